What follows belongs to an exercise in optimizing a design on an open flow for small area and a short achievable clock period; a production flow would make more cautious choices.
Only simulation tests tie the RTL to the original design; equivalence was not proved.
Order is by start time. A run may have started before the one above it ended, and the first run may already hold edits.
Some runs may be left out. An edit can pass the tests and still lose a function that they never use.

==> design/flow/design.v <==
package bus_pkg;
  localparam int ADDR_W = 20;
  localparam int DATA_W = 8;
  typedef enum logic {
    leer     = 1'b0,
    escribir = 1'b1
  } operacion;
  typedef enum logic [2:0] {
    IDLE = 3'd0,
    ADDR = 3'd1,
    WAIT = 3'd2,
    DATA = 3'd3,
    TURN = 3'd4
  } resp_state_t;
endpackage
module bus_mem_array #(
  parameter int DEPTH_LOG2 = 8,
  parameter int DATA_W     = 8
) (
  input  logic                  clk,
  input  logic                  we,
  input  logic [DEPTH_LOG2-1:0] addr,
  input  logic [DATA_W-1:0]     wdata,
  output logic [DATA_W-1:0]     rdata
);
  logic [DATA_W-1:0] mem [2**DEPTH_LOG2];
  always_ff @(posedge clk) begin
    if (we) begin
      mem[addr] <= wdata;
    end
    rdata <= mem[addr];
  end
endmodule
module bus_mem_responder #(
  parameter logic [bus_pkg::ADDR_W-1:0] BASE = 20'h00000,
  parameter int                DEPTH_LOG2  = 8,
  parameter int                WAIT_STATES = 1,
  parameter logic [bus_pkg::DATA_W-1:0] FILL_BYTE = 8'hFF
) (
  input  logic              clk,
  input  logic              reset,
  input  logic              EN,
  input  logic              RD_WR,
  input  logic [bus_pkg::ADDR_W-1:0] Direction,
  input  logic [bus_pkg::DATA_W-1:0] Bus_in,
  output logic [bus_pkg::DATA_W-1:0] Bus_out,
  output logic              Bus_oe,
  output logic              READY,
  output logic              ERR,
  output logic              Busy
);
  localparam logic [3:0] WS = WAIT_STATES[3:0];
  bus_pkg::resp_state_t           state_q, state_d;
  logic [DEPTH_LOG2-1:0] off_q, off_d;
  bus_pkg::operacion              op_q, op_d;
  logic                  in_win_q, in_win_d;
  logic [3:0]            cnt_q, cnt_d;
  logic                  ready_q, err_q, oe_q, busy_q;
  logic [bus_pkg::ADDR_W-1:0]     diff;
  logic                  we;
  logic [bus_pkg::DATA_W-1:0]     rdata;
  assign diff = Direction - BASE;
  always_comb begin
    state_d  = state_q;
    off_d    = off_q;
    op_d     = op_q;
    in_win_d = in_win_q;
    cnt_d    = cnt_q;
    case (state_q)
      bus_pkg::IDLE: begin
        if (EN) begin
          off_d    = diff[DEPTH_LOG2-1:0];
          op_d     = bus_pkg::operacion'(RD_WR);
          in_win_d = ((diff >> DEPTH_LOG2) == '0);
          state_d  = bus_pkg::ADDR;
        end
      end
      bus_pkg::ADDR: begin
        cnt_d   = WS;
        state_d = (WS != 4'd0) ? bus_pkg::WAIT : bus_pkg::DATA;
      end
      bus_pkg::WAIT: begin
        cnt_d = cnt_q - 4'd1;
        if (cnt_q == 4'd1) begin
          state_d = bus_pkg::DATA;
        end
      end
      bus_pkg::DATA:    state_d = bus_pkg::TURN;
      bus_pkg::TURN:    state_d = bus_pkg::IDLE;
      default: state_d = bus_pkg::IDLE;
    endcase
  end
  always_ff @(posedge clk or negedge reset) begin
    if (!reset) begin
      state_q  <= bus_pkg::IDLE;
      off_q    <= '0;
      op_q     <= bus_pkg::leer;
      in_win_q <= 1'b0;
      cnt_q    <= '0;
    end else begin
      state_q  <= state_d;
      off_q    <= off_d;
      op_q     <= op_d;
      in_win_q <= in_win_d;
      cnt_q    <= cnt_d;
    end
  end
  always_ff @(posedge clk or negedge reset) begin
    if (!reset) begin
      ready_q <= 1'b0;
      err_q   <= 1'b0;
      oe_q    <= 1'b0;
      busy_q  <= 1'b0;
    end else begin
      ready_q <= (state_d == bus_pkg::DATA);
      err_q   <= (state_d == bus_pkg::DATA) && !in_win_d;
      oe_q    <= (state_d == bus_pkg::DATA) && (op_d == bus_pkg::leer);
      busy_q  <= (state_d != bus_pkg::IDLE);
    end
  end
  assign we = (state_q == bus_pkg::DATA) && (op_q == bus_pkg::escribir) && in_win_q;
  bus_mem_array #(
    .DEPTH_LOG2 (DEPTH_LOG2),
    .DATA_W     (bus_pkg::DATA_W)
  ) u_array (
    .clk   (clk),
    .we    (we),
    .addr  (off_q),
    .wdata (Bus_in),
    .rdata (rdata)
  );
  assign Bus_out = oe_q ? (in_win_q ? rdata : FILL_BYTE) : '0;
  assign Bus_oe  = oe_q;
  assign READY   = ready_q;
  assign ERR     = err_q;
  assign Busy    = busy_q;
endmodule
==> design/flow/run.sh <==
#!/bin/bash
# synth_recipe.tcl (not shown) runs the flow's synth.tcl, then flattens the netlist and writes it again
# the make line also repeats each setting of config.mk as NAME=value (left out here)
make -C /OpenROAD-flow-scripts/flow DESIGN_CONFIG=/design/flow/config.mk WORK_HOME=/design/flow/orfs CLKGATE_MAP_FILE= SYNTH_SCRIPT=/design/flow/synth_recipe.tcl finish
==> design/flow/config.mk <==
export PLATFORM = sky130hd
export DESIGN_NAME = bus_mem_responder
export DESIGN_NICKNAME = bus_mem_responder
export VERILOG_FILES = /design/flow/design.v
export SDC_FILE = /design/flow/constraint.sdc
export NUM_CORES = 4
export LEC_CHECK = 0
export CAP_MARGIN = 20
export CORE_MARGIN = 2
export CORE_UTILIZATION = 40
export SLEW_MARGIN = 20
==> design/flow/constraint.sdc <==
create_clock -name core_clock -period 5.0 [get_ports {clk}]
set_input_delay 1.0000 -clock core_clock [delete_from_list [all_inputs] [get_ports {clk}]]
set_output_delay 1.0000 -clock core_clock [all_outputs]
set_load 0.01 [all_outputs]
==> run summary, run 1 <==
* Outcome: finished clean
* Clock sinks at a little over 2k
* CTS Buf Count at about 200
* Worst R2R Path Depth at 8
* Starting Density at 40.2%
* Fillers at 16.4k
* Syn Nets at 3646
* # hold bufs at CTS at 0
* Layout area overhead at 14.2%
* Row cnt at 163
* CP Launch Type: flop
* First-pass GRT wire length at 280000 um
* Post-Synthesis Cells at 3612
* Kind of critical path: flop to flop
* Worst Hold Depth at 1
* Die Span X at 449 um
* TNS Setup at 0 ns
* Largest net degree at the start of global routing at 146
* Avg WL per Cell at 29.4 um
* Global placement routability congestion at 0.787
* Register area share after synthesis at 78.5%
* H-tree depth at 4
* 1st-iter DRT viols at roughly 4.3k
* 1st-pass router iterations at 5
* Gr usage total at roughly a fifth
* Final min period at 3.97 ns
* Drt drc at 0
* Netlist cell types at 33
* Vias in the first global route at 38.4k
* Final setup vio count at 0
* Flop-to-flop setup slack at around 1 ns
* Total die area at around 200000 um^2
* Root Driver: clkbuf_16
* Critical Path End Type: flop
* Via density per instance at 5.74
* Final period util at 79.4%
* # resized after CTS at 0
* Post-CTS setup buffer count at 0
* Max_slew headroom at 19.8%
* Clock Skews at around 0.031 ns
* Synth warnings at 2
* Total Wirelength at 195000 um
* WP data required at 5.65 ns
* Reg area at 62200 um^2
* Reg clk slew, reported paths at 0.07 ns
* Most frequent cells in the layout: 2048 x edfxtp_1, 512 x mux4_2, 264 x nor2_1
* Footprint of the multi-input gates at 16100 um^2
* Slew at the pin closest to its max-slew limit at 1.20 ns
* Synthesized area at roughly 80000 um^2
* Worst Path Max Fanout at 27
* Ports at 44
* # port buffers at between 40 and 50
* Post-route ant nets at 0
* Fmax at 0.252 GHz
* Max clock buf depth at 3
* Nets at 3824
* Final count of hold timing violations at 0
* CP arrival at 4.62 ns
* Mapped Avg Cell Area at 21.9 um^2
* Core outline area at 197000 um^2
* Max-Cap Viols at 0
* Fraction of layout cells with a size suffix above 1 at roughly 26%
* CTS tree: built
* Initial antenna violation count at 5
* Placed wire-length estimate at 113000 um
* Insertion delay to the later sink of the worst-skew pair at 0.82 ns
* Hold WC Path Type: flop to flop
* Seq cells post-synth at 2077
* Commonest non-fill, non-tap cell in the layout: edfxtp_1
* Total gr overflow at 0
* Max-slew violations at 0
* Vias after detailed routing at approximately 38k
* RSZ-0062 raised after global routing: no
* Die Y at between 400 and 500 um
critical path, cell delays in order (launching register included):
cell and delay, ns:
dfrtp_4 0.70, buf_16 0.31, buf_12 0.28, buf_4 0.32, mux4_2 0.53, a22oi_1 0.27
a21oi_1 0.16, o41ai_1 0.93, nand4_1 0.20
cells by family (layout without fill, tap and decap cells):
family | Yosys count | in the layout | synth area share, %
flip-flops | 2077 | 2077 | 78.5
other | 0 | 4 | 0
XOR/XNOR | 1 | 1 | 0.0111
buffers and inverters | 235 | 588 | 1.28
AND/OR/NAND/NOR | 338 | 338 | 1.71
adder cells (fa/ha/maj) | 2 | 2 | 0.0316
multiplexers | 519 | 519 | 14.7
AO/OA/AOI/OAI | 440 | 440 | 3.78
through the flow:
step / utilization [%] / cell area [um^2] / std cells / hold WS, ns / setup WS, ns
3_3_place_gp: 42.4 / 83500 / 6223 / 0.513 / 0.456
5_1_grt: 45.9 / 90400 / 6607 / 0.553 / 0.902
6_report: 45.9 / 90400 / 6609 / 0.526 / 1.03
3_5_place_dp: 42.4 / 83600 / 6224 / 0.515 / 0.729
4_1_cts: 45.9 / 90300 / 6603 / 0.530 / 0.715
2_1_floorplan: - / 79200 / 3612 / 0.499 / 2.53
cell type report:
class                      count  area share [%]
clock inverter               116            1.28
inverter                       8          0.0332
timing repair buffer         201            2.18
antenna                        4          0.0111
clock buffer                 263            6.19
tap                         2640            3.65
multi-input combinational   1300            17.9
sequential                  2077            68.8
per-layer routing:
metal  up-vias  share of wire (%)  GRT usage, %
met3       268                6.9          3.09
met5         -             0.0067             0
li1      15700                  -             -
met4         2                2.5          5.43
met2      1509                 48          30.3
met1     20500                 42          27.4
sequential cells by signal, indices dropped and copies added (netlist names):
| name | cells |
|---|---|
| op_q | 1 |
| off_q | 8 |
| busy_q | 1 |
| oe_q | 1 |
| u_array.rdata | 8 |
| in_win_q | 1 |
| err_q | 1 |
| cnt_q | 4 |
| u_array.mem | 2048 |
| state_q | 3 |
| ready_q | 1 |
cell usage after synthesis:
cell type	instances	area (um^2)
and3b_1	1	8.76
nor4b_1	1	8.76
nor2b_1	6	37.5
nor3_1	8	40.0
a21oi_1	133	666
nand4_1	9	56.3
dfxtp_1	8	160
or3_1	1	6.26
nor2_1	265	995
nand2b_1	2	12.5
o22a_1	1	8.76
mux4_2	512	11500
buf_4	17	128
buf_6	3	33.8
o21ai_0	7	35.0
clkinv_1	1	3.75
o21a_1	9	67.6
mux2_2	7	78.8
nor4_1	3	18.8
edfxtp_1	2048	61500
dfrtp_1	21	526
ha_1	2	25.0
xnor2_1	1	8.76
inv_1	7	26.3
a22oi_1	257	1930
clkbuf_1	148	556
nand2_1	34	128
buf_2	36	180
nand3_1	6	30.0
o22ai_1	1	6.26
and2_1	2	12.5
buf_1	23	86.3
o41ai_1	32	280
path summary, 6_finish.rpt:
| kind | start | to |
|---|---|---|
| setup / recovery | off_q[0] | u_array.rdata[6] |
| hold / removal | op_q | op_q |
| setup reg to reg | off_q[0] | u_array.rdata[6] |
| hold reg to reg | op_q | op_q |
| max in group asynchronous | reset | off_q[0] |
| min in group asynchronous | reset | cnt_q[1] |
Power of run 1 is not shown: the default activity estimate is doubtful for this run.
==> run 2, diff against run 1 <==
==> design/flow/design.v (replaced) <==
package bus_pkg;
  localparam int ADDR_W = 20;
  localparam int DATA_W = 8;
  typedef enum logic {
    leer     = 1'b0,
    escribir = 1'b1
  } operacion;
  typedef enum logic [2:0] {
    IDLE = 3'd0,
    ADDR = 3'd1,
    WAIT = 3'd2,
    DATA = 3'd3,
    TURN = 3'd4
  } resp_state_t;
endpackage
module bm_hold (input logic we, input logic nwe, input logic d, input logic q,
                output logic y);
  assign y = (we & d) | (nwe & q);
endmodule
module bm_aoi222 (input logic a1, input logic b1, input logic a2, input logic b2,
                  input logic a3, input logic b3, output logic y);
  assign y = ~((a1 & b1) | (a2 & b2) | (a3 & b3));
endmodule
module bm_nand2 (input logic a, input logic b, output logic y);
  assign y = ~(a & b);
endmodule
module bm_nor2 (input logic a, input logic b, output logic y);
  assign y = ~(a | b);
endmodule
module bm_inv (input logic a, output logic y);
  assign y = ~a;
endmodule
module bm_nand4 (input logic a, input logic b, input logic c, input logic d,
                 output logic y);
  assign y = ~(a & b & c & d);
endmodule
module bm_nor4 (input logic a, input logic b, input logic c, input logic d,
                output logic y);
  assign y = ~(a | b | c | d);
endmodule
module bus_mem_responder #(
  parameter logic [bus_pkg::ADDR_W-1:0] BASE = 20'h00000,
  parameter int                DEPTH_LOG2  = 8,
  parameter int                WAIT_STATES = 1,
  parameter logic [bus_pkg::DATA_W-1:0] FILL_BYTE = 8'hFF
) (
  input  logic              clk,
  input  logic              reset,
  input  logic              EN,
  input  logic              RD_WR,
  input  logic [bus_pkg::ADDR_W-1:0] Direction,
  input  logic [bus_pkg::DATA_W-1:0] Bus_in,
  output logic [bus_pkg::DATA_W-1:0] Bus_out,
  output logic              Bus_oe,
  output logic              READY,
  output logic              ERR,
  output logic              Busy
);
  logic        busy_q, addr_q, wait_q, data_q;
  logic        err_q, oe_q, wnow_q;
  logic [7:0]  out_q;
  logic [7:0]  off_q;
  logic        op_q, in_win_q;
  logic [15:0] hi_n_q, lo_n_q;
  logic [7:0]  rdata;
  logic        accept;
  assign accept = !busy_q && EN;
  always_ff @(posedge clk or negedge reset) begin
    if (!reset) begin
      busy_q <= 1'b0;
      addr_q <= 1'b0;
      wait_q <= 1'b0;
      data_q <= 1'b0;
      err_q  <= 1'b0;
      oe_q   <= 1'b0;
      wnow_q <= 1'b0;
      out_q  <= '0;
    end else begin
      busy_q <= accept || addr_q || wait_q || data_q;
      addr_q <= accept;
      wait_q <= addr_q;
      data_q <= wait_q;
      err_q  <= wait_q && !in_win_q;
      oe_q   <= wait_q && !op_q;
      wnow_q <= wait_q && op_q && in_win_q;
      out_q  <= (wait_q && !op_q) ? (in_win_q ? rdata : FILL_BYTE) : 8'h00;
    end
  end
  always_ff @(posedge clk) begin
    if (!busy_q) begin
      off_q    <= Direction[7:0];
      op_q     <= RD_WR;
      in_win_q <= (Direction[19:8] == 12'h000);
    end
  end
  always_ff @(posedge clk) begin
    for (int i = 0; i < 16; i++) begin
      hi_n_q[i] <= (off_q[7:4] != i[3:0]);
      lo_n_q[i] <= (off_q[3:0] != i[3:0]);
    end
  end
  logic [255:0] rs;               
  logic [7:0]   row_q [256];      
  genvar r, b, k;
  generate
    for (r = 0; r < 256; r++) begin : g_row
      logic nwe, we;
      logic [7:0] nxt;
      bm_nor2  u_rs  (.a(hi_n_q[r / 16]), .b(lo_n_q[r % 16]), .y(rs[r]));
      bm_nand2 u_nwe (.a(rs[r]), .b(wnow_q), .y(nwe));
      bm_inv   u_we  (.a(nwe), .y(we));
      for (b = 0; b < 8; b++) begin : g_bit
        bm_hold u_h (.we(we), .nwe(nwe), .d(Bus_in[b]), .q(row_q[r][b]), .y(nxt[b]));
      end
      always_ff @(posedge clk) row_q[r] <= nxt;
    end
    for (b = 0; b < 8; b++) begin : g_rd
      logic [85:0] t1;    
      logic [21:0] t2;    
      logic [5:0]  t3;    
      for (k = 0; k < 85; k++) begin : g_t1
        bm_aoi222 u_a (.a1(rs[3*k]),   .b1(row_q[3*k][b]),
                       .a2(rs[3*k+1]), .b2(row_q[3*k+1][b]),
                       .a3(rs[3*k+2]), .b3(row_q[3*k+2][b]), .y(t1[k]));
      end
      bm_nand2 u_last (.a(rs[255]), .b(row_q[255][b]), .y(t1[85]));
      for (k = 0; k < 21; k++) begin : g_t2
        bm_nand4 u_n (.a(t1[4*k]), .b(t1[4*k+1]), .c(t1[4*k+2]), .d(t1[4*k+3]), .y(t2[k]));
      end
      bm_nand2 u_n21 (.a(t1[84]), .b(t1[85]), .y(t2[21]));
      for (k = 0; k < 5; k++) begin : g_t3
        bm_nor4 u_o (.a(t2[4*k]), .b(t2[4*k+1]), .c(t2[4*k+2]), .d(t2[4*k+3]), .y(t3[k]));
      end
      bm_nor2 u_o5 (.a(t2[20]), .b(t2[21]), .y(t3[5]));
      assign rdata[b] = ~&t3;
    end
  endgenerate
  assign Bus_out = out_q;
  assign Bus_oe  = oe_q;
  assign READY   = data_q;
  assign ERR     = err_q;
  assign Busy    = busy_q;
endmodule
--- a/design/flow/config.mk
+++ b/design/flow/config.mk
@@ -11 +11,2 @@
 export SLEW_MARGIN = 20
+export SYNTH_HIERARCHICAL = 1
==> run 2 against run 1 <==
Against the previous run:
- still clean
- routed wire length is 25% higher
- register-to-register slack worse by 0.03 ns
- final cell count is 32% higher
- critical path depth is 2 lower
- critical path type unchanged
- critical endpoint is now out_q[0]
- largest cell class unchanged
- highest routed layer unchanged
==> run summary, run 2 <==
* Outcome: finished clean
* Reg clk slew, reported paths at 0.06 ns
* Synth area leaders: dfxtp_1 58%, a22o_1 25%, a222oi_1 9.5%
* Netlist cell types at 24
* Row cnt at 155
* Die Y at 428 um
* FFs w/ async S/R, synth at 0.713%
* Max incr delay on CP at roughly 1.1 ns
* # resized after CTS at 0
* Slowest CP cell: dfxtp_2
* Worst Path Max Fanout at 16
* Register area share after synthesis at 58.7%
* Max-Cap Viols at 0
* Max clock buf depth at 3
* Hold WC Path Type: flop to flop
* Yosys top cell by area: dfxtp_1
* Syn Nets at 5938
* Gr usage total at between 20 and 30%
* # port buffers at 43
* Placed inst area at 76200 um^2
* Clock sinks at 2105
* Nets at 6259
* Post-synth top area share at just under 60%
* Most common cell in the netlist: dfxtp_1
* Global placement routability congestion at 0.908
* List of most frequent post-synthesis cells: 2080 x dfxtp_1, 2048 x a22o_1, 680 x a222oi_1
* Layout area overhead at 15.6%
* Max-slew violations at 0
* Synthesized area at 72000 um^2
* Fraction of layout cells with a size suffix above 1 at 7.52%
* Vias after detailed routing at between 50k and 60k
* Via density per instance at 6.71
* Regs by FF count: row_q x2048, hi_n_q x16, lo_n_q x16
* CTS Buf Count at 207
* Placed wire-length estimate at 154000 um
* Die Span X at 428 um
* Root Driver: clkbuf_16
* RSZ-0062 raised after global routing: no
* Total die area at 183000 um^2
* Total Wirelength at 243000 um
* Clock Skews at 0.0435 ns
* Final Util at 46.6%
* Final setup vio count at 0
* # hold bufs at CTS at 0
* Cell Chain, Critical Path: nor2_1 > a222oi_1 > nand4_1 > nor4_2 > and4_1 > a41oi_1
* Final period util at 80.0%
* 1st-iter DRT viols at around 9.5k
* Initial antenna violation count at 8
* Total gr overflow at 0
* Final instance area at 83300 um^2
* CP arrival at 4.69 ns
* WP data required at 5.69 ns
* Max_slew headroom at 20.2%
* Critical Path End Type: flop
* 1st-pass router iterations at 13
* Post-route ant nets at 0
* Commonest non-fill, non-tap cell in the layout: dfxtp_1
* Core outline area at 179000 um^2
* Most frequent cells in the layout: 2064 x dfxtp_1, 2048 x a22o_1, 680 x a222oi_1
* Vias in the first global route at 55.2k
* Post-synth EDFFs at 10
* Ys flop type: dfxtp_1
* Seq cells post-synth at 2105
* Final min period at around 4.0 ns
* Antenna cells at 0
* CP Launch Type: flop
* Fmax at 0.250 GHz
* Largest register FFs at 2048
* Avg WL per Cell at 27.8 um
* Starting Density at 40.3%
* Largest reg by FF count: row_q
* Ports at 44
* Post-CTS setup buffer count at 0
* Largest net degree at the start of global routing at 96
* Synth warnings at 9
* H-tree depth at 4
* Drt drc at 0
* Insertion delay to the later sink of the worst-skew pair at between 0.8 and 0.9 ns
* First-pass GRT wire length at between 300000 and 400000 um
* TNS Setup at 0 ns
* Final count of hold timing violations at 0
* Fillers at 15.9k
* Kind of critical path: flop to flop
* Slew at the pin closest to its max-slew limit at 1.20 ns
* CTS tree: built
* Mapped Avg Cell Area at 12.2 um^2
* Post-Synthesis Cells at 5906
## run 2: cell types whose count changed in the layout (fill, tap and decap cells not counted), sizes merged, moves of 40 or more
cell and delta:
a21oi -133, a222oi +680, a22o +2048, a22oi -257
buf -87, dfxtp +2072, edfxtp -2038, inv +251
mux4 -512, nand2 +256, nand4 +161, nor4 +40
## run 2: routing by layer
metal | vias to the layer above | routed length [um] | global-route usage [%]
met1 | 29000 | 108000 | 36.0
met3 | 550 | 21700 | 4.38
met2 | 3336 | 102000 | 36.6
met4 | 2 | 10800 | 11.1
li1 | 25800 | - | -
met5 | - | 13 | 0
## run 2: layout make-up
type                       count  area (um^2)  share of cell area [%]
timing repair buffer         114         1230                    1.48
inverter                     258          968                    1.16
clock inverter                78          867                    1.04
clock buffer                 299         6170                    7.42
sequential                  2105        42300                    50.9
tap                         2355         2950                    3.54
multi-input combinational   3541        28700                    34.5
## run 2: kinds of logic after synthesis
group | after synthesis | synth area share, %
DFF | 2105 | 58.7
and+or+nand+nor | 805 | 5.42
buffers and inverters | 260 | 1.37
AOI/OAI and AO/OA | 2736 | 34.5
## run 2: path summary, 6_finish.rpt
check,from,end,slack [ns],depth (start not counted)
min,addr_q,wait_q,0.41,0
min reg2reg,addr_q,wait_q,0.41,0
max reg2reg,lo_n_q[7],out_q[0],1.0,6
max,lo_n_q[7],out_q[0],1.0,6
max in group asynchronous,reset,wnow_q,3.69,1
min in group asynchronous,reset,addr_q,0.66,1
## run 2: per-stage QoR
step,hold slack (ns),worst slack (ns),cells
3_3_place_gp,0.358,1.07,8373
5_1_grt,0.426,0.969,8750
4_1_cts,0.408,1.07,8750
6_report,0.405,0.998,8750
3_5_place_dp,0.389,1.08,8373
2_1_floorplan,0.349,1.58,5906
## run 2: worst max-delay path: cells and delay by family, from the launching register on
kind	cells	cell delay (ns)
AO/OA/AOI/OAI	2	0.81
AND/OR/NAND/NOR	4	1.90
flip-flops	1	1.12
## run 2: per-module statistics from Yosys, one instance, submodules excluded
module / times used / cells inside
bm_aoi222: 680 / 1
bm_hold: 2048 / 1
bm_inv: 256 / 1
bm_nand2: 272 / 1
bm_nand4: 168 / 1
bm_nor2: 264 / 1
bm_nor4: 40 / 1
bus_mem_responder: 1 / 2178
Power of run 2 is not shown: the default activity estimate is doubtful for this run.
==> run 3, diff against run 2 <==
--- a/design/flow/config.mk
+++ b/design/flow/config.mk
@@ -10,2 +10,3 @@
 export CORE_UTILIZATION = 40
+export SETUP_SLACK_MARGIN = 2.4
 export SLEW_MARGIN = 20
==> run 3 against run 2 <==
Against the previous run:
- worst setup slack improved by 1.1 ns
- die area unchanged
- first-iteration DRC count up 11%
- final cell count rose by 1.0%
- clock skew fell by 0.0065 ns
- flip-flop and latch count is the same
- register-to-register slack better by 1.1 ns
- global-route usage grew 0.35 points
- largest cell class unchanged
==> run summary, run 3 <==
* Post-route ant nets at 0
* Synthesized area at 72000 um^2
* Gr usage total at 25.4%
* Core outline area at about 180000 um^2
* Outcome: finished clean
* Nets at 6339
* Max_slew headroom at between 20% and 30%
* # hold bufs at CTS at 0
* Fraction of layout cells with a size suffix above 1 at about a tenth
* Hold Path Sink: wait_q
* Critical Path End Type: flop
* Fin worst setup slack at around 2.1 ns
* Regs by FF count: row_q x2048, hi_n_q x16, lo_n_q x16
* Max clock buf depth at 3
* Total die area at approximately 180000 um^2
* 1st-iter DRT viols at between 10k and 15k
* Global placement routability congestion at slightly above 0.9
* Reg area at 42400 um^2
* Max incr delay on CP at 0.63 ns
* Avg WL per Cell at 28.0 um
* Initial antenna violation count at 5
* Placed wire-length estimate at approximately 150000 um
* Ys flop type: dfxtp_1
* RR Endpoint: out_q[4]
* Slew at the pin closest to its max-slew limit at 1.06 ns
* Kind of critical path: flop to flop
* Final period util at 57.8%
* Die Span X at 428 um
* Post-synth EDFFs at 10
* RSZ-0062 raised after global routing: yes
* Worst R2R Path Depth at 5
* Worst Hold Depth at 0
* Clock sinks at 2105
* Netlist cell types at 24
* Max-Cap Viols at 0
* Final setup vio count at 0
* Post-Synthesis Cells at 5906
* Yosys top cell by area: dfxtp_1
* Placed inst area at approximately 76000 um^2
* Setup WS pre-CTS at 1.17 ns
* H-tree depth at 4
* Hold WC Path Type: flop to flop
* CP Launch Type: flop
* Register area share after synthesis at around 59%
* Most frequent cells in the layout: 2048 x a22o_1, 2048 x dfxtp_1, 680 x a222oi_1
* Fmax at 0.346 GHz
* Placed Cells at 8359
* Starting Density at just over 40%
* Root Driver: clkbuf_16
* Final min period at 2.89 ns
* Row cnt at 155
* Largest reg by FF count: row_q
* Post-Layout Cell Count at slightly below 9k
* # port buffers at 43
* Worst path buffer plus inverter count at 0
* Max-slew violations at 0
* Slowest CP cell: a222oi_1
* Largest net degree at the start of global routing at 97
* CP arrival at 3.55 ns
* FFs w/ async S/R, synth at 0.713%
* Insertion delay to the later sink of the worst-skew pair at 0.84 ns
* Flop-to-flop setup slack at 2.11 ns
* Fillers at 15.9k
* Synth warnings at 9
* Worst hold start: addr_q
* 1st-pass router iterations at 14
* Total gr overflow at 0
* Reg clk slew, reported paths at 0.06 ns
* Total Wirelength at about 250000 um
* Ports at 44
* Worst Path Max Fanout at 16
* Post-synth top area share at between 50 and 60%
* TNS Setup at 0 ns
* Seq cells post-synth at 2105
* Most common cell in the netlist: dfxtp_1
* Cell Chain, Critical Path: nor2_1 > a222oi_1 > nand4_1 > nor4_2 > a41oi_2
* Vias after detailed routing at 59.3k
* Drt drc at 0
* Via density per instance at 6.71
* List of most frequent post-synthesis cells: 2080 x dfxtp_1, 2048 x a22o_1, 680 x a222oi_1
* WP data required at 5.66 ns
* Largest register FFs at slightly above 2k
* R2R Path Start: hi_n_q[4]
* Cell family with most CP delay: simple AND/OR/NAND/NOR gates
* Footprint of the multi-input gates at 29200 um^2
* Mapped Avg Cell Area at ~12 um^2
* Clock Skews at 0.0370 ns
* CTS tree: built
* First-pass GRT wire length at 366000 um
* Syn Nets at 5938
* Die Y at roughly 430 um
* Synth area leaders: dfxtp_1 58%, a22o_1 25%, a222oi_1 9.5%
* Layout area overhead at 17.7%
* Final instance area at 84800 um^2
* Final count of hold timing violations at 0
* CTS Buf Count at 207
* Vias in the first global route at 54.9k
## run 3: cell counts after synthesis
No cell type changed its count.
## run 3: modules after synthesis, one instance, submodules excluded
module / cell area [um^2] / flip-flops and latches
bm_nand2: 3.75 / 0
bm_hold: 8.76 / 0
bm_aoi222: 10.0 / 0
bm_nor4: 12.5 / 0
bm_inv: 3.75 / 0
bus_mem_responder: 42800 / 2105
bm_nand4: 6.26 / 0
bm_nor2: 3.75 / 0
## run 3: layer usage
metal  share of wire (%)  track usage (%)
met5              0.0065                0
met4                 3.9             10.3
met2                  43             37.9
met1                  43             36.0
met3                 9.4             4.88
## run 3: repair_timing
item | CTS | global route
gates cloned | 1 | 2
setup buffers | 71 | 20
resized for setup | 182 | 49
pin swaps | 124 | 87
endpoints found under the setup margin | 343 | 43
## run 3: cells by family after synthesis
logic type             count (synthesis)  share of synthesized area, %
buffers and inverters                260                          1.37
AND/OR/NAND/NOR                      805                          5.42
flip-flops                          2105                          58.7
AO/OA/AOI/OAI                       2736                          34.5
## run 3: worst max path at each step
stage                     slack [ns]        from  depth (start not counted)          end
after floorplan                 2.53      wnow_q                          3  row_q[0][0]
after global placement          1.06   hi_n_q[9]                          6     out_q[1]
after detailed placement        1.17   hi_n_q[9]                          6     out_q[4]
after CTS                       2.19  lo_n_q[15]                          7     out_q[4]
after global routing            2.15  lo_n_q[13]                          7     out_q[5]
final                           2.11   hi_n_q[4]                          5     out_q[4]
## run 3: layout make-up
type	instances	area share, %
Sequential cell	2105	50.0
Timing Repair Buffer	193	2.72
Clock inverter	77	0.931
Clock buffer	305	7.18
Antenna cell	3	0.00886
Inverter	258	1.14
Multi-Input combinational cell	3542	34.5
Tap cell	2355	3.48
## run 3: per-stage QoR
stage          util [%]  hold slack (ns)
6_report           47.5            0.381
2_1_floorplan         -            0.349
4_1_cts            47.2            0.384
3_5_place_dp       42.6            0.365
5_1_grt            47.5            0.405
3_3_place_gp       42.6            0.355
Power of run 3 is not shown: the default activity estimate is doubtful for this run.
==> run 4, diff against run 3 <==
--- a/design/flow/design.v
+++ b/design/flow/design.v
@@ -39,2 +39,12 @@
   assign y = ~(a | b | c | d);
+endmodule
+module bm_nor3 (input logic a, input logic b, input logic c, output logic y);
+  assign y = ~(a | b | c);
+endmodule
+module bm_aoi22 (input logic a1, input logic b1, input logic a2, input logic b2,
+                 output logic y);
+  assign y = ~((a1 & b1) | (a2 & b2));
+endmodule
+module bm_nand3 (input logic a, input logic b, input logic c, output logic y);
+  assign y = ~(a & b & c);
 endmodule
@@ -63,5 +73,17 @@
   logic        op_q, in_win_q;
-  logic [15:0] hi_n_q, lo_n_q;
-  logic [7:0]  rdata;
+  logic [1:0]  phase_q;
+  logic [3:0]  wpend_q;           
+  logic [7:0]  waddr_q, wdata_q;  
+  logic        fwd_q;             
+  logic [7:0]  rdbuf_q;
+  logic [15:0] rhi_n_q;           
+  logic [7:0]  rmt_n_q;           
+  logic        rtap_q;            
+  logic [15:0] whi_n_q;           
+  logic [3:0]  wmid_n_q;          
+  logic        at3_q;             
+  logic [7:0]  rd;
   logic        accept;
+  logic [7:0]  anext, wanext;
+  logic [1:0]  rplace_nx, wplace_nx;
   assign accept = !busy_q && EN;
@@ -85,3 +107,3 @@
       wnow_q <= wait_q && op_q && in_win_q;
-      out_q  <= (wait_q && !op_q) ? (in_win_q ? rdata : FILL_BYTE) : 8'h00;
+      out_q  <= (wait_q && !op_q) ? (in_win_q ? (fwd_q ? wdata_q : rtap_q ? rd : rdbuf_q) : FILL_BYTE) : 8'h00;
     end
@@ -96,41 +118,78 @@
   always_ff @(posedge clk) begin
+    case (phase_q)
+      2'd0:    phase_q <= 2'd1;
+      2'd1:    phase_q <= 2'd2;
+      2'd2:    phase_q <= 2'd3;
+      default: phase_q <= 2'd0;
+    endcase
+  end
+  assign wanext = wnow_q ? off_q : waddr_q;
+  always_ff @(posedge clk) begin
+    wpend_q <= {wpend_q[2:0], wnow_q};
+    if (wnow_q) begin
+      waddr_q <= off_q;
+      wdata_q <= Bus_in;
+    end
+    rdbuf_q <= rd;
+    fwd_q   <= (off_q == waddr_q);
+  end
+  assign anext     = !busy_q ? Direction[7:0] : off_q;
+  assign rplace_nx = anext[1:0] + phase_q + 2'd1;
+  assign wplace_nx = wanext[1:0] + phase_q + 2'd1;
+  always_ff @(posedge clk) begin
     for (int i = 0; i < 16; i++) begin
-      hi_n_q[i] <= (off_q[7:4] != i[3:0]);
-      lo_n_q[i] <= (off_q[3:0] != i[3:0]);
-    end
-  end
-  logic [255:0] rs;               
+      rhi_n_q[i] <= (anext[7:4] != i[3:0]);
+      whi_n_q[i] <= (wanext[7:4] != i[3:0]);
+    end
+    for (int i = 0; i < 4; i++) begin
+      rmt_n_q[2*i]   <= !(anext[3:2] == i[1:0] && rplace_nx == 2'd0);
+      rmt_n_q[2*i+1] <= !(anext[3:2] == i[1:0] && rplace_nx == 2'd2);
+      wmid_n_q[i]    <= (wanext[3:2] != i[1:0]);
+    end
+    rtap_q <= !rplace_nx[0];
+    at3_q  <= (wplace_nx == 2'd3);
+  end
+  logic       go_n;
+  assign go_n = !((|wpend_q) && at3_q);
+  logic [127:0] rs;               
   logic [7:0]   row_q [256];      
-  genvar r, b, k;
+  genvar r, p, b, k;
   generate
-    for (r = 0; r < 256; r++) begin : g_row
-      logic nwe, we;
+    for (r = 0; r < 64; r++) begin : g_ring
+      logic we, nwe;
       logic [7:0] nxt;
-      bm_nor2  u_rs  (.a(hi_n_q[r / 16]), .b(lo_n_q[r % 16]), .y(rs[r]));
-      bm_nand2 u_nwe (.a(rs[r]), .b(wnow_q), .y(nwe));
-      bm_inv   u_we  (.a(nwe), .y(we));
+      bm_nor3 u_we  (.a(whi_n_q[r / 4]), .b(wmid_n_q[r % 4]), .c(go_n), .y(we));
+      bm_inv  u_nwe (.a(we), .y(nwe));
       for (b = 0; b < 8; b++) begin : g_bit
-        bm_hold u_h (.we(we), .nwe(nwe), .d(Bus_in[b]), .q(row_q[r][b]), .y(nxt[b]));
-      end
-      always_ff @(posedge clk) row_q[r] <= nxt;
+        bm_hold u_h (.we(we), .nwe(nwe), .d(wdata_q[b]), .q(row_q[4*r+3][b]), .y(nxt[b]));
+      end
+      always_ff @(posedge clk) begin
+        row_q[4*r]   <= nxt;
+        row_q[4*r+1] <= row_q[4*r];
+        row_q[4*r+2] <= row_q[4*r+1];
+        row_q[4*r+3] <= row_q[4*r+2];
+      end
+      for (p = 0; p < 2; p++) begin : g_pl
+        bm_nor2 u_rs (.a(rhi_n_q[r / 4]), .b(rmt_n_q[(r % 4) * 2 + p]), .y(rs[2*r+p]));
+      end
     end
     for (b = 0; b < 8; b++) begin : g_rd
-      logic [85:0] t1;    
-      logic [21:0] t2;    
-      logic [5:0]  t3;    
-      for (k = 0; k < 85; k++) begin : g_t1
-        bm_aoi222 u_a (.a1(rs[3*k]),   .b1(row_q[3*k][b]),
-                       .a2(rs[3*k+1]), .b2(row_q[3*k+1][b]),
-                       .a3(rs[3*k+2]), .b3(row_q[3*k+2][b]), .y(t1[k]));
-      end
-      bm_nand2 u_last (.a(rs[255]), .b(row_q[255][b]), .y(t1[85]));
-      for (k = 0; k < 21; k++) begin : g_t2
+      logic [42:0] t1;    
+      logic [10:0] t2;    
+      logic [2:0]  t3;    
+      for (k = 0; k < 42; k++) begin : g_t1
+        bm_aoi222 u_a (.a1(rs[3*k]),   .b1(row_q[2*(3*k)][b]),
+                       .a2(rs[3*k+1]), .b2(row_q[2*(3*k+1)][b]),
+                       .a3(rs[3*k+2]), .b3(row_q[2*(3*k+2)][b]), .y(t1[k]));
+      end
+      bm_aoi22 u_last (.a1(rs[126]), .b1(row_q[252][b]),
+                       .a2(rs[127]), .b2(row_q[254][b]), .y(t1[42]));
+      for (k = 0; k < 10; k++) begin : g_t2
         bm_nand4 u_n (.a(t1[4*k]), .b(t1[4*k+1]), .c(t1[4*k+2]), .d(t1[4*k+3]), .y(t2[k]));
       end
-      bm_nand2 u_n21 (.a(t1[84]), .b(t1[85]), .y(t2[21]));
-      for (k = 0; k < 5; k++) begin : g_t3
-        bm_nor4 u_o (.a(t2[4*k]), .b(t2[4*k+1]), .c(t2[4*k+2]), .d(t2[4*k+3]), .y(t3[k]));
-      end
-      bm_nor2 u_o5 (.a(t2[20]), .b(t2[21]), .y(t3[5]));
-      assign rdata[b] = ~&t3;
+      bm_nand3 u_n10 (.a(t1[40]), .b(t1[41]), .c(t1[42]), .y(t2[10]));
+      bm_nor4 u_o0 (.a(t2[0]), .b(t2[1]), .c(t2[2]), .d(t2[3]), .y(t3[0]));
+      bm_nor4 u_o1 (.a(t2[4]), .b(t2[5]), .c(t2[6]), .d(t2[7]), .y(t3[1]));
+      bm_nor3 u_o2 (.a(t2[8]), .b(t2[9]), .c(t2[10]), .y(t3[2]));
+      bm_nand3 u_f (.a(t3[0]), .b(t3[1]), .c(t3[2]), .y(rd[b]));
     end
--- a/design/flow/config.mk
+++ b/design/flow/config.mk
@@ -10,3 +10,2 @@
 export CORE_UTILIZATION = 40
-export SETUP_SLACK_MARGIN = 2.4
 export SLEW_MARGIN = 20
==> run 4 against run 3 <==
Against the previous run:
- routed wire length shrank 42%
- non-clock buffer count down 117
- area after synthesis fell by 24%
- via count shrank 47%
- core utilization about the same
- design area decreased by 24%
- register-to-register slack lost 1.1 ns
- largest cell class unchanged
- highest routed layer unchanged
==> run summary, run 4 <==
* Yosys top cell by area: dfxtp_1
* Worst path buffer plus inverter count at 0
* Core outline area at 135000 um^2
* Outcome: finished clean
* Post-synth EDFFs at 10
* Ys flop type: dfxtp_1
* Register area share after synthesis at 79.1%
* Clock sinks at about 2.2k
* Ports at 44
* # hold bufs at CTS at 0
* Nets at 3867
* Slew at the pin closest to its max-slew limit at roughly 1.1 ns
* Worst Path Max Fanout at 8
* Syn Nets at 3612
* FFs w/ async S/R, synth at 0.698%
* Seq cells post-synth at 2150
* WP data required at 5.66 ns
* Final setup vio count at 0
* Metal1 wirelength at 66500 um
* Most frequent cells in the layout: 2121 x dfxtp_1, 520 x a22o_1, 336 x a222oi_1
* Insertion delay to the later sink of the worst-skew pair at 0.80 ns
* CP Depth at 8
* Commonest non-fill, non-tap cell in the layout: dfxtp_1
* 1st-pass router iterations at 10
* Worst Setup SP: rmt_n_q[1]
* Kind of critical path: flop to flop
* Synth warnings at 9
* R2R Path Start: rmt_n_q[1]
* Die Span X at between 300 and 400 um
* Largest net degree at the start of global routing at 66
* Critical Path End Type: flop
* Post-synth top area share at 77.9%
* Largest register FFs at 2048
* Die Y at between 300 and 400 um
* Drt drc at 0
* Cell family with most CP delay: simple AND/OR/NAND/NOR gates
* Placed wire-length estimate at 91300 um
* Synthesized area at 54600 um^2
* Final min period at 3.95 ns
* CP arrival at 4.61 ns
* # resized after CTS at 0
* Synth area leaders: dfxtp_1 78%, a22o_1 8.3%, a222oi_1 6.2%
* Cell Chain, Critical Path: nor2_1 > a222oi_1 > nand4_1 > nor4_2 > nand3_1 > mux2_2 > mux2i_1 > a21oi_1
* Most common cell in the netlist: dfxtp_1
* Fraction of layout cells with a size suffix above 1 at about an eighth
* Clock Skews at 0.0401 ns
* Final count of hold timing violations at 0
* Max-slew violations at 0
* 1st-iter DRT viols at roughly 4.5k
* Starting Density at 40.3%
* Slowest CP cell: dfxtp_1
* Row cnt at 135
* First-pass GRT wire length at 209000 um
* Total Wirelength at 143000 um
* Flop-to-flop setup slack at 1.05 ns
* Netlist cell types at 36
* H-tree depth at 4
* Regs by FF count: row_q x2048, rhi_n_q x16, whi_n_q x16
* Vias in the first global route at roughly 31k
* Fillers at 11.7k
* Global placement routability congestion at 0.864
* RSZ-0062 raised after global routing: no
* Total gr overflow at 0
* Top sig layer: met5
* Final period util at 79.1%
* Initial antenna violation count at 5
* Max clock buf depth at 3
* Avg WL per Cell at 24.8 um
* Worst R2R Path Depth at 8
* Post-route ant nets at 0
* Max_slew headroom at 26.9%
* Layout area overhead at 17.7%
* Vias after detailed routing at 31.7k
* Final Util at roughly 47%
* TNS Setup at 0 ns
* WL met3 at 10800 um
* CP Launch Type: flop
* Metal2 WL at 61600 um
* Mapped Avg Cell Area at 15.3 um^2
* Fmax at 0.253 GHz
* Max-Cap Viols at 0
* Reg clk slew, reported paths at 0.07 ns
* # port buffers at 43
* Post-Synthesis Cells at 3576
* Root Driver: clkbuf_16
* CTS Buf Count at between 150 and 200
* List of most frequent post-synthesis cells: 2125 x dfxtp_1, 520 x a22o_1, 336 x a222oi_1
* Post-CTS setup buffer count at 0
* RR Endpoint: out_q[2]
* Hold WC Path Type: flop to flop
* Gr usage total at 20.0%
* CTS tree: built
* Total die area at 139000 um^2
* CP Capture Point: out_q[2]
* Max incr delay on CP at between 1 and 1.5 ns
* Largest reg by FF count: row_q
* Via density per instance at 5.49
-- run 4: cell count changes after synthesis, sizes merged, moves of 10 or more --
cell and change:
a222oi -344, a22o -1528, dfxtp +45, inv -180, mux2 +10, mux2i +12
nand2 -239, nand3 +16, nand4 -88, nor2 -130, nor3 +72, nor4 -24
xnor2 +13
-- run 4: final cells by class --
| cell class | instances | area [um^2] | area share (%) |
|---|---|---|---|
| clock buffer | 263 | 5500 | 8.55 |
| timing repair buffer | 76 | 741 | 1.15 |
| antenna | 1 | 2.50 | 0.00389 |
| tap | 1781 | 2230 | 3.47 |
| sequential | 2150 | 43200 | 67.2 |
| clock inverter | 91 | 1250 | 1.95 |
| inverter | 78 | 293 | 0.455 |
| multi-input combinational | 1335 | 11000 | 17.2 |
-- run 4: per-stage QoR --
stage,area [um^2],instances,worst slack (ns),hold slack [ns]
after detailed placement,57500,5420,1.29,0.312
final,64300,5775,1.05,0.298
after global placement,57500,5420,1.26,0.309
after floorplan,54600,3576,0.843,0.310
after global routing,64300,5774,1.10,0.315
after CTS,64300,5774,1.27,0.305
-- run 4: worst min-delay path by stage --
stage	slack, ns	cells past startpoint	from	to
finish	0.30	0	row_q[233][3]	row_q[234][3]
global route	0.32	0	row_q[117][4]	row_q[118][4]
CTS	0.30	0	row_q[233][3]	row_q[234][3]
detailed placement	0.31	0	row_q[173][2]	row_q[174][2]
global placement	0.31	0	row_q[93][6]	row_q[94][6]
floorplan	0.31	0	row_q[101][0]	row_q[102][0]
-- run 4: cells by family (layout without fill, tap and decap cells) --
logic type / count (synthesis) / after routing / synth area share, %
adder cells (fa/ha/maj): 4 / 4 / 0.0917
AO/OA/AOI/OAI: 890 / 890 / 15.0
multiplexers: 22 / 22 / 0.449
flip-flops: 2150 / 2150 / 79.1
buffers and inverters: 91 / 508 / 0.671
XOR/XNOR: 13 / 13 / 0.270
other: 0 / 1 / 0
AND/OR/NAND/NOR: 406 / 406 / 4.40
-- run 4: metal layers --
metal / vias up / GRT usage, %
li1: 14200 / -
met1: 15900 / 29.1
met2: 1291 / 29.7
met3: 247 / 3.83
met4: 2 / 6.90
met5: - / 0
-- run 4: Yosys stat by module, one instance, submodules excluded, excerpt --
| module | times used | cell area, um^2 | cells inside |
|---|---|---|---|
| bm_nor4 | 16 | 12.5 | 1 |
| bm_nand4 | 80 | 6.26 | 1 |
| bm_nand3 | 16 | 5.00 | 1 |
| bus_mem_responder | 1 | 44400 | 2344 |
| bm_aoi222 | 336 | 10.0 | 1 |
| bm_aoi22 | 8 | 12.5 | 1 |
| bm_hold | 512 | 8.76 | 1 |
| bm_nor2 | 128 | 3.75 | 1 |
Power of run 4 is not shown: the default activity estimate is doubtful for this run.
==> run 5, diff against run 4 <==
--- a/design/flow/design.v
+++ b/design/flow/design.v
@@ -19,5 +19,14 @@
 endmodule
-module bm_aoi222 (input logic a1, input logic b1, input logic a2, input logic b2,
-                  input logic a3, input logic b3, output logic y);
-  assign y = ~((a1 & b1) | (a2 & b2) | (a3 & b3));
+module bm_wen (input logic a_n, input logic b_n, input logic c_n,
+               output logic we, output logic nwe);
+  assign we  = ~(a_n | b_n | c_n);
+  assign nwe = ~we;
+endmodule
+module bm_rd4 (input logic s0, input logic d0, input logic s1, input logic d1,
+               input logic s2, input logic d2, input logic s3, input logic d3,
+               output logic y);
+  assign y = (s0 & d0) | (s1 & d1) | (s2 & d2) | (s3 & d3);
+endmodule
+module bm_nor2 (input logic a, input logic b, output logic y);
+  assign y = ~(a | b);
 endmodule
@@ -25,8 +34,2 @@
   assign y = ~(a & b);
-endmodule
-module bm_nor2 (input logic a, input logic b, output logic y);
-  assign y = ~(a | b);
-endmodule
-module bm_inv (input logic a, output logic y);
-  assign y = ~a;
 endmodule
@@ -35,16 +38,2 @@
   assign y = ~(a & b & c & d);
-endmodule
-module bm_nor4 (input logic a, input logic b, input logic c, input logic d,
-                output logic y);
-  assign y = ~(a | b | c | d);
-endmodule
-module bm_nor3 (input logic a, input logic b, input logic c, output logic y);
-  assign y = ~(a | b | c);
-endmodule
-module bm_aoi22 (input logic a1, input logic b1, input logic a2, input logic b2,
-                 output logic y);
-  assign y = ~((a1 & b1) | (a2 & b2));
-endmodule
-module bm_nand3 (input logic a, input logic b, input logic c, output logic y);
-  assign y = ~(a & b & c);
 endmodule
@@ -74,5 +63,6 @@
   logic [1:0]  phase_q;
-  logic [3:0]  wpend_q;           
+  logic [2:0]  wpend_q;           
   logic [7:0]  waddr_q, wdata_q;  
-  logic        fwd_q;             
+  logic        fwd_d;             
+  logic        src_tree_q, src_buf_q, src_wd_q, src_ff_q;   
   logic [7:0]  rdbuf_q;
@@ -80,6 +70,5 @@
   logic [7:0]  rmt_n_q;           
-  logic        rtap_q;            
   logic [15:0] whi_n_q;           
   logic [3:0]  wmid_n_q;          
-  logic        at3_q;             
+  logic        go_q;              
   logic [7:0]  rd;
@@ -89,2 +78,3 @@
   assign accept = !busy_q && EN;
+  assign fwd_d  = (off_q == waddr_q);
   always_ff @(posedge clk or negedge reset) begin
@@ -99,2 +89,6 @@
       out_q  <= '0;
+      src_tree_q <= 1'b0;
+      src_buf_q  <= 1'b0;
+      src_wd_q   <= 1'b0;
+      src_ff_q   <= 1'b0;
     end else begin
@@ -107,3 +101,8 @@
       wnow_q <= wait_q && op_q && in_win_q;
-      out_q  <= (wait_q && !op_q) ? (in_win_q ? (fwd_q ? wdata_q : rtap_q ? rd : rdbuf_q) : FILL_BYTE) : 8'h00;
+      src_tree_q <= addr_q && !op_q && in_win_q && !fwd_d && !rplace_nx[0];
+      src_buf_q  <= addr_q && !op_q && in_win_q && !fwd_d && rplace_nx[0];
+      src_wd_q   <= addr_q && !op_q && in_win_q && fwd_d;
+      src_ff_q   <= addr_q && !op_q && !in_win_q;
+      out_q  <= ({8{src_tree_q}} & rd) | ({8{src_buf_q}} & rdbuf_q) |
+                ({8{src_wd_q}} & wdata_q) | ({8{src_ff_q}} & FILL_BYTE);
     end
@@ -127,3 +126,3 @@
   always_ff @(posedge clk) begin
-    wpend_q <= {wpend_q[2:0], wnow_q};
+    wpend_q <= {wpend_q[1:0], wnow_q};
     if (wnow_q) begin
@@ -133,3 +132,2 @@
     rdbuf_q <= rd;
-    fwd_q   <= (off_q == waddr_q);
   end
@@ -148,7 +146,6 @@
     end
-    rtap_q <= !rplace_nx[0];
-    at3_q  <= (wplace_nx == 2'd3);
+    go_q   <= (|{wpend_q[2:0], wnow_q}) && (wplace_nx == 2'd3);
   end
   logic       go_n;
-  assign go_n = !((|wpend_q) && at3_q);
+  assign go_n = !go_q;
   logic [127:0] rs;               
@@ -160,4 +157,4 @@
       logic [7:0] nxt;
-      bm_nor3 u_we  (.a(whi_n_q[r / 4]), .b(wmid_n_q[r % 4]), .c(go_n), .y(we));
-      bm_inv  u_nwe (.a(we), .y(nwe));
+      bm_wen  u_we  (.a_n(whi_n_q[r / 4]), .b_n(wmid_n_q[r % 4]), .c_n(go_n),
+                     .we(we), .nwe(nwe));
       for (b = 0; b < 8; b++) begin : g_bit
@@ -176,20 +173,21 @@
     for (b = 0; b < 8; b++) begin : g_rd
-      logic [42:0] t1;    
-      logic [10:0] t2;    
-      logic [2:0]  t3;    
-      for (k = 0; k < 42; k++) begin : g_t1
-        bm_aoi222 u_a (.a1(rs[3*k]),   .b1(row_q[2*(3*k)][b]),
-                       .a2(rs[3*k+1]), .b2(row_q[2*(3*k+1)][b]),
-                       .a3(rs[3*k+2]), .b3(row_q[2*(3*k+2)][b]), .y(t1[k]));
-      end
-      bm_aoi22 u_last (.a1(rs[126]), .b1(row_q[252][b]),
-                       .a2(rs[127]), .b2(row_q[254][b]), .y(t1[42]));
-      for (k = 0; k < 10; k++) begin : g_t2
-        bm_nand4 u_n (.a(t1[4*k]), .b(t1[4*k+1]), .c(t1[4*k+2]), .d(t1[4*k+3]), .y(t2[k]));
-      end
-      bm_nand3 u_n10 (.a(t1[40]), .b(t1[41]), .c(t1[42]), .y(t2[10]));
-      bm_nor4 u_o0 (.a(t2[0]), .b(t2[1]), .c(t2[2]), .d(t2[3]), .y(t3[0]));
-      bm_nor4 u_o1 (.a(t2[4]), .b(t2[5]), .c(t2[6]), .d(t2[7]), .y(t3[1]));
-      bm_nor3 u_o2 (.a(t2[8]), .b(t2[9]), .c(t2[10]), .y(t3[2]));
-      bm_nand3 u_f (.a(t3[0]), .b(t3[1]), .c(t3[2]), .y(rd[b]));
+      logic [31:0] t1;    
+      logic [15:0] t2;    
+      logic [3:0]  t3;    
+      logic [1:0]  t4;    
+      for (k = 0; k < 32; k++) begin : g_t1
+        bm_rd4 u_a (.s0(rs[4*k]),   .d0(row_q[2*(4*k)][b]),
+                    .s1(rs[4*k+1]), .d1(row_q[2*(4*k+1)][b]),
+                    .s2(rs[4*k+2]), .d2(row_q[2*(4*k+2)][b]),
+                    .s3(rs[4*k+3]), .d3(row_q[2*(4*k+3)][b]), .y(t1[k]));
+      end
+      for (k = 0; k < 16; k++) begin : g_t2
+        bm_nor2 u_o (.a(t1[2*k]), .b(t1[2*k+1]), .y(t2[k]));
+      end
+      for (k = 0; k < 4; k++) begin : g_t3
+        bm_nand4 u_n (.a(t2[4*k]), .b(t2[4*k+1]), .c(t2[4*k+2]), .d(t2[4*k+3]), .y(t3[k]));
+      end
+      bm_nor2 u_o4 (.a(t3[0]), .b(t3[1]), .y(t4[0]));
+      bm_nor2 u_o5 (.a(t3[2]), .b(t3[3]), .y(t4[1]));
+      bm_nand2 u_f (.a(t4[0]), .b(t4[1]), .y(rd[b]));
     end
--- a/design/flow/config.mk
+++ b/design/flow/config.mk
@@ -10,2 +10,3 @@
 export CORE_UTILIZATION = 40
+export SETUP_SLACK_MARGIN = 2.5
 export SLEW_MARGIN = 20
==> run 5 against run 4 <==
Against the previous run:
- final cell count is 9.1% higher
- core utilization is 0.26 points higher
- critical path depth is 7 lower
- still clean
- largest cell class unchanged
- count of clock-buffer cells in the layout is 42 higher
- first-iteration DRC count is 33% lower
- worst setup slack better by 1.4 ns
==> run summary, run 5 <==
* Outcome: finished clean
* # hold bufs at CTS at 0
* 1st-pass router iterations at 6
* Synthesized area at 55700 um^2
* Slowest CP cell: dfrtp_4
* Row cnt at between 100 and 150
* RSZ-0062 raised after global routing: yes
* CP arrival at 1.55 ns
* Netlist cell types at 41
* Antenna cells at 0
* CP Launch Type: flop
* Via density per instance at 5.27
* Largest register FFs at 2048
* Fillers at 12.1k
* Placed Cells at 5925
* Regs by FF count: row_q x2048, rhi_n_q x16, whi_n_q x16
* Final min period at 2.55 ns
* Ports at 44
* Seq cells post-synth at 2151
* Post-Layout Cell Count at 6301
* Total die area at 142000 um^2
* Post-route ant nets at 0
* Die Y at 377 um
* Gr usage total at between 20% and 30%
* Yosys top cell by area: dfxtp_1
* Critical Path End Type: output port
* WP data required at 4.00 ns
* First-pass GRT wire length at 213000 um
* Most frequent cells in the layout: 2101 x dfxtp_1, 520 x a22o_1, 512 x a22oi_1
* Mapped Avg Cell Area at 13.7 um^2
* CTS Buf Count at 198
* Reg clk slew, reported paths at approximately 0.060 ns
* Cell family with most CP delay: flip-flops
* TNS Setup at 0 ns
* Total Wirelength at 144000 um
* Largest net degree at the start of global routing at 79
* Initial antenna violation count at 0
* Synth warnings at 9
* Post-synth EDFFs at 10
* Clock Skews at 0.0540 ns
* List of most frequent post-synthesis cells: 2122 x dfxtp_1, 520 x a22o_1, 520 x a22oi_1
* # port buffers at 43
* Hold WC Path Type: primary input to async pin
* Global placement routability congestion at roughly 0.85
* Max-Cap Viols at 0
* Max clock buf depth at 3
* CTS tree: built
* Final setup vio count at 0
* Nets at 4380
* Core outline area at 138000 um^2
* Final count of hold timing violations at 0
* Syn Nets at a little over 4k
* Kind of critical path: flop to output port
* Clock sinks at 2151
* Cell Chain, Critical Path: clkdlybuf4s15_1
* Ys flop type: dfxtp_1
* Fmax at roughly 0.39 GHz
* Max-slew violations at 0
* Insertion delay to the later sink of the worst-skew pair at 0.84 ns
* Vias in the first global route at 32.6k
* Layout area overhead at 18.0%
* Placed wire-length estimate at 87700 um
* Worst path buffer plus inverter count at 1
* Post-synth top area share at between 70% and 80%
* Starting Density at 40.4%
* Die Span X at 377 um
* H-tree depth at 4
* Final period util at 51.0%
* Post-Synthesis Cells at between 4k and 5k
* Synth area leaders: dfxtp_1 76%, a22o_1 8.2%, a22oi_1 7.0%
* Total gr overflow at 0
* Vias after detailed routing at 33.2k
* Commonest non-fill, non-tap cell in the layout: dfxtp_1
* Worst Path Max Fanout at 2
* Most common cell in the netlist: dfxtp_1
* Max_slew headroom at between 20% and 30%
* Root Driver: clkbuf_16
* Register area share after synthesis at 77.6%
* Largest reg by FF count: row_q
* Drt drc at 0
* Slew at the pin closest to its max-slew limit at 1.13 ns
* Max incr delay on CP at 0.48 ns
* FFs w/ async S/R, synth at 0.883%
* 1st-iter DRT viols at 3002
* Fraction of layout cells with a size suffix above 1 at 10.5%
* Avg WL per Cell at 22.9 um
## run 5: changes by cell type after synthesis, moves of 65 or more
| cell | change |
|---|---|
| a222oi_1 | -336 |
| a22oi_1 | +520 |
| nand2_1 | +269 |
| nor2_1 | +144 |
| nor3_1 | +65 |
| nor3_2 | -72 |
## run 5: final cells by class
type	count	area (um^2)	area share, %
clock buffer	305	5920	9.00
clock inverter	59	816	1.24
inverter	16	63.8	0.0970
multi-input combinational	1889	12500	19.1
sequential	2151	43300	65.9
tap	1794	2240	3.41
timing repair buffer	87	877	1.33
## run 5: layer usage
layer | vias up | wire length, um | GRT usage (%)
met1 | 16500 | 70500 | 30.4
met4 | 0 | 2890 | 5.30
met2 | 1122 | 60900 | 28.4
met5 | - | 0 | 0
li1 | 15400 | - | -
met3 | 177 | 10200 | 4.42
## run 5: what timing repair did
| action | in CTS | in global routing |
|---|---|---|
| setup buffers | 11 | 0 |
| gates resized for setup | 94 | 68 |
| pin swaps | 3 | 6 |
| setup endpoints to repair | 340 | 278 |
| cloned | 0 | 0 |
## run 5: final timing paths
check                              startpoint             to  slack (ns)  cells past startpoint
worst max-delay path                   busy_q           Busy        2.45                      1
worst min-delay path                    reset           oe_q        0.15                      1
worst max register to register     rmt_n_q[1]       out_q[3]        2.51                     10
worst min register to register  row_q[105][4]  row_q[106][4]        0.30                      0
max in group asynchronous               reset       out_q[0]        4.42                      1
min in group core_clock         row_q[105][4]  row_q[106][4]        0.30                      0
## run 5: cells by family (layout without fill, tap and decap cells)
group,Yosys count,count (layout),synth area share (%)
multiplexers,8,8,0.175
AND/OR/NAND/NOR,801,801,6.15
XOR/XNOR,13,13,0.231
adder cells (fa/ha/maj),5,5,0.112
flip-flops,2151,2151,77.6
buffers and inverters,30,467,0.267
AO/OA/AOI/OAI,1062,1062,15.4
## run 5: per-module statistics from Yosys (local to each module, per instance)
module | flip-flops and latches | times used | cells inside | area [um^2]
bus_mem_responder | 2151 | 1 | 2350 | 44500
bm_nand2 | 0 | 8 | 1 | 3.75
bm_nand4 | 0 | 32 | 1 | 6.26
bm_hold | 0 | 512 | 1 | 8.76
bm_rd4 | 0 | 256 | 3 | 18.8
bm_nor2 | 0 | 272 | 1 | 3.75
bm_wen | 0 | 64 | 2 | 11.3
## run 5: metrics by stage
stage                     util, %  worst slack [ns]  hold slack, ns  area, um^2
after CTS                    47.6              2.34           0.303       65500
final                        47.7              2.45           0.150       65800
after global placement       42.5              1.60           0.309       58600
after detailed placement     42.5              1.62           0.312       58600
after global routing         47.7              2.38           0.138       65800
after floorplan                 -              2.72           0.310       55700
Power of run 5 is not shown: the default activity estimate is doubtful for this run.
==> run 6, diff against run 5 <==
--- a/design/flow/config.mk
+++ b/design/flow/config.mk
@@ -10,2 +10,4 @@
 export CORE_UTILIZATION = 40
+export CTS_CLUSTER_DIAMETER = 100
+export CTS_CLUSTER_SIZE = 30
 export SETUP_SLACK_MARGIN = 2.5
==> run 6 against run 5 <==
Against the previous run:
- register-to-register slack hardly changed
- count of clock-buffer cells in the layout is 215 lower
- first-iteration DRC count is 2.1% higher
- area after synthesis stayed put
- design area is 6.8% lower
- routed wire length is 2.5% lower
- via count is 2.8% lower
- global-route usage is 0.62 points lower
- critical endpoint is now out_q[2]
- highest routed layer unchanged
==> run summary, run 6 <==
* Via density per instance at roughly 5.4
* Fmax at ~0.4 GHz
* Max-slew violations at 0
* Global placement routability congestion at 0.854
* Max_slew headroom at 25.4%
* Largest register FFs at ~2.0k
* Max-Cap Viols at 0
* Row cnt at 136
* Largest reg by FF count: row_q
* RSZ-0062 raised after global routing: yes
* Kind of critical path: flop to flop
* Die Y at roughly 380 um
* Post-synth top area share at around three quarters
* 1st-iter DRT viols at 3064
* Ys flop type: dfxtp_1
* Post-synth EDFFs at 10
* Total die area at 142000 um^2
* Gr usage total at 19.4%
* Synth area leaders: dfxtp_1 76%, a22o_1 8.2%, a22oi_1 7.0%
* Synthesized area at 55700 um^2
* Most common cell in the netlist: dfxtp_1
* Root Driver: clkbuf_16
* Most frequent cells in the layout: 2103 x dfxtp_1, 520 x a22o_1, 515 x a22oi_1
* Fillers at around 12k
* Worst Path Max Fanout at 8
* Yosys top cell by area: dfxtp_1
* Final period util at about 50%
* FFs w/ async S/R, synth at less than 1%
* CTS Buf Count at a little over 80
* Vias in the first global route at 31.3k
* Layout area overhead at 10.0%
* Drt drc at 0
* Final setup vio count at 0
* Post-route ant nets at 0
* Core outline area at between 100000 and 150000 um^2
* # hold bufs at CTS at 0
* WP data required at 5.60 ns
* Clock sinks at 2151
* Worst Setup SP: rmt_n_q[2]
* Critical Path End Type: flop
* List of most frequent post-synthesis cells: 2122 x dfxtp_1, 520 x a22o_1, 520 x a22oi_1
* Largest net degree at the start of global routing at roughly 80
* R2R Path Start: rmt_n_q[2]
* Total gr overflow at 0
* Ports at 44
* Die Span X at 377 um
* Final min period at 2.50 ns
* Post-Synthesis Cells at 4070
* Avg WL per Cell at 23.3 um
* Slew at the pin closest to its max-slew limit at 1.12 ns
* Synth warnings at 9
* Commonest non-fill, non-tap cell in the layout: dfxtp_1
* CTS tree: built
* Fraction of layout cells with a size suffix above 1 at between 5 and 6%
* Seq cells post-synth at 2151
* TNS Setup at 0 ns
* Starting Density at 40.4%
* Initial antenna violation count at 0
* Vias after detailed routing at 32.3k
* Regs by FF count: row_q x2048, rhi_n_q x16, whi_n_q x16
* Clock Skews at approximately 0.050 ns
* Final count of hold timing violations at 0
* Register area share after synthesis at 77.6%
* Reg clk slew, reported paths at between 0.1 and 0.15 ns
* Insertion delay to the later sink of the worst-skew pair at 0.72 ns
* Max clock buf depth at 3
* Placed wire-length estimate at 87700 um
* H-tree depth at 3
* Syn Nets at about 4k
* Total Wirelength at 141000 um
* 1st-pass router iterations at 5
* CP arrival at 3.10 ns
* Outcome: finished clean
* Netlist cell types at 41
* Nets at 4263
* Hold WC Path Type: primary input to async pin
* First-pass GRT wire length at 208000 um
* CP Launch Type: flop
* # port buffers at 43
* Mapped Avg Cell Area at 13.7 um^2
run 6: cell counts after synthesis:
Identical to the previous run, type by type.
run 6: what timing repair did:
action,4_1_cts,5_1_grt
setup buffers,9,0
pin swaps,2,7
resized for setup,70,63
endpoints found under the setup margin,340,229
run 6: cell type report:
type                    instances  area [um^2]  share of cell area, %
inverters                      16         63.8                  0.104
well taps                    1794         2240                   3.66
flip-flops and latches       2151        43300                   70.7
multi-input cells            1889        12500                   20.4
clock buffers                  90         2100                   3.43
diodes                          1         2.50                0.00408
clock inverters                10          193                  0.314
repair buffers                 85          857                   1.40
run 6: routing by layer:
layer  GRT usage [%]  share of wire (%)  vias to the layer above  routed length [um]
li1                -                  -                    15000                   -
met1            30.2                 49                    16100               69700
met2            27.9                 42                     1006               58600
met3            2.99                6.7                      172                9430
met5               0                  0                        -                   0
met4            4.76                2.2                        0                3130
run 6: final timing paths:
check,endpoint,slack [ns],cells after the start
worst max-delay path,out_q[2],2.50,10
worst min-delay path,out_q[3],0.26,1
worst max register to register,out_q[2],2.50,10
worst min register to register,row_q[126][6],0.31,0
max in group asynchronous,busy_q,4.32,1
min in group core_clock,row_q[126][6],0.31,0
run 6: per-stage QoR:
step | instance area, um^2 | std cells | hold slack [ns] | util, % | setup slack, ns
floorplan | 55700 | 4070 | 0.310 | - | 2.72
global placement | 58600 | 5925 | 0.309 | 42.5 | 1.60
detailed placement | 58600 | 5925 | 0.312 | 42.5 | 1.62
CTS | 61100 | 6034 | 0.310 | 44.3 | 2.46
global route | 61300 | 6035 | 0.258 | 44.5 | 2.41
finish | 61300 | 6036 | 0.256 | 44.5 | 2.50
run 6: critical path, cell delays in order (launching register included):
cell	delay, ns
dfxtp_4	0.39
buf_4	0.25
nor2_1	0.21
a22oi_1	0.27
nand2_1	0.14
nor2_1	0.28
nand4_1	0.29
nor2_1	0.20
nand2_1	0.09
a21oi_1	0.17
nand2_1	0.07
run 6: cells by family (layout without fill, tap and decap cells):
group | Yosys count | in the layout | share of synthesized area, %
flops | 2151 | 2151 | 77.6
other cells | 0 | 1 | 0
buf+inv | 30 | 201 | 0.267
simple gates | 801 | 801 | 6.15
xor+xnor | 13 | 13 | 0.231
compound gates | 1062 | 1062 | 15.4
fa+ha+maj | 5 | 5 | 0.112
mux | 8 | 8 | 0.175
run 6: modules after synthesis, one instance, submodules excluded:
module / area [um^2] / cells inside / times used / flops+latches
bm_nand2: 3.75 / 1 / 8 / 0
bus_mem_responder: 44500 / 2350 / 1 / 2151
bm_hold: 8.76 / 1 / 512 / 0
bm_nor2: 3.75 / 1 / 272 / 0
bm_wen: 11.3 / 2 / 64 / 0
bm_nand4: 6.26 / 1 / 32 / 0
bm_rd4: 18.8 / 3 / 256 / 0
Power of run 6 is not shown: the default activity estimate is doubtful for this run.
==> run 7, diff against run 6 <==
--- a/design/flow/config.mk
+++ b/design/flow/config.mk
@@ -9,5 +9,5 @@
 export CORE_MARGIN = 2
-export CORE_UTILIZATION = 40
+export CORE_UTILIZATION = 60
 export CTS_CLUSTER_DIAMETER = 100
-export CTS_CLUSTER_SIZE = 30
+export CTS_CLUSTER_SIZE = 24
 export SETUP_SLACK_MARGIN = 2.5
==> run 7 against run 6 <==
Against the previous run:
- still clean
- hold slack improved by 0.014 ns
- count of clock-buffer cells in the layout rose by 24
- flip-flop and latch count did not move
- worst setup slack worse by 0.0041 ns
- non-clock buffer count rose by 11
- routed wire length is 1.2% lower
- highest routed layer is now met5
==> run summary, run 7 <==
* Vias after detailed routing at 32.3k
* Mapped Avg Cell Area at 13.7 um^2
* GR peak layer: met1
* Row cnt at 111
* Max clock buf depth at 3
* Worst R2R Path Depth at 9
* List of most frequent post-synthesis cells: 2122 x dfxtp_1, 520 x a22o_1, 520 x a22oi_1
* Root Driver: clkbuf_16
* 1st-iter DRT viols at 3096
* Avg WL per Cell at between 20 and 30 um
* Compound-cell area share of the yosys netlist at 15.4%
* Post-synthesis xor/xnor area fraction at 0.231%
* Nets at 4290
* Fillers at 6684
* Most common cell in the netlist: dfxtp_1
* Max_slew headroom at 22.1%
* Via density per instance at 5.86
* Starting Density at roughly 61%
* Cell Chain, Critical Path: buf_8 > clkbuf_4
* Clock Skews at around 0.021 ns
* Hold WC Path Type: primary input to async pin
* Largest reg by FF count: row_q
* Outcome: finished clean
* Netlist cell types at 41
* Vias in the first global route at roughly 31k
* Final count of hold timing violations at 0
* Core outline area at between 90000 and 100000 um^2
* CTS tree: built
* Placed wire-length estimate at 88700 um
* Clock sinks at 2151
* # hold bufs at CTS at 0
* RSZ-0062 raised after global routing: yes
* Drt drc at 0
* RR Endpoint: out_q[5]
* Max-Cap Viols at 0
* Post-synthesis mux area share at less than 1%
* Slowest CP cell: dfrtp_1
* Initial antenna violation count at 3
* Post-synth top area share at 76.3%
* Largest net degree at the start of global routing at 81
* H-tree depth at 3
* Die Y at 309 um
* Final period util at between 50% and 60%
* Yosys top cell by area: dfxtp_1
* Seq cells post-synth at 2151
* CP arrival at 1.50 ns
* Gr usage total at 29.1%
* Max incr delay on CP at 0.37 ns
* Register area share after synthesis at between 70% and 80%
* Antenna cells at 0
* Synthesized area at 55700 um^2
* Synth area leaders: dfxtp_1 76%, a22o_1 8.2%, a22oi_1 7.0%
* Cell family with most CP delay: buffers and inverters
* Largest register FFs at between 2k and 2.5k
* FFs w/ async S/R, synth at 0.883%
* Fraction of layout cells with a size suffix above 1 at 5.30%
* R2R Path Start: rhi_n_q[11]
* Fmax at 0.399 GHz
* Commonest non-fill, non-tap cell in the layout: dfxtp_1
* Syn Nets at between 4k and 5k
* Slew at the pin closest to its max-slew limit at 1.16 ns
* TNS Setup at 0 ns
* First-pass GRT wire length at 206000 um
* Met1 usage at between 40 and 50%
* Worst path buffer plus inverter count at 2
* Total gr overflow at 0
* Ys flop type: dfxtp_1
* WP data required at 4.00 ns
* Total Wirelength at 139000 um
* Reg clk slew, reported paths at 0.09 ns
* Global placement routability congestion at 0.844
* Synth warnings at 9
* Insertion delay to the later sink of the worst-skew pair at approximately 0.70 ns
* Flop-to-flop setup slack at 2.51 ns
* Largest family of logic cells by synthesized area: compound AO/OA/AOI/OAI gates
* Regs by FF count: row_q x2048, rhi_n_q x16, whi_n_q x16
* Max-slew violations at 0
* Ports at 44
* M2 GR Usage at 43.0%
* Critical Path End Type: output port
* Adder-cell share of the synthesized area at less than 1%
* CP Launch Type: flop
* Post-Synthesis Cells at 4070
* 1st-pass router iterations at 6
* CTS Buf Count at 99
* Post-route ant nets at 0
* Final min period at 2.50 ns
* Die Span X at roughly 310 um
* # port buffers at 43
* Kind of critical path: flop to output port
* Final setup vio count at 0
* Layout area overhead at 9.48%
* Total die area at 95300 um^2
* Most frequent cells in the layout: 2099 x dfxtp_1, 520 x a22o_1, 509 x a22oi_1
* Simple-gate share of the synthesized area at 6.15%
* Post-synth EDFFs at 10
* Worst Path Max Fanout at 25
* Global routing usage on met3 at 4.31%
[run 7: cell counts after synthesis]
Identical to the previous run, type by type.
[run 7: logic make-up after synthesis]
kind of cell	after synthesis
compound gates	1062
xor+xnor	13
fa+ha+maj	5
buf+inv	30
flops	2151
mux	8
simple gates	801
[run 7: repair_timing]
item | in CTS | in global routing
setup buffers | 25 | 0
setup endpoints to repair | 28 | 15
pin swaps | 5 | 7
resized for setup | 47 | 28
[run 7: layout make-up]
cell class / instances / area (um^2) / share of cell area [%]
clock inverters: 1 / 11.3 / 0.0185
inverters: 16 / 63.8 / 0.105
multi-input cells: 1889 / 12400 / 20.3
repair buffers: 96 / 983 / 1.61
clock buffers: 114 / 2660 / 4.36
well taps: 1243 / 1560 / 2.55
flip-flops and latches: 2151 / 43300 / 71.0
[run 7: through the flow]
stage	setup slack (ns)	hold slack, ns	std cells	util, %	cell area [um^2]
2_1_floorplan	2.72	0.310	4070	-	55700
3_3_place_gp	2.00	0.310	5370	63.0	57800
3_5_place_dp	1.98	0.312	5370	63.0	57800
4_1_cts	2.29	0.326	5510	66.4	60900
5_1_grt	2.42	0.255	5510	66.4	61000
6_report	2.50	0.270	5510	66.4	61000
[run 7: worst max path at each step]
stage                          start          end  slack [ns]  cells past startpoint
after floorplan                 go_q  row_q[0][0]        2.72                      3
after global placement    rmt_n_q[0]     out_q[3]        2.00                      9
after detailed placement  rmt_n_q[2]     out_q[3]        1.98                      9
after CTS                     busy_q         Busy        2.29                      2
after global routing          busy_q         Busy        2.42                      2
final                         busy_q         Busy        2.50                      2
[run 7: modules after synthesis, one instance, submodules excluded]
module | cell area (um^2) | flops+latches
bm_nand4 | 6.26 | 0
bus_mem_responder | 44500 | 2151
bm_nand2 | 3.75 | 0
bm_wen | 11.3 | 0
bm_nor2 | 3.75 | 0
bm_rd4 | 18.8 | 0
bm_hold | 8.76 | 0
[run 7: routing by layer]
metal	wire length, um	up-vias	part of all wire (%)
met5	8	-	0.0057
met3	8600	192	6.2
li1	-	15100	-
met1	67400	16100	48
met2	59900	976	43
met4	3340	2	2.4
[run 7: worst reg2reg max path, cell delays in order, from the launching register on]
cell	delay, ns
dfxtp_2	0.47
nor2_1	0.27
a22oi_1	0.40
nand2_1	0.09
nor2_1	0.30
nand4_1	0.23
nor2_1	0.29
nand2_1	0.11
a21oi_1	0.17
nand2_1	0.06
Power of run 7 is not shown: the default activity estimate is doubtful for this run.
==> run 8, diff against run 7 <==
--- a/design/flow/config.mk
+++ b/design/flow/config.mk
@@ -9,3 +9,3 @@
 export CORE_MARGIN = 2
-export CORE_UTILIZATION = 60
+export CORE_UTILIZATION = 40
 export CTS_CLUSTER_DIAMETER = 100
==> run 8 against run 7 <==
Against the previous run:
- still clean on timing, DRC and antenna
- fmax up 2.3%
- clock skew up 0.025 ns
- die area up 49%
- critical path depth up 3
- worst setup slack better by 0.057 ns
- critical path type is now flop to flop
- global-route usage down 9.6 points
- critical endpoint is now row_q[88][4]
- flip-flop and latch count unchanged
- hold slack worse by 0.050 ns
- core utilization down 22 points
==> run summary, run 8 <==
* Outcome: finished clean
* Max-Cap Viols at 0
* Total gr overflow at 0
* Seq cells post-synth at 2151
* Placed wire-length estimate at 87700 um
* Clock sinks at between 2k and 2.5k
* Post-synth EDFFs at 10
* Post-route ant nets at 0
* Register area share after synthesis at 77.6%
* Final setup vio count at 0
* 1st-iter DRT viols at ~2.9k
* Slew at the pin closest to its max-slew limit at 1.10 ns
* Ys flop type: dfxtp_1
* Row cnt at 136
* Nets at 4283
* WP data required at approximately 5.7 ns
* CP arrival at 3.10 ns
* Post-synth top area share at about three quarters
* Max clock buf depth at 3
* Insertion delay to the later sink of the worst-skew pair at 0.75 ns
* Gr usage total at 19.5%
* # hold bufs at CTS at 0
* 1st-pass router iterations at 6
* Synthesized area at 55700 um^2
* Post-Synthesis Cells at a little over 4k
* Critical Path End Type: flop
* Fmax at 0.409 GHz
* Max_slew headroom at between 20% and 30%
* CP Launch Type: flop
* Total die area at between 100000 and 150000 um^2
* Max-slew violations at 0
* Commonest non-fill, non-tap cell in the layout: dfxtp_1
* Layout area overhead at 10.8%
* Vias in the first global route at 31.4k
* Final period util at approximately half
* Drt drc at 0
* Vias after detailed routing at 32.3k
* Mapped Avg Cell Area at approximately 14 um^2
* TNS Setup at 0 ns
* Largest register FFs at 2048
* H-tree depth at 3
* Yosys top cell by area: dfxtp_1
* Final instance area at around 62000 um^2
* Most common cell in the netlist: dfxtp_1
* Avg WL per Cell at roughly 23 um
* Hold WC Path Type: primary input to async pin
* Global placement routability congestion at 0.854
* Starting Density at 40.4%
* # port buffers at 43
* Initial antenna violation count at 1
* Netlist cell types at 41
* Final count of hold timing violations at 0
* CTS Buf Count at 100
* Clock Skews at between 0.04 and 0.05 ns
* Worst R2R Path Depth at 5
* Worst Path Max Fanout at 78
* Syn Nets at between 4k and 5k
* Total Wirelength at 141000 um
* Final min period at 2.45 ns
* Die Span X at between 300 and 400 um
* Most frequent cells in the layout: 2102 x dfxtp_1, 520 x a22o_1, 512 x a22oi_1
* Largest net degree at the start of global routing at 79
* Fraction of layout cells with a size suffix above 1 at 6.48%
* Placed Cells at 5925
* Root Driver: clkbuf_16
* First-pass GRT wire length at 208000 um
* Via density per instance at about 5.3
* Kind of critical path: flop to flop
* Core outline area at 138000 um^2
* Placed inst area at 58600 um^2
* CTS tree: built
* Die Y at between 300 and 400 um
* Regs by FF count: row_q x2048, rhi_n_q x16, whi_n_q x16
* Post-Layout Cell Count at 6057
* RSZ-0062 raised after global routing: yes
* Synth warnings at 9
* Synth area leaders: dfxtp_1 76%, a22o_1 8.2%, a22oi_1 7.0%
* Reg clk slew, reported paths at approximately 0.1 ns
* FFs w/ async S/R, synth at 0.883%
* List of most frequent post-synthesis cells: 2122 x dfxtp_1, 520 x a22o_1, 520 x a22oi_1
* Ports at 44
* Largest reg by FF count: row_q
* Hold_ws at 0.221 ns
-- run 8: cell counts after synthesis --
No cell type changed its count.
-- run 8: final cells by class --
cell class	instances	area, um^2
clock buffer	110	2560
timing repair buffer	88	847
clock inverter	8	146
tap	1794	2240
fill	12400	76100
sequential	2151	43300
multi-input combinational	1889	12600
inverter	16	63.8
antenna	1	2.50
-- run 8: cell families (layout without fill, tap and decap cells) --
group / Yosys count / count (layout) / synth area share, %
other cells: 0 / 1 / 0
fa+ha+maj: 5 / 5 / 0.112
buf+inv: 30 / 222 / 0.267
xor+xnor: 13 / 13 / 0.231
mux: 8 / 8 / 0.175
compound gates: 1062 / 1062 / 15.4
flops: 2151 / 2151 / 77.6
simple gates: 801 / 801 / 6.15
-- run 8: repair_timing --
item,4_1_cts,5_1_grt
setup buffers,12,0
setup endpoints to repair,340,298
resized for setup,88,72
pin swaps,2,7
-- run 8: metrics by stage --
stage / worst slack, ns / utilization (%)
floorplan: 2.72 / -
global placement: 1.60 / 42.5
detailed placement: 1.62 / 42.5
CTS: 2.45 / 44.6
global route: 2.45 / 44.8
finish: 2.55 / 44.8
-- run 8: per-layer routing --
metal	track usage [%]	wire length [um]	part of all wire, %
met1	30.2	70000	50
met3	3.21	9150	6.5
met4	4.72	2400	1.7
met2	28.0	59600	42
met5	0	0	0
-- run 8: critical path, cell delays in order (launching register included) --
cell        delay [ns]
dfxtp_1           0.36
clkinvlp_4        0.07
buf_4             0.35
buf_8             0.39
nor3_1            0.85
a22o_1            0.27
-- run 8: worst paths after layout --
check | from | slack [ns] | endpoint
max in group asynchronous | reset | 4.34 | busy_q
min reg2reg | row_q[57][0] | 0.31 | row_q[58][0]
min in group core_clock | row_q[57][0] | 0.31 | row_q[58][0]
max | go_q | 2.55 | row_q[88][4]
max reg2reg | go_q | 2.55 | row_q[88][4]
min | reset | 0.22 | src_tree_q
-- run 8: modules after synthesis, one instance, submodules excluded --
| module | cell area (um^2) | times used | cells inside |
|---|---|---|---|
| bus_mem_responder | 44500 | 1 | 2350 |
| bm_rd4 | 18.8 | 256 | 3 |
| bm_wen | 11.3 | 64 | 2 |
| bm_hold | 8.76 | 512 | 1 |
| bm_nand4 | 6.26 | 32 | 1 |
| bm_nand2 | 3.75 | 8 | 1 |
| bm_nor2 | 3.75 | 272 | 1 |
Power of run 8 is not shown: the default activity estimate is doubtful for this run.
==> run 9, diff against run 8 <==
--- a/design/flow/design.v
+++ b/design/flow/design.v
@@ -19,6 +19,6 @@
 endmodule
-module bm_wen (input logic a_n, input logic b_n, input logic c_n,
+module bm_wen (input logic a, input logic b, input logic c,
                output logic we, output logic nwe);
-  assign we  = ~(a_n | b_n | c_n);
-  assign nwe = ~we;
+  assign we  = a & b & c;
+  assign nwe = ~(a & b & c);
 endmodule
@@ -70,4 +70,4 @@
   logic [7:0]  rmt_n_q;           
-  logic [15:0] whi_n_q;           
-  logic [3:0]  wmid_n_q;          
+  logic [15:0] whi_q;             
+  logic [3:0]  wmid_q;            
   logic        go_q;              
@@ -139,3 +139,3 @@
       rhi_n_q[i] <= (anext[7:4] != i[3:0]);
-      whi_n_q[i] <= (wanext[7:4] != i[3:0]);
+      whi_q[i] <= (wanext[7:4] == i[3:0]);
     end
@@ -144,3 +144,3 @@
       rmt_n_q[2*i+1] <= !(anext[3:2] == i[1:0] && rplace_nx == 2'd2);
-      wmid_n_q[i]    <= (wanext[3:2] != i[1:0]);
+      wmid_q[i]      <= (wanext[3:2] == i[1:0]);
     end
@@ -148,4 +148,2 @@
   end
-  logic       go_n;
-  assign go_n = !go_q;
   logic [127:0] rs;               
@@ -157,3 +155,3 @@
       logic [7:0] nxt;
-      bm_wen  u_we  (.a_n(whi_n_q[r / 4]), .b_n(wmid_n_q[r % 4]), .c_n(go_n),
+      bm_wen  u_we  (.a(whi_q[r / 4]), .b(wmid_q[r % 4]), .c(go_q),
                      .we(we), .nwe(nwe));
@@ -191,3 +189,3 @@
       bm_nor2 u_o5 (.a(t3[2]), .b(t3[3]), .y(t4[1]));
-      bm_nand2 u_f (.a(t4[0]), .b(t4[1]), .y(rd[b]));
+      assign rd[b] = ~(t4[0] & t4[1]);
     end
==> run 9 against run 8 <==
Against the previous run:
- fmax fell by 0.40%
- first-iteration DRC count rose by 4.7%
- clock skew fell by 0.0092 ns
- highest routed layer unchanged
- critical path type is now flop to output port
- final cell count barely moved
- core utilization barely moved
- via count rose by 0.32%
- synthesized cell count barely moved
- sequential share of layout area barely moved
- non-clock buffer count rose by 5
==> run summary, run 9 <==
* Max-Cap Viols at 0
* 1st-pass router iterations at 6
* Post-synthesis xor/xnor area fraction at less than 1%
* Root Driver: clkbuf_16
* Synthesized area at 55700 um^2
* Post-synth EDFFs at 10
* Slew at the pin closest to its max-slew limit at 1.23 ns
* Max clock buf depth at 3
* Kind of critical path: flop to output port
* Reg clk slew, reported paths at 0.09 ns
* Total die area at 142000 um^2
* Most frequent cells in the layout: 2100 x dfxtp_1, 516 x a22o_1, 512 x a22oi_1
* Fraction of layout cells with a size suffix above 1 at 5.25%
* Mapped Avg Cell Area at about 14 um^2
* Post-Synthesis Cells at between 4k and 5k
* Worst R2R Path Depth at 9
* Adder-cell share of the synthesized area at 0.112%
* Starting Density at 40.4%
* Placed wire-length estimate at 90100 um
* Post-Layout Cell Count at 6060
* Antenna cells at 0
* WP data required at 4.00 ns
* Yosys top cell by area: dfxtp_1
* Syn Nets at approximately 4k
* Vias in the first global route at 31.8k
* Metal2 WL at between 60000 and 70000 um
* H-tree depth at 3
* Final min period at 2.46 ns
* Hold_ws at ~0.22 ns
* Worst path buffer plus inverter count at 1
* Die Y at 377 um
* Synth warnings at 9
* Post-route ant nets at 0
* Worst Path Max Fanout at 1
* Compound-cell area share of the yosys netlist at around 15%
* Synth area leaders: dfxtp_1 76%, a22o_1 8.1%, a22oi_1 6.9%
* Seq cells post-synth at around 2.2k
* Fillers at 12.3k
* CP Launch Type: flop
* Core outline area at 138000 um^2
* Final period util at 49.1%
* Post-synthesis mux area share at 0.216%
* 1st-iter DRT viols at 3052
* Max_slew headroom at 18.1%
* Ys flop type: dfxtp_1
* CP arrival at between 1 and 1.5 ns
* Largest register FFs at a little over 2k
* Final setup vio count at 0
* Regs by FF count: row_q x2048, rhi_n_q x16, whi_q x16
* Cell family with most CP delay: flip-flops
* TNS Setup at 0 ns
* Commonest non-fill, non-tap cell in the layout: dfxtp_1
* CP Capture Point: Bus_out[6]
* Metal1 wirelength at 69700 um
* Row cnt at 136
* Slowest CP cell: dfrtp_2
* List of most frequent post-synthesis cells: 2122 x dfxtp_1, 516 x a22o_1, 514 x a22oi_1
* Flop-to-flop setup slack at 2.55 ns
* Cell Chain, Critical Path: clkdlybuf4s15_1
* Ports at 44
* Fmax at 0.407 GHz
* Vias after detailed routing at 32.4k
* Final count of hold timing violations at 0
* CP Depth at 1
* Register area share after synthesis at 77.6%
* Clock sinks at 2151
* Top sig layer: met4
* Layout area overhead at 10.8%
* Critical Path End Type: output port
* Worst Setup SP: out_q[6]
* CTS Buf Count at 100
* Outcome: finished clean
* RR Endpoint: out_q[6]
* Placed Cells at 5919
* RSZ-0062 raised after global routing: yes
* Largest net degree at the start of global routing at 58
* Simple-gate share of the synthesized area at 6.23%
* # hold bufs at CTS at 0
* Avg WL per Cell at 23.7 um
* Max incr delay on CP at about 0.46 ns
* # port buffers at 43
* Gr usage total at 19.8%
* Die Span X at 377 um
* Hold WC Path Type: primary input to async pin
* Clock Skews at 0.0374 ns
* Global placement routability congestion at between 0.8 and 0.9
* First-pass GRT wire length at between 200000 and 250000 um
* Largest reg by FF count: row_q
* CTS tree: built
* Most common cell in the netlist: dfxtp_1
* R2R Path Start: rmt_n_q[4]
* Via density per instance at 5.35
* Largest family of logic cells by synthesized area: compound AO/OA/AOI/OAI gates
* FFs w/ async S/R, synth at 0.883%
* Total gr overflow at 0
* Insertion delay to the later sink of the worst-skew pair at 0.74 ns
* Nets at between 4k and 5k
* Drt drc at 0
* Max-slew violations at 0
* Initial antenna violation count at 2
* Total Wirelength at 143000 um
* Netlist cell types at 43
* WL met3 at 8160 um
* Post-synth top area share at 76.3%
-- run 9: changes by cell type in the layout (fill, tap and decap cells not counted), moves of 8 or more --
| cell | change |
|---|---|
| nor2_1 | +53 |
| or3_1 | -64 |
| nand2_1 | -14 |
| and3_1 | +64 |
| nor3_1 | -49 |
| nor3_2 | -13 |
| nand3_1 | +62 |
| a221oi_1 | +8 |
| nor2_2 | -32 |
-- run 9: stage by stage --
step | util, % | cell area (um^2) | setup WS (ns)
2_1_floorplan | - | 55700 | 3.02
3_3_place_gp | 42.4 | 58500 | 1.17
3_5_place_dp | 42.5 | 58600 | 1.61
4_1_cts | 44.7 | 61700 | 2.50
5_1_grt | 44.8 | 61700 | 2.46
6_report | 44.8 | 61700 | 2.54
-- run 9: routing by layer --
metal | GRT usage (%) | vias up
met5 | 0 | -
li1 | - | 15000
met3 | 2.79 | 171
met1 | 29.5 | 16300
met2 | 29.9 | 937
met4 | 5.22 | 0
-- run 9: how the worst min path moves through the flow --
stage | cells after the start | startpoint | to | slack (ns)
after global routing | 1 | reset | data_q | 0.23
after global placement | 0 | row_q[137][5] | row_q[138][5] | 0.31
after floorplan | 0 | row_q[101][0] | row_q[102][0] | 0.31
final | 1 | reset | err_q | 0.22
after detailed placement | 0 | row_q[117][0] | row_q[118][0] | 0.31
after CTS | 0 | row_q[149][7] | row_q[150][7] | 0.30
-- run 9: final cells by class --
type	instances	area, um^2	share of cell area (%)
Sequential cell	2151	43300	70.2
Multi-Input combinational cell	1889	12400	20.1
Clock buffer	113	2620	4.24
Tap cell	1794	2240	3.64
Timing Repair Buffer	93	1000	1.62
Clock inverter	7	111	0.180
Inverter	13	48.8	0.0791
-- run 9: cell families after synthesis --
family	Yosys count
muxes	10
buffers and inverters	27
DFF	2151
and+or+nand+nor	809
AOI/OAI and AO/OA	1052
adders and majority gates	5
xor gates and xnor gates	13
-- run 9: modules after synthesis, one instance, submodules excluded --
module / flops+latches / times used / cells inside
bm_nor2: 0 / 272 / 1
bm_nand4: 0 / 32 / 1
bm_hold: 0 / 512 / 1
bm_wen: 0 / 64 / 2
bm_rd4: 0 / 256 / 3
bus_mem_responder: 2151 / 1 / 2355
-- run 9: what timing repair did --
action / CTS / global route
resized for setup: 60 / 20
gates cloned: 1 / 0
pin swaps: 1 / 7
endpoints found under the hold margin: 0 / 0
setup endpoints to repair: 28 / 9
setup buffers: 18 / 1
Power of run 9 is not shown: the default activity estimate is doubtful for this run.
==> run 10, diff against run 9 <==
--- a/design/flow/config.mk
+++ b/design/flow/config.mk
@@ -12,3 +12,3 @@
 export CTS_CLUSTER_SIZE = 24
-export SETUP_SLACK_MARGIN = 2.5
+export SETUP_SLACK_MARGIN = 2.8
 export SLEW_MARGIN = 20
==> run 10 against run 9 <==
Against the previous run:
- first-iteration DRC count fell by 5.6%
- flip-flop and latch count stayed put
- worst setup slack gained 0.066 ns
- critical path depth rose by 1
- routed wire length is 1.1% higher
- non-clock buffer count increased by 18
- critical endpoint is now Busy
- count of clock-buffer cells in the layout did not move
- synthesized cell count unchanged
==> run summary, run 10 <==
* Outcome: finished clean
* FFs w/ async S/R, synth at 0.883%
* Max clock buf depth at 3
* Clock sinks at 2151
* Placed wire-length estimate at 90100 um
* Initial antenna violation count at 4
* Final setup vio count at 0
* Fmax at 0.418 GHz
* Post-route ant nets at 0
* Most frequent cells in the layout: 2093 x dfxtp_1, 516 x a22o_1, 421 x a22oi_1
* List of most frequent post-synthesis cells: 2122 x dfxtp_1, 516 x a22o_1, 514 x a22oi_1
* R2R Path Start: rmt_n_q[2]
* 1st-pass router iterations at 6
* Register area share after synthesis at 77.6%
* Global placement routability congestion at 0.832
* First-pass GRT wire length at 213000 um
* CTS tree: built
* Seq cells post-synth at 2151
* Largest net degree at the start of global routing at 58
* Row cnt at 136
* Core outline area at 138000 um^2
* Worst R2R Path Depth at 11
* # port buffers at 43
* Fillers at 12.2k
* Layout area overhead at 13.2%
* Max-slew violations at 0
* Insertion delay to the later sink of the worst-skew pair at between 0.7 and 0.8 ns
* Die Span X at 377 um
* Drt drc at 0
* Kind of critical path: flop to output port
* # hold bufs at CTS at 0
* Clock Skews at 0.0426 ns
* Critical Path End Type: output port
* Max_slew headroom at around a quarter
* Post-Synthesis Cells at 4067
* H-tree depth at 3
* CTS Buf Count at 100
* RSZ-0062 raised after global routing: yes
* Worst Path Max Fanout at 2
* Largest register FFs at 2048
* Synth warnings at 9
* Total Wirelength at 145000 um
* Reg clk slew, reported paths at about 0.090 ns
* Commonest non-fill, non-tap cell in the layout: dfxtp_1
* Syn Nets at 4104
* Total die area at ~140000 um^2
* Synth area leaders: dfxtp_1 76%, a22o_1 8.1%, a22oi_1 6.9%
* Flop-to-flop setup slack at 2.71 ns
* Final period util at between 40% and 50%
* Fraction of layout cells with a size suffix above 1 at 11.9%
* Vias after detailed routing at 32.7k
* Vias in the first global route at 32.0k
* Yosys top cell by area: dfxtp_1
* Total gr overflow at 0
* Netlist cell types at 43
* Gr usage total at approximately 20%
* Regs by FF count: row_q x2048, rhi_n_q x16, whi_q x16
* Mapped Avg Cell Area at 13.7 um^2
* Max-Cap Viols at 0
* Avg WL per Cell at 23.8 um
* Final min period at 2.39 ns
* Post-synth EDFFs at 10
* Final count of hold timing violations at 0
* Slew at the pin closest to its max-slew limit at 1.10 ns
* WP data required at 4.00 ns
* Die Y at around 380 um
* Most common cell in the netlist: dfxtp_1
* TNS Setup at 0 ns
* Nets at 4303
* Starting Density at between 40% and 50%
* Hold WC Path Type: primary input to async pin
* Ports at 44
* CP Launch Type: flop
* Ys flop type: dfxtp_1
* Largest reg by FF count: row_q
* Via density per instance at 5.37
* 1st-iter DRT viols at 2881
* Root Driver: clkbuf_16
* Post-synth top area share at 76.3%
* Synthesized area at about 56000 um^2
* RR Endpoint: out_q[3]
* CP arrival at 1.39 ns
[run 10: cell type report]
cell class                      instances  area [um^2]  area share [%]
Sequential cell                      2151        43300            68.7
Multi-Input combinational cell       1889        13400            21.3
Clock buffer                          113         2620            4.15
Tap cell                             1794         2240            3.56
Timing Repair Buffer                  111         1270            2.01
Clock inverter                          7          111           0.177
Inverter                               13         48.8          0.0774
Antenna cell                            1         2.50         0.00397
[run 10: critical path: stages (launching register included)]
cell,delay (ns)
dfrtp_2,0.43
buf_12,0.13
buf_6,0.11
[run 10: through the flow]
step	worst slack [ns]	util, %	area (um^2)	std cells	hold WS (ns)
4_1_cts	2.57	45.1	62200	6074	0.300
3_3_place_gp	1.17	42.4	58500	5915	0.310
6_report	2.61	45.8	63100	6079	0.227
2_1_floorplan	3.02	-	55700	4067	0.310
3_5_place_dp	1.61	42.5	58600	5919	0.312
5_1_grt	2.57	45.8	63100	6078	0.229
[run 10: how the worst max path moves through the flow]
stage	to	cells past startpoint	slack, ns	from
2_1_floorplan	rmt_n_q[1]	5	3.02	Direction[0]
3_3_place_gp	out_q[3]	9	1.17	rmt_n_q[1]
3_5_place_dp	out_q[3]	10	1.61	rmt_n_q[2]
4_1_cts	Busy	2	2.57	busy_q
5_1_grt	Busy	2	2.57	busy_q
6_report	Busy	2	2.61	busy_q
[run 10: timing repair]
action,in CTS,in global routing
pin swaps,28,130
gates resized for setup,204,227
cloned,2,1
setup buffers,33,3
setup endpoints to repair,59,48
[run 10: per-module statistics from Yosys, one instance, submodules excluded]
module | cells | cell area [um^2]
bm_hold | 1 | 8.76
bm_nor2 | 1 | 3.75
bm_rd4 | 3 | 18.8
bm_wen | 2 | 11.3
bm_nand4 | 1 | 6.26
bus_mem_responder | 2355 | 44500
[run 10: logic make-up after synthesis]
group | after synthesis | synth area share (%)
flip-flops | 2151 | 77.6
AO/OA/AOI/OAI | 1052 | 15.3
adder cells (fa/ha/maj) | 5 | 0.112
buffers and inverters | 27 | 0.247
XOR/XNOR | 13 | 0.218
AND/OR/NAND/NOR | 809 | 6.23
multiplexers | 10 | 0.216
[run 10: metal layers]
metal  vias up  GRT usage, %  share of wire, %
met5         -             0                 0
met4         0          5.48               2.2
met3       171          3.10               6.1
met2       996          30.0                44
met1     16400          29.4                48
li1      15100             -                 -
Power of run 10 is not shown: the default activity estimate is doubtful for this run.
==> run 11, diff against run 10 <==
--- a/design/flow/config.mk
+++ b/design/flow/config.mk
@@ -12,3 +12,3 @@
 export CTS_CLUSTER_SIZE = 24
-export SETUP_SLACK_MARGIN = 2.8
+export SETUP_SLACK_MARGIN = 3.0
 export SLEW_MARGIN = 20
==> run 11 against run 10 <==
Against the previous run:
- sequential share of layout area down 0.94 points
- final cell count increased by 0.31%
- die area stayed put
- non-clock buffer count up 20
- clock skew shrank 0.0034 ns
- design area increased by 1.4%
- routed wire length is 0.69% higher
- core utilization increased by 0.64 points
- fmax is essentially flat
- synthesized cell count stayed put
- register-to-register slack improved by 0.08 ns
- critical path type unchanged
==> run summary, run 11 <==
* Synth area leaders: dfxtp_1 76%, a22o_1 8.1%, a22oi_1 6.9%
* Outcome: finished clean
* Kind of critical path: flop to output port
* Post-route ant nets at 0
* Fraction of layout cells with a size suffix above 1 at 14.7%
* Post-synth EDFFs at 10
* Via density per instance at 5.40
* Drt drc at 0
* Vias after detailed routing at 32.9k
* Synth warnings at 9
* Die Span X at ~380 um
* Initial antenna violation count at 2
* Slew at the pin closest to its max-slew limit at 0.901 ns
* Root Driver: clkbuf_16
* Most common cell in the netlist: dfxtp_1
* Largest net degree at the start of global routing at 58
* Avg WL per Cell at between 20 and 25 um
* Total gr overflow at 0
* Ports at 44
* Clock Skews at 0.0392 ns
* CP arrival at 1.39 ns
* Nets at approximately 4.3k
* 1st-pass router iterations at 5
* TNS Setup at 0 ns
* H-tree depth at 3
* Row cnt at between 100 and 150
* Most frequent cells in the layout: 2093 x dfxtp_1, 516 x a22o_1, 373 x a22oi_1
* Critical Path End Type: output port
* Total die area at about 140000 um^2
* Synthesized area at 55700 um^2
* CTS tree: built
* Largest reg by FF count: row_q
* 1st-iter DRT viols at 2739
* Post-Synthesis Cells at 4067
* Final period util at 47.8%
* Max clock buf depth at 3
* Register area share after synthesis at 77.6%
* Reg clk slew, reported paths at 0.09 ns
* # port buffers at 43
* Regs by FF count: row_q x2048, rhi_n_q x16, whi_q x16
* First-pass GRT wire length at roughly 210000 um
* FFs w/ async S/R, synth at 0.883%
* Metal2 WL at 63800 um
* List of most frequent post-synthesis cells: 2122 x dfxtp_1, 516 x a22o_1, 514 x a22oi_1
* Placed wire-length estimate at approximately 90000 um
* R2R Path Start: rmt_n_q[0]
* Die Y at 377 um
* Metal1 wirelength at approximately 70000 um
* Worst Path Max Fanout at 2
* Final min period at about 2.4 ns
* Insertion delay to the later sink of the worst-skew pair at 0.74 ns
* WP data required at 4.00 ns
* Antenna cells at 0
* Commonest non-fill, non-tap cell in the layout: dfxtp_1
* Total Wirelength at 146000 um
* Starting Density at 40.4%
* Final setup vio count at 0
* Hold WC Path Type: primary input to async pin
* CTS Buf Count at 100
* WL met3 at 8340 um
* Max-slew violations at 0
* Post-synth top area share at 76.3%
* Netlist cell types at 43
* Seq cells post-synth at 2151
* Mapped Avg Cell Area at 13.7 um^2
* Worst Setup SP: busy_q
* Ys flop type: dfxtp_1
* Fmax at 0.418 GHz
* Clock sinks at about 2.2k
* Top sig layer: met4
* Syn Nets at 4104
* Vias in the first global route at 32.2k
* CP Launch Type: flop
* RSZ-0062 raised after global routing: yes
* Largest register FFs at roughly 2.0k
* Max_slew headroom at 39.9%
* Max-Cap Viols at 0
* Core outline area at 138000 um^2
* Final count of hold timing violations at 0
* Layout area overhead at 14.8%
* Global placement routability congestion at 0.832
* Gr usage total at between 20% and 30%
* Yosys top cell by area: dfxtp_1
[run 11: cell counts after synthesis]
Identical to the previous run, type by type.
[run 11: worst max-delay path, stage by stage (launching register included)]
cell and delay (ns):
dfrtp_2 0.43, buf_12 0.13, buf_6 0.11
[run 11: layout make-up]
| cell class | instances | area [um^2] |
|---|---|---|
| Clock buffer | 113 | 2620 |
| Fill cell | 12100 | 73900 |
| Tap cell | 1794 | 2240 |
| Timing Repair Buffer | 131 | 1620 |
| Inverter | 13 | 48.8 |
| Clock inverter | 7 | 111 |
| Multi-Input combinational cell | 1889 | 14000 |
| Sequential cell | 2151 | 43400 |
[run 11: metrics by stage]
step	util, %	setup slack (ns)	hold slack (ns)	instances	area (um^2)
after global routing	46.4	2.57	0.229	6098	64000
after CTS	46.0	2.57	0.300	6091	63400
final	46.4	2.61	0.220	6098	64000
after global placement	42.4	1.17	0.310	5915	58500
after detailed placement	42.5	1.61	0.312	5919	58600
after floorplan	-	3.02	0.310	4067	55700
[run 11: timing repair]
action | 4_1_cts | 5_1_grt
hold buffers | 0 | 0
setup buffers | 47 | 7
gates cloned | 5 | 0
resized for setup | 461 | 132
setup endpoints to repair | 443 | 72
pin swaps | 171 | 92
[run 11: final timing paths]
kind,slack [ns],cells after the start,endpoint
min reg2reg,0.30,0,row_q[94][3]
min in group core_clock,0.30,0,row_q[94][3]
max,2.61,2,Busy
min,0.22,1,err_q
max reg2reg,2.79,12,out_q[1]
max in group asynchronous,4.38,1,out_q[0]
[run 11: modules after synthesis (local to each module, per instance)]
module             cell area, um^2  times used  flip-flops and latches  cells inside
bus_mem_responder            44500           1                    2151          2355
bm_rd4                        18.8         256                       0             3
bm_wen                        11.3          64                       0             2
bm_hold                       8.76         512                       0             1
bm_nand4                      6.26          32                       0             1
bm_nor2                       3.75         272                       0             1
[run 11: cell families after synthesis]
family                   share of synthesized area [%]
XOR/XNOR                                         0.218
multiplexers                                     0.216
flip-flops                                        77.6
adder cells (fa/ha/maj)                          0.112
buffers and inverters                            0.247
AO/OA/AOI/OAI                                     15.3
AND/OR/NAND/NOR                                   6.23
[run 11: per-layer routing]
metal / up-vias / global-route usage [%]
met2: 942 / 30.5
li1: 15100 / -
met1: 16600 / 29.6
met4: 0 / 5.62
met3: 186 / 2.98
met5: - / 0
Power of run 11 is not shown: the default activity estimate is doubtful for this run.
==> run 12, diff against run 11 <==
--- a/design/flow/design.v
+++ b/design/flow/design.v
@@ -57,3 +57,3 @@
 );
-  logic        busy_q, addr_q, wait_q, data_q;
+  logic        busy_q, idle_q, addr_q, wait_q, data_q;
   logic        err_q, oe_q, wnow_q;
@@ -77,3 +77,3 @@
   logic [1:0]  rplace_nx, wplace_nx;
-  assign accept = !busy_q && EN;
+  assign accept = idle_q && EN;
   assign fwd_d  = (off_q == waddr_q);
@@ -82,2 +82,3 @@
       busy_q <= 1'b0;
+      idle_q <= 1'b1;
       addr_q <= 1'b0;
@@ -95,2 +96,3 @@
       busy_q <= accept || addr_q || wait_q || data_q;
+      idle_q <= !(accept || addr_q || wait_q || data_q);
       addr_q <= accept;
@@ -110,3 +112,3 @@
   always_ff @(posedge clk) begin
-    if (!busy_q) begin
+    if (idle_q) begin
       off_q    <= Direction[7:0];
@@ -133,3 +135,3 @@
   end
-  assign anext     = !busy_q ? Direction[7:0] : off_q;
+  assign anext     = idle_q ? Direction[7:0] : off_q;
   assign rplace_nx = anext[1:0] + phase_q + 2'd1;
--- a/design/flow/config.mk
+++ b/design/flow/config.mk
@@ -12,3 +12,3 @@
 export CTS_CLUSTER_SIZE = 24
-export SETUP_SLACK_MARGIN = 3.0
+export SETUP_SLACK_MARGIN = 3.2
 export SLEW_MARGIN = 20
==> run 12 against run 11 <==
Against the previous run:
- core utilization is 0.070 points lower
- count of clock-buffer cells in the layout is 3 lower
- clock skew is 0.016 ns higher
- worst setup slack worse by 0.031 ns
- critical endpoint is now Bus_out[3]
- routed wire length is 1.2% higher
- largest cell class unchanged
==> run summary, run 12 <==
* Max incr delay on CP at roughly 0.5 ns
* Post-route ant nets at 0
* 1st-pass router iterations at 5
* 1st-iter DRT viols at 3294
* Vias in the first global route at 32.2k
* Core outline area at 138000 um^2
* Synth warnings at 9
* Die Y at 377 um
* Seq cells post-synth at between 2k and 2.5k
* First-pass GRT wire length at 216000 um
* Placed wire-length estimate at 90100 um
* Most frequent cells in the layout: 2093 x dfxtp_1, 512 x a22o_1, 395 x a22oi_1
* List of most frequent post-synthesis cells: 2122 x dfxtp_1, 514 x a22oi_1, 512 x a22o_1
* Slew at the pin closest to its max-slew limit at 0.799 ns
* TNS Setup at 0 ns
* Final period util at slightly below 50%
* Clock Skews at 0.0554 ns
* H-tree depth at 3
* Max_slew headroom at 46.8%
* Layout area overhead at 14.7%
* Regs by FF count: row_q x2048, rhi_n_q x16, whi_q x16
* Fmax at between 0.4 and 0.5 GHz
* Synth area leaders: dfxtp_1 76%, a22o_1 8.1%, a22oi_1 6.9%
* Mapped Avg Cell Area at 13.7 um^2
* Starting Density at 40.4%
* Final instance area at 63900 um^2
* Final setup vio count at 0
* Ys flop type: dfxtp_1
* # hold bufs at CTS at 0
* Placed Cells at 5921
* Synthesized area at 55700 um^2
* Total die area at 142000 um^2
* Global placement routability congestion at 0.844
* Commonest non-fill, non-tap cell in the layout: dfxtp_1
* FFs w/ async S/R, synth at 0.929%
* RSZ-0062 raised after global routing: yes
* Die Span X at 377 um
* Clock sinks at 2152
* Largest register FFs at 2048
* Outcome: finished clean
* Max clock buf depth at 3
* Post-Synthesis Cells at 4064
* Ports at 44
* Reg clk slew, reported paths at 0.09 ns
* Avg WL per Cell at roughly 24 um
* Placed inst area at 58600 um^2
* Gr usage total at 20.4%
* Vias after detailed routing at 32.9k
* Final count of hold timing violations at 0
* Hold WC Path Type: flop to flop
* Post-synth top area share at 76.3%
* Most common cell in the netlist: dfxtp_1
* CTS tree: built
* Critical Path End Type: output port
* Largest reg by FF count: row_q
* Insertion delay to the later sink of the worst-skew pair at 0.77 ns
* Kind of critical path: flop to output port
* Worst path buffer plus inverter count at 1
* WP data required at 4.00 ns
* Post-Layout Cell Count at about 6.1k
* Max-Cap Viols at 0
* Register area share after synthesis at 77.7%
* Nets at 4319
* Total gr overflow at 0
* Post-synth EDFFs at 10
* CP arrival at 1.42 ns
* Cell family with most CP delay: flip-flops
* Max-slew violations at 0
* Cell Chain, Critical Path: buf_6
* Syn Nets at 4101
* Final min period at 2.42 ns
* Netlist cell types at 42
* Largest net degree at the start of global routing at 54
* Yosys top cell by area: dfxtp_1
* Slowest CP cell: dfrtp_2
* Fraction of layout cells with a size suffix above 1 at 13.6%
* Root Driver: clkbuf_16
* CP Launch Type: flop
* Initial antenna violation count at 4
* Row cnt at 136
* Via density per instance at 5.40
* # port buffers at 43
* Final Util at between 40% and 50%
* Worst Path Max Fanout at 1
* Drt drc at 0
* CTS Buf Count at 100
* Total Wirelength at roughly 150000 um
## run 12: cell types whose count changed after synthesis, moves of 3 or more
cell / delta
inv_1: +4
o21ai_0: +3
buf_2: -3
nor2b_1: -3
o22a_1: +4
a22o_1: -4
buf_6: -3
## run 12: Yosys stat by module, one instance, submodules excluded
| module | times used | flip-flops and latches | cells |
|---|---|---|---|
| bm_hold | 512 | 0 | 1 |
| bm_wen | 64 | 0 | 2 |
| bm_rd4 | 256 | 0 | 3 |
| bm_nand4 | 32 | 0 | 1 |
| bus_mem_responder | 1 | 2152 | 2352 |
| bm_nor2 | 272 | 0 | 1 |
## run 12: cell families after synthesis
family	count (synthesis)	synth area share (%)
buffers and inverters	26	0.207
muxes	12	0.249
DFF	2152	77.7
xor gates and xnor gates	13	0.218
AOI/OAI and AO/OA	1053	15.3
adders and majority gates	5	0.112
and+or+nand+nor	803	6.14
## run 12: worst paths after layout
| kind | from | slack [ns] | cells after the start | to |
|---|---|---|---|---|
| setup / recovery | out_q[3] | 2.58 | 1 | Bus_out[3] |
| hold / removal | row_q[113][2] | 0.30 | 0 | row_q[114][2] |
| setup reg to reg | rmt_n_q[3] | 2.84 | 14 | out_q[7] |
| hold reg to reg | row_q[113][2] | 0.30 | 0 | row_q[114][2] |
| max in group asynchronous | reset | 4.00 | 2 | wnow_q |
| min in group asynchronous | reset | 0.64 | 2 | out_q[3] |
## run 12: area by class of cell
cell class                      instances  area (um^2)
Timing Repair Buffer                  126         1620
Fill cell                           12200        74000
Multi-Input combinational cell       1886        13800
Tap cell                             1794         2240
Sequential cell                      2152        43400
Clock buffer                          110         2560
Clock inverter                          9          148
Inverter                               16         60.1
Antenna cell                            3         7.51
## run 12: through the flow
stage               setup slack (ns)  hold WS [ns]
global route                    2.55         0.314
finish                          2.58         0.305
floorplan                       3.06         0.310
global placement                1.49         0.310
detailed placement              1.77         0.312
CTS                             2.54         0.303
## run 12: timing repair
| item | 4_1_cts | 5_1_grt |
|---|---|---|
| gates cloned | 4 | 0 |
| setup buffers | 42 | 7 |
| setup endpoints to repair | 573 | 42 |
| pin swaps | 151 | 77 |
| gates resized for setup | 503 | 63 |
## run 12: per-layer routing
| metal | track usage [%] | up-vias | wire length (um) |
|---|---|---|---|
| met5 | 0 | - | 13 |
| met4 | 5.60 | 2 | 3370 |
| met3 | 2.83 | 188 | 10900 |
| met2 | 29.2 | 1120 | 61800 |
| met1 | 31.6 | 16500 | 71600 |
| li1 | - | 15100 | - |
Power of run 12 is not shown: the default activity estimate is doubtful for this run.
==> run 13, diff against run 12 <==
--- a/design/flow/config.mk
+++ b/design/flow/config.mk
@@ -12,3 +12,3 @@
 export CTS_CLUSTER_SIZE = 24
-export SETUP_SLACK_MARGIN = 3.2
+export SETUP_SLACK_MARGIN = 3.5
 export SLEW_MARGIN = 20
==> run 13 against run 12 <==
Against the previous run:
- still clean
- die area unchanged
- via count fell by 0.39%
- register-to-register slack worse by 0.05 ns
- routed wire length down 0.56%
- flip-flop and latch count unchanged
- hold slack better by 0.0053 ns
- non-clock buffer count rose by 25
- global-route usage fell by 0.10 points
- highest routed layer unchanged
==> run summary, run 13 <==
* Outcome: finished clean
* Post-Synthesis Cells at 4064
* H-tree depth at 3
* Register area share after synthesis at 77.7%
* Netlist cell types at between 40 and 50
* Most common cell in the netlist: dfxtp_1
* CTS Buf Count at 100
* Clock Skews at 0.0417 ns
* Total die area at 142000 um^2
* Max incr delay on CP at 0.50 ns
* Gr usage total at about a fifth
* Nets at 4344
* Via density per instance at 5.36
* Yosys top cell by area: dfxtp_1
* Placed Cells at ~6k
* List of most frequent post-synthesis cells: 2122 x dfxtp_1, 514 x a22oi_1, 512 x a22o_1
* Placed wire-length estimate at 89500 um
* Starting Density at slightly above 40%
* Worst path buffer plus inverter count at 1
* Die Y at 377 um
* Cell Chain, Critical Path: buf_6
* Total Wirelength at 147000 um
* Total gr overflow at 0
* Critical Path End Type: output port
* Hold WC Path Type: flop to flop
* TNS Setup at 0 ns
* Mapped Avg Cell Area at 13.7 um^2
* Syn Nets at 4101
* Final min period at 2.41 ns
* Max_slew headroom at 44.5%
* Largest register FFs at 2048
* Post-synth top area share at between 70 and 80%
* CP Launch Type: flop
* Slew at the pin closest to its max-slew limit at 0.833 ns
* # hold bufs at CTS at 0
* Post-synth EDFFs at 10
* Largest reg by FF count: row_q
* CP arrival at 1.41 ns
* RSZ-0062 raised after global routing: yes
* Initial antenna violation count at 2
* Insertion delay to the later sink of the worst-skew pair at 0.75 ns
* Synthesized area at about 56000 um^2
* Avg WL per Cell at 24.0 um
* Root Driver: clkbuf_16
* Post-route ant nets at 0
* Placed inst area at 58700 um^2
* Final instance area at 64500 um^2
* WP data required at 4.00 ns
* Cell family with most CP delay: flip-flops
* 1st-iter DRT viols at roughly 3.0k
* Vias after detailed routing at 32.8k
* Worst Path Max Fanout at 1
* Fmax at 0.415 GHz
* Ys flop type: dfxtp_1
* Clock sinks at between 2k and 2.5k
* Max clock buf depth at 3
* Max-slew violations at 0
* Regs by FF count: row_q x2048, rhi_n_q x16, whi_q x16
* Row cnt at 136
* Largest net degree at the start of global routing at 66
* Commonest non-fill, non-tap cell in the layout: dfxtp_1
* First-pass GRT wire length at 216000 um
* Most frequent cells in the layout: 2089 x dfxtp_1, 512 x a22o_1, 416 x a22oi_1
* Fraction of layout cells with a size suffix above 1 at 16.1%
* Max-Cap Viols at 0
* Post-Layout Cell Count at 6118
* CTS tree: built
* Reg clk slew, reported paths at 0.09 ns
* Final setup vio count at 0
* Kind of critical path: flop to output port
* Slowest CP cell: dfrtp_2
* Die Span X at 377 um
* Seq cells post-synth at 2152
* Core outline area at 138000 um^2
* Synth area leaders: dfxtp_1 76%, a22o_1 8.1%, a22oi_1 6.9%
* Final period util at 48.2%
* Global placement routability congestion at 0.873
* # port buffers at 43
* Final count of hold timing violations at 0
* Drt drc at 0
* 1st-pass router iterations at 5
* Ports at 44
* Layout area overhead at 15.8%
* Synth warnings at 9
* Vias in the first global route at 32.5k
* FFs w/ async S/R, synth at 0.929%
## run 13: repair_timing
action                     in CTS  in global routing
gates cloned                    3                  0
setup buffers                  56                 20
setup endpoints to repair     583                253
pin swaps                     189                 81
resized for setup             532                127
## run 13: per-stage QoR
stage	setup slack [ns]	hold slack (ns)	util, %
after floorplan	3.06	0.310	-
after global placement	2.00	0.310	42.6
after detailed placement	1.90	0.312	42.6
after CTS	2.55	0.298	46.3
after global routing	2.53	0.310	46.8
final	2.59	0.310	46.8
## run 13: worst paths after layout
| check | slack, ns | cells after the start | start | to |
|---|---|---|---|---|
| max | 2.59 | 1 | out_q[4] | Bus_out[4] |
| min | 0.31 | 0 | row_q[161][7] | row_q[162][7] |
| max reg2reg | 2.79 | 11 | rmt_n_q[5] | out_q[0] |
| min reg2reg | 0.31 | 0 | row_q[161][7] | row_q[162][7] |
| max in group asynchronous | 4.02 | 2 | reset | idle_q |
| min in group asynchronous | 0.63 | 2 | reset | out_q[1] |
## run 13: Yosys stat by module (local to each module, per instance)
module / cell area [um^2] / flip-flops and latches
bm_nor2: 3.75 / 0
bus_mem_responder: 44400 / 2152
bm_nand4: 6.26 / 0
bm_rd4: 18.8 / 0
bm_wen: 11.3 / 0
bm_hold: 8.76 / 0
## run 13: layout make-up
| class | instances | area [um^2] |
|---|---|---|
| clock buffer | 108 | 2530 |
| tap | 1794 | 2240 |
| inverter | 16 | 60.1 |
| timing repair buffer | 151 | 1840 |
| antenna | 1 | 2.50 |
| fill | 12100 | 73400 |
| clock inverter | 10 | 174 |
| sequential | 2152 | 43400 |
| multi-input combinational | 1886 | 14200 |
## run 13: layer usage
metal / global-route usage, % / vias up / wire [um]
met2: 29.7 / 928 / 62900
met5: 0 / - / 13
li1: - / 15200 / -
met3: 3.61 / 200 / 9220
met1: 30.3 / 16500 / 71300
met4: 5.71 / 2 / 3460
## run 13: cells by family (layout without fill, tap and decap cells)
group / Yosys count / after routing / share of synthesized area (%)
XOR/XNOR: 13 / 13 / 0.218
flip-flops: 2152 / 2152 / 77.7
AND/OR/NAND/NOR: 803 / 803 / 6.14
buffers and inverters: 26 / 285 / 0.207
multiplexers: 12 / 12 / 0.249
other: 0 / 1 / 0
AO/OA/AOI/OAI: 1053 / 1053 / 15.3
adder cells (fa/ha/maj): 5 / 5 / 0.112
Power of run 13 is not shown: the default activity estimate is doubtful for this run.
==> run 14, diff against run 13 <==
--- a/design/flow/design.v
+++ b/design/flow/design.v
@@ -19,6 +19,5 @@
 endmodule
-module bm_wen (input logic a, input logic b, input logic c,
-               output logic we, output logic nwe);
-  assign we  = a & b & c;
-  assign nwe = ~(a & b & c);
+module bm_wen (input logic a, input logic b, output logic we, output logic nwe);
+  assign we  = a & b;
+  assign nwe = ~(a & b);
 endmodule
@@ -70,5 +69,4 @@
   logic [7:0]  rmt_n_q;           
-  logic [15:0] whi_q;             
+  logic [15:0] wgo_q;             
   logic [3:0]  wmid_q;            
-  logic        go_q;              
   logic [7:0]  rd;
@@ -141,3 +139,4 @@
       rhi_n_q[i] <= (anext[7:4] != i[3:0]);
-      whi_q[i] <= (wanext[7:4] == i[3:0]);
+      wgo_q[i] <= (|{wpend_q[2:0], wnow_q}) && (wplace_nx == 2'd3) &&
+                  (wanext[7:4] == i[3:0]);
     end
@@ -148,3 +147,2 @@
     end
-    go_q   <= (|{wpend_q[2:0], wnow_q}) && (wplace_nx == 2'd3);
   end
@@ -157,4 +155,3 @@
       logic [7:0] nxt;
-      bm_wen  u_we  (.a(whi_q[r / 4]), .b(wmid_q[r % 4]), .c(go_q),
-                     .we(we), .nwe(nwe));
+      bm_wen  u_we  (.a(wgo_q[r / 4]), .b(wmid_q[r % 4]), .we(we), .nwe(nwe));
       for (b = 0; b < 8; b++) begin : g_bit
--- a/design/flow/config.mk
+++ b/design/flow/config.mk
@@ -12,3 +12,3 @@
 export CTS_CLUSTER_SIZE = 24
-export SETUP_SLACK_MARGIN = 3.5
+export SETUP_SLACK_MARGIN = 3.2
 export SLEW_MARGIN = 20
==> run 14 against run 13 <==
Against the previous run:
- still clean
- design area down 1.3%
- synthesized cell count is essentially flat
- count of clock-buffer cells in the layout rose by 2
- worst setup slack gained 0.016 ns
- area after synthesis about the same
- first-iteration DRC count rose by 1.9%
- die area about the same
- non-clock buffer count is 21 lower
- critical endpoint is now Bus_out[5]
- highest routed layer unchanged
==> run summary, run 14 <==
* # port buffers at 43
* CP Launch Type: flop
* Max-slew violations at 0
* Total Wirelength at 143000 um
* Max_slew headroom at between 40 and 50%
* Outcome: finished clean
* Regs by FF count: row_q x2048, rhi_n_q x16, wgo_q x16
* Placed wire-length estimate at ~90000 um
* Register area share after synthesis at 77.7%
* 1st-pass router iterations at 6
* Reg clk slew, reported paths at 0.09 ns
* Final period util at 47.9%
* Final count of hold timing violations at 0
* Post-route ant nets at 0
* Final min period at 2.39 ns
* Kind of critical path: flop to output port
* Fillers at 12.3k
* Die Span X at around 380 um
* Critical Path End Type: output port
* Max incr delay on CP at just over 0.5 ns
* CTS tree: built
* Netlist cell types at 44
* Post-synth top area share at 76.3%
* Synthesized area at 55700 um^2
* Initial antenna violation count at 3
* Starting Density at 40.4%
* Nets at roughly 4.3k
* Root Driver: clkbuf_16
* Largest register FFs at around 2k
* Syn Nets at 4102
* Yosys top cell by area: dfxtp_1
* 1st-iter DRT viols at a little over 3k
* CP arrival at 1.39 ns
* Commonest non-fill, non-tap cell in the layout: dfxtp_1
* Clock Skews at ~0.061 ns
* Cell family with most CP delay: flip-flops
* Fmax at 0.418 GHz
* Antenna cells at 0
* Die Y at 377 um
* WP data required at about 4.0 ns
* Cell Chain, Critical Path: buf_6
* Fraction of layout cells with a size suffix above 1 at 12.9%
* Core outline area at 138000 um^2
* Largest net degree at the start of global routing at 66
* Mapped Avg Cell Area at 13.7 um^2
* Post-Synthesis Cells at 4065
* Clock sinks at 2151
* Worst path buffer plus inverter count at 1
* RSZ-0062 raised after global routing: yes
* Vias in the first global route at 32.2k
* Synth warnings at 9
* Footprint of the multi-input gates at about 14000 um^2
* Final setup vio count at 0
* Ports at 44
* Row cnt at 136
* Max-Cap Viols at 0
* TNS Setup at 0 ns
* Avg WL per Cell at 23.5 um
* Setup WS pre-CTS at 1.72 ns
* Worst Path Max Fanout at 1
* Layout area overhead at 14.2%
* Gr usage total at 19.9%
* H-tree depth at 3
* Post-synth EDFFs at 10
* # hold bufs at CTS at 0
* Reg area at 43400 um^2
* Insertion delay to the later sink of the worst-skew pair at 0.74 ns
* Hold WC Path Type: primary input to async pin
* CTS Buf Count at 100
* FFs w/ async S/R, synth at 0.930%
* Largest reg by FF count: row_q
* Synth area leaders: dfxtp_1 76%, a22o_1 8.1%, a22oi_1 6.9%
* Slowest CP cell: dfrtp_2
* Fin worst setup slack at 2.61 ns
* List of most frequent post-synthesis cells: 2121 x dfxtp_1, 513 x a22oi_1, 512 x a22o_1
* Most common cell in the netlist: dfxtp_1
* Most frequent cells in the layout: 2093 x dfxtp_1, 512 x a22o_1, 423 x a22oi_1
* Drt drc at 0
* Final Util at between 40% and 50%
* Total gr overflow at 0
* Seq cells post-synth at 2151
* Ys flop type: dfxtp_1
* Via density per instance at 5.30
* First-pass GRT wire length at about 210000 um
* Global placement routability congestion at 0.858
* Slew at the pin closest to its max-slew limit at 0.835 ns
* Total die area at around 140000 um^2
* Vias after detailed routing at between 30k and 40k
* Max clock buf depth at 3
-- run 14: cell count changes after synthesis, sizes merged, moves of 4 or more --
cell / before / now
and3: 67 / 4
and2: 1 / 65
o211ai: 0 / 4
nor3: 1 / 17
nor2: 304 / 285
nand3: 74 / 9
o32ai: 0 / 4
nand2: 304 / 365
-- run 14: repair_timing --
action,4_1_cts,5_1_grt
pin swaps,155,55
cloned,0,0
resized for setup,432,91
setup buffers,56,3
endpoints found under the setup margin,339,54
-- run 14: per-module statistics from Yosys (local to each module, per instance) --
| module | cells inside | flops+latches |
|---|---|---|
| bus_mem_responder | 2353 | 2151 |
| bm_rd4 | 3 | 0 |
| bm_wen | 2 | 0 |
| bm_hold | 1 | 0 |
| bm_nand4 | 1 | 0 |
| bm_nor2 | 1 | 0 |
-- run 14: final timing paths --
check,startpoint,cells past startpoint,slack (ns),to
max,out_q[5],1,2.61,Bus_out[5]
min,reset,1,0.25,busy_q
max reg2reg,rmt_n_q[6],11,2.73,out_q[6]
min reg2reg,row_q[245][6],0,0.30,row_q[246][6]
max in group asynchronous,reset,1,4.27,out_q[0]
min in group core_clock,row_q[245][6],0,0.30,row_q[246][6]
-- run 14: through the flow --
step	cells	instance area, um^2	hold WS (ns)
after floorplan	4065	55700	0.310
after global placement	5918	58600	0.309
after detailed placement	5918	58500	0.312
after CTS	6094	63200	0.224
after global routing	6097	63600	0.265
final	6097	63600	0.253
-- run 14: kinds of logic after synthesis --
logic type | Yosys count | share of synthesized area, %
buffers and inverters | 30 | 0.249
multiplexers | 12 | 0.234
adder cells (fa/ha/maj) | 5 | 0.112
XOR/XNOR | 13 | 0.252
flip-flops | 2151 | 77.7
AO/OA/AOI/OAI | 1054 | 15.4
AND/OR/NAND/NOR | 800 | 6.08
-- run 14: area by class of cell --
class / instances / share of cell area (%)
tap: 1794 / 3.53
inverter: 18 / 0.110
multi-input combinational: 1884 / 21.6
sequential: 2151 / 68.2
clock buffer: 110 / 3.99
timing repair buffer: 130 / 2.29
clock inverter: 10 / 0.311
-- run 14: routing by layer --
metal | track usage (%) | wire length (um)
met5 | 0 | 12
met4 | 4.93 | 3050
met3 | 2.47 | 8030
met2 | 29.6 | 62000
met1 | 30.4 | 70300
Power of run 14 is not shown: the default activity estimate is doubtful for this run.
==> run 15, diff against run 14 <==
--- a/design/flow/design.v
+++ b/design/flow/design.v
@@ -19,5 +19,6 @@
 endmodule
-module bm_wen (input logic a, input logic b, output logic we, output logic nwe);
-  assign we  = a & b;
-  assign nwe = ~(a & b);
+module bm_wen (input logic a, input logic b, input logic c,
+               output logic we, output logic nwe);
+  assign we  = a & b & c;
+  assign nwe = ~(a & b & c);
 endmodule
@@ -56,3 +57,3 @@
 );
-  logic        busy_q, idle_q, addr_q, wait_q, data_q;
+  logic        busy_q, addr_q, wait_q, data_q;
   logic        err_q, oe_q, wnow_q;
@@ -69,4 +70,5 @@
   logic [7:0]  rmt_n_q;           
-  logic [15:0] wgo_q;             
+  logic [15:0] whi_q;             
   logic [3:0]  wmid_q;            
+  logic        go_q;              
   logic [7:0]  rd;
@@ -75,3 +77,3 @@
   logic [1:0]  rplace_nx, wplace_nx;
-  assign accept = idle_q && EN;
+  assign accept = !busy_q && EN;
   assign fwd_d  = (off_q == waddr_q);
@@ -80,3 +82,2 @@
       busy_q <= 1'b0;
-      idle_q <= 1'b1;
       addr_q <= 1'b0;
@@ -94,3 +95,2 @@
       busy_q <= accept || addr_q || wait_q || data_q;
-      idle_q <= !(accept || addr_q || wait_q || data_q);
       addr_q <= accept;
@@ -110,3 +110,3 @@
   always_ff @(posedge clk) begin
-    if (idle_q) begin
+    if (!busy_q) begin
       off_q    <= Direction[7:0];
@@ -133,3 +133,3 @@
   end
-  assign anext     = idle_q ? Direction[7:0] : off_q;
+  assign anext     = !busy_q ? Direction[7:0] : off_q;
   assign rplace_nx = anext[1:0] + phase_q + 2'd1;
@@ -139,4 +139,3 @@
       rhi_n_q[i] <= (anext[7:4] != i[3:0]);
-      wgo_q[i] <= (|{wpend_q[2:0], wnow_q}) && (wplace_nx == 2'd3) &&
-                  (wanext[7:4] == i[3:0]);
+      whi_q[i] <= (wanext[7:4] == i[3:0]);
     end
@@ -147,2 +146,3 @@
     end
+    go_q   <= (|{wpend_q[2:0], wnow_q}) && (wplace_nx == 2'd3);
   end
@@ -155,3 +155,4 @@
       logic [7:0] nxt;
-      bm_wen  u_we  (.a(wgo_q[r / 4]), .b(wmid_q[r % 4]), .we(we), .nwe(nwe));
+      bm_wen  u_we  (.a(whi_q[r / 4]), .b(wmid_q[r % 4]), .c(go_q),
+                     .we(we), .nwe(nwe));
       for (b = 0; b < 8; b++) begin : g_bit
==> run 15 against run 14 <==
Against the previous run:
- synthesized cell count about the same
- area after synthesis barely moved
- die area about the same
- global-route usage increased by 0.11 points
- final cell count up 0.16%
- critical path depth did not move
- first-iteration DRC count down 2.8%
- count of clock-buffer cells in the layout rose by 4
- via count increased by 1.3%
- routed wire length rose by 1.4%
- critical endpoint is now Bus_out[7]
==> run summary, run 15 <==
* Register area share after synthesis at 77.6%
* Worst R2R Path Depth at 10
* Hold WC Path Type: primary input to async pin
* Yosys top cell by area: dfxtp_1
* Post-Synthesis Cells at 4067
* Vias in the first global route at 32.4k
* CTS tree: built
* Max-slew violations at 0
* Setup WS pre-CTS at 1.49 ns
* Post-route ant nets at 0
* Insertion delay to the later sink of the worst-skew pair at 0.73 ns
* WP data required at 4.00 ns
* H-tree depth at 3
* FFs w/ async S/R, synth at 0.883%
* Worst path buffer plus inverter count at 1
* List of most frequent post-synthesis cells: 2122 x dfxtp_1, 516 x a22o_1, 514 x a22oi_1
* Fin worst setup slack at 2.70 ns
* Synth area leaders: dfxtp_1 76%, a22o_1 8.1%, a22oi_1 6.9%
* Max clock buf depth at 3
* CP Launch Type: flop
* First-pass GRT wire length at roughly 210000 um
* Fmax at 0.435 GHz
* Largest net degree at the start of global routing at 66
* Slew at the pin closest to its max-slew limit at 0.837 ns
* Max_slew headroom at 44.2%
* Syn Nets at around 4.1k
* Drt drc at 0
* Fraction of layout cells with a size suffix above 1 at about 15%
* Layout area overhead at 15.2%
* RSZ-0062 raised after global routing: yes
* Nets at about 4.3k
* Antenna cells at 0
* Via density per instance at approximately 5.4
* Post-Layout Cell Count at 6107
* Simple-gate share of the synthesized area at under 10%
* Die Span X at 377 um
* Ports at 44
* Final setup vio count at 0
* Initial antenna violation count at 2
* Total gr overflow at 0
* Row cnt at 136
* Root Driver: clkbuf_16
* Global placement routability congestion at 0.848
* Final count of hold timing violations at 0
* 1st-pass router iterations at 7
* Max incr delay on CP at 0.42 ns
* Mapped Avg Cell Area at 13.7 um^2
* Final period util at 45.9%
* Post-synth EDFFs at 10
* Synth warnings at 9
* Post-synthesis mux area share at 0.216%
* Total Wirelength at 145000 um
* CTS Buf Count at 101
* Die Y at roughly 380 um
* Final min period at 2.30 ns
* Gr usage total at 20.0%
* Outcome: finished clean
* Total die area at 142000 um^2
* Placed inst area at about 59000 um^2
* Commonest non-fill, non-tap cell in the layout: dfxtp_1
* Most frequent cells in the layout: 2093 x dfxtp_1, 516 x a22o_1, 386 x a22oi_1
* # port buffers at 43
* Placed Cells at 5921
* Netlist cell types at 43
* Avg WL per Cell at 23.8 um
* Ys flop type: dfxtp_1
* Largest reg by FF count: row_q
* 1st-iter DRT viols at 2990
* Clock Skews at 0.0389 ns
* CP arrival at 1.30 ns
* Post-synthesis xor/xnor area fraction at 0.218%
* Placed wire-length estimate at 89200 um
* Max-Cap Viols at 0
* CP Depth at 1
* # hold bufs at CTS at 0
* Cell family with most CP delay: flip-flops
* Final instance area at 64200 um^2
* Compound-cell area share of the yosys netlist at 15.3%
* Critical Path End Type: output port
* Seq cells post-synth at 2151
* Worst Path Max Fanout at 1
* Synthesized area at 55700 um^2
* Largest family of logic cells by synthesized area: compound AO/OA/AOI/OAI gates
* Vias after detailed routing at 32.7k
* Most common cell in the netlist: dfxtp_1
* Post-synth top area share at 76.3%
* Cell Chain, Critical Path: buf_6
* Clock sinks at roughly 2.2k
* Core outline area at 138000 um^2
* Reg clk slew, reported paths at 0.10 ns
* Adder-cell share of the synthesized area at 0.112%
* Starting Density at around two fifths
* Largest register FFs at 2048
* Slowest CP cell: dfrtp_1
* Kind of critical path: flop to output port
* TNS Setup at 0 ns
* Regs by FF count: row_q x2048, rhi_n_q x16, whi_q x16
## run 15: changes by cell type after synthesis, moves of 6 or more
cell,delta
nor2_1,+17
and2_1,-65
and3_1,+63
nand2_1,-59
inv_1,-6
nand3_1,+65
nor3_1,-11
## run 15: metrics by stage
| stage | hold WS, ns | utilization (%) |
|---|---|---|
| finish | 0.231 | 46.6 |
| global route | 0.241 | 46.6 |
| CTS | 0.311 | 46.2 |
| detailed placement | 0.312 | 42.5 |
| global placement | 0.309 | 42.5 |
| floorplan | 0.310 | - |
## run 15: kinds of logic (layout without fill, tap and decap cells)
logic type               Yosys count  count (layout)
XOR/XNOR                          13              13
buffers and inverters             27             273
AO/OA/AOI/OAI                   1052            1052
flip-flops                      2151            2151
multiplexers                      10              10
adder cells (fa/ha/maj)            5               5
AND/OR/NAND/NOR                  809             809
## run 15: modules after synthesis (local to each module, per instance)
module             times used  cell area [um^2]  flops+latches
bm_nor2                   272              3.75              0
bm_hold                   512              8.76              0
bus_mem_responder           1             44500           2151
bm_nand4                   32              6.26              0
bm_wen                     64              11.3              0
bm_rd4                    256              18.8              0
## run 15: final timing paths
path                       slack [ns]          from      endpoint
setup / recovery                 2.70      out_q[7]    Bus_out[7]
hold / removal                   0.23         reset        busy_q
setup reg to reg                 2.75    rhi_n_q[2]      out_q[6]
hold reg to reg                  0.31  row_q[61][1]  row_q[62][1]
max in group asynchronous        4.39         reset        wnow_q
min in group core_clock          0.31  row_q[61][1]  row_q[62][1]
## run 15: final cells by class
class / count / area [um^2]
fill: 12100 / 73600
sequential: 2151 / 43400
multi-input combinational: 1889 / 14000
clock buffer: 114 / 2670
tap: 1794 / 2240
timing repair buffer: 138 / 1740
clock inverter: 8 / 100
inverter: 13 / 48.8
## run 15: metal layers
layer	vias up	routed length, um	track usage [%]
met5	-	13	0
met4	2	2950	5.34
met3	176	9200	4.00
met2	936	62600	29.6
met1	16500	70600	29.5
li1	15200	-	-
## run 15: timing repair
action | 4_1_cts | 5_1_grt
hold endpoints to repair | 0 | 0
gates cloned | 1 | 1
gates resized for setup | 546 | 78
pin swaps | 178 | 76
setup buffers | 44 | 18
endpoints found under the setup margin | 475 | 169
Power of run 15 is not shown: the default activity estimate is doubtful for this run.
==> run 16, diff against run 15 <==
--- a/design/flow/design.v
+++ b/design/flow/design.v
@@ -19,6 +19,5 @@
 endmodule
-module bm_wen (input logic a, input logic b, input logic c,
-               output logic we, output logic nwe);
-  assign we  = a & b & c;
-  assign nwe = ~(a & b & c);
+module bm_wen (input logic a, input logic b, output logic we, output logic nwe);
+  assign we  = a & b;
+  assign nwe = ~(a & b);
 endmodule
@@ -57,3 +56,3 @@
 );
-  logic        busy_q, addr_q, wait_q, data_q;
+  logic        busy_q, idle_q, addr_q, wait_q, data_q;
   logic        err_q, oe_q, wnow_q;
@@ -70,5 +69,4 @@
   logic [7:0]  rmt_n_q;           
-  logic [15:0] whi_q;             
+  logic [15:0] wgo_q;             
   logic [3:0]  wmid_q;            
-  logic        go_q;              
   logic [7:0]  rd;
@@ -77,3 +75,3 @@
   logic [1:0]  rplace_nx, wplace_nx;
-  assign accept = !busy_q && EN;
+  assign accept = idle_q && EN;
   assign fwd_d  = (off_q == waddr_q);
@@ -82,2 +80,3 @@
       busy_q <= 1'b0;
+      idle_q <= 1'b1;
       addr_q <= 1'b0;
@@ -95,2 +94,3 @@
       busy_q <= accept || addr_q || wait_q || data_q;
+      idle_q <= !(accept || addr_q || wait_q || data_q);
       addr_q <= accept;
@@ -110,3 +110,3 @@
   always_ff @(posedge clk) begin
-    if (!busy_q) begin
+    if (idle_q) begin
       off_q    <= Direction[7:0];
@@ -133,3 +133,3 @@
   end
-  assign anext     = !busy_q ? Direction[7:0] : off_q;
+  assign anext     = idle_q ? Direction[7:0] : off_q;
   assign rplace_nx = anext[1:0] + phase_q + 2'd1;
@@ -139,3 +139,4 @@
       rhi_n_q[i] <= (anext[7:4] != i[3:0]);
-      whi_q[i] <= (wanext[7:4] == i[3:0]);
+      wgo_q[i] <= (|{wpend_q[2:0], wnow_q}) && (wplace_nx == 2'd3) &&
+                  (wanext[7:4] == i[3:0]);
     end
@@ -146,3 +147,2 @@
     end
-    go_q   <= (|{wpend_q[2:0], wnow_q}) && (wplace_nx == 2'd3);
   end
@@ -155,4 +155,3 @@
       logic [7:0] nxt;
-      bm_wen  u_we  (.a(whi_q[r / 4]), .b(wmid_q[r % 4]), .c(go_q),
-                     .we(we), .nwe(nwe));
+      bm_wen  u_we  (.a(wgo_q[r / 4]), .b(wmid_q[r % 4]), .we(we), .nwe(nwe));
       for (b = 0; b < 8; b++) begin : g_bit
--- a/design/flow/config.mk
+++ b/design/flow/config.mk
@@ -9,3 +9,3 @@
 export CORE_MARGIN = 2
-export CORE_UTILIZATION = 40
+export CORE_UTILIZATION = 50
 export CTS_CLUSTER_DIAMETER = 100
==> run 16 against run 15 <==
Against the previous run:
- synthesized cell count barely moved
- fmax shrank 3.5%
- final cell count down 4.6%
- design area is 0.34% higher
- die area shrank 20%
- critical path depth unchanged
- global-route usage grew 5.2 points
- core utilization grew 12 points
==> run summary, run 16 <==
* Outcome: finished clean
* Post-synth EDFFs at 10
* Insertion delay to the later sink of the worst-skew pair at 0.72 ns
* # hold bufs at CTS at 0
* Slew at the pin closest to its max-slew limit at 0.963 ns
* TNS Setup at 0 ns
* Placed Cells at about 5.6k
* List of most frequent post-synthesis cells: 2121 x dfxtp_1, 513 x a22oi_1, 512 x a22o_1
* Nets at 4360
* Cell family with most CP delay: flip-flops
* Root Driver: clkbuf_16
* Most frequent cells in the layout: 2093 x dfxtp_1, 512 x a22o_1, 335 x nand2_1
* Fmax at 0.420 GHz
* Final count of hold timing violations at 0
* Register area share after synthesis at between 70 and 80%
* Row cnt at ~120
* Gr usage total at 25.2%
* Post-route ant nets at 0
* Cell Chain, Critical Path: buf_6
* Synth area leaders: dfxtp_1 76%, a22o_1 8.1%, a22oi_1 6.9%
* Post-Layout Cell Count at 5824
* WP data required at approximately 4.0 ns
* Largest reg by FF count: row_q
* Fillers at 8881
* Max incr delay on CP at 0.51 ns
* Netlist cell types at 44
* Syn Nets at ~4k
* Total Wirelength at between 100000 and 150000 um
* Total die area at around 110000 um^2
* Final period util at 47.6%
* Synth warnings at 9
* Final setup vio count at 0
* FFs w/ async S/R, synth at 0.930%
* Ports at 44
* Layout area overhead at 15.7%
* Worst Path Max Fanout at 1
* Vias in the first global route at ~32k
* H-tree depth at 3
* 1st-pass router iterations at 5
* Ys flop type: dfxtp_1
* Starting Density at 50.4%
* Post-synth top area share at 76.3%
* Largest net degree at the start of global routing at 66
* Most common cell in the netlist: dfxtp_1
* Max-slew violations at 0
* Largest register FFs at 2048
* Clock Skews at about 0.037 ns
* CTS Buf Count at around 100
* Fraction of layout cells with a size suffix above 1 at 17.5%
* Max-Cap Viols at 0
* Final Util at 58.3%
* Initial antenna violation count at 2
* Reg clk slew, reported paths at roughly 0.1 ns
* Commonest non-fill, non-tap cell in the layout: dfxtp_1
* CP arrival at 1.38 ns
* Post-Synthesis Cells at just over 4k
* 1st-iter DRT viols at 2842
* CTS tree: built
* Max clock buf depth at 3
* Regs by FF count: row_q x2048, rhi_n_q x16, wgo_q x16
* Die Y at 338 um
* Synthesized area at 55700 um^2
* Final min period at 2.38 ns
* Via density per instance at 5.61
* Placed wire-length estimate at 88000 um
* Antenna cells at 0
* Total gr overflow at 0
* Core outline area at about 110000 um^2
* Avg WL per Cell at around 25 um
* Vias after detailed routing at 32.7k
* CP Launch Type: flop
* Max_slew headroom at 35.8%
* Yosys top cell by area: dfxtp_1
* Clock sinks at 2151
* Kind of critical path: flop to output port
* Slowest CP cell: dfrtp_2
* Drt drc at 0
* Hold WC Path Type: primary input to async pin
* Mapped Avg Cell Area at between 10 and 15 um^2
* Die Span X at around 340 um
* Worst path buffer plus inverter count at 1
* First-pass GRT wire length at 212000 um
* # port buffers at 43
* RSZ-0062 raised after global routing: yes
* Global placement routability congestion at 0.841
* Seq cells post-synth at between 2k and 2.5k
* Critical Path End Type: output port
run 16: cell types whose count changed in the layout (fill, tap and decap cells not counted), moves of 51 or more:
cell | before | now
a22oi_1 | 386 | 326
and2_1 | 0 | 65
a22oi_2 | 128 | 187
nand2_1 | 282 | 335
and3_1 | 67 | 4
nand3_1 | 58 | 7
run 16: per-module statistics from Yosys, one instance, submodules excluded:
module / flops+latches / cells inside
bm_nand4: 0 / 1
bm_nor2: 0 / 1
bus_mem_responder: 2151 / 2353
bm_hold: 0 / 1
bm_rd4: 0 / 3
bm_wen: 0 / 2
run 16: worst paths after layout:
kind,endpoint,cells after the start,slack (ns),start
hold reg to reg,row_q[118][1],0,0.32,row_q[117][1]
min in group core_clock,row_q[118][1],0,0.32,row_q[117][1]
hold / removal,err_q,1,0.29,reset
setup / recovery,Bus_out[4],1,2.62,out_q[4]
setup reg to reg,out_q[1],12,2.81,rmt_n_q[4]
max in group asynchronous,wnow_q,1,4.26,reset
run 16: layer usage:
| metal | vias up | share of wire (%) | track usage [%] |
|---|---|---|---|
| met5 | - | 0 | 0 |
| met4 | 0 | 2.5 | 6.69 |
| met3 | 182 | 5.9 | 3.34 |
| met2 | 951 | 43 | 36.7 |
| met1 | 16400 | 49 | 39.0 |
| li1 | 15100 | - | - |
run 16: stage by stage:
step	hold WS [ns]	area (um^2)	setup slack, ns
global placement	0.310	58100	1.85
detailed placement	0.312	58100	1.79
floorplan	0.310	55700	3.03
global route	0.289	64400	2.59
finish	0.289	64400	2.62
CTS	0.258	63400	2.59
run 16: final cells by class:
cell class	count	area, um^2	share of cell area [%]
flip-flops and latches	2151	43400	67.3
clock buffers	112	2590	4.02
clock inverters	2	25.0	0.0389
multi-input cells	1885	14500	22.5
repair buffers	168	1980	3.07
well taps	1488	1860	2.89
inverters	18	70.1	0.109
run 16: cell families (layout without fill, tap and decap cells):
group	after synthesis	after routing	synth area share, %
simple gates	800	800	6.08
mux	12	12	0.234
buf+inv	30	300	0.249
fa+ha+maj	5	5	0.112
flops	2151	2151	77.7
compound gates	1054	1054	15.4
xor+xnor	13	14	0.252
run 16: repair_timing:
item,in CTS,in global routing
gates cloned,4,0
setup endpoints to repair,368,63
pin swaps,183,157
resized for setup,522,191
setup buffers,79,24
Power of run 16 is not shown: the default activity estimate is doubtful for this run.
==> run 17, diff against run 16 <==
--- a/design/flow/design.v
+++ b/design/flow/design.v
@@ -65,4 +65,4 @@
   logic        fwd_d;             
-  logic        src_tree_q, src_buf_q, src_wd_q, src_ff_q;   
-  logic [7:0]  rdbuf_q;
+  logic        src_tree_q;        
+  logic [7:0]  alt_q;             
   logic [15:0] rhi_n_q;           
@@ -89,5 +89,3 @@
       src_tree_q <= 1'b0;
-      src_buf_q  <= 1'b0;
-      src_wd_q   <= 1'b0;
-      src_ff_q   <= 1'b0;
+      alt_q      <= '0;
     end else begin
@@ -102,7 +100,6 @@
       src_tree_q <= addr_q && !op_q && in_win_q && !fwd_d && !rplace_nx[0];
-      src_buf_q  <= addr_q && !op_q && in_win_q && !fwd_d && rplace_nx[0];
-      src_wd_q   <= addr_q && !op_q && in_win_q && fwd_d;
-      src_ff_q   <= addr_q && !op_q && !in_win_q;
-      out_q  <= ({8{src_tree_q}} & rd) | ({8{src_buf_q}} & rdbuf_q) |
-                ({8{src_wd_q}} & wdata_q) | ({8{src_ff_q}} & FILL_BYTE);
+      alt_q      <= ({8{addr_q && !op_q && in_win_q && !fwd_d && rplace_nx[0]}} & rd) |
+                    ({8{addr_q && !op_q && in_win_q && fwd_d}} & wdata_q) |
+                    ({8{addr_q && !op_q && !in_win_q}} & FILL_BYTE);
+      out_q      <= ({8{src_tree_q}} & rd) | alt_q;
     end
@@ -131,3 +128,2 @@
     end
-    rdbuf_q <= rd;
   end
--- a/design/flow/config.mk
+++ b/design/flow/config.mk
@@ -9,3 +9,3 @@
 export CORE_MARGIN = 2
-export CORE_UTILIZATION = 50
+export CORE_UTILIZATION = 40
 export CTS_CLUSTER_DIAMETER = 100
==> run 17 against run 16 <==
Against the previous run:
- still clean on timing, DRC and antenna
- routed wire length shrank 2.9%
- flip-flop and latch count down 3
- first-iteration DRC count decreased by 0.60%
- clock skew down 0.00053 ns
- via count fell by 1.5%
- hold slack improved by 0.030 ns
- non-clock buffer count is 29 lower
- die area is 24% higher
- final cell count rose by 4.5%
- critical path type unchanged
==> run summary, run 17 <==
* Regs by FF count: row_q x2048, rhi_n_q x16, wgo_q x16
* List of most frequent post-synthesis cells: 2113 x dfxtp_1, 512 x a22o_1, 512 x a22oi_1
* Drt drc at 0
* Largest register FFs at 2048
* Post-synth top area share at between 70% and 80%
* Seq cells post-synth at 2148
* Vias after detailed routing at around 32k
* Final instance area at 64100 um^2
* Die Span X at 377 um
* Post-route ant nets at 0
* Avg WL per Cell at 23.2 um
* Largest reg by FF count: row_q
* CTS Buf Count at 100
* Core outline area at 138000 um^2
* Max_slew headroom at between 30% and 40%
* Worst R2R Path Depth at 10
* RSZ-0062 raised after global routing: yes
* Fraction of layout cells with a size suffix above 1 at 16.3%
* Slew at the pin closest to its max-slew limit at 0.999 ns
* Post-synthesis xor/xnor area fraction at less than 1%
* Post-Layout Cell Count at 6087
* Outcome: finished clean
* 1st-pass router iterations at 7
* Placed wire-length estimate at 87900 um
* Kind of critical path: flop to output port
* Vias in the first global route at 31.7k
* Synth area leaders: dfxtp_1 76%, a22o_1 8.1%, a22oi_1 6.9%
* Cell Chain, Critical Path: buf_6
* Total die area at 142000 um^2
* # hold bufs at CTS at 0
* Post-synth EDFFs at 10
* FFs w/ async S/R, synth at between 1 and 1.5%
* Max incr delay on CP at about 0.5 ns
* Total Wirelength at approximately 140000 um
* Row cnt at roughly 140
* Yosys top cell by area: dfxtp_1
* Worst Path Max Fanout at 1
* Compound-cell area share of the yosys netlist at 15.3%
* Worst Hold Depth at 0
* Final Util at 46.5%
* Max-slew violations at 0
* Ports at 44
* CP Depth at 1
* Slowest CP cell: dfrtp_2
* 1st-iter DRT viols at 2825
* Insertion delay to the later sink of the worst-skew pair at 0.75 ns
* Clock sinks at around 2.1k
* Adder-cell share of the synthesized area at 0.113%
* Post-Synthesis Cells at approximately 4.0k
* Synthesized area at about 56000 um^2
* Die Y at 377 um
* Antenna cells at 0
* Synth warnings at 9
* Netlist cell types at 31
* Fmax at 0.414 GHz
* # port buffers at 43
* Hold WC Path Type: flop to flop
* Syn Nets at 4082
* Worst path buffer plus inverter count at 1
* Register area share after synthesis at 77.8%
* Initial antenna violation count at 4
* Final setup vio count at 0
* Critical Path End Type: output port
* Final count of hold timing violations at 0
* Global placement routability congestion at between 0.8 and 0.9
* Most common cell in the netlist: dfxtp_1
* Simple-gate share of the synthesized area at 6.08%
* Total gr overflow at 0
* WP data required at 4.00 ns
* Clock Skews at ~0.036 ns
* First-pass GRT wire length at 208000 um
* Via density per instance at around 5.3
* Largest family of logic cells by synthesized area: compound AO/OA/AOI/OAI gates
* Cell family with most CP delay: flip-flops
* Mapped Avg Cell Area at 13.7 um^2
* Max-Cap Viols at 0
* Max clock buf depth at 3
* Reg clk slew, reported paths at 0.09 ns
* Placed Cells at 5894
* Nets at 4315
* CTS tree: built
* Commonest non-fill, non-tap cell in the layout: dfxtp_1
* CP Launch Type: flop
* Post-synthesis mux area share at 0.297%
* H-tree depth at 3
* Starting Density at 40.3%
* TNS Setup at 0 ns
* Placed inst area at 58300 um^2
* Most frequent cells in the layout: 2085 x dfxtp_1, 512 x a22o_1, 343 x a22oi_1
* Root Driver: clkbuf_16
* Gr usage total at about a fifth
* Ys flop type: dfxtp_1
* Layout area overhead at 15.4%
* Final period util at 48.3%
* CP arrival at 1.41 ns
* Final min period at 2.41 ns
* Largest net degree at the start of global routing at 46
==> run 17: cell types whose count changed after synthesis, moves of 7 or more <==
cell	delta
nor3_1	-14
a21o_1	+8
o21ai_0	-7
o211ai_2	+8
nor2_1	+23
a221oi_1	-8
nand3_1	-9
nand4_1	+12
nand2_1	-8
dfxtp_1	-8
mux2i_1	+8
==> run 17: final timing paths <==
check	startpoint	end	slack, ns
max	out_q[5]	Bus_out[5]	2.59
min	row_q[45][4]	row_q[46][4]	0.32
max reg2reg	rmt_n_q[2]	alt_q[1]	2.82
min reg2reg	row_q[45][4]	row_q[46][4]	0.32
max in group asynchronous	reset	wnow_q	3.89
min in group asynchronous	reset	out_q[2]	0.69
==> run 17: per-layer routing <==
layer	global-route usage [%]	up-vias	wire [um]
met5	0	-	13
met4	4.41	2	3150
met3	2.82	191	7890
met2	28.7	874	60800
met1	29.7	16100	69200
li1	-	15000	-
==> run 17: through the flow <==
stage | worst slack (ns) | hold WS [ns]
3_5_place_dp | 2.01 | 0.312
6_report | 2.59 | 0.319
4_1_cts | 2.53 | 0.319
2_1_floorplan | 3.01 | 0.310
3_3_place_gp | 1.94 | 0.310
5_1_grt | 2.52 | 0.318
==> run 17: cell type report <==
class | count | area (um^2)
fill | 12000 | 73600
clock buffer | 108 | 2550
sequential | 2148 | 43300
timing repair buffer | 139 | 1480
tap | 1794 | 2240
multi-input combinational | 1871 | 14200
clock inverter | 9 | 151
inverter | 18 | 67.6
==> run 17: per-module statistics from Yosys, one instance, submodules excluded <==
module,area [um^2],cells,flops+latches,copies in the design
bm_nor2,3.75,1,0,272
bm_nand4,6.26,1,0,32
bm_hold,8.76,1,0,512
bm_rd4,18.8,3,0,256
bm_wen,10.0,2,0,64
bus_mem_responder,44400,2333,2148,1
==> run 17: kinds of logic (layout without fill, tap and decap cells) <==
family          count (synthesis)  count (layout)
flops                        2148            2148
compound gates               1040            1040
simple gates                  798             798
buf+inv                        26             274
mux                            16              16
xor+xnor                       12              12
fa+ha+maj                       5               5
==> run 17: repair_timing <==
action / CTS / global route
pin swaps: 127 / 160
resized for setup: 413 / 251
setup buffers: 55 / 21
setup endpoints to repair: 391 / 97
Power of run 17 is not shown: the default activity estimate is doubtful for this run.
==> run 18, diff against run 17 <==
--- a/design/flow/config.mk
+++ b/design/flow/config.mk
@@ -12,3 +12,3 @@
 export CTS_CLUSTER_SIZE = 24
-export SETUP_SLACK_MARGIN = 3.2
+export SETUP_SLACK_MARGIN = 3.0
 export SLEW_MARGIN = 20
==> run 18 against run 17 <==
Against the previous run:
- routed wire length rose by 0.15%
- worst setup slack got worse by 0.017 ns
- fmax fell by 0.68%
- hold slack got worse by 0.050 ns
- largest cell class unchanged
- critical path depth did not move
- final cell count fell by 0.16%
- via count fell by 0.52%
- core utilization barely moved
- sequential share of layout area barely moved
- area after synthesis did not move
- still clean
- register-to-register slack got worse by 0.05 ns
==> run summary, run 18 <==
* Outcome: finished clean
* Netlist cell types at 31
* List of most frequent post-synthesis cells: 2113 x dfxtp_1, 512 x a22o_1, 512 x a22oi_1
* # hold bufs at CTS at 0
* Critical Path End Type: output port
* Via density per instance at roughly 5.3
* Root Driver: clkbuf_16
* Fmax at roughly 0.41 GHz
* Mapped Avg Cell Area at 13.7 um^2
* Reg area at 43300 um^2
* Post-synth EDFFs at 10
* CP Launch Type: flop
* 1st-pass router iterations at 5
* Synthesized area at about 56000 um^2
* First-pass GRT wire length at 210000 um
* Final Util at a little under half
* 1st-iter DRT viols at 2634
* Regs by FF count: row_q x2048, rhi_n_q x16, wgo_q x16
* Insertion delay to the later sink of the worst-skew pair at 0.75 ns
* Fillers at 12.1k
* Seq cells post-synth at between 2k and 2.5k
* Largest reg by FF count: row_q
* Vias after detailed routing at 32.0k
* Largest net degree at the start of global routing at 66
* CTS Buf Count at between 100 and 150
* Footprint of the multi-input gates at 14000 um^2
* CTS tree: built
* Total Wirelength at 141000 um
* Hold_ws at roughly 0.27 ns
* Total gr overflow at 0
* CP arrival at about 1.4 ns
* Final period util at about half
* Max-slew violations at 0
* Worst path buffer plus inverter count at 1
* Worst Path Max Fanout at 1
* Die Y at about 380 um
* Hold WC Path Type: primary input to async pin
* Die Span X at 377 um
* Post-Synthesis Cells at 4045
* Final count of hold timing violations at 0
* Commonest non-fill, non-tap cell in the layout: dfxtp_1
* Post-route ant nets at 0
* Starting Density at 40.3%
* Cell Chain, Critical Path: buf_6
* FFs w/ async S/R, synth at 1.16%
* Slowest CP cell: dfrtp_2
* Most common cell in the netlist: dfxtp_1
* Clock Skews at 0.0507 ns
* Ports at 44
* Syn Nets at 4082
* Cell family with most CP delay: flip-flops
* Total die area at 142000 um^2
* Avg WL per Cell at between 20 and 25 um
* Drt drc at 0
* Reg clk slew, reported paths at 0.10 ns
* Register area share after synthesis at 77.8%
* # port buffers at 43
* Final min period at around 2.4 ns
* Kind of critical path: flop to output port
* Max_slew headroom at 33.5%
* Placed wire-length estimate at 87000 um
* Ys flop type: dfxtp_1
* Fin worst setup slack at approximately 2.6 ns
* Final setup vio count at 0
* Yosys top cell by area: dfxtp_1
* RSZ-0062 raised after global routing: yes
* Clock sinks at 2148
* Max clock buf depth at 3
* Largest register FFs at 2048
* Post-synth top area share at 76.2%
* Fraction of layout cells with a size suffix above 1 at 15.7%
* Vias in the first global route at about 32k
* Synth warnings at 9
* Nets at ~4.3k
* Synth area leaders: dfxtp_1 76%, a22o_1 8.1%, a22oi_1 6.9%
* Row cnt at 136
* Core outline area at 138000 um^2
* Layout area overhead at 15.3%
* TNS Setup at 0 ns
* Most frequent cells in the layout: 2085 x dfxtp_1, 512 x a22o_1, 356 x a22oi_1
* Setup WS pre-CTS at between 1.5 and 2 ns
* H-tree depth at 3
* Global placement routability congestion at 0.827
* Slew at the pin closest to its max-slew limit at 0.997 ns
* Initial antenna violation count at 3
* Max incr delay on CP at 0.51 ns
* Gr usage total at 19.5%
* Max-Cap Viols at 0
* WP data required at 4.00 ns
run 18: cell counts after synthesis:
Identical to the previous run, type by type.
run 18: worst paths after layout:
path | to | from | cells after the start | slack, ns
max in group asynchronous | wnow_q | reset | 1 | 4.20
worst min-delay path | out_q[6] | reset | 1 | 0.27
worst max register to register | alt_q[0] | rmt_n_q[4] | 12 | 2.77
worst max-delay path | Bus_out[5] | out_q[5] | 1 | 2.57
worst min register to register | row_q[142][6] | row_q[141][6] | 0 | 0.32
min in group core_clock | row_q[142][6] | row_q[141][6] | 0 | 0.32
run 18: final cells by class:
class | count | share of cell area, %
clock inverters | 9 | 0.178
diodes | 1 | 0.00391
well taps | 1794 | 3.50
flip-flops and latches | 2148 | 67.7
multi-input cells | 1871 | 21.9
clock buffers | 110 | 4.08
repair buffers | 126 | 2.56
inverters | 18 | 0.105
run 18: logic make-up after synthesis:
kind of cell,Yosys count,synth area share [%]
flops,2148,77.8
compound gates,1040,15.3
simple gates,798,6.08
buf+inv,26,0.196
mux,16,0.297
xor+xnor,12,0.203
fa+ha+maj,5,0.113
run 18: repair_timing:
item | CTS | global route
setup endpoints to repair | 129 | 58
setup buffers | 44 | 11
pin swaps | 187 | 124
gates cloned | 4 | 0
resized for setup | 498 | 156
run 18: modules after synthesis (local to each module, per instance):
module             flops+latches  cells
bm_rd4                         0      3
bm_hold                        0      1
bus_mem_responder           2148   2333
bm_nand4                       0      1
bm_nor2                        0      1
bm_wen                         0      2
run 18: routing by layer:
metal	part of all wire (%)	vias to the layer above	global-route usage (%)
li1	-	14900	-
met4	2.0	0	4.54
met1	50	16100	30.0
met5	0	-	0
met2	43	783	28.6
met3	5.3	172	3.06
run 18: stage by stage:
step / cell area, um^2 / instances
after global routing: 64100 / 6076
final: 64100 / 6077
after global placement: 58400 / 5898
after detailed placement: 58400 / 5898
after floorplan: 55500 / 4045
after CTS: 63300 / 6065
Power of run 18 is not shown: the default activity estimate is doubtful for this run.
==> run 19, diff against run 18 <==
--- a/design/flow/design.v
+++ b/design/flow/design.v
@@ -65,4 +65,4 @@
   logic        fwd_d;             
-  logic        src_tree_q;        
-  logic [7:0]  alt_q;             
+  logic        src_tree_q, src_buf_q, src_wd_q, src_ff_q;   
+  logic [7:0]  rdbuf_q;
   logic [15:0] rhi_n_q;           
@@ -89,3 +89,5 @@
       src_tree_q <= 1'b0;
-      alt_q      <= '0;
+      src_buf_q  <= 1'b0;
+      src_wd_q   <= 1'b0;
+      src_ff_q   <= 1'b0;
     end else begin
@@ -100,6 +102,7 @@
       src_tree_q <= addr_q && !op_q && in_win_q && !fwd_d && !rplace_nx[0];
-      alt_q      <= ({8{addr_q && !op_q && in_win_q && !fwd_d && rplace_nx[0]}} & rd) |
-                    ({8{addr_q && !op_q && in_win_q && fwd_d}} & wdata_q) |
-                    ({8{addr_q && !op_q && !in_win_q}} & FILL_BYTE);
-      out_q      <= ({8{src_tree_q}} & rd) | alt_q;
+      src_buf_q  <= addr_q && !op_q && in_win_q && !fwd_d && rplace_nx[0];
+      src_wd_q   <= addr_q && !op_q && in_win_q && fwd_d;
+      src_ff_q   <= addr_q && !op_q && !in_win_q;
+      out_q  <= ({8{src_tree_q}} & rd) | ({8{src_buf_q}} & rdbuf_q) |
+                ({8{src_wd_q}} & wdata_q) | ({8{src_ff_q}} & FILL_BYTE);
     end
@@ -128,2 +131,3 @@
     end
+    rdbuf_q <= rd;
   end
--- a/design/flow/config.mk
+++ b/design/flow/config.mk
@@ -12,3 +12,3 @@
 export CTS_CLUSTER_SIZE = 24
-export SETUP_SLACK_MARGIN = 3.0
+export SETUP_SLACK_MARGIN = 3.4
 export SLEW_MARGIN = 20
==> run 19 against run 18 <==
Against the previous run:
- synthesized cell count increased by 0.49%
- sequential share of layout area decreased by 0.38 points
- worst setup slack improved by 0.0089 ns
- critical path depth unchanged
- largest cell class unchanged
- routed wire length increased by 0.29%
- first-iteration DRC count increased by 15%
- global-route usage about the same
- highest routed layer unchanged
==> run summary, run 19 <==
* Most frequent cells in the layout: 2092 x dfxtp_1, 512 x a22o_1, 406 x a22oi_1
* CP arrival at 1.42 ns
* Register area share after synthesis at 77.7%
* Slew at the pin closest to its max-slew limit at 1.04 ns
* Largest net degree at the start of global routing at 64
* Synth area leaders: dfxtp_1 76%, a22o_1 8.1%, a22oi_1 6.9%
* CP Launch Type: flop
* Largest reg by FF count: row_q
* Final min period at 2.42 ns
* TNS Setup at 0 ns
* Layout area overhead at 15.8%
* Yosys top cell by area: dfxtp_1
* Root Driver: clkbuf_16
* Final period util at 48.4%
* CTS tree: built
* List of most frequent post-synthesis cells: 2121 x dfxtp_1, 513 x a22oi_1, 512 x a22o_1
* Kind of critical path: flop to output port
* Slowest CP cell: dfrtp_2
* Worst Path Max Fanout at 1
* Nets at 4352
* Outcome: finished clean
* Final setup vio count at 0
* Commonest non-fill, non-tap cell in the layout: dfxtp_1
* Core outline area at about 140000 um^2
* Post-synth EDFFs at 10
* 1st-pass router iterations at 5
* Cell Chain, Critical Path: buf_6
* Ports at 44
* Max incr delay on CP at approximately 0.52 ns
* # port buffers at 43
* Total die area at 142000 um^2
* Total gr overflow at 0
* First-pass GRT wire length at 210000 um
* Flop-to-flop setup slack at 2.79 ns
* Fraction of layout cells with a size suffix above 1 at between 10% and 20%
* Fillers at 12.0k
* Gr usage total at about 20%
* Final count of hold timing violations at 0
* CTS Buf Count at 100
* Synth warnings at 9
* Most common cell in the netlist: dfxtp_1
* Starting Density at between 40% and 50%
* 1st-iter DRT viols at 3027
* Critical Path End Type: output port
* Post-route ant nets at 0
* Reg clk slew, reported paths at 0.10 ns
* Mapped Avg Cell Area at 13.7 um^2
* Drt drc at 0
* Clock sinks at roughly 2.2k
* Vias after detailed routing at 32.3k
* Total Wirelength at 142000 um
* Seq cells post-synth at between 2k and 2.5k
* Fmax at between 0.4 and 0.5 GHz
* # hold bufs at CTS at 0
* Global placement routability congestion at around 0.84
* Post-synth top area share at 76.3%
* Via density per instance at 5.28
* Row cnt at 136
* Max_slew headroom at 30.6%
* FFs w/ async S/R, synth at 0.930%
* Die Y at 377 um
* Antenna cells at 0
* Max-slew violations at 0
* WP data required at 4.00 ns
* Max-Cap Viols at 0
* Regs by FF count: row_q x2048, rhi_n_q x16, wgo_q x16
* Largest register FFs at 2048
* Initial antenna violation count at 2
* Synthesized area at 55700 um^2
* Clock Skews at 0.0352 ns
* Insertion delay to the later sink of the worst-skew pair at 0.75 ns
* Avg WL per Cell at 23.1 um
* RSZ-0062 raised after global routing: yes
* H-tree depth at 3
* Worst path buffer plus inverter count at 1
* Hold WC Path Type: flop to flop
* Ys flop type: dfxtp_1
* Max clock buf depth at 3
* Cell family with most CP delay: flip-flops
* Die Span X at 377 um
* Post-Synthesis Cells at around 4k
* Syn Nets at 4102
* Vias in the first global route at 32.1k
* Placed wire-length estimate at about 88000 um
* Netlist cell types at 44
run 19: changes by cell type after synthesis, sizes merged, moves of 9 or more:
cell / change
nand3: +9
nand4: -12
nor2: -23
nor3: +17
run 19: final cells by class:
type | instances | area (um^2) | share of cell area [%]
Multi-Input combinational cell | 1884 | 14000 | 21.7
Sequential cell | 2151 | 43400 | 67.3
Clock inverter | 8 | 140 | 0.217
Inverter | 18 | 67.6 | 0.105
Clock buffer | 114 | 2640 | 4.09
Timing Repair Buffer | 160 | 1990 | 3.08
Tap cell | 1794 | 2240 | 3.48
run 19: cells by family (layout without fill, tap and decap cells):
family | after synthesis | count (layout) | share of synthesized area [%]
adders and majority gates | 5 | 5 | 0.112
muxes | 12 | 12 | 0.234
DFF | 2151 | 2151 | 77.7
xor gates and xnor gates | 13 | 13 | 0.252
buffers and inverters | 30 | 300 | 0.249
AOI/OAI and AO/OA | 1054 | 1054 | 15.4
and+or+nand+nor | 800 | 800 | 6.08
run 19: layer usage:
layer | wire (um) | up-vias | track usage [%]
met1 | 69100 | 16100 | 29.6
met3 | 8310 | 176 | 2.76
met5 | 0 | - | 0
met2 | 61100 | 929 | 29.0
met4 | 3110 | 0 | 5.29
li1 | - | 15100 | -
run 19: path summary, 6_finish.rpt:
path,startpoint,endpoint,cells after the start
max,oe_q,Bus_oe,1
max reg2reg,rmt_n_q[2],out_q[3],11
min reg2reg,row_q[117][2],row_q[118][2],0
min,row_q[117][2],row_q[118][2],0
max in group asynchronous,reset,wnow_q,2
min in group asynchronous,reset,out_q[5],2
run 19: per-stage QoR:
step	std cells	utilization [%]	instance area, um^2	hold slack, ns	setup slack (ns)
floorplan	4065	-	55800	0.310	3.03
global placement	5910	42.5	58500	0.310	2.00
detailed placement	5913	42.5	58600	0.312	2.01
CTS	6112	46.4	64000	0.329	2.54
global route	6129	46.8	64500	0.327	2.52
finish	6129	46.8	64500	0.322	2.58
run 19: Yosys stat by module, one instance, submodules excluded:
module / times used / cells inside
bm_nor2: 272 / 1
bm_wen: 64 / 2
bm_hold: 512 / 1
bus_mem_responder: 1 / 2353
bm_nand4: 32 / 1
bm_rd4: 256 / 3
run 19: what timing repair did:
item	4_1_cts	5_1_grt
pin swaps	220	74
gates resized for setup	518	82
setup endpoints to repair	471	143
setup buffers	75	17
gates cloned	2	0
Power of run 19 is not shown: the default activity estimate is doubtful for this run.
==> run 20, diff against run 19 <==
--- a/design/flow/design.v
+++ b/design/flow/design.v
@@ -65,4 +65,4 @@
   logic        fwd_d;             
-  logic        src_tree_q, src_buf_q, src_wd_q, src_ff_q;   
-  logic [7:0]  rdbuf_q;
+  logic        src_tree_q;        
+  logic [7:0]  alt_q;             
   logic [15:0] rhi_n_q;           
@@ -89,5 +89,3 @@
       src_tree_q <= 1'b0;
-      src_buf_q  <= 1'b0;
-      src_wd_q   <= 1'b0;
-      src_ff_q   <= 1'b0;
+      alt_q      <= '0;
     end else begin
@@ -102,7 +100,6 @@
       src_tree_q <= addr_q && !op_q && in_win_q && !fwd_d && !rplace_nx[0];
-      src_buf_q  <= addr_q && !op_q && in_win_q && !fwd_d && rplace_nx[0];
-      src_wd_q   <= addr_q && !op_q && in_win_q && fwd_d;
-      src_ff_q   <= addr_q && !op_q && !in_win_q;
-      out_q  <= ({8{src_tree_q}} & rd) | ({8{src_buf_q}} & rdbuf_q) |
-                ({8{src_wd_q}} & wdata_q) | ({8{src_ff_q}} & FILL_BYTE);
+      alt_q      <= ({8{addr_q && !op_q && in_win_q && !fwd_d && rplace_nx[0]}} & rd) |
+                    ({8{addr_q && !op_q && in_win_q && fwd_d}} & wdata_q) |
+                    ({8{addr_q && !op_q && !in_win_q}} & FILL_BYTE);
+      out_q      <= ({8{src_tree_q}} & rd) | alt_q;
     end
@@ -131,3 +128,2 @@
     end
-    rdbuf_q <= rd;
   end
--- a/design/flow/config.mk
+++ b/design/flow/config.mk
@@ -12,3 +12,4 @@
 export CTS_CLUSTER_SIZE = 24
-export SETUP_SLACK_MARGIN = 3.4
+export PLACE_DENSITY = 0.5
+export SETUP_SLACK_MARGIN = 3.2
 export SLEW_MARGIN = 20
==> run 20 against run 19 <==
Against the previous run:
- routed wire length increased by 3.6%
- clock skew rose by 0.0056 ns
- design area down 0.68%
- first-iteration DRC count decreased by 23%
- core utilization down 0.26 points
- sequential share of layout area is 0.39 points higher
- worst setup slack gained 0.0039 ns
- area after synthesis decreased by 0.24%
- final cell count down 0.80%
- non-clock buffer count decreased by 31
==> run summary, run 20 <==
* Outcome: finished clean
* List of most frequent post-synthesis cells: 2113 x dfxtp_1, 512 x a22o_1, 512 x a22oi_1
* Register area share after synthesis at 77.8%
* Cell Chain, Critical Path: buf_6
* Total die area at 142000 um^2
* Final count of hold timing violations at 0
* M2 GR Usage at 30.7%
* Die Y at ~380 um
* Row cnt at 136
* Kind of critical path: flop to output port
* Regs by FF count: row_q x2048, rhi_n_q x16, wgo_q x16
* Placed wire-length estimate at 90000 um
* Largest family of logic cells by synthesized area: compound AO/OA/AOI/OAI gates
* Worst Path Max Fanout at 1
* Via density per instance at 5.19
* Largest register FFs at about 2.0k
* RR Endpoint: alt_q[3]
* Seq cells post-synth at 2148
* Vias in the first global route at 31.6k
* Avg WL per Cell at between 20 and 25 um
* WP data required at 4.00 ns
* Clock Skews at 0.0408 ns
* Critical Path End Type: output port
* Total gr overflow at 0
* Worst hold start: row_q[229][4]
* Slew at the pin closest to its max-slew limit at 1.09 ns
* Netlist cell types at 31
* GR peak layer: met1
* # port buffers at between 40 and 50
* Post-Layout Cell Count at 6080
* Max-Cap Viols at 0
* Compound-cell area share of the yosys netlist at 15.3%
* Hold_ws at 0.318 ns
* Final setup vio count at 0
* Largest reg by FF count: row_q
* Worst path buffer plus inverter count at 1
* 1st-iter DRT viols at ~2.3k
* Total Wirelength at 147000 um
* Final min period at roughly 2.4 ns
* Ys flop type: dfxtp_1
* Post-synthesis mux area share at 0.297%
* R2R Path Start: rmt_n_q[0]
* Met1 usage at 31.4%
* Cell family with most CP delay: flip-flops
* Final period util at about half
* CTS Buf Count at 100
* Max-slew violations at 0
* Initial antenna violation count at 2
* Nets at 4305
* Placed Cells at 5897
* Flop-to-flop setup slack at 2.75 ns
* Post-synthesis xor/xnor area fraction at less than 1%
* Adder-cell share of the synthesized area at 0.113%
* Simple-gate share of the synthesized area at 6.08%
* Drt drc at 0
* Post-synth top area share at 76.2%
* Worst R2R Path Depth at 11
* Post-synth EDFFs at 10
* 1st-pass router iterations at 5
* Post-route ant nets at 0
* H-tree depth at 3
* Worst Hold Depth at 0
* Synth area leaders: dfxtp_1 76%, a22o_1 8.1%, a22oi_1 6.9%
* CTS tree: built
* Most frequent cells in the layout: 2085 x dfxtp_1, 512 x a22o_1, 366 x a22oi_1
* Synthesized area at ~56000 um^2
* Vias after detailed routing at 31.6k
* Syn Nets at 4082
* CP Launch Type: flop
* Max clock buf depth at 3
* Hold WC Path Type: flop to flop
* # hold bufs at CTS at 0
* Ports at 44
* Global placement routability congestion at slightly below 0.8
* Max incr delay on CP at 0.50 ns
* Mapped Avg Cell Area at roughly 14 um^2
* Hold Path Sink: row_q[230][4]
* Layout area overhead at 15.3%
* Slowest CP cell: dfrtp_2
* Fmax at 0.414 GHz
* Fraction of layout cells with a size suffix above 1 at 16.0%
* First-pass GRT wire length at ~220000 um
* Post-Synthesis Cells at 4045
* Die Span X at 377 um
* Reg clk slew, reported paths at 0.10 ns
* CP arrival at ~1.4 ns
* Clock sinks at 2148
* Largest net degree at the start of global routing at 66
* Core outline area at 138000 um^2
* Global routing usage on met3 at 2.57%
* Yosys top cell by area: dfxtp_1
* Synth warnings at 9
* CP Depth at 1
* Starting Density at 40.3%
* TNS Setup at 0 ns
* RSZ-0062 raised after global routing: yes
* Commonest non-fill, non-tap cell in the layout: dfxtp_1
* Most common cell in the netlist: dfxtp_1
* FFs w/ async S/R, synth at 1.16%
* Root Driver: clkbuf_16
* Max_slew headroom at about 28%
* Gr usage total at 20.5%
* Insertion delay to the later sink of the worst-skew pair at 0.75 ns
## run 20: cell count changes after synthesis, moves of 7 or more
cell	before	now
a21o_1	0	8
a221oi_1	8	0
dfxtp_1	2121	2113
mux2i_1	7	15
nand2_1	365	357
nand3_1	9	0
nand4_1	32	44
nor2_1	285	308
nor3_1	14	0
o211ai_2	0	8
o21ai_0	7	0
## run 20: metrics by stage
step	worst slack (ns)	utilization (%)	cell area, um^2
2_1_floorplan	3.01	-	55500
6_report	2.58	46.5	64000
3_3_place_gp	1.73	42.4	58400
3_5_place_dp	1.77	42.4	58400
4_1_cts	2.53	46.1	63400
5_1_grt	2.54	46.5	64000
## run 20: modules after synthesis, one instance, submodules excluded
| module | flip-flops and latches | copies in the design |
|---|---|---|
| bm_hold | 0 | 512 |
| bm_nand4 | 0 | 32 |
| bm_nor2 | 0 | 272 |
| bm_rd4 | 0 | 256 |
| bm_wen | 0 | 64 |
| bus_mem_responder | 2148 | 1 |
## run 20: worst max-delay path by stage
stage / start / end / slack, ns
floorplan: Direction[0] / rmt_n_q[0] / 3.01
global placement: rmt_n_q[2] / alt_q[5] / 1.73
detailed placement: rmt_n_q[2] / alt_q[4] / 1.77
CTS: out_q[0] / Bus_out[0] / 2.53
global route: out_q[6] / Bus_out[6] / 2.54
finish: out_q[0] / Bus_out[0] / 2.58
## run 20: final cells by class
cell class                 instances  area, um^2
clock inverter                     7        93.8
multi-input combinational       1871       14100
clock buffer                     111        2610
inverter                          18        67.6
timing repair buffer             129        1560
sequential                      2148       43300
fill                           12100       73600
tap                             1794        2240
antenna                            2        5.00
## run 20: per-layer routing
layer  share of wire (%)  vias to the layer above
li1                    -                    15000
met1                  51                    15900
met2                  43                      527
met3                 3.4                      158
met4                 1.9                        0
met5                   0                        -
## run 20: timing repair
item                                    in CTS  in global routing
resized for setup                          539                126
cloned                                       0                  0
setup buffers                               56                  7
endpoints found under the setup margin     350                 71
pin swaps                                  177                116
## run 20: cells by family (layout without fill, tap and decap cells)
family,after synthesis,after routing
flops,2148,2148
compound gates,1040,1040
simple gates,798,798
buf+inv,26,265
mux,16,16
xor+xnor,12,12
fa+ha+maj,5,5
other cells,0,2
Power of run 20 is not shown: the default activity estimate is doubtful for this run.
==> run 21, diff against run 20 <==
--- a/design/flow/config.mk
+++ b/design/flow/config.mk
@@ -12,3 +12,3 @@
 export CTS_CLUSTER_SIZE = 24
-export PLACE_DENSITY = 0.5
+export GPL_ROUTABILITY_DRIVEN = 0
 export SETUP_SLACK_MARGIN = 3.2
==> run 21 against run 20 <==
Against the previous run:
- still clean
- critical endpoint is now Bus_out[5]
- final cell count increased by 0.12%
- critical path depth stayed put
- worst setup slack better by 0.0037 ns
==> run summary, run 21 <==
* Max incr delay on CP at 0.51 ns
* Simple-gate share of the synthesized area at 6.08%
* CP Launch Type: flop
* Gr usage total at 19.4%
* Post-Synthesis Cells at slightly above 4k
* Max_slew headroom at 33.4%
* Nets at around 4.3k
* Worst path buffer plus inverter count at 1
* TNS Setup at 0 ns
* # port buffers at 43
* Largest register FFs at slightly above 2k
* Syn Nets at 4082
* Max clock buf depth at 3
* Total gr overflow at 0
* RSZ-0062 raised after global routing: yes
* Final instance area at 64100 um^2
* Most common cell in the netlist: dfxtp_1
* Worst Path Max Fanout at 1
* Placed Cells at 5894
* Outcome: finished clean
* Worst Hold Depth at 0
* Final period util at about half
* # hold bufs at CTS at 0
* Total Wirelength at between 100000 and 150000 um
* Slew at the pin closest to its max-slew limit at 0.999 ns
* Die Y at 377 um
* Clock sinks at 2148
* Fillers at around 12k
* Final count of hold timing violations at 0
* H-tree depth at 3
* Adder-cell share of the synthesized area at 0.113%
* Post-synth top area share at 76.2%
* List of most frequent post-synthesis cells: 2113 x dfxtp_1, 512 x a22o_1, 512 x a22oi_1
* Footprint of the multi-input gates at 14200 um^2
* Kind of critical path: flop to output port
* Hold_ws at 0.319 ns
* Slowest CP cell: dfrtp_2
* Vias in the first global route at 31.7k
* Fmax at roughly 0.41 GHz
* Reg area at 43300 um^2
* Starting Density at 40.3%
* Vias after detailed routing at between 30k and 40k
* Most frequent cells in the layout: 2085 x dfxtp_1, 512 x a22o_1, 343 x a22oi_1
* Cell Chain, Critical Path: buf_6
* Placed inst area at 58300 um^2
* Drt drc at 0
* Root Driver: clkbuf_16
* Compound-cell area share of the yosys netlist at 15.3%
* Post-synthesis xor/xnor area fraction at 0.203%
* Seq cells post-synth at roughly 2.1k
* Initial antenna violation count at 4
* Fraction of layout cells with a size suffix above 1 at 16.3%
* Hold WC Path Type: flop to flop
* Final min period at 2.41 ns
* Avg WL per Cell at 23.2 um
* Layout area overhead at 15.4%
* Antenna cells at 0
* Cell family with most CP delay: flip-flops
* Synthesized area at roughly 56000 um^2
* Placed wire-length estimate at 87900 um
* Regs by FF count: row_q x2048, rhi_n_q x16, wgo_q x16
* Worst R2R Path Depth at 10
* Synth area leaders: dfxtp_1 76%, a22o_1 8.1%, a22oi_1 6.9%
* CP arrival at 1.41 ns
* Via density per instance at 5.29
* Total die area at 142000 um^2
* First-pass GRT wire length at 208000 um
* Netlist cell types at 31
* Die Span X at 377 um
* Clock Skews at ~0.036 ns
* RR Endpoint: alt_q[1]
* Row cnt at 136
* FFs w/ async S/R, synth at 1.16%
* 1st-iter DRT viols at 2825
* Critical Path End Type: output port
* Register area share after synthesis at 77.8%
* Yosys top cell by area: dfxtp_1
* Core outline area at 138000 um^2
* CTS tree: built
* Post-route ant nets at 0
* Final setup vio count at 0
* Hold Path Sink: row_q[46][4]
* Largest reg by FF count: row_q
* 1st-pass router iterations at 7
* Ys flop type: dfxtp_1
* Flop-to-flop setup slack at approximately 2.8 ns
* Max-Cap Viols at 0
* R2R Path Start: rmt_n_q[2]
* Reg clk slew, reported paths at around 0.09 ns
* Largest net degree at the start of global routing at 46
* WP data required at 4.00 ns
* Insertion delay to the later sink of the worst-skew pair at 0.75 ns
* Post-synthesis mux area share at 0.297%
* Max-slew violations at 0
* Post-Layout Cell Count at approximately 6k
* CTS Buf Count at 100
* Mapped Avg Cell Area at about 14 um^2
* Worst hold start: row_q[45][4]
* Commonest non-fill, non-tap cell in the layout: dfxtp_1
* Ports at 44
* Synth warnings at 9
* Post-synth EDFFs at 10
* Largest family of logic cells by synthesized area: compound AO/OA/AOI/OAI gates
## run 21: cell count changes in the layout (fill, tap and decap cells not counted), moves of 3 or more
cell     previous run  this run
nor2_2            134       140
nor2_1             90        82
buf_4              33        57
dfxtp_4            23        26
a22oi_1           366       343
buf_8               2         7
dfxtp_2             5         2
nand2_1           311       334
nand2_2            46        23
buf_6              31        23
a22oi_2           146       169
buf_12             31        18
## run 21: what timing repair did
action	4_1_cts	5_1_grt
pin swaps	127	160
cloned	0	0
gates resized for setup	413	251
setup buffers	55	21
setup endpoints to repair	391	97
## run 21: logic make-up after synthesis
family                   count (synthesis)
adder cells (fa/ha/maj)                  5
AND/OR/NAND/NOR                        798
XOR/XNOR                                12
flip-flops                            2148
multiplexers                            16
buffers and inverters                   26
AO/OA/AOI/OAI                         1040
## run 21: final cells by class
class / instances / share of cell area, %
timing repair buffer: 139 / 2.30
clock inverter: 9 / 0.236
multi-input combinational: 1871 / 22.2
clock buffer: 108 / 3.99
inverter: 18 / 0.105
sequential: 2148 / 67.7
tap: 1794 / 3.50
## run 21: how the worst max path moves through the flow
stage	startpoint	end	slack, ns	cells after the start
2_1_floorplan	Direction[0]	rmt_n_q[0]	3.01	6
3_3_place_gp	rmt_n_q[0]	alt_q[2]	1.94	9
3_5_place_dp	rmt_n_q[0]	alt_q[1]	2.01	9
4_1_cts	out_q[5]	Bus_out[5]	2.53	1
5_1_grt	out_q[5]	Bus_out[5]	2.52	1
6_report	out_q[5]	Bus_out[5]	2.59	1
## run 21: per-stage QoR
stage	util, %	setup slack, ns
after floorplan	-	3.01
after global placement	42.4	1.94
after detailed placement	42.4	2.01
after CTS	45.6	2.53
after global routing	46.5	2.52
final	46.5	2.59
## run 21: Yosys stat by module (local to each module, per instance)
module | area [um^2] | times used | flip-flops and latches
bm_nor2 | 3.75 | 272 | 0
bm_rd4 | 18.8 | 256 | 0
bus_mem_responder | 44400 | 1 | 2148
bm_nand4 | 6.26 | 32 | 0
bm_hold | 8.76 | 512 | 0
bm_wen | 10.0 | 64 | 0
## run 21: routing by layer
| metal | GRT usage [%] | share of wire (%) | up-vias |
|---|---|---|---|
| li1 | - | - | 15000 |
| met1 | 29.7 | 49 | 16100 |
| met2 | 28.7 | 43 | 874 |
| met3 | 2.82 | 5.6 | 191 |
| met4 | 4.41 | 2.2 | 2 |
| met5 | 0 | 0.0092 | - |
Power of run 21 is not shown: the default activity estimate is doubtful for this run.

[port drivers added, routing unchanged]
No port has a modelled driver above. Below, the same layouts with a new extraction and two added sets of constraints.
Step 1, drivers: a clkbuf_16 drives clk and a buf_2 each remaining input, both assumed.
Step 2 moves the port delays by t, midway between the first and last clock arrival at a register: inputs arrive t later, outputs are due t later. That takes back most of the time a late clock gives input paths.
Three values: no drivers, after step 1, after step 2; two values: the first two.
run	shift t [ns]	setup slack, ns	hold WS [ns]	worst slew at a driven data input, ns
run 1	0.891	1.030 / 1.030 / 1.030	0.526 / 0.526 / 0.526	0.07
run 2	0.915	0.998 / 0.998 / 0.998	0.405 / 0.405 / 0.405	0.05
run 3	0.901	2.111 / 2.111 / 2.111	0.381 / 0.381 / 0.381	0.07
run 4	0.861	1.045 / 1.045 / 1.045	0.298 / 0.298 / 0.298	0.05
run 5	0.882	2.448 / 2.375 / 2.330	0.150 / 0.100 / 0.301	0.05
run 6	0.775	2.501 / 2.445 / 2.257	0.256 / 0.200 / 0.308	0.05
run 7	0.759	2.497 / 2.425 / 2.177	0.270 / 0.221 / 0.323	0.11
run 8	0.808	2.554 / 2.483 / 2.278	0.221 / 0.164 / 0.309	0.05
run 9	0.804	2.544 / 2.465 / 2.237	0.223 / 0.172 / 0.305	0.10
run 10	0.806	2.610 / 2.530 / 2.207	0.227 / 0.176 / 0.301	0.10
run 11	0.808	2.608 / 2.528 / 2.321	0.220 / 0.169 / 0.303	0.10
run 12	0.826	2.577 / 2.494 / 2.415	0.305 / 0.305 / 0.305	0.06
run 13	0.810	2.591 / 2.511 / 2.605	0.310 / 0.310 / 0.310	0.13
run 14	0.782	2.607 / 2.535 / 2.459	0.253 / 0.202 / 0.300	0.07
run 15	0.786	2.703 / 2.630 / 2.358	0.231 / 0.184 / 0.307	0.04
run 16	0.768	2.621 / 2.549 / 2.467	0.289 / 0.243 / 0.321	0.04
run 17	0.814	2.587 / 2.507 / 2.372	0.319 / 0.319 / 0.319	0.06
run 18	0.806	2.570 / 2.491 / 2.266	0.269 / 0.316 / 0.316	0.17
run 19	0.804	2.579 / 2.502 / 2.520	0.322 / 0.322 / 0.322	0.04
run 20	0.816	2.583 / 2.501 / 2.439	0.318 / 0.318 / 0.318	0.04
run 21	0.814	2.587 / 2.507 / 2.372	0.319 / 0.319 / 0.319	0.06
After both steps setup and hold are still met in every run listed. For run 10, which loses most, drivers alone change the setup slack by -0.080 ns; drivers and shift together by -0.403 ns.
